Background: an optimization exercise with open tools, aiming at a short achievable clock period and few clock cycles per item. Do not read the settings as production practice.
RTL that was checked went through simulation tests only; none was proved equivalent to the original.
Runs are listed by start time; runs that overlapped did not see each other's results, and the first one shown may already differ from the original design.
Not every run is shown, and edits may drop behaviour that the tests do not exercise.
No functional check of the RTL was part of runs 3 and 5.
No activity file was given, so power comes from the tool's default toggle rates.

File: flow/config.mk
export PLATFORM = sky130hd
export DESIGN_NAME = ooo_top
export DESIGN_NICKNAME = ooo_top
export VERILOG_FILES = /design/flow/design.v
export SDC_FILE = /design/flow/constraint.sdc
export NUM_CORES = 4
export LEC_CHECK = 0
export CAP_MARGIN = 20
export CORE_MARGIN = 2
export CORE_UTILIZATION = 40
export SLEW_MARGIN = 20
File: flow/constraint.sdc
create_clock -name core_clock -period 8.0 [get_ports {clock}]
set_input_delay 1.6000 -clock core_clock [delete_from_list [all_inputs] [get_ports {clock}]]
set_output_delay 1.6000 -clock core_clock [all_outputs]
set_load 0.01 [all_outputs]
File: flow/design.v
`default_nettype none
package ooo_pkg;
    localparam int DATA_WIDTH  = 16;             
    localparam int NUM_REGS    = 8;              
    localparam int REG_IDX_W   = 3;
    localparam int ROB_DEPTH   = 8;              
    localparam int TAG_W       = 3;
    localparam int ROB_CNT_W   = TAG_W + 1;      
    localparam int RS_DEPTH    = 4;
    localparam int RS_IDX_W    = 2;
    localparam int MUL_LATENCY = 3;              
    localparam logic [2:0] OP_LI  = 3'd0;
    localparam logic [2:0] OP_ADD = 3'd1;
    localparam logic [2:0] OP_SUB = 3'd2;
    localparam logic [2:0] OP_AND = 3'd3;
    localparam logic [2:0] OP_OR  = 3'd4;
    localparam logic [2:0] OP_XOR = 3'd5;
    localparam logic [2:0] OP_MUL = 3'd6;
    typedef struct packed {
        logic [2:0]            op;
        logic [REG_IDX_W-1:0]  rd;
        logic [REG_IDX_W-1:0]  rs1;
        logic [REG_IDX_W-1:0]  rs2;
        logic [DATA_WIDTH-1:0] imm;              
    } inst_t;
    typedef struct packed {
        logic                  ready;
        logic [TAG_W-1:0]      tag;
        logic [DATA_WIDTH-1:0] value;
    } operand_t;
    typedef struct packed {
        logic                  valid;
        logic [2:0]            op;
        logic [TAG_W-1:0]      tag;              
        logic [DATA_WIDTH-1:0] a;
        logic [DATA_WIDTH-1:0] b;
    } issue_t;
    typedef struct packed {
        logic                  valid;
        logic [TAG_W-1:0]      tag;
        logic [DATA_WIDTH-1:0] value;
    } cdb_t;
    typedef struct packed {
        logic [REG_IDX_W-1:0]  rd;
        logic [DATA_WIDTH-1:0] data;
    } commit_t;
endpackage
`default_nettype wire
`timescale 1ns/1ps
`default_nettype none
module dispatch (
    input  logic                           clock,
    input  logic                           reset,
    input  logic                           inst_valid,
    input  ooo_pkg::inst_t                 inst,
    output logic                           inst_ready,
    input  logic [ooo_pkg::TAG_W-1:0]      rob_tail_tag,    
    input  logic                           rob_full,
    input  logic                           rs_full,
    input  logic                           lookup_done_a,
    input  logic                           lookup_done_b,
    input  logic [ooo_pkg::DATA_WIDTH-1:0] lookup_value_a,
    input  logic [ooo_pkg::DATA_WIDTH-1:0] lookup_value_b,
    input  ooo_pkg::cdb_t                  cdb,
    input  logic                           commit_valid,
    input  ooo_pkg::commit_t               commit,
    input  logic [ooo_pkg::TAG_W-1:0]      commit_tag,
    output logic                           rs_write,
    output logic [2:0]                     rs_op,
    output ooo_pkg::operand_t              rs_src_a,
    output ooo_pkg::operand_t              rs_src_b,
    output logic [ooo_pkg::TAG_W-1:0]      rs_tag,
    output logic                           rob_alloc,
    output logic [ooo_pkg::REG_IDX_W-1:0]  rob_alloc_rd,
    output logic [ooo_pkg::TAG_W-1:0]      lookup_tag_a,
    output logic [ooo_pkg::TAG_W-1:0]      lookup_tag_b
);
    localparam int DATA_WIDTH = ooo_pkg::DATA_WIDTH;
    localparam int TAG_W      = ooo_pkg::TAG_W;
    localparam int NUM_REGS   = ooo_pkg::NUM_REGS;
    logic [DATA_WIDTH-1:0] regs  [NUM_REGS];   
    logic [TAG_W-1:0]      owner [NUM_REGS];   
    logic [NUM_REGS-1:0]   busy;
    logic                  accept_en;           
    logic                  accept;
    assign inst_ready   = accept_en && !rob_full && !rs_full;
    assign accept       = inst_valid && inst_ready;
    assign rs_write     = accept;
    assign rob_alloc    = accept;
    assign rob_alloc_rd = inst.rd;
    assign rs_op        = inst.op;
    assign rs_tag       = rob_tail_tag;
    assign lookup_tag_a = owner[inst.rs1];
    assign lookup_tag_b = owner[inst.rs2];
    always_comb begin
        rs_src_a.ready = 1'b1;
        rs_src_a.tag   = owner[inst.rs1];
        rs_src_a.value = regs[inst.rs1];
        if (busy[inst.rs1]) begin
            if (lookup_done_a) begin
                rs_src_a.value = lookup_value_a;             
            end else if (cdb.valid && cdb.tag == owner[inst.rs1]) begin
                rs_src_a.value = cdb.value;                  
            end else begin
                rs_src_a.ready = 1'b0;                       
            end
        end
        rs_src_b.ready = 1'b1;
        rs_src_b.tag   = owner[inst.rs2];
        rs_src_b.value = regs[inst.rs2];
        if (busy[inst.rs2]) begin
            if (lookup_done_b) begin
                rs_src_b.value = lookup_value_b;
            end else if (cdb.valid && cdb.tag == owner[inst.rs2]) begin
                rs_src_b.value = cdb.value;
            end else begin
                rs_src_b.ready = 1'b0;
            end
        end
        if (inst.op == ooo_pkg::OP_LI) begin                
            rs_src_a.ready = 1'b1;
            rs_src_a.tag   = '0;
            rs_src_a.value = inst.imm;
            rs_src_b.ready = 1'b1;
            rs_src_b.tag   = '0;
            rs_src_b.value = '0;
        end
    end
    always_ff @(posedge clock) begin
        if (reset) begin
            accept_en <= 1'b0;
            busy      <= '0;
            for (int i = 0; i < NUM_REGS; i++) begin
                regs[i]  <= '0;
                owner[i] <= '0;
            end
        end else begin
            accept_en <= 1'b1;
            if (commit_valid) begin
                regs[commit.rd] <= commit.data;
                if (owner[commit.rd] == commit_tag) busy[commit.rd] <= 1'b0;
            end
            if (accept) begin                        
                busy[inst.rd]  <= 1'b1;
                owner[inst.rd] <= rob_tail_tag;
            end
        end
    end
endmodule
`default_nettype wire
`timescale 1ns/1ps
`default_nettype none
module reservation_station (
    input  logic                      clock,
    input  logic                      reset,
    input  logic                      rs_write,
    input  logic [2:0]                rs_op,
    input  ooo_pkg::operand_t         rs_src_a,
    input  ooo_pkg::operand_t         rs_src_b,
    input  logic [ooo_pkg::TAG_W-1:0] rs_tag,
    input  ooo_pkg::cdb_t             cdb,
    input  logic                      alu_ready,
    output logic                      rs_full,
    output ooo_pkg::issue_t           alu_issue,
    output ooo_pkg::issue_t           mul_issue
);
    localparam int RS_DEPTH = ooo_pkg::RS_DEPTH;
    localparam int RS_IDX_W = ooo_pkg::RS_IDX_W;
    localparam int TAG_W    = ooo_pkg::TAG_W;
    logic [RS_DEPTH-1:0] ent_valid;
    logic [2:0]          ent_op  [RS_DEPTH];
    logic [TAG_W-1:0]    ent_tag [RS_DEPTH];
    localparam int DATA_WIDTH = ooo_pkg::DATA_WIDTH;
    logic [RS_DEPTH-1:0]   ent_a_ready;
    logic [TAG_W-1:0]      ent_a_tag   [RS_DEPTH];
    logic [DATA_WIDTH-1:0] ent_a_value [RS_DEPTH];
    logic [RS_DEPTH-1:0]   ent_b_ready;
    logic [TAG_W-1:0]      ent_b_tag   [RS_DEPTH];
    logic [DATA_WIDTH-1:0] ent_b_value [RS_DEPTH];
    logic                alu_hit;
    logic                mul_hit;
    logic [RS_IDX_W-1:0] alu_idx;
    logic [RS_IDX_W-1:0] mul_idx;
    logic [RS_IDX_W-1:0] free_idx;
    assign rs_full = &ent_valid;
    always_comb begin
        alu_hit  = 1'b0;
        mul_hit  = 1'b0;
        alu_idx  = '0;
        mul_idx  = '0;
        free_idx = '0;
        for (int i = RS_DEPTH - 1; i >= 0; i--) begin   
            if (!ent_valid[i]) free_idx = RS_IDX_W'(i);
            if (ent_valid[i] && ent_a_ready[i] && ent_b_ready[i]) begin
                if (ent_op[i] == ooo_pkg::OP_MUL) begin
                    mul_hit = 1'b1;
                    mul_idx = RS_IDX_W'(i);
                end else begin
                    alu_hit = 1'b1;
                    alu_idx = RS_IDX_W'(i);
                end
            end
        end
    end
    always_comb begin
        alu_issue.valid = alu_hit && alu_ready;
        alu_issue.op    = ent_op[alu_idx];
        alu_issue.tag   = ent_tag[alu_idx];
        alu_issue.a     = ent_a_value[alu_idx];
        alu_issue.b     = ent_b_value[alu_idx];
        mul_issue.valid = mul_hit;                       
        mul_issue.op    = ent_op[mul_idx];
        mul_issue.tag   = ent_tag[mul_idx];
        mul_issue.a     = ent_a_value[mul_idx];
        mul_issue.b     = ent_b_value[mul_idx];
    end
    always_ff @(posedge clock) begin
        if (reset) begin
            ent_valid <= '0;
        end else begin
            if (alu_issue.valid) ent_valid[alu_idx] <= 1'b0;    
            if (mul_issue.valid) ent_valid[mul_idx] <= 1'b0;
            if (rs_write)        ent_valid[free_idx] <= 1'b1;   
        end
    end
    always_ff @(posedge clock) begin
        for (int i = 0; i < RS_DEPTH; i++) begin
            if (!ent_a_ready[i] && cdb.valid && cdb.tag == ent_a_tag[i]) begin
                ent_a_ready[i] <= 1'b1;
                ent_a_value[i] <= cdb.value;
            end
            if (!ent_b_ready[i] && cdb.valid && cdb.tag == ent_b_tag[i]) begin
                ent_b_ready[i] <= 1'b1;
                ent_b_value[i] <= cdb.value;
            end
        end
        if (rs_write) begin
            ent_op[free_idx]  <= rs_op;
            ent_tag[free_idx] <= rs_tag;
            ent_a_ready[free_idx] <= rs_src_a.ready;   
            ent_a_tag[free_idx]   <= rs_src_a.tag;
            ent_a_value[free_idx] <= rs_src_a.value;
            ent_b_ready[free_idx] <= rs_src_b.ready;
            ent_b_tag[free_idx]   <= rs_src_b.tag;
            ent_b_value[free_idx] <= rs_src_b.value;
        end
    end
endmodule
`default_nettype wire
`timescale 1ns/1ps
`default_nettype none
module exec_units (
    input  logic            clock,
    input  logic            reset,
    input  ooo_pkg::issue_t alu_issue,
    input  ooo_pkg::issue_t mul_issue,
    output logic            alu_ready,
    output ooo_pkg::cdb_t   cdb
);
    localparam int DATA_WIDTH  = ooo_pkg::DATA_WIDTH;
    localparam int MUL_LATENCY = ooo_pkg::MUL_LATENCY;
    ooo_pkg::cdb_t         alu_res;                   
    localparam int TAG_W       = ooo_pkg::TAG_W;
    logic [MUL_LATENCY-1:0] mul_valid;
    logic [TAG_W-1:0]       mul_tag   [MUL_LATENCY];
    logic [DATA_WIDTH-1:0]  mul_value [MUL_LATENCY];
    ooo_pkg::cdb_t          mul_out;
    logic [DATA_WIDTH-1:0] alu_value;
    always_comb begin
        case (alu_issue.op)
            ooo_pkg::OP_ADD: alu_value = alu_issue.a + alu_issue.b;    
            ooo_pkg::OP_SUB: alu_value = alu_issue.a - alu_issue.b;
            ooo_pkg::OP_AND: alu_value = alu_issue.a & alu_issue.b;
            ooo_pkg::OP_OR:  alu_value = alu_issue.a | alu_issue.b;
            ooo_pkg::OP_XOR: alu_value = alu_issue.a ^ alu_issue.b;
            default:         alu_value = alu_issue.a;                  
        endcase
    end
    assign mul_out.valid = mul_valid[MUL_LATENCY-1];
    assign mul_out.tag   = mul_tag[MUL_LATENCY-1];
    assign mul_out.value = mul_value[MUL_LATENCY-1];
    assign cdb       = mul_out.valid ? mul_out : alu_res;   
    assign alu_ready = !alu_res.valid || !mul_out.valid;    
    always_ff @(posedge clock) begin
        if (reset) begin
            alu_res.valid <= 1'b0;
        end else if (alu_issue.valid) begin
            alu_res.valid <= 1'b1;
            alu_res.tag   <= alu_issue.tag;
            alu_res.value <= alu_value;
        end else if (alu_res.valid && !mul_out.valid) begin
            alu_res.valid <= 1'b0;                   
        end
    end
    always_ff @(posedge clock) begin
        if (reset) begin
            for (int i = 0; i < MUL_LATENCY; i++) begin
                mul_valid[i] <= 1'b0;
            end
        end else begin
            mul_valid[0] <= mul_issue.valid;
            mul_tag[0]   <= mul_issue.tag;
            mul_value[0] <= mul_issue.a * mul_issue.b;   
            for (int i = 1; i < MUL_LATENCY; i++) begin
                mul_valid[i] <= mul_valid[i-1];
                mul_tag[i]   <= mul_tag[i-1];
                mul_value[i] <= mul_value[i-1];
            end
        end
    end
endmodule
`default_nettype wire
`timescale 1ns/1ps
`default_nettype none
module reorder_buffer (
    input  logic                           clock,
    input  logic                           reset,
    input  logic                           rob_alloc,
    input  logic [ooo_pkg::REG_IDX_W-1:0]  rob_alloc_rd,
    input  ooo_pkg::cdb_t                  cdb,
    input  logic [ooo_pkg::TAG_W-1:0]      lookup_tag_a,
    input  logic [ooo_pkg::TAG_W-1:0]      lookup_tag_b,
    output logic [ooo_pkg::TAG_W-1:0]      rob_tail_tag,
    output logic                           rob_full,
    output logic                           lookup_done_a,
    output logic                           lookup_done_b,
    output logic [ooo_pkg::DATA_WIDTH-1:0] lookup_value_a,
    output logic [ooo_pkg::DATA_WIDTH-1:0] lookup_value_b,
    output logic                           commit_valid,
    output ooo_pkg::commit_t               commit,
    output logic [ooo_pkg::TAG_W-1:0]      commit_tag
);
    localparam int DATA_WIDTH = ooo_pkg::DATA_WIDTH;
    localparam int TAG_W      = ooo_pkg::TAG_W;
    localparam int REG_IDX_W  = ooo_pkg::REG_IDX_W;
    localparam int ROB_DEPTH  = ooo_pkg::ROB_DEPTH;
    localparam int ROB_CNT_W  = ooo_pkg::ROB_CNT_W;
    logic [TAG_W-1:0]      head;     
    logic [TAG_W-1:0]      tail;     
    logic [ROB_CNT_W-1:0]  count;
    logic [ROB_DEPTH-1:0]  done;
    logic [REG_IDX_W-1:0]  ent_rd    [ROB_DEPTH];
    logic [DATA_WIDTH-1:0] ent_value [ROB_DEPTH];
    assign rob_tail_tag = tail;
    assign rob_full     = (count == ROB_CNT_W'(ROB_DEPTH));
    assign commit_valid = (count != '0) && done[head];
    assign commit_tag   = head;
    assign commit.rd    = ent_rd[head];
    assign commit.data  = ent_value[head];
    assign lookup_done_a  = done[lookup_tag_a];
    assign lookup_done_b  = done[lookup_tag_b];
    assign lookup_value_a = ent_value[lookup_tag_a];
    assign lookup_value_b = ent_value[lookup_tag_b];
    always_ff @(posedge clock) begin
        if (reset) begin
            head  <= '0;
            tail  <= '0;
            count <= '0;
            done  <= '0;
        end else begin
            if (cdb.valid) done[cdb.tag] <= 1'b1;
            if (rob_alloc) begin
                done[tail] <= 1'b0;                  
                tail       <= tail + 1'b1;           
            end
            if (commit_valid) head <= head + 1'b1;
            case ({rob_alloc, commit_valid})
                2'b10:   count <= count + 1'b1;
                2'b01:   count <= count - 1'b1;
                default: count <= count;
            endcase
        end
    end
    always_ff @(posedge clock) begin
        if (rob_alloc) ent_rd[tail]       <= rob_alloc_rd;
        if (cdb.valid) ent_value[cdb.tag] <= cdb.value;
    end
endmodule
`default_nettype wire
`timescale 1ns/1ps
`default_nettype none
module ooo_core (
    input  logic    clock,
    input  logic    reset,
    input  logic    inst_valid,
    input  ooo_pkg::inst_t   inst,
    output logic    inst_ready,
    output logic    commit_valid,
    output ooo_pkg::commit_t commit
);
    logic                  rs_write;
    logic [2:0]                   rs_op;
    ooo_pkg::operand_t              rs_src_a;
    ooo_pkg::operand_t              rs_src_b;
    logic [ooo_pkg::TAG_W-1:0]      rs_tag;
    logic                  rs_full;
    logic                  rob_alloc;
    logic [ooo_pkg::REG_IDX_W-1:0]  rob_alloc_rd;
    logic [ooo_pkg::TAG_W-1:0]      rob_tail_tag;
    logic                  rob_full;
    logic [ooo_pkg::TAG_W-1:0]      lookup_tag_a;
    logic [ooo_pkg::TAG_W-1:0]      lookup_tag_b;
    logic                  lookup_done_a;
    logic                  lookup_done_b;
    logic [ooo_pkg::DATA_WIDTH-1:0] lookup_value_a;
    logic [ooo_pkg::DATA_WIDTH-1:0] lookup_value_b;
    ooo_pkg::issue_t                alu_issue;
    ooo_pkg::issue_t                mul_issue;
    logic                  alu_ready;
    ooo_pkg::cdb_t                  cdb;
    logic [ooo_pkg::TAG_W-1:0]      commit_tag;
    dispatch u_dispatch (
        .clock          (clock),
        .reset          (reset),
        .inst_valid     (inst_valid),
        .inst           (inst),
        .inst_ready     (inst_ready),
        .rob_tail_tag   (rob_tail_tag),
        .rob_full       (rob_full),
        .rs_full        (rs_full),
        .lookup_done_a  (lookup_done_a),
        .lookup_done_b  (lookup_done_b),
        .lookup_value_a (lookup_value_a),
        .lookup_value_b (lookup_value_b),
        .cdb            (cdb),
        .commit_valid   (commit_valid),
        .commit         (commit),
        .commit_tag     (commit_tag),
        .rs_write       (rs_write),
        .rs_op          (rs_op),
        .rs_src_a       (rs_src_a),
        .rs_src_b       (rs_src_b),
        .rs_tag         (rs_tag),
        .rob_alloc      (rob_alloc),
        .rob_alloc_rd   (rob_alloc_rd),
        .lookup_tag_a   (lookup_tag_a),
        .lookup_tag_b   (lookup_tag_b)
    );
    reservation_station u_rs (
        .clock     (clock),
        .reset     (reset),
        .rs_write  (rs_write),
        .rs_op     (rs_op),
        .rs_src_a  (rs_src_a),
        .rs_src_b  (rs_src_b),
        .rs_tag    (rs_tag),
        .cdb       (cdb),
        .alu_ready (alu_ready),
        .rs_full   (rs_full),
        .alu_issue (alu_issue),
        .mul_issue (mul_issue)
    );
    exec_units u_exec (
        .clock     (clock),
        .reset     (reset),
        .alu_issue (alu_issue),
        .mul_issue (mul_issue),
        .alu_ready (alu_ready),
        .cdb       (cdb)
    );
    reorder_buffer u_rob (
        .clock          (clock),
        .reset          (reset),
        .rob_alloc      (rob_alloc),
        .rob_alloc_rd   (rob_alloc_rd),
        .cdb            (cdb),
        .lookup_tag_a   (lookup_tag_a),
        .lookup_tag_b   (lookup_tag_b),
        .rob_tail_tag   (rob_tail_tag),
        .rob_full       (rob_full),
        .lookup_done_a  (lookup_done_a),
        .lookup_done_b  (lookup_done_b),
        .lookup_value_a (lookup_value_a),
        .lookup_value_b (lookup_value_b),
        .commit_valid   (commit_valid),
        .commit         (commit),
        .commit_tag     (commit_tag)
    );
endmodule
`default_nettype wire
`timescale 1ns/1ps
`default_nettype none
module ooo_top (
    input  logic        clock,
    input  logic        reset,
    input  logic        inst_valid,
    input  logic [2:0]  inst_op,
    input  logic [2:0]  inst_rd,
    input  logic [2:0]  inst_rs1,
    input  logic [2:0]  inst_rs2,
    input  logic [15:0] inst_imm,
    output logic        inst_ready,
    output logic        commit_valid,
    output logic [2:0]  commit_rd,
    output logic [15:0] commit_data
);
    ooo_pkg::inst_t   inst;
    ooo_pkg::commit_t commit;
    always_comb begin
        inst.op  = inst_op;
        inst.rd  = inst_rd;
        inst.rs1 = inst_rs1;
        inst.rs2 = inst_rs2;
        inst.imm = inst_imm;
    end
    assign commit_rd   = commit.rd;
    assign commit_data = commit.data;
    ooo_core u_core (
        .clock        (clock),
        .reset        (reset),
        .inst_valid   (inst_valid),
        .inst         (inst),
        .inst_ready   (inst_ready),
        .commit_valid (commit_valid),
        .commit       (commit)
    );
endmodule
`default_nettype wire
File: flow/run.sh
#!/bin/bash
# synth_recipe.tcl (not shown) runs the flow's synth.tcl, then flattens the netlist and writes it again
# the make line also repeats each setting of config.mk as NAME=value (left out here)
make -C /OpenROAD-flow-scripts/flow DESIGN_CONFIG=/design/flow/config.mk WORK_HOME=/design/flow/orfs CLKGATE_MAP_FILE= SYNTH_SCRIPT=/design/flow/synth_recipe.tcl finish
==> impl_results.md, run 1 <==
* Status: timing/DRC/antenna clean
* Number of global-route vias before repair at 25300
* Ant. Diodes at 0
* Post-synthesis cell type count at 85
* Most frequent cells in the layout: 556 x edfxtp_1, 436 x nor2_1, 237 x a21oi_1
* Max Slew Vio Count at 0
* Minimum clock period after layout at approximately 7.3 ns
* Slowest CP cell: nor3_1
* Via/cell ratio at a little under 6
* Final Total Pwr at between 9 and 10 mW
* Gpl congestion at approximately 0.95
* First-pass GRT wire length at between 150000 and 200000 um
* Hold Vio Cnt, Final at 0
* Die Wd at about 300 um
* Mapped Cells at approximately 3100
* Hold Buf Count CTS at 0
* Power Density at roughly 220 mW/mm^2
* Port buffer count at 51
* Yosys reg bits at 602
* Mapped Nets at between 3000 and 4000
* Area delta synth->final at 11.3%
* Starting Density at 0.405
* Post-synthesis instance area at 0.0365 mm^2
* Worst path max stage delay at between 0.7 and 0.8 ns
* CTS tree: done
* Most used cell, CP: fa_1
* Setup_tns at 0 ns
* GRT Overall Usage at 0.230
* Drt pass-1 iters at 8
* Per-cell routed wire length at 24.8 um
* CP Launch Type: flop
* Core area at around 0.09 mm^2
* Sinks on Clock Net at ~600
* Die Y-Extent at roughly 310 um
* Rel. slew slack at 0.228
* Post-synth EDFFs at around 560
* Die footprint at about 0.094 mm^2
* Root Buffer: clkbuf_16
* Top Ports at 52
* Setup Viol. Count Final at 0
* Nets at ~3300
* Critical path type: flop to flop
* Worst Path Arrival at about 7.7 ns
* Slew at the pin with the worst max-slew slack at about 1.1 ns
* Synth warnings at 7
* Async SR Flop Fraction at 0
* Rows at 110
* CP Cell Sequence: nand3b_1 > or2_1 > nand3_4 > buf_4 > o22ai_1 > nor3_1 > nand2_1 > fa_1 > inv_1 > fa_1 > inv_1 > fa_1 > fa_1 > fa_1 > fa_1 > xor2_1 > xnor2_1 > xnor2_1 > xnor2_1 > xnor2_1 > xnor2_1 > xnor3_1
* Post-CTS setup buffers at 0
* Seq/Total Area, Yosys at 0.483
* PostCTS Resize Cnt at 0
* Vias at around 26000
* Synth Flop Type: edfxtp_1
* Leakage at between 15 and 20 nW
* Ratio of cells with drive above 1 in the final layout at 0.137
* Syn Area/Cell at around 12 um^2
* Commonest non-fill, non-tap cell in the layout: edfxtp_1
* Worst skew pair latency at approximately 0.65 ns
* Initial antenna violation count at 0
* Max_cap viols at 0
* Num CTS Buffers at 68
* 1st-iter DRT viols at about 2800
* Peak supply drop at 321 uV
* Grt ovf at 0
* Clock buffer depth at 3
* Placed wire-length estimate at roughly 74000 um
* Final period util at 0.917
* Reg clk slew, reported paths at roughly 0.050 ns
* CP Max Fanout at 20
* Fin Clk Skew at between 0.03 and 0.04 ns
* Remaining DRCs at 0
* WL final at ~110000 um
* ANT nets after route at 0
* # H-tree levels at 3
* Fmax at around 140 MHz
* RSZ-0062 raised after global routing: no
* Pin count of the biggest net entering global routing at 63
* HP Class: flop to flop
* CP required at between 8 and 9 ns
* Setup crit end kind: flop
==> registers in the layout, indices dropped and copies added (netlist names), 20 cells and up, named ones only <==
register,cells
u_core.u_rs.ent_b_value,64
u_core.u_rob.ent_rd,24
u_core.u_exec.mul_value,48
u_core.u_dispatch.owner,24
u_core.u_rob.ent_value,128
u_core.u_rs.ent_a_value,64
u_core.u_dispatch.regs,128
u_core.u_exec.alu_res,20
==> power breakdown <==
part / internal, mW / switching (mW)
Sequential: 3.67 / 0.0652
Combinational: 1.01 / 1.22
Clock: 1.75 / 1.35
==> Yosys cell counts, drive strengths merged, types with 4 or more instances <==
library cell	instances	area (um^2)
a21o	4	30.0
or2	16	100
nor4	31	215
clkbuf	105	394
nand4	4	25.0
nand3b	7	52.6
a21oi	238	1190
mux2	20	225
xnor3	4	90.1
or4	7	60.1
or3	10	62.6
dfxtp	46	921
nor3	64	325
mux2i	234	2390
o221a	7	78.8
a221oi	19	166
fa	82	1640
buf	65	368
nor2b	11	68.8
o21ai	63	315
nor2	441	1660
o211ai	31	233
a211oi	15	118
o21bai	7	52.6
nand2b	16	100
xor2	31	272
ha	121	1510
inv	201	754
a221o	17	170
clkinv	4	15.0
a222oi	8	80.1
o22ai	52	325
nand3	24	150
o31ai	6	45.0
and3b	4	35.0
mux4	154	3470
o221ai	11	120
edfxtp	556	16700
nand2	178	676
a41oi	5	43.8
and2	21	131
and3	11	68.8
a31oi	9	71.3
xnor2	67	587
o22a	12	114
==> through the flow <==
step	setup slack, ns	cell area [um^2]	hold slack [ns]	instances	util
6_report	0.663	40600	0.417	4332	0.451
5_1_grt	0.355	40600	0.424	4332	0.451
4_1_cts	0.739	40600	0.416	4332	0.451
3_5_place_dp	0.771	38400	0.405	4209	0.426
3_3_place_gp	0.831	38400	0.401	4209	0.426
2_1_floorplan	1.39	36500	0.400	3068	-
==> logic make-up after synthesis <==
kind of cell	after synthesis	synth area share
simple gates	849	0.103
compound gates	529	0.0926
flops	602	0.483
fa+ha+maj	203	0.0865
mux	408	0.167
buf+inv	375	0.0420
xor+xnor	102	0.0260
==> final timing paths <==
path / end / cells after the start / start / slack [ns]
max: u_core.u_exec.mul_value[0][15]$_DFFE_PN_ / 22 / u_core.u_rs.ent_op[0][0]$_DFFE_PP_ / 0.66
min: u_core.u_exec.mul_value[2][12]$_DFFE_PN_ / 0 / u_core.u_exec.mul_value[1][12]$_DFFE_PN_ / 0.42
max reg2reg: u_core.u_exec.mul_value[0][15]$_DFFE_PN_ / 22 / u_core.u_rs.ent_op[0][0]$_DFFE_PP_ / 0.66
min reg2reg: u_core.u_exec.mul_value[2][12]$_DFFE_PN_ / 0 / u_core.u_exec.mul_value[1][12]$_DFFE_PN_ / 0.42
==> worst max-delay path: cells and delay by family (launching register included) <==
kind            cells  cell delay, ns
buf+inv             3            0.35
xor+xnor            7            1.31
compound gates      1            0.11
fa+ha+maj           6            2.82
simple gates        5            2.03
flops               1            0.43
==> final cells by class <==
type / count / area (um^2)
fill: 8179 / 49500
sequential: 602 / 17600
multi-input combinational: 2091 / 17500
clock buffer: 91 / 1890
tap: 1176 / 1470
timing repair buffer: 135 / 1110
inverter: 205 / 771
clock inverter: 32 / 287
==> per-layer routing <==
metal	track usage	vias up	part of all wire
met5	0	-	0
met4	0.0762	0	0.031
met3	0.0383	203	0.084
met2	0.373	1214	0.47
met1	0.314	12700	0.42
li1	-	11500	-
Testbench counts, summed over its fixed seeds: cycles 28,591, insts 24,000.
==> inputs of run 2 (changes only) <==
==> flow/design.v (replaced) <==
`default_nettype none
package ooo_pkg;
    localparam int DATA_WIDTH  = 16;             
    localparam int NUM_REGS    = 8;              
    localparam int REG_IDX_W   = 3;
    localparam int ROB_DEPTH   = 8;              
    localparam int TAG_W       = 3;
    localparam int ROB_CNT_W   = TAG_W + 1;      
    localparam int RS_DEPTH    = 4;
    localparam int RS_IDX_W    = 2;
    localparam int MUL_LATENCY = 3;              
    localparam logic [2:0] OP_LI  = 3'd0;
    localparam logic [2:0] OP_ADD = 3'd1;
    localparam logic [2:0] OP_SUB = 3'd2;
    localparam logic [2:0] OP_AND = 3'd3;
    localparam logic [2:0] OP_OR  = 3'd4;
    localparam logic [2:0] OP_XOR = 3'd5;
    localparam logic [2:0] OP_MUL = 3'd6;
    typedef struct packed {
        logic [2:0]            op;
        logic [REG_IDX_W-1:0]  rd;
        logic [REG_IDX_W-1:0]  rs1;
        logic [REG_IDX_W-1:0]  rs2;
        logic [DATA_WIDTH-1:0] imm;              
    } inst_t;
    typedef struct packed {
        logic                  ready;
        logic [TAG_W-1:0]      tag;
        logic [DATA_WIDTH-1:0] value;
    } operand_t;
    typedef struct packed {
        logic                  valid;
        logic [2:0]            op;
        logic [TAG_W-1:0]      tag;              
        logic [DATA_WIDTH-1:0] a;
        logic [DATA_WIDTH-1:0] b;
    } issue_t;
    typedef struct packed {
        logic                  valid;
        logic [TAG_W-1:0]      tag;
        logic [DATA_WIDTH-1:0] value;
    } cdb_t;
    typedef struct packed {
        logic [REG_IDX_W-1:0]  rd;
        logic [DATA_WIDTH-1:0] data;
    } commit_t;
    typedef struct packed {
        logic         mul;
        logic         li;
        logic         add;
        logic         sub;
        logic         andl;
        logic         orl;
        logic         xorl;
        logic [2:0]   rd;
        logic [2:0]   rs1;
        logic [2:0]   rs2;
        logic [NUM_REGS-1:0] rd_oh;
        logic [NUM_REGS-1:0] rs1_oh;
        logic [NUM_REGS-1:0] rs2_oh;
        logic [DATA_WIDTH-1:0] imm;
    } dec_t;
endpackage
`default_nettype wire
`timescale 1ns/1ps
`default_nettype none
module ooo_core (
    input  logic        clock,
    input  logic        reset,
    input  logic        inst_valid,
    input  logic [2:0]  inst_op,
    input  logic [2:0]  inst_rd,
    input  logic [2:0]  inst_rs1,
    input  logic [2:0]  inst_rs2,
    input  logic [15:0] inst_imm,
    output logic        inst_ready,
    output logic        commit_valid,
    output logic [2:0]  commit_rd,
    output logic [15:0] commit_data
);
    localparam int W = ooo_pkg::DATA_WIDTH;
    localparam int N = ooo_pkg::NUM_REGS;
    ooo_pkg::dec_t pin_dec;
    always_comb begin
        pin_dec.mul    = (inst_op == ooo_pkg::OP_MUL);
        pin_dec.li     = (inst_op == ooo_pkg::OP_LI);
        pin_dec.add    = (inst_op == ooo_pkg::OP_ADD);
        pin_dec.sub    = (inst_op == ooo_pkg::OP_SUB);
        pin_dec.andl   = (inst_op == ooo_pkg::OP_AND);
        pin_dec.orl    = (inst_op == ooo_pkg::OP_OR);
        pin_dec.xorl   = (inst_op == ooo_pkg::OP_XOR);
        pin_dec.rd     = inst_rd;
        pin_dec.rs1    = inst_rs1;
        pin_dec.rs2    = inst_rs2;
        pin_dec.rd_oh  = 8'b1 << inst_rd;
        pin_dec.rs1_oh = 8'b1 << inst_rs1;
        pin_dec.rs2_oh = 8'b1 << inst_rs2;
        pin_dec.imm    = inst_imm;
    end
    logic  rdy_q;
    logic  ir_v, sk_v;
    ooo_pkg::dec_t  ir, sk;
    logic  accept, stall, issue, take;
    logic         s2_v, s2_mul;
    logic [2:0]   s2_rd;
    logic [N-1:0] s2_rd_oh;
    assign inst_ready = rdy_q;
    assign accept     = inst_valid && rdy_q;
    assign stall      = ir_v && !ir.li && s2_v && s2_mul &&
                        ((s2_rd == ir.rs1) || (s2_rd == ir.rs2));
    assign issue      = ir_v && !stall;
    assign take       = !ir_v || !stall;
    always_ff @(posedge clock) begin
        if (reset) begin
            rdy_q <= 1'b1;
            ir_v  <= 1'b0;
            sk_v  <= 1'b0;
        end else if (take) begin
            ir_v  <= sk_v || accept;
            sk_v  <= 1'b0;
            rdy_q <= 1'b1;
        end else begin
            sk_v  <= sk_v || accept;
            rdy_q <= !(sk_v || accept);
        end
    end
    always_ff @(posedge clock) begin
        if (take) ir <= sk_v ? sk : pin_dec;
        if (!sk_v) sk <= pin_dec;
    end
    logic [W-1:0] rf [N];
    logic [W-1:0] opa, opb;
    always_comb begin
        opa = '0;
        opb = '0;
        for (int i = 0; i < N; i++) begin
            opa = opa | (rf[i] & {W{ir.rs1_oh[i]}});
            opb = opb | (rf[i] & {W{ir.rs2_oh[i]}});
        end
    end
    logic [W-1:0] sum, alu;
    assign sum = opa + (opb ^ {W{ir.sub}}) + W'(ir.sub);
    assign alu = (sum         & {W{ir.add | ir.sub}})
               | ((opa & opb) & {W{ir.andl}})
               | ((opa | opb) & {W{ir.orl}})
               | ((opa ^ opb) & {W{ir.xorl}})
               | (ir.imm      & {W{ir.li}});
    logic [W-1:0] l0 [16];
    logic [W-1:0] l1 [11];
    logic [W-1:0] l2 [8];
    logic [W-1:0] l3 [6];
    logic [W-1:0] l4 [4];
    logic [W-1:0] m4 [4];       
    logic [W-1:0] l5 [3];
    logic [W-1:0] l6 [2];
    logic [W-1:0] prod;
    always_comb begin
        for (int i = 0; i < 16; i++) l0[i] = (opa << i) & {W{opb[i]}};
        for (int k = 0; k < 5; k++) begin
            l1[2*k]   = l0[3*k] ^ l0[3*k+1] ^ l0[3*k+2];
            l1[2*k+1] = ((l0[3*k] & l0[3*k+1]) | (l0[3*k] & l0[3*k+2]) | (l0[3*k+1] & l0[3*k+2])) << 1;
        end
        l1[10] = l0[15];
        for (int k = 0; k < 3; k++) begin
            l2[2*k]   = l1[3*k] ^ l1[3*k+1] ^ l1[3*k+2];
            l2[2*k+1] = ((l1[3*k] & l1[3*k+1]) | (l1[3*k] & l1[3*k+2]) | (l1[3*k+1] & l1[3*k+2])) << 1;
        end
        l2[6] = l1[9];
        l2[7] = l1[10];
        for (int k = 0; k < 2; k++) begin
            l3[2*k]   = l2[3*k] ^ l2[3*k+1] ^ l2[3*k+2];
            l3[2*k+1] = ((l2[3*k] & l2[3*k+1]) | (l2[3*k] & l2[3*k+2]) | (l2[3*k+1] & l2[3*k+2])) << 1;
        end
        l3[4] = l2[6];
        l3[5] = l2[7];
        for (int k = 0; k < 2; k++) begin
            l4[2*k]   = l3[3*k] ^ l3[3*k+1] ^ l3[3*k+2];
            l4[2*k+1] = ((l3[3*k] & l3[3*k+1]) | (l3[3*k] & l3[3*k+2]) | (l3[3*k+1] & l3[3*k+2])) << 1;
        end
        l5[0] = m4[0] ^ m4[1] ^ m4[2];
        l5[1] = ((m4[0] & m4[1]) | (m4[0] & m4[2]) | (m4[1] & m4[2])) << 1;
        l5[2] = m4[3];
        l6[0] = l5[0] ^ l5[1] ^ l5[2];
        l6[1] = ((l5[0] & l5[1]) | (l5[0] & l5[2]) | (l5[1] & l5[2])) << 1;
        prod  = l6[0] + l6[1];
    end
    logic [W-1:0] s2_alu;
    logic         c_v;
    logic [2:0]   c_rd;
    logic [W-1:0] c_data;
    always_ff @(posedge clock) begin
        if (reset) begin
            s2_v <= 1'b0;
            c_v  <= 1'b0;
        end else begin
            s2_v <= issue;
            c_v  <= s2_v;
        end
    end
    always_ff @(posedge clock) begin
        s2_mul   <= ir.mul;
        s2_rd    <= ir.rd;
        s2_rd_oh <= ir.rd_oh;
        s2_alu   <= alu;
        for (int k = 0; k < 4; k++) m4[k] <= l4[k];
        c_rd     <= s2_rd;
        c_data   <= s2_mul ? prod : s2_alu;
    end
    always_ff @(posedge clock) begin
        for (int i = 0; i < N; i++) begin
            if (reset) begin
                rf[i] <= '0;
            end else if (issue && !ir.mul && ir.rd_oh[i]) begin
                rf[i] <= alu;
            end else if (s2_v && s2_mul && s2_rd_oh[i]) begin
                rf[i] <= prod;
            end
        end
    end
    assign commit_valid = c_v;
    assign commit_rd    = c_rd;
    assign commit_data  = c_data;
endmodule
`default_nettype wire
`timescale 1ns/1ps
`default_nettype none
module ooo_top (
    input  logic        clock,
    input  logic        reset,
    input  logic        inst_valid,
    input  logic [2:0]  inst_op,
    input  logic [2:0]  inst_rd,
    input  logic [2:0]  inst_rs1,
    input  logic [2:0]  inst_rs2,
    input  logic [15:0] inst_imm,
    output logic        inst_ready,
    output logic        commit_valid,
    output logic [2:0]  commit_rd,
    output logic [15:0] commit_data
);
    ooo_core u_core (
        .clock        (clock),
        .reset        (reset),
        .inst_valid   (inst_valid),
        .inst_op      (inst_op),
        .inst_rd      (inst_rd),
        .inst_rs1     (inst_rs1),
        .inst_rs2     (inst_rs2),
        .inst_imm     (inst_imm),
        .inst_ready   (inst_ready),
        .commit_valid (commit_valid),
        .commit_rd    (commit_rd),
        .commit_data  (commit_data)
    );
endmodule
`default_nettype wire
--- a/flow/config.mk
+++ b/flow/config.mk
@@ -5,7 +5,9 @@
 export SDC_FILE = /design/flow/constraint.sdc
 export NUM_CORES = 4
 export LEC_CHECK = 0
+export ABC_CLOCK_PERIOD_IN_PS = 2500
 export CAP_MARGIN = 20
 export CORE_MARGIN = 2
 export CORE_UTILIZATION = 40
+export SETUP_SLACK_MARGIN = 5
 export SLEW_MARGIN = 20
==> impl_results.md, run 2 <==
* Fmax at around 240 MHz
* RSZ-0062 raised after global routing: yes
* Max_cap viols at 0
* Placed Area at 0.0191 mm^2
* Clock buffer depth at 3
* Sinks on Clock Net at around 330
* Largest regs: u_core.rf x128, u_core.ir x56, u_core.sk x56
* Number of global-route vias before repair at between 15000 and 20000
* Hold Vio Cnt, Final at 0
* Ratio of cells with drive above 1 in the final layout at 0.335
* ANT nets after route at 0
* Per-cell routed wire length at around 26 um
* Leakage at between 9 and 10 nW
* Post-route cell area at 0.0249 mm^2
* Worst Path Arrival at ~4.6 ns
* Setup_tns at 0 ns
* Cell-internal power at roughly 3.0 mW
* Drt pass-1 iters at 9
* Fin Clk Skew at roughly 0.046 ns
* Worst reg2reg path depth at 18
* NetSw at ~1.1 mW
* Leading area contributor after synthesis: dfxtp_1
* First-pass GRT wire length at approximately 100000 um
* Die Wd at about 220 um
* Worst Slack Setup Final at 3.90 ns
* WL final at about 72000 um
* Minimum clock period after layout at 4.10 ns
* Flop2flop setup slack at 3.90 ns
* Top Ports at 52
* Critical path type: flop to flop
* Max reg flops at approximately 130
* Clk network pwr share at 0.442
* Syn Area/Cell at ~9.4 um^2
* Most common cell in the netlist: dfxtp_1
* Status: timing/DRC/antenna clean
* RR Startpoint: u_core.ir[27]$_DFFE_PP_
* CTS tree: done
* Reg clk slew, reported paths at roughly 0.07 ns
* Dpl ws at between 3 and 4 ns
* CP required at between 8 and 9 ns
* Final period util at 0.513
* Rel. slew slack at 0.0547
* Most frequent cells in the layout: 267 x dfxtp_1, 178 x buf_4, 175 x nand2_1
* Final core utilization at 0.561
* Post-synthesis cell type count at just under 70
* Commonest cells in the netlist: 270 x dfxtp_1, 199 x nand2_1, 193 x nor2_1, 125 x a22oi_1, 123 x inv_1
* Commonest non-fill, non-tap cell in the layout: dfxtp_1
* Synth warnings at 10
* Setup crit end kind: flop
* Worst skew pair latency at roughly 0.6 ns
* Placed wire-length estimate at approximately 44000 um
* Gpl congestion at between 0.9 and 1
* Pin count of the biggest net entering global routing at roughly 100
* Core area at 0.0444 mm^2
* Vias at roughly 17000
* Yosys reg bits at approximately 330
* CP Launch Type: flop
* Grt ovf at 0
* Num CTS Buffers at 37
* End of the worst hold path: u_core.s2_rd[2]$_DFF_P_
* Worst Min Path Start: u_core.ir[48]$_DFFE_PP_
* Comb pwr share at 0.116
* Initial antenna violation count at 0
* GRT Overall Usage at 0.296
* Setup Viol. Count Final at 0
* Switching share of total power at 0.264
* Seq/Total Area, Yosys at 0.393
* WHS Path Cells at 0
* Post-synth EDFFs at 56
* Mapped Nets at 2117
* Area contributors post-synth: dfxtp_1 30%, fa_1 9.4%, edfxtp_1 9.3%
* Cells after DPL at ~2400
* Peak supply drop at between 150 and 200 uV
* Power Density at about 160 mW/mm^2
* CP Max Fanout at 4
* Root Buffer: clkbuf_16
* Port buffer count at around 50
* Async SR Flop Fraction at 0
* HP Class: flop to flop
* 1st-iter DRT viols at roughly 1900
* Slew at the pin with the worst max-slew slack at 1.42 ns
* Fin cells at around 2800
* Mapped Cells at ~1900
* Die footprint at 0.0468 mm^2
* Area delta synth->final at 38.2%
* Synth top area share at 0.300
* Rows at between 70 and 80
* Hold Buf Count CTS at 0
* Max Slew Vio Count at 0
* Post-synthesis instance area at 0.0180 mm^2
* Remaining DRCs at 0
* Fillers at between 3000 and 4000
* Sequential Power Share at 0.442
* Starting Density at 0.406
* Synth Flop Type: dfxtp_1
* R2R Path End: u_core.m4[0][15]$_DFF_P_
* Die Y-Extent at 216 um
* Top reg by flops: u_core.rf
* Nets at roughly 2400
* Via/cell ratio at approximately 6
* # H-tree levels at 2
## run 2: changes by cell type in the layout (fill, tap and decap cells not counted), moves of 54 or more
| cell | previous run | this run |
|---|---|---|
| inv_1 | 198 | 82 |
| a21oi_1 | 237 | 42 |
| a22oi_1 | 2 | 69 |
| mux4_2 | 154 | 0 |
| mux2i_1 | 222 | 5 |
| a22oi_2 | 0 | 59 |
| nor2_1 | 436 | 170 |
| buf_4 | 84 | 178 |
| buf_6 | 0 | 89 |
| ha_1 | 121 | 67 |
| edfxtp_1 | 556 | 56 |
| dfxtp_1 | 44 | 267 |
## run 2: metrics by stage
| stage | power, mW | hold WS (ns) |
|---|---|---|
| 6_report | 4.01 | 0.341 |
| 3_3_place_gp | 2.07 | 0.330 |
| 4_1_cts | 3.96 | 0.343 |
| 3_5_place_dp | 2.08 | 0.329 |
| 2_1_floorplan | 1.96 | 0.323 |
| 5_1_grt | 4.12 | 0.351 |
## run 2: cell type report
type / count / area (um^2) / share of cell area
clock buffer: 48 / 1040 / 0.0416
timing repair buffer: 354 / 3540 / 0.142
multi-input combinational: 1322 / 11700 / 0.468
inverter: 129 / 596 / 0.0239
timing repair inverter: 1 / 8.76 / 0.000351
antenna: 1 / 2.50 / 0.000100
sequential: 326 / 7090 / 0.284
clock inverter: 20 / 234 / 0.00938
tap: 592 / 741 / 0.0297
## run 2: kinds of logic (layout without fill, tap and decap cells)
group,Yosys count,in the layout,share of synthesized area
buf+inv,272,552,0.0603
xor+xnor,65,65,0.0324
flops,326,326,0.393
simple gates,551,552,0.134
fa+ha+maj,171,171,0.154
compound gates,496,499,0.206
other cells,0,1,0
mux,34,35,0.0209
## run 2: worst max-delay path by stage
stage	end	depth (start not counted)	slack (ns)	from
2_1_floorplan	u_core.m4[0][15]$_DFF_P_	18	4.10	u_core.ir[23]$_DFFE_PP_
4_1_cts	u_core.m4[0][15]$_DFF_P_	18	3.97	u_core.ir[23]$_DFFE_PP_
3_3_place_gp	u_core.m4[0][15]$_DFF_P_	16	3.23	u_core.ir[21]$_DFFE_PP_
5_1_grt	u_core.m4[0][15]$_DFF_P_	19	3.76	u_core.ir[27]$_DFFE_PP_
6_report	u_core.m4[0][15]$_DFF_P_	18	3.90	u_core.ir[27]$_DFFE_PP_
3_5_place_dp	u_core.m4[0][15]$_DFF_P_	16	3.25	u_core.ir[23]$_DFFE_PP_
## run 2: power groups by stage
stage	sequential (mW)	combinational [mW]	clock, mW
after floorplan	1.78	0.182	0
after global placement	1.82	0.250	0
after detailed placement	1.82	0.253	0
after CTS	1.77	0.397	1.80
after global routing	1.78	0.483	1.86
final	1.77	0.464	1.77
## run 2: worst max-delay path, stage by stage (launching register included)
cell and delay, ns:
edfxtp_1 0.47, buf_6 0.16, buf_4 0.14, a22oi_2 0.12
nand4_1 0.28, inv_2 0.18, nor2_2 0.06, fa_1 0.51
inv_2 0.04, fa_1 0.54, inv_2 0.04, fa_2 0.39
xnor2_2 0.14, xnor2_1 0.18, xnor2_1 0.15, xnor2_1 0.15
xnor2_1 0.15, xnor2_1 0.15, xnor2_1 0.14
## run 2: layer usage
layer	vias to the layer above	part of all wire	track usage
met3	291	0.093	0.0529
met1	8323	0.40	0.392
met4	0	0.064	0.157
li1	7389	-	-
met2	1057	0.44	0.460
met5	-	0	0
## run 2: what timing repair did
| action | in CTS | in global routing |
|---|---|---|
| gates cloned | 7 | 4 |
| gates resized for setup | 326 | 182 |
| pin swaps | 189 | 152 |
| endpoints found under the setup margin | 199 | 170 |
| setup buffers | 197 | 76 |
Testbench counts for the RTL of run 2, summed over its fixed seeds: cycles 25,188, insts 24,000.
==> inputs of run 3 (changes only) <==
==> flow/design.v (replaced) <==
`default_nettype none
package ooo_pkg;
    localparam int DATA_WIDTH  = 16;             
    localparam int NUM_REGS    = 8;              
    localparam int REG_IDX_W   = 3;
    localparam int ROB_DEPTH   = 8;              
    localparam int TAG_W       = 3;
    localparam int ROB_CNT_W   = TAG_W + 1;      
    localparam int RS_DEPTH    = 4;
    localparam int RS_IDX_W    = 2;
    localparam int MUL_LATENCY = 3;              
    localparam logic [2:0] OP_LI  = 3'd0;
    localparam logic [2:0] OP_ADD = 3'd1;
    localparam logic [2:0] OP_SUB = 3'd2;
    localparam logic [2:0] OP_AND = 3'd3;
    localparam logic [2:0] OP_OR  = 3'd4;
    localparam logic [2:0] OP_XOR = 3'd5;
    localparam logic [2:0] OP_MUL = 3'd6;
    typedef struct packed {
        logic [2:0]            op;
        logic [REG_IDX_W-1:0]  rd;
        logic [REG_IDX_W-1:0]  rs1;
        logic [REG_IDX_W-1:0]  rs2;
        logic [DATA_WIDTH-1:0] imm;              
    } inst_t;
    typedef struct packed {
        logic                  ready;
        logic [TAG_W-1:0]      tag;
        logic [DATA_WIDTH-1:0] value;
    } operand_t;
    typedef struct packed {
        logic                  valid;
        logic [2:0]            op;
        logic [TAG_W-1:0]      tag;              
        logic [DATA_WIDTH-1:0] a;
        logic [DATA_WIDTH-1:0] b;
    } issue_t;
    typedef struct packed {
        logic                  valid;
        logic [TAG_W-1:0]      tag;
        logic [DATA_WIDTH-1:0] value;
    } cdb_t;
    typedef struct packed {
        logic [REG_IDX_W-1:0]  rd;
        logic [DATA_WIDTH-1:0] data;
    } commit_t;
    typedef struct packed {
        logic                  mul;
        logic                  li;
        logic                  addsub;
        logic                  sub;
        logic                  andl;
        logic                  orl;
        logic                  xorl;
        logic [REG_IDX_W-1:0]  rd;
        logic [REG_IDX_W-1:0]  rs1;
        logic [REG_IDX_W-1:0]  rs2;
        logic [NUM_REGS-1:0]   rd_oh;
        logic [NUM_REGS-1:0]   rs1_oh;
        logic [NUM_REGS-1:0]   rs2_oh;
        logic [DATA_WIDTH-1:0] imm;
    } dec_t;
endpackage
`default_nettype wire
`timescale 1ns/1ps
`default_nettype none
module mul_stage1 (
    input  logic [15:0] a,
    input  logic [15:0] b,
    output logic [15:0] r0,
    output logic [15:0] r1,
    output logic [15:0] r2,
    output logic [15:0] r3
);
    logic [7:0]  bl, bm, bh, one, two, neg;
    logic [15:0] mag [8];
    logic [15:0] row [8];
    logic [1:0]  top;
    logic [15:0] s0, c0, s1, c1;
    always_comb begin
        for (int j = 0; j < 8; j++) begin
            bl[j]  = (j == 0) ? 1'b0 : b[2*j-1];
            bm[j]  = b[2*j];
            bh[j]  = b[2*j+1];
            one[j] = bm[j] ^ bl[j];
            two[j] = (bh[j] & ~bm[j] & ~bl[j]) | (~bh[j] & bm[j] & bl[j]);
            neg[j] = bh[j];
            mag[j] = (a & {16{one[j]}}) | ((a << 1) & {16{two[j]}});
        end
        row[0] = mag[0] ^ {16{neg[0]}};
        for (int j = 1; j < 7; j++) begin
            row[j] = (((mag[j] ^ {16{neg[j]}}) << (2*j)) | (16'(neg[j-1]) << (2*j-2)));
        end
        top    = (mag[7][1:0] ^ {2{neg[7]}}) + {1'b0, neg[7]};
        row[7] = {top, 14'b0} | (16'(neg[6]) << 12);
        s0 = row[0] ^ row[1] ^ row[2];
        c0 = ((row[0] & row[1]) | (row[0] & row[2]) | (row[1] & row[2])) << 1;
        s1 = row[3] ^ row[4] ^ row[5];
        c1 = ((row[3] & row[4]) | (row[3] & row[5]) | (row[4] & row[5])) << 1;
        r0 = s0 ^ c0 ^ s1;
        r1 = ((s0 & c0) | (s0 & s1) | (c0 & s1)) << 1;
        r2 = c1 ^ row[6] ^ row[7];
        r3 = ((c1 & row[6]) | (c1 & row[7]) | (row[6] & row[7])) << 1;
    end
endmodule
module mul_stage2 (
    input  logic [15:0] r0,
    input  logic [15:0] r1,
    input  logic [15:0] r2,
    input  logic [15:0] r3,
    output logic [15:0] p
);
    logic [15:0] s0, c0, s1, c1;
    always_comb begin
        s0 = r0 ^ r1 ^ r2;
        c0 = ((r0 & r1) | (r0 & r2) | (r1 & r2)) << 1;
        s1 = s0 ^ c0 ^ r3;
        c1 = ((s0 & c0) | (s0 & r3) | (c0 & r3)) << 1;
        p  = s1 + c1;
    end
endmodule
`default_nettype wire
`timescale 1ns/1ps
`default_nettype none
module ooo_core (
    input  logic        clock,
    input  logic        reset,
    input  logic        inst_valid,
    input  logic [2:0]  inst_op,
    input  logic [2:0]  inst_rd,
    input  logic [2:0]  inst_rs1,
    input  logic [2:0]  inst_rs2,
    input  logic [15:0] inst_imm,
    output logic        inst_ready,
    output logic        commit_valid,
    output logic [2:0]  commit_rd,
    output logic [15:0] commit_data
);
    localparam int W = ooo_pkg::DATA_WIDTH;
    localparam int N = ooo_pkg::NUM_REGS;
    logic rst_q;
    always_ff @(posedge clock) rst_q <= reset;
    ooo_pkg::dec_t pin_dec;
    always_comb begin
        pin_dec.mul    = (inst_op == ooo_pkg::OP_MUL);
        pin_dec.li     = (inst_op == ooo_pkg::OP_LI);
        pin_dec.addsub = (inst_op == ooo_pkg::OP_ADD) || (inst_op == ooo_pkg::OP_SUB);
        pin_dec.sub    = (inst_op == ooo_pkg::OP_SUB);
        pin_dec.andl   = (inst_op == ooo_pkg::OP_AND);
        pin_dec.orl    = (inst_op == ooo_pkg::OP_OR);
        pin_dec.xorl   = (inst_op == ooo_pkg::OP_XOR);
        pin_dec.rd     = inst_rd;
        pin_dec.rs1    = inst_rs1;
        pin_dec.rs2    = inst_rs2;
        pin_dec.rd_oh  = 8'b1 << inst_rd;
        pin_dec.rs1_oh = 8'b1 << inst_rs1;
        pin_dec.rs2_oh = 8'b1 << inst_rs2;
        pin_dec.imm    = inst_imm;
    end
    logic          rdy_q;
    logic          f_v, ir_v, s2_v, c_v;
    ooo_pkg::dec_t f, ir;
    logic          ir_haz;       
    logic          ir_early;     
    logic          ir_late;      
    logic          s2_late;
    logic [2:0]    s2_rd;
    logic [N-1:0]  s2_rd_oh;
    logic          accept, stall, move_ir, move_f;
    logic          f_reads_ir, f_reads_s2, f_early, f_haz;
    assign inst_ready = rdy_q;
    assign accept     = inst_valid && rdy_q;
    assign stall      = ir_haz;
    assign move_ir    = !stall;                  
    assign move_f     = !stall || !f_v;
    assign f_reads_ir = ir_v && !f.li && ((f.rs1 == ir.rd) || (f.rs2 == ir.rd));
    assign f_reads_s2 = s2_v && s2_late && !f.li && ((f.rs1 == s2_rd) || (f.rs2 == s2_rd));
    assign f_early    = f.mul && !f_reads_ir && !f_reads_s2;
    assign f_haz      = f_reads_ir && ir_late;
    always_ff @(posedge clock) begin
        if (reset) begin
            rdy_q <= 1'b0;
            c_v   <= 1'b0;
        end else if (rst_q) begin
            rdy_q <= 1'b1;
            c_v   <= 1'b0;
        end else begin
            rdy_q <= !(move_ir && f_v && f_haz);
            c_v   <= s2_v;
        end
    end
    always_ff @(posedge clock) begin
        if (rst_q) begin
            f_v    <= 1'b0;
            ir_v   <= 1'b0;
            s2_v   <= 1'b0;
            ir_haz <= 1'b0;
        end else begin
            if (move_f) f_v <= accept;
            if (move_ir) begin
                ir_v   <= f_v;
                ir_haz <= f_v && f_haz;
            end else begin
                ir_haz <= 1'b0;
            end
            s2_v <= ir_v && !stall;
        end
    end
    always_ff @(posedge clock) begin
        if (move_f) f <= pin_dec;
        if (move_ir) begin
            ir       <= f;
            ir_early <= f_early;
            ir_late  <= f.mul && !f_early;
        end
    end
    logic [W-1:0] rf [N];
    logic [N-1:0] sel_a1, sel_a2, sel_l1, sel_l2, sel_e1, sel_e2;
    logic [W-1:0] alu_a, alu_b, ml_a, ml_b, me_a, me_b;
    assign sel_a1 = ir.rs1_oh & {N{!ir.mul}};
    assign sel_a2 = ir.rs2_oh & {N{!ir.mul}};
    assign sel_l1 = ir.rs1_oh & {N{ir.mul}};
    assign sel_l2 = ir.rs2_oh & {N{ir.mul}};
    assign sel_e1 = f.rs1_oh & {N{f.mul}};
    assign sel_e2 = f.rs2_oh & {N{f.mul}};
    always_comb begin
        alu_a = '0;
        alu_b = '0;
        ml_a  = '0;
        ml_b  = '0;
        me_a  = '0;
        me_b  = '0;
        for (int i = 0; i < N; i++) begin
            alu_a = alu_a | (rf[i] & {W{sel_a1[i]}});
            alu_b = alu_b | (rf[i] & {W{sel_a2[i]}});
            ml_a  = ml_a  | (rf[i] & {W{sel_l1[i]}});
            ml_b  = ml_b  | (rf[i] & {W{sel_l2[i]}});
            me_a  = me_a  | (rf[i] & {W{sel_e1[i]}});
            me_b  = me_b  | (rf[i] & {W{sel_e2[i]}});
        end
    end
    logic [W-1:0] me_r0, me_r1, me_r2, me_r3;    
    logic [W-1:0] ml_r0, ml_r1, ml_r2, ml_r3;    
    logic [W-1:0] e_r0, e_r1, e_r2, e_r3;        
    logic [W-1:0] l_r0, l_r1, l_r2, l_r3;        
    logic [W-1:0] prod_e, prod_l;
    mul_stage1 u_me1 (.a(me_a), .b(me_b), .r0(me_r0), .r1(me_r1), .r2(me_r2), .r3(me_r3));
    mul_stage1 u_ml1 (.a(ml_a), .b(ml_b), .r0(ml_r0), .r1(ml_r1), .r2(ml_r2), .r3(ml_r3));
    mul_stage2 u_me2 (.r0(e_r0), .r1(e_r1), .r2(e_r2), .r3(e_r3), .p(prod_e));
    mul_stage2 u_ml2 (.r0(l_r0), .r1(l_r1), .r2(l_r2), .r3(l_r3), .p(prod_l));
    always_ff @(posedge clock) begin
        e_r0 <= me_r0;
        e_r1 <= me_r1;
        e_r2 <= me_r2;
        e_r3 <= me_r3;
        l_r0 <= ml_r0;
        l_r1 <= ml_r1;
        l_r2 <= ml_r2;
        l_r3 <= ml_r3;
    end
    logic [W-1:0] sum, res;
    assign sum = alu_a + (alu_b ^ {W{ir.sub}}) + W'(ir.sub);
    assign res = (sum             & {W{ir.addsub}})
               | ((alu_a & alu_b) & {W{ir.andl}})
               | ((alu_a | alu_b) & {W{ir.orl}})
               | ((alu_a ^ alu_b) & {W{ir.xorl}})
               | (ir.imm          & {W{ir.li}})
               | (prod_e          & {W{ir_early}});
    logic [W-1:0] s2_res;
    logic [2:0]   c_rd;
    logic [W-1:0] c_data;
    always_ff @(posedge clock) begin
        s2_late  <= ir_late;
        s2_rd    <= ir.rd;
        s2_rd_oh <= ir.rd_oh;
        s2_res   <= res;
        c_rd     <= s2_rd;
        c_data   <= s2_late ? prod_l : s2_res;
    end
    logic         wr_ir;
    assign wr_ir = ir_v && !stall && !ir_late;
    always_ff @(posedge clock) begin
        for (int i = 0; i < N; i++) begin
            if (rst_q) begin
                rf[i] <= '0;
            end else if (wr_ir && ir.rd_oh[i]) begin
                rf[i] <= res;
            end else if (s2_v && s2_late && s2_rd_oh[i]) begin
                rf[i] <= prod_l;
            end
        end
    end
    assign commit_valid = c_v;
    assign commit_rd    = c_rd;
    assign commit_data  = c_data;
endmodule
`default_nettype wire
`timescale 1ns/1ps
`default_nettype none
module ooo_top (
    input  logic        clock,
    input  logic        reset,
    input  logic        inst_valid,
    input  logic [2:0]  inst_op,
    input  logic [2:0]  inst_rd,
    input  logic [2:0]  inst_rs1,
    input  logic [2:0]  inst_rs2,
    input  logic [15:0] inst_imm,
    output logic        inst_ready,
    output logic        commit_valid,
    output logic [2:0]  commit_rd,
    output logic [15:0] commit_data
);
    ooo_core u_core (
        .clock        (clock),
        .reset        (reset),
        .inst_valid   (inst_valid),
        .inst_op      (inst_op),
        .inst_rd      (inst_rd),
        .inst_rs1     (inst_rs1),
        .inst_rs2     (inst_rs2),
        .inst_imm     (inst_imm),
        .inst_ready   (inst_ready),
        .commit_valid (commit_valid),
        .commit_rd    (commit_rd),
        .commit_data  (commit_data)
    );
endmodule
`default_nettype wire
==> impl_results.md, run 3 <==
* Top Ports at 52
* Most frequent cells in the layout: 265 x buf_4, 260 x dfxtp_1, 251 x nand2_1
* Die Y-Extent at around 260 um
* Peak supply drop at 134 uV
* Starting Density at 0.403
* Mapped Nets at about 3100
* Area delta synth->final at 36.8%
* Per-cell routed wire length at ~29 um
* Mapped Cells at 2875
* Syn Area/Cell at 8.83 um^2
* R2R Path End: u_core.rf[3][12]$_SDFFE_PP0P_
* Die Wd at 256 um
* Post-synthesis cell type count at 91
* Minimum clock period after layout at a little under 4 ns
* Critical path type: flop to flop
* Synth warnings at 6
* Area contributors post-synth: dfxtp_1 21%, edfxtp_1 13%, a22oi_1 8.6%
* Top reg by flops: u_core.rf
* Worst Path Arrival at 4.40 ns
* Status: timing/DRC/antenna clean
* Reg clk slew, reported paths at 0.06 ns
* Initial antenna violation count at 1
* Post-route cell area at roughly 0.035 mm^2
* End of the worst hold path: u_core.s2_rd_oh[1]$_DFF_P_
* Rows at 92
* Synth Flop Type: dfxtp_1
* Leading area contributor after synthesis: dfxtp_1
* Via/cell ratio at 6.79
* Fin Clk Skew at 0.0236 ns
* Buf/Inv on CP at 3
* Number of global-route vias before repair at ~26000
* Dominant delay contributor by cell family on the critical path: compound AO/OA/AOI/OAI gates
* WL final at ~120000 um
* CTS tree: done
* Commonest non-fill, non-tap cell in the layout: buf_4
* Max_cap viols at 0
* Commonest cells in the netlist: 292 x a22oi_1, 291 x nand2_1, 264 x dfxtp_1, 188 x nor2_1, 187 x clkbuf_1
* Worst reg2reg path depth at 16
* Slowest CP cell: edfxtp_1
* Critical path depth at 16
* First-pass GRT wire length at between 150000 and 200000 um
* CP Cell Sequence: buf_6 > a22oi_2 > nand4_1 > and2_4 > xor2_1 > ha_2 > o21ai_0 > nand2b_1 > o2111a_1 > o31ai_4 > a21oi_2 > xor2_2 > a221oi_4 > buf_4 > buf_12 > a221oi_1
* Pin count of the biggest net entering global routing at about 80
* Hold Vio Cnt, Final at 0
* ANT nets after route at 0
* RR Startpoint: u_core.ir[18]$_DFFE_PN_
* Port buffer count at a little over 50
* Die footprint at 0.0655 mm^2
* Root Buffer: clkbuf_16
* Dpl ws at 3.47 ns
* GRT Overall Usage at 0.324
* Yosys reg bits at between 300 and 400
* Largest regs: u_core.rf x128, u_core.f x56, u_core.ir x50
* Sinks on Clock Net at about 370
* Num CTS Buffers at 42
* Nets at roughly 3400
* HP Class: flop to flop
* Post-synth EDFFs at roughly 110
* Ratio of cells with drive above 1 in the final layout at 0.319
* Worst Slack Setup Final at between 4 and 5 ns
* Max Slew Vio Count at 0
* Ant. Diodes at 0
* Placed wire-length estimate at approximately 69000 um
* Grt ovf at 0
* Worst Min Path Start: u_core.ir[33]$_DFFE_PN_
* Clock buffer depth at 3
* Seq/Total Area, Yosys at 0.336
* Setup_tns at 0 ns
* # H-tree levels at 2
* Worst path max stage delay at around 0.45 ns
* 1st-iter DRT viols at between 4000 and 5000
* Max reg flops at 128
* Slew at the pin with the worst max-slew slack at 1.20 ns
* CP required at 8.49 ns
* Leakage at about 13 nW
* Flop2flop setup slack at between 4 and 5 ns
* Setup crit end kind: flop
* Setup Viol. Count Final at 0
* Final period util at 0.489
* CP Launch Type: flop
* Power Density at between 100 and 150 mW/mm^2
* Vias at roughly 27000
* Gpl congestion at around 1.1
* Drt pass-1 iters at 13
* Async SR Flop Fraction at 0
* Synth top area share at 0.208
* Most common cell in the netlist: a22oi_1
* RSZ-0062 raised after global routing: yes
* Placed Area at 0.0264 mm^2
* Worst skew pair latency at 0.61 ns
* Fmax at roughly 260 MHz
* Post-synthesis instance area at 0.0254 mm^2
* WHS Path Cells at 0
* CP Max Fanout at 10
* Rel. slew slack at 0.198
* Core area at 0.0630 mm^2
* Remaining DRCs at 0
[run 3: cell types whose count changed in the layout (fill, tap and decap cells not counted), moves of 31 or more]
cell,before,now
buf_4,178,265
a22oi_1,69,232
a21oi_1,42,127
o22ai_1,0,32
o21ai_0,40,101
nand3_1,55,24
a221oi_2,1,33
a211oi_1,44,100
ha_1,67,99
xor2_1,7,40
edfxtp_1,56,108
nand2_1,175,251
[run 3: final cells by class]
cell class / instances / area, um^2
inverters: 107 / 470
clock buffers: 49 / 1140
repair buffers: 469 / 4990
fillers: 5279 / 28200
clock inverters: 25 / 226
flip-flops and latches: 372 / 8540
multi-input cells: 2142 / 18300
repair inverters: 4 / 38.8
well taps: 846 / 1060
[run 3: logic make-up after synthesis]
| group | Yosys count | synth area share |
|---|---|---|
| adders and majority gates | 196 | 0.118 |
| xor gates and xnor gates | 124 | 0.0447 |
| buffers and inverters | 369 | 0.0582 |
| and+or+nand+nor | 738 | 0.134 |
| AOI/OAI and AO/OA | 1053 | 0.299 |
| DFF | 372 | 0.336 |
| muxes | 23 | 0.00961 |
[run 3: routing by layer]
layer  share of wire  global-route usage
met4           0.085               0.212
met2            0.42               0.488
met5         0.00087             0.00950
met1            0.37               0.394
met3            0.13               0.110
[run 3: how the worst max path moves through the flow]
| stage | startpoint | endpoint | slack, ns |
|---|---|---|---|
| 2_1_floorplan | u_core.ir[16]$_DFFE_PN_ | u_core.rf[0][12]$_SDFFE_PP0P_ | 4.74 |
| 3_3_place_gp | u_core.f[55]$_DFFE_PP_ | u_core.e_r0[10]$_DFF_P_ | 3.31 |
| 3_5_place_dp | u_core.ir[55]$_DFFE_PN_ | u_core.rf[3][12]$_SDFFE_PP0P_ | 3.47 |
| 4_1_cts | u_core.ir[20]$_DFFE_PN_ | u_core.rf[7][11]$_SDFFE_PP0P_ | 4.41 |
| 5_1_grt | u_core.ir[23]$_DFFE_PN_ | u_core.rf[3][12]$_SDFFE_PP0P_ | 3.95 |
| 6_report | u_core.ir[18]$_DFFE_PN_ | u_core.rf[3][12]$_SDFFE_PP0P_ | 4.09 |
[run 3: report_power, final]
group          switching [mW]  internal, mW
sequential             0.0472          1.98
clock                   0.862          1.12
combinational           0.214         0.167
total                    1.12          3.27
[run 3: repair_timing]
item                                    CTS  global route
resized for setup                       412           317
endpoints found under the setup margin  240           203
hold buffers                              0             0
setup buffers                           281            90
gates cloned                             24             4
hold endpoints to repair                  0             0
pin swaps                               115           143
[run 3: metrics by stage]
| stage | util | total power [mW] | hold slack, ns | instances |
|---|---|---|---|---|
| global route | 0.552 | 4.49 | 0.403 | 4014 |
| detailed placement | 0.420 | 2.29 | 0.373 | 3541 |
| CTS | 0.517 | 4.36 | 0.386 | 3920 |
| floorplan | - | 2.19 | 0.363 | 2875 |
| global placement | 0.419 | 2.28 | 0.374 | 3540 |
| finish | 0.552 | 4.39 | 0.383 | 4014 |
==> inputs of run 4 (changes only) <==
--- a/flow/design.v
+++ b/flow/design.v
@@ -160,23 +160,30 @@
     logic          rdy_q;
     logic          f_v, ir_v, s2_v, c_v;
     ooo_pkg::dec_t f, ir;
-    logic          ir_haz;       
-    logic          ir_early;     
-    logic          ir_late;      
-    logic          s2_late;
+    logic          f_early;      
+    logic          f_haz;        
+    logic          f_hold;       
+    logic          ir_early, ir_late, s2_late;
     logic [2:0]    s2_rd;
-    logic [N-1:0]  s2_rd_oh;
-    logic          accept, stall, move_ir, move_f;
-    logic          f_reads_ir, f_reads_s2, f_early, f_haz;
+    logic [W-1:0]  s2_res, c_data;
+    logic [2:0]    c_rd;
     assign inst_ready = rdy_q;
-    assign accept     = inst_valid && rdy_q;
-    assign stall      = ir_haz;
-    assign move_ir    = !stall;                  
-    assign move_f     = !stall || !f_v;
-    assign f_reads_ir = ir_v && !f.li && ((f.rs1 == ir.rd) || (f.rs2 == ir.rd));
-    assign f_reads_s2 = s2_v && s2_late && !f.li && ((f.rs1 == s2_rd) || (f.rs2 == s2_rd));
-    assign f_early    = f.mul && !f_reads_ir && !f_reads_s2;
-    assign f_haz      = f_reads_ir && ir_late;
+    assign f_hold     = f_v && f_haz;
+    logic [2:0] nf_rs1, nf_rs2;
+    logic       nf_li, nf_mul, nf_sub;
+    assign nf_rs1 = f_hold ? f.rs1 : inst_rs1;
+    assign nf_rs2 = f_hold ? f.rs2 : inst_rs2;
+    assign nf_li  = f_hold ? f.li  : pin_dec.li;
+    assign nf_mul = f_hold ? f.mul : pin_dec.mul;
+    assign nf_sub = f_hold ? f.sub : pin_dec.sub;
+    logic f_late_mv, p_reads_f, p_reads_irl, p_early, p_haz;
+    assign f_late_mv   = f_v && !f_hold && f.mul && !f_early;
+    assign p_reads_f   = f_v && !pin_dec.li &&
+                         ((inst_rs1 == f.rd) || (inst_rs2 == f.rd));
+    assign p_reads_irl = ir_v && ir_late && !pin_dec.li &&
+                         ((inst_rs1 == ir.rd) || (inst_rs2 == ir.rd));
+    assign p_early     = !f_hold && pin_dec.mul && !p_reads_f && !p_reads_irl && !f_late_mv;
+    assign p_haz       = !f_hold && p_reads_f && f_late_mv;
     always_ff @(posedge clock) begin
         if (reset) begin
             rdy_q <= 1'b0;
@@ -185,108 +192,149 @@
             rdy_q <= 1'b1;
             c_v   <= 1'b0;
         end else begin
-            rdy_q <= !(move_ir && f_v && f_haz);
+            rdy_q <= !(inst_valid && rdy_q && p_haz);
             c_v   <= s2_v;
         end
     end
     always_ff @(posedge clock) begin
         if (rst_q) begin
-            f_v    <= 1'b0;
-            ir_v   <= 1'b0;
-            s2_v   <= 1'b0;
-            ir_haz <= 1'b0;
+            f_v  <= 1'b0;
+            ir_v <= 1'b0;
+            s2_v <= 1'b0;
         end else begin
-            if (move_f) f_v <= accept;
-            if (move_ir) begin
-                ir_v   <= f_v;
-                ir_haz <= f_v && f_haz;
-            end else begin
-                ir_haz <= 1'b0;
-            end
-            s2_v <= ir_v && !stall;
+            if (!f_hold) f_v <= inst_valid && rdy_q;
+            ir_v <= f_v && !f_hold;
+            s2_v <= ir_v;
         end
     end
     always_ff @(posedge clock) begin
-        if (move_f) f <= pin_dec;
-        if (move_ir) begin
-            ir       <= f;
-            ir_early <= f_early;
-            ir_late  <= f.mul && !f_early;
-        end
+        if (!f_hold) f <= pin_dec;
+        f_early <= p_early;
+        f_haz   <= p_haz;
     end
     logic [W-1:0] rf [N];
-    logic [N-1:0] sel_a1, sel_a2, sel_l1, sel_l2, sel_e1, sel_e2;
-    logic [W-1:0] alu_a, alu_b, ml_a, ml_b, me_a, me_b;
-    assign sel_a1 = ir.rs1_oh & {N{!ir.mul}};
-    assign sel_a2 = ir.rs2_oh & {N{!ir.mul}};
-    assign sel_l1 = ir.rs1_oh & {N{ir.mul}};
-    assign sel_l2 = ir.rs2_oh & {N{ir.mul}};
-    assign sel_e1 = f.rs1_oh & {N{f.mul}};
-    assign sel_e2 = f.rs2_oh & {N{f.mul}};
+    logic [W-1:0] rd_a, rd_b;
     always_comb begin
-        alu_a = '0;
-        alu_b = '0;
-        ml_a  = '0;
-        ml_b  = '0;
-        me_a  = '0;
-        me_b  = '0;
+        rd_a = '0;
+        rd_b = '0;
         for (int i = 0; i < N; i++) begin
-            alu_a = alu_a | (rf[i] & {W{sel_a1[i]}});
-            alu_b = alu_b | (rf[i] & {W{sel_a2[i]}});
-            ml_a  = ml_a  | (rf[i] & {W{sel_l1[i]}});
-            ml_b  = ml_b  | (rf[i] & {W{sel_l2[i]}});
-            me_a  = me_a  | (rf[i] & {W{sel_e1[i]}});
-            me_b  = me_b  | (rf[i] & {W{sel_e2[i]}});
+            rd_a = rd_a | (rf[i] & {W{pin_dec.rs1_oh[i]}});
+            rd_b = rd_b | (rf[i] & {W{pin_dec.rs2_oh[i]}});
         end
     end
-    logic [W-1:0] me_r0, me_r1, me_r2, me_r3;    
-    logic [W-1:0] ml_r0, ml_r1, ml_r2, ml_r3;    
-    logic [W-1:0] e_r0, e_r1, e_r2, e_r3;        
-    logic [W-1:0] l_r0, l_r1, l_r2, l_r3;        
-    logic [W-1:0] prod_e, prod_l;
-    mul_stage1 u_me1 (.a(me_a), .b(me_b), .r0(me_r0), .r1(me_r1), .r2(me_r2), .r3(me_r3));
-    mul_stage1 u_ml1 (.a(ml_a), .b(ml_b), .r0(ml_r0), .r1(ml_r1), .r2(ml_r2), .r3(ml_r3));
-    mul_stage2 u_me2 (.r0(e_r0), .r1(e_r1), .r2(e_r2), .r3(e_r3), .p(prod_e));
-    mul_stage2 u_ml2 (.r0(l_r0), .r1(l_r1), .r2(l_r2), .r3(l_r3), .p(prod_l));
-    always_ff @(posedge clock) begin
-        e_r0 <= me_r0;
-        e_r1 <= me_r1;
-        e_r2 <= me_r2;
-        e_r3 <= me_r3;
-        l_r0 <= ml_r0;
-        l_r1 <= ml_r1;
-        l_r2 <= ml_r2;
-        l_r3 <= ml_r3;
+    logic [W-1:0] opf_a, opf_b;          
+    logic         fs2_a, fs2_b;          
+    logic         fc_a, fc_b;            
+    logic [W-1:0] vf_a, vf_b;
+    assign vf_a = (s2_res & {W{fs2_a}}) | (c_data & {W{fc_a}}) | (opf_a & {W{!fs2_a && !fc_a}});
+    assign vf_b = (s2_res & {W{fs2_b}}) | (c_data & {W{fc_b}}) | (opf_b & {W{!fs2_b && !fc_b}});
+    logic m_ir1, m_ir2, m_s21, m_s22;
+    assign m_ir1 = ir_v && (nf_rs1 == ir.rd);
+    assign m_ir2 = ir_v && (nf_rs2 == ir.rd);
+    assign m_s21 = s2_v && (nf_rs1 == s2_rd) && (s2_late || !f_hold);
+    assign m_s22 = s2_v && (nf_rs2 == s2_rd) && (s2_late || !f_hold);
+    always_ff @(posedge clock) begin
+        opf_a <= f_hold ? vf_a : (pin_dec.li ? inst_imm : rd_a);
+        opf_b <= f_hold ? vf_b : (pin_dec.li ? {W{1'b0}} : rd_b);
+        fs2_a <= !nf_li && m_ir1 && !ir_late && !f_hold;
+        fs2_b <= !nf_li && m_ir2 && !ir_late && !f_hold;
+        fc_a  <= !nf_li && !m_ir1 && m_s21;
+        fc_b  <= !nf_li && !m_ir2 && m_s22;
+    end
+    logic [W-1:0] opi_a, opi_b;
+    logic         is2_ap, is2_an, is2_b, ic_ap, ic_an, ic_b, io_a, io_b;
+    logic         fi1, fi2, fl1, fl2;
+    logic         ir_sum, ir_and, ir_or, ir_xor, ir_sub;
+    logic [W-1:0] alu_a, alu_b;
+    assign fi1 = ir_v && !ir_late && (f.rs1 == ir.rd) && !f.li;
+    assign fi2 = ir_v && !ir_late && (f.rs2 == ir.rd) && !f.li;
+    assign fl1 = !fi1 && s2_v && s2_late && (f.rs1 == s2_rd) && !f.li;
+    assign fl2 = !fi2 && s2_v && s2_late && (f.rs2 == s2_rd) && !f.li;
+    always_ff @(posedge clock) begin
+        ir       <= f;
+        ir_early <= f.mul && f_early;
+        ir_late  <= f.mul && !f_early;
+        opi_a    <= vf_a ^ {W{f.sub}};
+        opi_b    <= vf_b;
+        io_a     <= !fi1 && !fl1;
+        io_b     <= !fi2 && !fl2;
+        is2_ap   <= fi1 && !f.sub;
+        is2_an   <= fi1 && f.sub;
+        is2_b    <= fi2;
+        ic_ap    <= fl1 && !f.sub;
+        ic_an    <= fl1 && f.sub;
+        ic_b     <= fl2;
+        ir_sum   <= f.addsub || f.li;
+        ir_and   <= f.andl;
+        ir_or    <= f.orl;
+        ir_xor   <= f.xorl;
+        ir_sub   <= f.sub;
+    end
+    assign alu_a = (opi_a & {W{io_a}})
+                 | (s2_res & {W{is2_ap}}) | (~s2_res & {W{is2_an}})
+                 | (c_data & {W{ic_ap}})  | (~c_data & {W{ic_an}});
+    assign alu_b = (opi_b & {W{io_b}}) | (s2_res & {W{is2_b}}) | (c_data & {W{ic_b}});
+    logic         mo_a, mo_b, mi_a, mi_b, ms_a, ms_b, mc_a, mc_b;
+    logic [W-1:0] m_a, m_b;
+    logic [W-1:0] mc_r0, mc_r1, mc_r2, mc_r3;
+    logic [W-1:0] m_r0, m_r1, m_r2, m_r3;
+    logic [W-1:0] prod;
+    always_ff @(posedge clock) begin
+        if (f_late_mv) begin
+            mo_a <= 1'b0;
+            mo_b <= 1'b0;
+            mi_a <= !fi1 && !fl1;
+            mi_b <= !fi2 && !fl2;
+            ms_a <= fi1;
+            ms_b <= fi2;
+            mc_a <= fl1;
+            mc_b <= fl2;
+        end else begin
+            mo_a <= p_early && !m_ir1 && !m_s21;
+            mo_b <= p_early && !m_ir2 && !m_s22;
+            mi_a <= 1'b0;
+            mi_b <= 1'b0;
+            ms_a <= p_early && m_ir1;
+            ms_b <= p_early && m_ir2;
+            mc_a <= p_early && !m_ir1 && m_s21;
+            mc_b <= p_early && !m_ir2 && m_s22;
+        end
+    end
+    assign m_a = (opf_a & {W{mo_a}}) | (opi_a & {W{mi_a}}) | (s2_res & {W{ms_a}}) | (c_data & {W{mc_a}});
+    assign m_b = (opf_b & {W{mo_b}}) | (opi_b & {W{mi_b}}) | (s2_res & {W{ms_b}}) | (c_data & {W{mc_b}});
+    mul_stage1 u_m1 (.a(m_a), .b(m_b), .r0(mc_r0), .r1(mc_r1), .r2(mc_r2), .r3(mc_r3));
+    mul_stage2 u_m2 (.r0(m_r0), .r1(m_r1), .r2(m_r2), .r3(m_r3), .p(prod));
+    always_ff @(posedge clock) begin
+        m_r0 <= mc_r0;
+        m_r1 <= mc_r1;
+        m_r2 <= mc_r2;
+        m_r3 <= mc_r3;
     end
     logic [W-1:0] sum, res;
-    assign sum = alu_a + (alu_b ^ {W{ir.sub}}) + W'(ir.sub);
-    assign res = (sum             & {W{ir.addsub}})
-               | ((alu_a & alu_b) & {W{ir.andl}})
-               | ((alu_a | alu_b) & {W{ir.orl}})
-               | ((alu_a ^ alu_b) & {W{ir.xorl}})
-               | (ir.imm          & {W{ir.li}})
-               | (prod_e          & {W{ir_early}});
-    logic [W-1:0] s2_res;
-    logic [2:0]   c_rd;
-    logic [W-1:0] c_data;
-    always_ff @(posedge clock) begin
-        s2_late  <= ir_late;
-        s2_rd    <= ir.rd;
-        s2_rd_oh <= ir.rd_oh;
-        s2_res   <= res;
-        c_rd     <= s2_rd;
-        c_data   <= s2_late ? prod_l : s2_res;
+    assign sum = alu_a + alu_b;
+    assign res = ((sum ^ {W{ir_sub}}) & {W{ir_sum}})
+               | ((alu_a & alu_b)     & {W{ir_and}})
+               | ((alu_a | alu_b)     & {W{ir_or}})
+               | ((alu_a ^ alu_b)     & {W{ir_xor}})
+               | (prod                & {W{ir_early}});
+    logic [N-1:0] we_r, we_l;        
+    always_ff @(posedge clock) begin
+        s2_res  <= res;
+        s2_late <= ir_late;
+        s2_rd   <= ir.rd;
+        we_r    <= ir.rd_oh & {N{ir_v && !ir_late && !rst_q}};
+        we_l    <= ir.rd_oh & {N{ir_v && ir_late && !rst_q}};
+        c_rd    <= s2_rd;
+        c_data  <= s2_late ? prod : s2_res;
     end
-    logic         wr_ir;
-    assign wr_ir = ir_v && !stall && !ir_late;
     always_ff @(posedge clock) begin
         for (int i = 0; i < N; i++) begin
             if (rst_q) begin
                 rf[i] <= '0;
-            end else if (wr_ir && ir.rd_oh[i]) begin
-                rf[i] <= res;
-            end else if (s2_v && s2_late && s2_rd_oh[i]) begin
-                rf[i] <= prod_l;
+            end else begin
+                rf[i] <= (s2_res & {W{we_r[i]}})
+                       | (prod   & {W{we_l[i]}})
+                       | (rf[i]  & {W{!(we_r[i] || we_l[i])}});
             end
         end
     end
==> flow/flow/run.sh (new file) <==
#!/bin/bash
# The standard layout, with two changes to how it is made:
#  - no adder-cell extraction in synthesis (ADDER_MAP_FILE empty), so abc maps
#    the adders and carry-save trees itself; the registers are unchanged
#  - a larger setup margin for repair_timing
set -euo pipefail
bash standard.sh ADDER_MAP_FILE= SETUP_SLACK_MARGIN=5.5 finish > standard.log 2>&1
==> flow/standard.sh (new file) <==
#!/bin/bash
# synth_recipe.tcl (not shown) runs the flow's synth.tcl, then flattens the netlist and writes it again
# the make line also repeats each setting of config.mk as NAME=value (left out here)
make -C /OpenROAD-flow-scripts/flow DESIGN_CONFIG=/design/flow/config.mk WORK_HOME=/design/flow/orfs CLKGATE_MAP_FILE= SYNTH_SCRIPT=/design/flow/synth_recipe.tcl "${@:-finish}"
--- a/flow/config.mk
+++ b/flow/config.mk
@@ -5,7 +5,7 @@
 export SDC_FILE = /design/flow/constraint.sdc
 export NUM_CORES = 4
 export LEC_CHECK = 0
-export ABC_CLOCK_PERIOD_IN_PS = 2500
+export ABC_CLOCK_PERIOD_IN_PS = 1500
 export CAP_MARGIN = 20
 export CORE_MARGIN = 2
 export CORE_UTILIZATION = 40
removed: flow/run.sh
==> impl_results.md, run 4 <==
* Rel. slew slack at 0.123
* Die Wd at between 200 and 250 um
* Post-synthesis cell type count at 77
* Via/cell ratio at between 6 and 7
* Clock buffer depth at 3
* Final Total Pwr at about 5.0 mW
* Worst setup endpoint: u_core.rf[1][13]$_SDFF_PP0_
* Top reg by flops: u_core.rf
* Leading area contributor after synthesis: dfxtp_1
* Mapped Cells at roughly 2600
* Fin Clk Skew at 0.0283 ns
* Pin count of the biggest net entering global routing at 86
* Power Density at between 150 and 200 mW/mm^2
* Fmax at between 300 and 400 MHz
* Initial antenna violation count at 2
* Top Ports at 52
* Area contributors post-synth: dfxtp_1 31%, a22oi_1 8.1%, xnor2_1 6.7%
* Comb pwr share at 0.177
* Ant. Diodes at 0
* Yosys reg bits at between 300 and 400
* Async SR Flop Fraction at 0
* Commonest non-fill, non-tap cell in the layout: nand2_1
* Status: timing/DRC/antenna clean
* Minimum clock period after layout at 2.95 ns
* Starting Density at 0.405
* Final core utilization at 0.564
* Cell-internal power at between 3 and 4 mW
* Placed wire-length estimate at between 50000 and 60000 um
* 1st-iter DRT viols at between 2000 and 3000
* Die Y-Extent at about 230 um
* Most frequent cells in the layout: 299 x nand2_1, 275 x dfxtp_1, 234 x buf_4
* Sinks on Clock Net at between 300 and 400
* Setup_tns at 0 ns
* Per-cell routed wire length at ~27 um
* Drt pass-1 iters at 7
* Setup crit end kind: flop
* NetSw at between 1 and 1.5 mW
* Core area at between 0.05 and 0.06 mm^2
* Flop2flop setup slack at slightly above 5 ns
* Synth warnings at 6
* Clk network pwr share at 0.418
* Sequential Power Share at 0.405
* RR Startpoint: u_core.m_r0[8]$_DFF_P_
* Most common cell in the netlist: nand2_1
* Gpl congestion at approximately 0.95
* First-pass GRT wire length at between 100000 and 150000 um
* HP Class: flop to flop
* Area delta synth->final at 39.5%
* Hold Vio Cnt, Final at 0
* Mapped Nets at approximately 2600
* Setup Viol. Count Final at 0
* WL final at about 95000 um
* Port buffer count at just over 50
* Rows at 84
* Worst skew pair latency at roughly 0.59 ns
* Root Buffer: clkbuf_16
* GRT Overall Usage at 0.314
* Switching share of total power at 0.296
* Remaining DRCs at 0
* Post-synth EDFFs at 24
* R2R Path End: u_core.rf[1][13]$_SDFF_PP0_
* Vias at approximately 23000
* Worst Path Arrival at 3.45 ns
* Max Slew Vio Count at 0
* Leakage at between 10 and 15 nW
* Grt ovf at 0
* Critical path type: flop to flop
* Ratio of cells with drive above 1 in the final layout at 0.353
* Largest regs: u_core.rf x128, u_core.f x24
* Final period util at 0.369
* Seq/Total Area, Yosys at 0.348
* Crit path launch: u_core.m_r0[8]$_DFF_P_
* RSZ-0062 raised after global routing: yes
* Peak supply drop at between 100 and 150 uV
* Hold Buf Count CTS at 0
* ANT nets after route at 0
* Die footprint at about 0.055 mm^2
* Worst reg2reg path depth at 10
* Slew at the pin with the worst max-slew slack at around 1.3 ns
* CP Max Fanout at 7
* # H-tree levels at 2
* Max reg flops at 128
* CTS tree: done
* Synth Flop Type: dfxtp_1
* CP Launch Type: flop
* Num CTS Buffers at 42
* Nets at between 2000 and 3000
* Post-synthesis instance area at ~0.021 mm^2
* Number of global-route vias before repair at between 20000 and 25000
* Syn Area/Cell at 8.30 um^2
* Commonest cells in the netlist: 349 x nand2_1, 334 x dfxtp_1, 254 x a21oi_1, 229 x a22oi_1, 211 x clkbuf_1
* Synth top area share at 0.314
* Reg clk slew, reported paths at ~0.060 ns
* Max_cap viols at 0
* CP required at 8.50 ns
-- run 4: changes by cell type after synthesis, sizes merged, moves of 59 or more --
| cell | before | now |
|---|---|---|
| a211oi | 131 | 10 |
| ha | 114 | 0 |
| a21oi | 164 | 255 |
| xnor2 | 73 | 162 |
| edfxtp | 108 | 24 |
| inv | 104 | 26 |
| fa | 75 | 0 |
| dfxtp | 264 | 334 |
| a22oi | 296 | 229 |
| nor2 | 189 | 123 |
| mux2i | 12 | 71 |
-- run 4: per-layer routing --
metal / global-route usage / vias to the layer above / share of wire
met3: 0.0825 / 422 / 0.13
met1: 0.409 / 11000 / 0.37
li1: - / 9769 / -
met4: 0.134 / 0 / 0.063
met2: 0.491 / 1675 / 0.43
met5: 0 / - / 0
-- run 4: final cells by class --
type                    count  area (um^2)
inverters                  28          115
clock buffers              54         1230
repair buffers            395         4250
well taps                 688          861
fillers                  4470        22900
clock inverters            24          268
flip-flops and latches    358         7590
multi-input cells        1939        15300
-- run 4: stage by stage --
stage          hold slack (ns)  setup slack [ns]  instances  instance area [um^2]
5_1_grt                  0.348              4.91       3486                 29700
6_report                 0.339              5.05       3486                 29700
3_3_place_gp             0.327              3.95       3081                 22300
4_1_cts                  0.341              5.11       3327                 26700
2_1_floorplan            0.323              5.11       2561                 22000
3_5_place_dp             0.327              3.96       3081                 22300
-- run 4: critical path, cell delays in order (launching register included) --
cell and delay (ns):
dfxtp_1 0.54, and2_1 0.34, a21oi_1 0.13, nand4b_1 0.19
a31oi_1 0.33, a41o_1 0.21, a21oi_4 0.06, maj3_2 0.43
xor2_4 0.37, nand2_1 0.10, a21oi_1 0.16
-- run 4: worst min-delay path by stage --
stage	startpoint	to	cells past startpoint
after global placement	u_core.f[38]$_SDFFCE_PN0N_	u_core.ir[38]$_DFF_P_	0
final	u_core.f[37]$_SDFFCE_PN0N_	u_core.ir[37]$_DFF_P_	0
after global routing	u_core.f[39]$_SDFFCE_PN0N_	u_core.ir[39]$_DFF_P_	0
after detailed placement	u_core.f[37]$_SDFFCE_PN0N_	u_core.ir[37]$_DFF_P_	0
after floorplan	u_core.f[32]$_SDFFCE_PP0N_	u_core.ir[32]$_DFF_P_	0
after CTS	u_core.f[37]$_SDFFCE_PN0N_	u_core.ir[37]$_DFF_P_	0
-- run 4: power by group through the flow --
stage               clock [mW]  sequential (mW)  combinational [mW]
detailed placement           0             2.09               0.505
global route              2.15             2.02               0.910
finish                    2.08             2.01               0.878
floorplan                    0             1.96               0.420
global placement             0             2.09               0.496
CTS                       2.09             2.01               0.754
-- run 4: repair_timing --
action,4_1_cts,5_1_grt
resized for setup,463,349
setup buffers,149,147
endpoints found under the hold margin,0,0
gates cloned,19,11
pin swaps,85,214
setup endpoints to repair,191,168
-- run 4: kinds of logic (layout without fill, tap and decap cells) --
kind of cell    Yosys count  after routing  share of synthesized area
compound gates          850            850                      0.265
fa+ha+maj                38             38                     0.0180
xor+xnor                236            238                      0.100
flops                   358            358                      0.348
mux                     129            129                     0.0779
buf+inv                 271            501                     0.0483
simple gates            679            684                      0.142
Testbench counts for the RTL of run 4, summed over its fixed seeds: cycles 24,394, insts 24,000.
==> inputs of run 5 (changes only) <==
--- a/flow/design.v
+++ b/flow/design.v
@@ -167,6 +167,9 @@
     logic [2:0]    s2_rd;
     logic [W-1:0]  s2_res, c_data;
     logic [2:0]    c_rd;
+    logic [2:0]    w_rd;
+    logic [W-1:0]  w_data;
+    logic          c_wv;         
     assign inst_ready = rdy_q;
     assign f_hold     = f_v && f_haz;
     logic [2:0] nf_rs1, nf_rs2;
@@ -225,14 +228,18 @@
     logic [W-1:0] opf_a, opf_b;          
     logic         fs2_a, fs2_b;          
     logic         fc_a, fc_b;            
+    logic         fw_a, fw_b;            
+    logic         fo_a, fo_b;            
     logic [W-1:0] vf_a, vf_b;
-    assign vf_a = (s2_res & {W{fs2_a}}) | (c_data & {W{fc_a}}) | (opf_a & {W{!fs2_a && !fc_a}});
-    assign vf_b = (s2_res & {W{fs2_b}}) | (c_data & {W{fc_b}}) | (opf_b & {W{!fs2_b && !fc_b}});
-    logic m_ir1, m_ir2, m_s21, m_s22;
+    assign vf_a = (s2_res & {W{fs2_a}}) | (c_data & {W{fc_a}}) | (w_data & {W{fw_a}}) | (opf_a & {W{fo_a}});
+    assign vf_b = (s2_res & {W{fs2_b}}) | (c_data & {W{fc_b}}) | (w_data & {W{fw_b}}) | (opf_b & {W{fo_b}});
+    logic m_ir1, m_ir2, m_s21, m_s22, m_c1, m_c2;
     assign m_ir1 = ir_v && (nf_rs1 == ir.rd);
     assign m_ir2 = ir_v && (nf_rs2 == ir.rd);
     assign m_s21 = s2_v && (nf_rs1 == s2_rd) && (s2_late || !f_hold);
     assign m_s22 = s2_v && (nf_rs2 == s2_rd) && (s2_late || !f_hold);
+    assign m_c1  = c_wv && (nf_rs1 == c_rd) && !f_hold;
+    assign m_c2  = c_wv && (nf_rs2 == c_rd) && !f_hold;
     always_ff @(posedge clock) begin
         opf_a <= f_hold ? vf_a : (pin_dec.li ? inst_imm : rd_a);
         opf_b <= f_hold ? vf_b : (pin_dec.li ? {W{1'b0}} : rd_b);
@@ -240,6 +247,10 @@
         fs2_b <= !nf_li && m_ir2 && !ir_late && !f_hold;
         fc_a  <= !nf_li && !m_ir1 && m_s21;
         fc_b  <= !nf_li && !m_ir2 && m_s22;
+        fw_a  <= !nf_li && !m_ir1 && !m_s21 && m_c1;
+        fw_b  <= !nf_li && !m_ir2 && !m_s22 && m_c2;
+        fo_a  <= nf_li || !((m_ir1 && !ir_late && !f_hold) || m_s21 || m_c1);
+        fo_b  <= nf_li || !((m_ir2 && !ir_late && !f_hold) || m_s22 || m_c2);
     end
     logic [W-1:0] opi_a, opi_b;
     logic         is2_ap, is2_an, is2_b, ic_ap, ic_an, ic_b, io_a, io_b;
@@ -274,7 +285,7 @@
                  | (s2_res & {W{is2_ap}}) | (~s2_res & {W{is2_an}})
                  | (c_data & {W{ic_ap}})  | (~c_data & {W{ic_an}});
     assign alu_b = (opi_b & {W{io_b}}) | (s2_res & {W{is2_b}}) | (c_data & {W{ic_b}});
-    logic         mo_a, mo_b, mi_a, mi_b, ms_a, ms_b, mc_a, mc_b;
+    logic         mo_a, mo_b, mi_a, mi_b, ms_a, ms_b, mc_a, mc_b, mw_a, mw_b;
     logic [W-1:0] m_a, m_b;
     logic [W-1:0] mc_r0, mc_r1, mc_r2, mc_r3;
     logic [W-1:0] m_r0, m_r1, m_r2, m_r3;
@@ -289,9 +300,13 @@
             ms_b <= fi2;
             mc_a <= fl1;
             mc_b <= fl2;
+            mw_a <= 1'b0;
+            mw_b <= 1'b0;
         end else begin
-            mo_a <= p_early && !m_ir1 && !m_s21;
-            mo_b <= p_early && !m_ir2 && !m_s22;
+            mo_a <= p_early && !m_ir1 && !m_s21 && !m_c1;
+            mo_b <= p_early && !m_ir2 && !m_s22 && !m_c2;
+            mw_a <= p_early && !m_ir1 && !m_s21 && m_c1;
+            mw_b <= p_early && !m_ir2 && !m_s22 && m_c2;
             mi_a <= 1'b0;
             mi_b <= 1'b0;
             ms_a <= p_early && m_ir1;
@@ -300,8 +315,10 @@
             mc_b <= p_early && !m_ir2 && m_s22;
         end
     end
-    assign m_a = (opf_a & {W{mo_a}}) | (opi_a & {W{mi_a}}) | (s2_res & {W{ms_a}}) | (c_data & {W{mc_a}});
-    assign m_b = (opf_b & {W{mo_b}}) | (opi_b & {W{mi_b}}) | (s2_res & {W{ms_b}}) | (c_data & {W{mc_b}});
+    assign m_a = (opf_a & {W{mo_a}}) | (opi_a & {W{mi_a}}) | (s2_res & {W{ms_a}}) | (c_data & {W{mc_a}})
+               | (w_data & {W{mw_a}});
+    assign m_b = (opf_b & {W{mo_b}}) | (opi_b & {W{mi_b}}) | (s2_res & {W{ms_b}}) | (c_data & {W{mc_b}})
+               | (w_data & {W{mw_b}});
     mul_stage1 u_m1 (.a(m_a), .b(m_b), .r0(mc_r0), .r1(mc_r1), .r2(mc_r2), .r3(mc_r3));
     mul_stage2 u_m2 (.r0(m_r0), .r1(m_r1), .r2(m_r2), .r3(m_r3), .p(prod));
     always_ff @(posedge clock) begin
@@ -317,13 +334,16 @@
                | ((alu_a | alu_b)     & {W{ir_or}})
                | ((alu_a ^ alu_b)     & {W{ir_xor}})
                | (prod                & {W{ir_early}});
-    logic [N-1:0] we_r, we_l;        
+    logic [N-1:0] s2_rd_oh, we_c;    
     always_ff @(posedge clock) begin
         s2_res  <= res;
         s2_late <= ir_late;
         s2_rd   <= ir.rd;
-        we_r    <= ir.rd_oh & {N{ir_v && !ir_late && !rst_q}};
-        we_l    <= ir.rd_oh & {N{ir_v && ir_late && !rst_q}};
+        s2_rd_oh <= ir.rd_oh;
+        we_c    <= s2_rd_oh & {N{s2_v && !rst_q}};
+        c_wv    <= s2_v && !rst_q;
+        w_rd    <= c_rd;
+        w_data  <= c_data;
         c_rd    <= s2_rd;
         c_data  <= s2_late ? prod : s2_res;
     end
@@ -332,9 +352,7 @@
             if (rst_q) begin
                 rf[i] <= '0;
             end else begin
-                rf[i] <= (s2_res & {W{we_r[i]}})
-                       | (prod   & {W{we_l[i]}})
-                       | (rf[i]  & {W{!(we_r[i] || we_l[i])}});
+                rf[i] <= (c_data & {W{we_c[i]}}) | (rf[i] & {W{!we_c[i]}});
             end
         end
     end
==> impl_results.md, run 5 <==
* Per-cell routed wire length at ~25 um
* Slowest CP cell: a222oi_1
* Most common cell in the netlist: dfxtp_1
* Synth top area share at 0.330
* Setup Viol. Count Final at 0
* CP Max Fanout at 6
* Async SR Flop Fraction at 0
* Area contributors post-synth: dfxtp_1 33%, mux2i_1 9.7%, xnor2_1 6.0%
* HP Class: flop to flop
* Most used cell, CP: maj3_2
* Hold Vio Cnt, Final at 0
* Max Slew Vio Count at 0
* Most frequent cells in the layout: 309 x dfxtp_1, 242 x nor2_1, 219 x nand2_1
* Via/cell ratio at 6.22
* CP Cell Sequence: a222oi_1 > a31oi_2 > maj3_2 > maj3_2 > a41o_4 > a211oi_4 > buf_6 > maj3_2 > xnor2_1 > a221o_1
* Die Wd at between 200 and 250 um
* Rel. slew slack at 0.484
* Drt pass-1 iters at 9
* Clk network pwr share at 0.420
* Worst Path Arrival at about 3.5 ns
* Number of global-route vias before repair at ~20000
* CTS tree: done
* Reg clk slew, reported paths at 0.07 ns
* Comb pwr share at 0.146
* CP required at 8.49 ns
* Root Buffer: clkbuf_16
* Worst skew pair latency at around 0.6 ns
* WL final at approximately 84000 um
* Sinks on Clock Net at 381
* Minimum clock period after layout at approximately 3.0 ns
* Starting Density at 0.404
* Switching share of total power at 0.277
* First-pass GRT wire length at roughly 120000 um
* Peak supply drop at about 140 uV
* GRT Overall Usage at 0.285
* Initial antenna violation count at 0
* RSZ-0062 raised after global routing: yes
* Yosys reg bits at about 380
* Fillers at around 4700
* Fin Clk Skew at between 0.03 and 0.04 ns
* Sequential Power Share at 0.434
* Commonest cells in the netlist: 357 x dfxtp_1, 267 x nor2_1, 229 x nand2_1, 210 x mux2i_1, 205 x clkbuf_1
* Mapped Cells at about 2500
* Seq/Total Area, Yosys at 0.364
* NetSw at 1.36 mW
* Mapped Nets at 2509
* Placed wire-length estimate at roughly 50000 um
* Area delta synth->final at 33.7%
* Port buffer count at 51
* Cell-internal power at about 3.5 mW
* Nets at between 2000 and 3000
* Post-synth EDFFs at 24
* CP Launch Type: flop
* Syn Area/Cell at 8.73 um^2
* Max_cap viols at 0
* Post-synthesis cell type count at 67
* Ratio of cells with drive above 1 in the final layout at 0.300
* Post-synthesis instance area at approximately 0.022 mm^2
* Fmax at about 340 MHz
* Vias at between 20000 and 25000
* Dominant delay contributor by cell family on the critical path: compound AO/OA/AOI/OAI gates
* 1st-iter DRT viols at 2802
* Core area at 0.0536 mm^2
* Power Density at 169 mW/mm^2
* # H-tree levels at 2
* Pin count of the biggest net entering global routing at between 70 and 80
* Leakage at approximately 11 nW
* Die footprint at roughly 0.056 mm^2
* Final core utilization at 0.540
* Setup crit end kind: flop
* Slew at the pin with the worst max-slew slack at between 0.7 and 0.8 ns
* Die Y-Extent at 237 um
* Synth warnings at 6
* Worst path max stage delay at 0.49 ns
* Rows at 85
* Remaining DRCs at 0
* Multi-input gate area at 0.0146 mm^2
* Clock buffer depth at 3
* Grt ovf at 0
* Status: timing/DRC/antenna clean
* Setup_tns at 0 ns
* Register Area at around 0.0080 mm^2
* Hold slack at 0.326 ns
* Leading area contributor after synthesis: dfxtp_1
* Critical path type: flop to flop
* Buf/Inv on CP at 1
* Ant. Diodes at 0
* Final period util at 0.370
* Final Total Pwr at between 4 and 5 mW
* Gpl congestion at between 0.9 and 1
* Commonest non-fill, non-tap cell in the layout: dfxtp_1
* Top Ports at 52
* Num CTS Buffers at 42
* ANT nets after route at 0
* Synth Flop Type: dfxtp_1
==> run 5: final timing paths <==
check	startpoint	to	cells after the start	slack, ns
setup / recovery	u_core.is2_b$_DFF_P_	u_core.s2_res[11]$_DFF_P_	10	5.04
hold / removal	u_core.ir[35]$_DFF_P_	u_core.s2_rd_oh[3]$_DFF_P_	0	0.33
setup reg to reg	u_core.is2_b$_DFF_P_	u_core.s2_res[11]$_DFF_P_	10	5.04
hold reg to reg	u_core.ir[35]$_DFF_P_	u_core.s2_rd_oh[3]$_DFF_P_	0	0.33
==> run 5: cell type report <==
class | count | area share
clock buffer | 57 | 0.0411
clock inverter | 21 | 0.00874
inverter | 27 | 0.00407
multi-input combinational | 1846 | 0.505
sequential | 381 | 0.277
tap | 696 | 0.0301
timing repair buffer | 360 | 0.134
==> run 5: metal layers <==
layer / wire [um] / track usage / part of all wire
met5: 0 / 0 / 0
met3: 7120 / 0.0539 / 0.085
met4: 5690 / 0.193 / 0.068
met2: 38400 / 0.451 / 0.46
met1: 33000 / 0.354 / 0.39
==> run 5: what timing repair did <==
action | CTS | global route
setup endpoints to repair | 128 | 105
pin swaps | 123 | 131
gates cloned | 19 | 0
hold buffers | 0 | 0
setup buffers | 185 | 73
resized for setup | 465 | 174
==> run 5: logic make-up after synthesis <==
group,after synthesis,share of synthesized area
xor gates and xnor gates,231,0.0995
muxes,272,0.139
buffers and inverters,251,0.0438
adders and majority gates,42,0.0195
AOI/OAI and AO/OA,590,0.187
and+or+nand+nor,711,0.147
DFF,381,0.364
==> run 5: per-stage QoR <==
stage	setup WS (ns)	std cells	area, um^2
3_3_place_gp	4.12	3033	22700
5_1_grt	4.99	3388	28900
3_5_place_dp	4.08	3033	22700
6_report	5.04	3388	28900
2_1_floorplan	5.02	2478	22500
4_1_cts	5.09	3315	27500
==> run 5: power groups by stage <==
stage	clock network (mW)	logic, mW	registers [mW]
after floorplan	0	0.374	2.09
after global placement	0	0.427	2.21
after detailed placement	0	0.432	2.21
after CTS	2.08	0.650	2.12
after global routing	2.15	0.747	2.13
final	2.06	0.715	2.13
==> inputs of run 6 (changes only) <==
--- a/flow/design.v
+++ b/flow/design.v
@@ -167,6 +167,8 @@
     logic [2:0]    s2_rd;
     logic [W-1:0]  s2_res, c_data;
     logic [2:0]    c_rd;
+    logic [2:0]    co_rd;        
+    logic [W-1:0]  co_data;
     logic [2:0]    w_rd;
     logic [W-1:0]  w_data;
     logic          c_wv;         
@@ -335,30 +337,34 @@
                | ((alu_a ^ alu_b)     & {W{ir_xor}})
                | (prod                & {W{ir_early}});
     logic [N-1:0] s2_rd_oh, we_c;    
+    logic [N-1:0] keep_c;            
     always_ff @(posedge clock) begin
         s2_res  <= res;
         s2_late <= ir_late;
         s2_rd   <= ir.rd;
         s2_rd_oh <= ir.rd_oh;
         we_c    <= s2_rd_oh & {N{s2_v && !rst_q}};
+        keep_c  <= ~(s2_rd_oh & {N{s2_v}});
         c_wv    <= s2_v && !rst_q;
         w_rd    <= c_rd;
         w_data  <= c_data;
         c_rd    <= s2_rd;
         c_data  <= s2_late ? prod : s2_res;
+        co_rd   <= s2_rd & {3{s2_v}};
+        co_data <= (s2_late ? prod : s2_res) & {W{s2_v}};
     end
     always_ff @(posedge clock) begin
         for (int i = 0; i < N; i++) begin
             if (rst_q) begin
                 rf[i] <= '0;
             end else begin
-                rf[i] <= (c_data & {W{we_c[i]}}) | (rf[i] & {W{!we_c[i]}});
+                rf[i] <= (c_data & {W{we_c[i]}}) | (rf[i] & {W{keep_c[i]}});
             end
         end
     end
     assign commit_valid = c_v;
-    assign commit_rd    = c_rd;
-    assign commit_data  = c_data;
+    assign commit_rd    = co_rd;
+    assign commit_data  = co_data;
 endmodule
 `default_nettype wire
 `timescale 1ns/1ps
==> flow/flow/run.sh (replaced) <==
#!/bin/bash
# The standard layout, with these changes to how it is made:
#  - no adder-cell extraction in synthesis (ADDER_MAP_FILE empty), so abc maps
#    the adders and carry-save trees itself; the registers are unchanged
#  - sky130_fd_sc_hd__a222oi_1, which comes in one weak size only, is added to
#    the platform's don't-use list, so muxes map to cells the resizer can size;
#    so are the slow three-input xor/xnor cells, which abc then builds from
#    two-input ones
#  - a larger setup margin for repair_timing
set -euo pipefail
du=$(make -s -C "$FLOW_HOME" DESIGN_CONFIG="$PWD/config.mk" WORK_HOME="$PWD/orfs_probe" \
       print-DONT_USE_CELLS 2> print_dont_use.log | sed -n 's/^DONT_USE_CELLS: //p')
if [[ -z "$du" ]]; then
  echo "could not read the platform's DONT_USE_CELLS" >&2
  exit 1
fi
echo "$du" > dont_use_base.log
bash standard.sh ADDER_MAP_FILE= SETUP_SLACK_MARGIN=5.5 \
  "DONT_USE_CELLS=$du sky130_fd_sc_hd__a222oi_1 sky130_fd_sc_hd__xor3_1 sky130_fd_sc_hd__xor3_2 sky130_fd_sc_hd__xor3_4 sky130_fd_sc_hd__xnor3_1 sky130_fd_sc_hd__xnor3_2 sky130_fd_sc_hd__xnor3_4" finish > standard.log 2>&1
--- a/flow/config.mk
+++ b/flow/config.mk
@@ -9,5 +9,6 @@
 export CAP_MARGIN = 20
 export CORE_MARGIN = 2
 export CORE_UTILIZATION = 40
+export PLACE_DENSITY = 0.65
 export SETUP_SLACK_MARGIN = 5
 export SLEW_MARGIN = 20
==> impl_results.md, run 6 <==
* Most frequent cells in the layout: 321 x dfxtp_1, 277 x nand2_1, 245 x nor2_1
* Leading area contributor after synthesis: dfxtp_1
* Commonest non-fill, non-tap cell in the layout: dfxtp_1
* Reg clk slew, reported paths at about 0.060 ns
* Core area at 0.0551 mm^2
* Commonest cells in the netlist: 384 x dfxtp_1, 295 x nand2_1, 263 x a22oi_1, 258 x nor2_1, 173 x clkbuf_1
* Starting Density at 0.405
* Synth Flop Type: dfxtp_1
* Final core utilization at 0.528
* Worst Slack Setup Final at 5.29 ns
* Area contributors post-synth: dfxtp_1 34%, a22oi_1 8.9%, xnor2_1 6.4%
* WHS Path Cells at 0
* Peak supply drop at just under 200 uV
* Most common cell in the netlist: dfxtp_1
* Post-synthesis instance area at around 0.022 mm^2
* Setup_tns at 0 ns
* Slew at the pin with the worst max-slew slack at around 1.1 ns
* Mapped Nets at between 2000 and 3000
* Sinks on Clock Net at 408
* Max_cap viols at 0
* Final period util at 0.339
* Synth warnings at 6
* Largest regs: u_core.rf x128, u_core.f x24
* Synth top area share at 0.345
* Top Ports at 52
* Ant. Diodes at 0
* HP Class: flop to flop
* Worst Path Arrival at 3.24 ns
* Max Slew Vio Count at 0
* Initial antenna violation count at 0
* Clock buffer depth at 3
* Root Buffer: clkbuf_16
* Fin Clk Skew at roughly 0.029 ns
* Ratio of cells with drive above 1 in the final layout at 0.288
* Final Total Pwr at between 5 and 6 mW
* Async SR Flop Fraction at 0
* Number of global-route vias before repair at between 20000 and 25000
* CTS tree: done
* Seq/Total Area, Yosys at 0.377
* RSZ-0062 raised after global routing: yes
* Max reg flops at ~130
* Remaining DRCs at 0
* Per-cell routed wire length at ~25 um
* Yosys reg bits at 408
* Hold Buf Count CTS at 0
* Vias at between 20000 and 25000
* CP required at about 8.5 ns
* Fillers at 4764
* CP Launch Type: flop
* Minimum clock period after layout at roughly 2.7 ns
* Die Wd at between 200 and 250 um
* WL final at a little under 90000 um
* 1st-iter DRT viols at ~3300
* Dpl ws at about 3.8 ns
* Post-synth EDFFs at 24
* Top reg by flops: u_core.rf
* Worst reg2reg path depth at 11
* Power Density at 173 mW/mm^2
* Area delta synth->final at 30.4%
* Setup crit end kind: flop
* Mapped Cells at 2586
* Leakage at ~11 nW
* Status: timing/DRC/antenna clean
* Syn Area/Cell at approximately 8.6 um^2
* Setup Viol. Count Final at 0
* Rows at 86
* GRT Overall Usage at 0.278
* Placed wire-length estimate at 50200 um
* Critical path type: flop to flop
* Rel. slew slack at 0.261
* Grt ovf at 0
* ANT nets after route at 0
* First-pass GRT wire length at 123000 um
* Nets at 2743
* Pin count of the biggest net entering global routing at around 110
* Die Y-Extent at 240 um
* Die footprint at 0.0576 mm^2
* Num CTS Buffers at 45
* Drt pass-1 iters at 9
* Via/cell ratio at approximately 6.3
* Worst skew pair latency at 0.62 ns
* Gpl congestion at roughly 0.93
* CP Max Fanout at 7
* Port buffer count at just over 50
* # H-tree levels at 2
* Hold Vio Cnt, Final at 0
* Post-synthesis cell type count at 78
* Fmax at 369 MHz
==> run 6: cell count changes after synthesis, sizes merged, moves of 17 or more <==
cell	delta
a21oi	+22
a221oi	-20
a222oi	-28
a22oi	+156
buf	+53
clkbuf	-31
dfxtp	+27
mux2i	-131
mux4	+17
nand2	+66
==> run 6: critical path, cell delays in order, from the launching register on <==
cell,delay (ns)
dfxtp_4,0.40
buf_8,0.17
a22oi_2,0.21
nand3_4,0.24
xnor2_4,0.27
nor2_4,0.06
buf_4,0.15
a221oi_4,0.36
xor2_2,0.14
xnor2_2,0.26
xor2_1,0.20
xnor2_1,0.13
==> run 6: metal layers <==
metal,track usage,part of all wire,wire length (um)
met2,0.433,0.44,38100
met5,0,0,0
met1,0.357,0.38,33000
met3,0.0567,0.11,9780
met4,0.166,0.072,6270
==> run 6: cell families (layout without fill, tap and decap cells) <==
family                   Yosys count  after routing  share of synthesized area
AO/OA/AOI/OAI                    716            716                      0.220
XOR/XNOR                         248            248                     0.0981
adder cells (fa/ha/maj)           31             31                     0.0141
buffers and inverters            264            423                     0.0482
flip-flops                       408            408                      0.377
multiplexers                     146            146                     0.0875
AND/OR/NAND/NOR                  773            777                      0.155
==> run 6: worst paths after layout <==
check | from | endpoint | slack (ns)
min | u_core.ir[36]$_DFF_P_ | u_core.s2_rd_oh[4]$_DFF_P_ | 0.33
max reg2reg | u_core.ms_b$_DFF_P_ | u_core.m_r0[14]$_DFF_P_ | 5.29
max | u_core.ms_b$_DFF_P_ | u_core.m_r0[14]$_DFF_P_ | 5.29
min reg2reg | u_core.ir[36]$_DFF_P_ | u_core.s2_rd_oh[4]$_DFF_P_ | 0.33
==> run 6: final cells by class <==
| class | count | area (um^2) | share of cell area |
|---|---|---|---|
| Timing Repair Buffer | 321 | 3390 | 0.117 |
| Tap cell | 748 | 936 | 0.0322 |
| Clock inverter | 26 | 378 | 0.0130 |
| Multi-Input combinational cell | 1918 | 14400 | 0.496 |
| Sequential cell | 408 | 8590 | 0.296 |
| Clock buffer | 58 | 1270 | 0.0436 |
| Inverter | 18 | 76.3 | 0.00263 |
==> run 6: per-stage QoR <==
stage / instance area [um^2] / cells / hold slack [ns]
2_1_floorplan: 22700 / 2586 / 0.310
3_3_place_gp: 23000 / 3157 / 0.310
5_1_grt: 29100 / 3497 / 0.331
6_report: 29100 / 3497 / 0.326
3_5_place_dp: 23000 / 3158 / 0.313
4_1_cts: 27200 / 3387 / 0.328
==> run 6: where the power goes <==
part / switching [mW] / internal [mW] / leakage, nW
Sequential: 0.145 / 2.11 / 3.43
Combinational: 0.247 / 0.223 / 6.77
Clock: 0.943 / 1.36 / 0.790
==> run 6: repair_timing <==
action                     in CTS  in global routing
setup endpoints to repair     132                 99
resized for setup             378                228
pin swaps                      95                115
gates cloned                   17                  7
setup buffers                 128                103
Testbench counts for the RTL of run 6, summed over its fixed seeds: cycles 24,394, insts 24,000.
==> inputs of run 7 (changes only) <==
--- a/flow/config.mk
+++ b/flow/config.mk
@@ -8,7 +8,7 @@
 export ABC_CLOCK_PERIOD_IN_PS = 1500
 export CAP_MARGIN = 20
 export CORE_MARGIN = 2
-export CORE_UTILIZATION = 40
-export PLACE_DENSITY = 0.65
+export CORE_UTILIZATION = 55
+export PLACE_DENSITY = 0.75
 export SETUP_SLACK_MARGIN = 5
 export SLEW_MARGIN = 20
==> impl_results.md, run 7 <==
* Gpl congestion at just under 1
* Top reg by flops: u_core.rf
* Final Total Pwr at about 4.9 mW
* Most common cell in the netlist: dfxtp_1
* Rel. slew slack at 0.180
* Die Y-Extent at roughly 210 um
* Die Wd at between 200 and 250 um
* Placed Area at between 0.02 and 0.025 mm^2
* Max Slew Vio Count at 0
* GRT Overall Usage at 0.386
* Max reg flops at ~130
* Fin Clk Skew at between 0.04 and 0.05 ns
* Post-route cell area at slightly below 0.03 mm^2
* Post-synthesis cell type count at 78
* Rows at 73
* Pin count of the biggest net entering global routing at 120
* Placed wire-length estimate at between 40000 and 50000 um
* 1st-iter DRT viols at roughly 4300
* Worst skew pair latency at 0.62 ns
* Drt pass-1 iters at 11
* Post-synthesis instance area at about 0.022 mm^2
* Core area at ~0.040 mm^2
* Minimum clock period after layout at ~2.8 ns
* Num CTS Buffers at 44
* RSZ-0062 raised after global routing: yes
* Max_cap viols at 0
* Cells after DPL at 2936
* Worst reg2reg path depth at 14
* Seq/Total Area, Yosys at 0.377
* CP Max Fanout at 7
* Number of global-route vias before repair at 21300
* Synth warnings at 6
* Die footprint at about 0.042 mm^2
* Flop2flop setup slack at 5.17 ns
* WL final at between 90000 and 100000 um
* Post-synth EDFFs at 24
* Remaining DRCs at 0
* Starting Density at 0.559
* Peak supply drop at approximately 180 uV
* Async SR Flop Fraction at 0
* Yosys reg bits at a little over 400
* Worst Min Path Start: u_core.ir[37]$_DFF_P_
* Largest regs: u_core.rf x128, u_core.f x24
* Hold Vio Cnt, Final at 0
* HP Class: flop to flop
* Commonest non-fill, non-tap cell in the layout: dfxtp_1
* Critical path type: flop to flop
* Area contributors post-synth: dfxtp_1 34%, a22oi_1 8.9%, xnor2_1 6.4%
* Final period util at 0.354
* Area delta synth->final at 30.6%
* Vias at approximately 23000
* Port buffer count at roughly 50
* End of the worst hold path: u_core.s2_rd_oh[5]$_DFF_P_
* Setup crit end kind: flop
* Slew at the pin with the worst max-slew slack at roughly 1.2 ns
* First-pass GRT wire length at between 100000 and 150000 um
* Synth Flop Type: dfxtp_1
* Fin cells at 3279
* Root Buffer: clkbuf_16
* Mapped Nets at 2617
* CP Launch Type: flop
* Mapped Cells at ~2600
* Top Ports at 52
* Clock buffer depth at 3
* Leading area contributor after synthesis: dfxtp_1
* Nets at 2749
* Initial antenna violation count at 4
* Reg clk slew, reported paths at 0.06 ns
* Fmax at about 350 MHz
* ANT nets after route at 0
* Per-cell routed wire length at about 28 um
* Power Density at approximately 170 mW/mm^2
* Most frequent cells in the layout: 327 x dfxtp_1, 279 x nand2_1, 243 x a22oi_1
* CP required at between 8 and 9 ns
* Leakage at 11.1 nW
* Commonest cells in the netlist: 384 x dfxtp_1, 295 x nand2_1, 263 x a22oi_1, 258 x nor2_1, 173 x clkbuf_1
* Syn Area/Cell at about 8.6 um^2
* Worst Path Arrival at 3.34 ns
* Setup Viol. Count Final at 0
* R2R Path End: u_core.m_r1[13]$_DFF_P_
* Grt ovf at 0
* Ratio of cells with drive above 1 in the final layout at 0.301
* # H-tree levels at 2
* WHS Path Cells at 0
* Sinks on Clock Net at ~410
* Hold Buf Count CTS at 0
* CTS tree: done
* Status: timing/DRC/antenna clean
* Synth top area share at 0.345
* RR Startpoint: u_core.ms_b$_DFF_P_
* Via/cell ratio at about 7
* Setup_tns at 0 ns
==> run 7: worst max-delay path, cell delays in order, from the launching register on <==
cell,delay (ns)
dfxtp_4,0.40
buf_8,0.16
buf_4,0.15
nand2_1,0.08
nand4_1,0.13
buf_6,0.19
buf_4,0.16
a221oi_1,0.33
a21oi_1,0.10
a21oi_2,0.20
xnor2_1,0.18
xor2_1,0.28
buf_4,0.18
nand2_1,0.05
a21oi_1,0.13
==> run 7: worst max-delay path by stage <==
| stage | startpoint | endpoint | slack [ns] |
|---|---|---|---|
| 5_1_grt | u_core.c_data[3]$_DFF_P_ | u_core.m_r0[12]$_DFF_P_ | 5.07 |
| 4_1_cts | u_core.m_r0[2]$_DFF_P_ | u_core.co_data[12]$_DFF_P_ | 5.28 |
| 6_report | u_core.ms_b$_DFF_P_ | u_core.m_r1[13]$_DFF_P_ | 5.17 |
| 3_5_place_dp | inst_op[0] | u_core.opf_a[15]$_DFF_P_ | 3.96 |
| 3_3_place_gp | inst_op[0] | u_core.opf_a[15]$_DFF_P_ | 4.05 |
| 2_1_floorplan | inst_rs1[0] | u_core.opf_a[15]$_DFF_P_ | 5.12 |
==> run 7: cell families after synthesis <==
kind of cell	count (synthesis)	synth area share
XOR/XNOR	248	0.0981
multiplexers	146	0.0875
AND/OR/NAND/NOR	773	0.155
flip-flops	408	0.377
adder cells (fa/ha/maj)	31	0.0141
AO/OA/AOI/OAI	716	0.220
buffers and inverters	264	0.0482
==> run 7: where the power goes <==
group          leakage [nW]  total [mW]  internal [mW]  switching (mW)
sequential             3.43        2.27           2.11           0.153
combinational          6.96       0.484          0.223           0.261
clock                 0.755        2.19           1.27           0.921
==> run 7: through the flow <==
step                      setup WS, ns   util  hold slack, ns
after floorplan                   5.12      -           0.310
after global placement            4.05  0.570           0.311
after detailed placement          3.96  0.570           0.312
after CTS                         5.28  0.678           0.323
after global routing              5.07  0.729           0.331
final                             5.17  0.729           0.323
==> run 7: layout make-up <==
type / count / area [um^2]
flip-flops and latches: 408 / 8570
multi-input cells: 1917 / 14700
fillers: 2574 / 10800
inverters: 18 / 76.3
diodes: 1 / 2.50
clock inverters: 25 / 320
repair buffers: 329 / 3580
well taps: 525 / 657
clock buffers: 56 / 1240
==> run 7: metal layers <==
metal  vias up  global-route usage  share of wire
li1       9619                   -              -
met3       810               0.114           0.15
met2      2219               0.593           0.42
met1     10800               0.466           0.33
met4         4               0.265           0.10
met5         -                   0        0.00034
==> run 7: what timing repair did <==
action | in CTS | in global routing
gates resized for setup | 376 | 293
pin swaps | 97 | 146
setup buffers | 157 | 79
gates cloned | 17 | 8
endpoints found under the setup margin | 131 | 112
==> inputs of run 8 (changes only) <==
--- a/flow/design.v
+++ b/flow/design.v
@@ -187,7 +187,7 @@
                          ((inst_rs1 == f.rd) || (inst_rs2 == f.rd));
     assign p_reads_irl = ir_v && ir_late && !pin_dec.li &&
                          ((inst_rs1 == ir.rd) || (inst_rs2 == ir.rd));
-    assign p_early     = !f_hold && pin_dec.mul && !p_reads_f && !p_reads_irl && !f_late_mv;
+    assign p_early     = !f_hold && pin_dec.mul && !p_reads_f && !p_reads_irl;
     assign p_haz       = !f_hold && p_reads_f && f_late_mv;
     always_ff @(posedge clock) begin
         if (reset) begin
@@ -259,6 +259,8 @@
     logic         fi1, fi2, fl1, fl2;
     logic         ir_sum, ir_and, ir_or, ir_xor, ir_sub;
     logic [W-1:0] alu_a, alu_b;
+    logic f_late;
+    assign f_late = f.mul && !f_early;
     assign fi1 = ir_v && !ir_late && (f.rs1 == ir.rd) && !f.li;
     assign fi2 = ir_v && !ir_late && (f.rs2 == ir.rd) && !f.li;
     assign fl1 = !fi1 && s2_v && s2_late && (f.rs1 == s2_rd) && !f.li;
@@ -266,7 +268,7 @@
     always_ff @(posedge clock) begin
         ir       <= f;
         ir_early <= f.mul && f_early;
-        ir_late  <= f.mul && !f_early;
+        ir_late  <= f_late;
         opi_a    <= vf_a ^ {W{f.sub}};
         opi_b    <= vf_b;
         io_a     <= !fi1 && !fl1;
@@ -287,47 +289,35 @@
                  | (s2_res & {W{is2_ap}}) | (~s2_res & {W{is2_an}})
                  | (c_data & {W{ic_ap}})  | (~c_data & {W{ic_an}});
     assign alu_b = (opi_b & {W{io_b}}) | (s2_res & {W{is2_b}}) | (c_data & {W{ic_b}});
-    logic         mo_a, mo_b, mi_a, mi_b, ms_a, ms_b, mc_a, mc_b, mw_a, mw_b;
-    logic [W-1:0] m_a, m_b;
-    logic [W-1:0] mc_r0, mc_r1, mc_r2, mc_r3;
-    logic [W-1:0] m_r0, m_r1, m_r2, m_r3;
-    logic [W-1:0] prod;
-    always_ff @(posedge clock) begin
-        if (f_late_mv) begin
-            mo_a <= 1'b0;
-            mo_b <= 1'b0;
-            mi_a <= !fi1 && !fl1;
-            mi_b <= !fi2 && !fl2;
-            ms_a <= fi1;
-            ms_b <= fi2;
-            mc_a <= fl1;
-            mc_b <= fl2;
-            mw_a <= 1'b0;
-            mw_b <= 1'b0;
-        end else begin
-            mo_a <= p_early && !m_ir1 && !m_s21 && !m_c1;
-            mo_b <= p_early && !m_ir2 && !m_s22 && !m_c2;
-            mw_a <= p_early && !m_ir1 && !m_s21 && m_c1;
-            mw_b <= p_early && !m_ir2 && !m_s22 && m_c2;
-            mi_a <= 1'b0;
-            mi_b <= 1'b0;
-            ms_a <= p_early && m_ir1;
-            ms_b <= p_early && m_ir2;
-            mc_a <= p_early && !m_ir1 && m_s21;
-            mc_b <= p_early && !m_ir2 && m_s22;
-        end
-    end
-    assign m_a = (opf_a & {W{mo_a}}) | (opi_a & {W{mi_a}}) | (s2_res & {W{ms_a}}) | (c_data & {W{mc_a}})
-               | (w_data & {W{mw_a}});
-    assign m_b = (opf_b & {W{mo_b}}) | (opi_b & {W{mi_b}}) | (s2_res & {W{ms_b}}) | (c_data & {W{mc_b}})
-               | (w_data & {W{mw_b}});
-    mul_stage1 u_m1 (.a(m_a), .b(m_b), .r0(mc_r0), .r1(mc_r1), .r2(mc_r2), .r3(mc_r3));
-    mul_stage2 u_m2 (.r0(m_r0), .r1(m_r1), .r2(m_r2), .r3(m_r3), .p(prod));
-    always_ff @(posedge clock) begin
-        m_r0 <= mc_r0;
-        m_r1 <= mc_r1;
-        m_r2 <= mc_r2;
-        m_r3 <= mc_r3;
+    logic         ml_o, ml_s2, ml_c;     
+    logic         ml_o2, ml_s22, ml_c2;
+    logic [W-1:0] ml_a, ml_b;
+    logic [W-1:0] me_r0, me_r1, me_r2, me_r3, e_r0, e_r1, e_r2, e_r3;
+    logic [W-1:0] ml_r0, ml_r1, ml_r2, ml_r3, l_r0, l_r1, l_r2, l_r3;
+    logic [W-1:0] prod_e, prod_l;
+    always_ff @(posedge clock) begin
+        ml_o   <= f_late && !fi1 && !fl1;
+        ml_s2  <= f_late && fi1;
+        ml_c   <= f_late && fl1;
+        ml_o2  <= f_late && !fi2 && !fl2;
+        ml_s22 <= f_late && fi2;
+        ml_c2  <= f_late && fl2;
+    end
+    assign ml_a = (opi_a & {W{ml_o}})  | (s2_res & {W{ml_s2}})  | (c_data & {W{ml_c}});
+    assign ml_b = (opi_b & {W{ml_o2}}) | (s2_res & {W{ml_s22}}) | (c_data & {W{ml_c2}});
+    mul_stage1 u_me1 (.a(vf_a), .b(vf_b), .r0(me_r0), .r1(me_r1), .r2(me_r2), .r3(me_r3));
+    mul_stage1 u_ml1 (.a(ml_a), .b(ml_b), .r0(ml_r0), .r1(ml_r1), .r2(ml_r2), .r3(ml_r3));
+    mul_stage2 u_me2 (.r0(e_r0), .r1(e_r1), .r2(e_r2), .r3(e_r3), .p(prod_e));
+    mul_stage2 u_ml2 (.r0(l_r0), .r1(l_r1), .r2(l_r2), .r3(l_r3), .p(prod_l));
+    always_ff @(posedge clock) begin
+        e_r0 <= me_r0;
+        e_r1 <= me_r1;
+        e_r2 <= me_r2;
+        e_r3 <= me_r3;
+        l_r0 <= ml_r0;
+        l_r1 <= ml_r1;
+        l_r2 <= ml_r2;
+        l_r3 <= ml_r3;
     end
     logic [W-1:0] sum, res;
     assign sum = alu_a + alu_b;
@@ -335,7 +325,7 @@
                | ((alu_a & alu_b)     & {W{ir_and}})
                | ((alu_a | alu_b)     & {W{ir_or}})
                | ((alu_a ^ alu_b)     & {W{ir_xor}})
-               | (prod                & {W{ir_early}});
+               | (prod_e              & {W{ir_early}});
     logic [N-1:0] s2_rd_oh, we_c;    
     logic [N-1:0] keep_c;            
     always_ff @(posedge clock) begin
@@ -349,9 +339,9 @@
         w_rd    <= c_rd;
         w_data  <= c_data;
         c_rd    <= s2_rd;
-        c_data  <= s2_late ? prod : s2_res;
+        c_data  <= s2_late ? prod_l : s2_res;
         co_rd   <= s2_rd & {3{s2_v}};
-        co_data <= (s2_late ? prod : s2_res) & {W{s2_v}};
+        co_data <= (s2_late ? prod_l : s2_res) & {W{s2_v}};
     end
     always_ff @(posedge clock) begin
         for (int i = 0; i < N; i++) begin
--- a/flow/config.mk
+++ b/flow/config.mk
@@ -8,7 +8,7 @@
 export ABC_CLOCK_PERIOD_IN_PS = 1500
 export CAP_MARGIN = 20
 export CORE_MARGIN = 2
-export CORE_UTILIZATION = 55
-export PLACE_DENSITY = 0.75
+export CORE_UTILIZATION = 40
+export PLACE_DENSITY = 0.65
 export SETUP_SLACK_MARGIN = 5
 export SLEW_MARGIN = 20
==> impl_results.md, run 8 <==
* Area contributors post-synth: dfxtp_1 32%, xnor2_1 8.3%, a22oi_1 6.9%
* Power Density at 175 mW/mm^2
* # H-tree levels at 2
* Setup crit end kind: flop
* Commonest non-fill, non-tap cell in the layout: dfxtp_1
* Starting Density at 0.403
* Fmax at around 340 MHz
* Drt pass-1 iters at 12
* Max_cap viols at 0
* Gpl congestion at slightly below 1
* 1st-iter DRT viols at 4477
* Setup_tns at 0 ns
* Max reg flops at about 130
* Final period util at 0.371
* Rel. slew slack at 0.240
* Nets at between 3000 and 4000
* Die Wd at 261 um
* Seq/Total Area, Yosys at 0.346
* Post-route cell area at 0.0349 mm^2
* Most used cell, CP: maj3_2
* Die footprint at 0.0682 mm^2
* Post-synthesis instance area at roughly 0.026 mm^2
* Core area at 0.0656 mm^2
* WHS Path Cells at 0
* Post-synthesis cell type count at 84
* Largest regs: u_core.rf x128, u_core.f x24
* Flop2flop setup slack at 5.03 ns
* WL final at ~110000 um
* Area delta synth->final at 31.7%
* Initial antenna violation count at 2
* Worst Min Path Start: u_core.f[51]$_DFFE_PN_
* Largest family of logic cells by synthesized area: compound AO/OA/AOI/OAI gates
* Mapped Nets at roughly 3200
* End of the worst hold path: u_core.ir_and$_DFF_P_
* R2R Path End: u_core.s2_res[15]$_DFF_P_
* Slowest CP cell: dfxtp_4
* Synth top area share at 0.318
* Pin count of the biggest net entering global routing at between 70 and 80
* Ratio of cells with drive above 1 in the final layout at 0.305
* Minimum clock period after layout at 2.97 ns
* Critical path type: flop to flop
* Remaining DRCs at 0
* Most common cell in the netlist: dfxtp_1
* CTS tree: done
* Fin cells at approximately 4300
* Leakage at ~13 nW
* Post-synth EDFFs at 24
* Hold Vio Cnt, Final at 0
* Leading area contributor after synthesis: dfxtp_1
* Most frequent cells in the layout: 355 x dfxtp_1, 325 x nand2_1, 287 x nor2_1
* Worst Path Arrival at about 3.5 ns
* Syn Area/Cell at a little over 8 um^2
* Setup Viol. Count Final at 0
* Synth warnings at 6
* Adder-cell area share of the yosys netlist at 0.0228
* Grt ovf at 0
* Top reg by flops: u_core.rf
* RR Startpoint: u_core.is2_ap$_DFF_P_
* Commonest cells in the netlist: 421 x dfxtp_1, 374 x nand2_1, 303 x nor2_1, 251 x xnor2_1, 244 x clkbuf_1
* Via/cell ratio at 6.46
* Max Slew Vio Count at 0
* GRT Overall Usage at 0.280
* Fin Clk Skew at roughly 0.085 ns
* Worst skew pair latency at between 0.6 and 0.7 ns
* Per-cell routed wire length at 25.1 um
* RSZ-0062 raised after global routing: yes
* Vias at roughly 27000
* Worst path max stage delay at ~0.4 ns
* Post-synthesis simple-gate area fraction at 0.155
* CP Launch Type: flop
* Status: timing/DRC/antenna clean
* CP Max Fanout at 8
* Final Total Pwr at ~6.1 mW
* Root Buffer: clkbuf_16
* Slew at the pin with the worst max-slew slack at around 1.1 ns
* Async SR Flop Fraction at 0
* Rows at 94
* Mux cell area share after synthesis at 0.0704
* Mapped Cells at between 3000 and 4000
* Reg clk slew, reported paths at roughly 0.060 ns
* Cells after DPL at around 3900
* Peak supply drop at approximately 190 uV
* Clock buffer depth at 3
* Num CTS Buffers at 49
* Placed wire-length estimate at just over 60000 um
* Yosys reg bits at roughly 450
* ANT nets after route at 0
* Worst reg2reg path depth at 12
* Fillers at roughly 5700
* HP Class: flop to flop
* Crit path launch: u_core.is2_ap$_DFF_P_
* Top Ports at 52
* First-pass GRT wire length at roughly 150000 um
* Placed Area at around 0.027 mm^2
* Complex-gate fraction of the synthesized area at 0.234
* Sinks on Clock Net at around 450
* Port buffer count at 51
* Die Y-Extent at between 200 and 300 um
* Number of global-route vias before repair at roughly 24000
* CP Cell Sequence: buf_4 > mux2i_1 > nand3_2 > xor2_1 > and4_1 > o211ai_2 > o221ai_2 > maj3_2 > maj3_2 > o2111ai_2 > o41ai_1 > a211o_1
* Synth Flop Type: dfxtp_1
* Xor and xnor fraction of the mapped netlist area at 0.122
* CP required at about 8.5 ns
-- run 8: cell count changes in the layout (fill, tap and decap cells not counted), moves of 42 or more --
cell     change
buf_4       +42
nand2_1     +46
nor2_1      +45
o21ai_0     +70
xnor2_1     +78
-- run 8: routing by layer --
layer | vias to the layer above | share of wire | track usage
met4 | 2 | 0.086 | 0.185
met3 | 698 | 0.11 | 0.0664
met1 | 12900 | 0.37 | 0.351
met2 | 2046 | 0.43 | 0.428
li1 | 11900 | - | -
met5 | - | 0.00012 | 0
-- run 8: worst max-delay path by stage --
stage / end / slack (ns) / cells after the start
floorplan: u_core.opf_a[6]$_DFF_P_ / 5.16 / 7
global placement: u_core.e_r0[10]$_DFF_P_ / 4.17 / 8
detailed placement: u_core.e_r0[10]$_DFF_P_ / 4.09 / 8
CTS: u_core.co_data[12]$_DFF_P_ / 5.04 / 12
global route: u_core.s2_res[15]$_DFF_P_ / 4.97 / 11
finish: u_core.s2_res[15]$_DFF_P_ / 5.03 / 12
-- run 8: logic make-up (layout without fill, tap and decap cells) --
group | after synthesis | after routing
and+or+nand+nor | 944 | 956
AOI/OAI and AO/OA | 925 | 925
adders and majority gates | 60 | 60
muxes | 142 | 142
xor gates and xnor gates | 370 | 370
DFF | 445 | 445
other | 0 | 1
buffers and inverters | 332 | 490
-- run 8: where the power goes --
group	internal [mW]	switching [mW]
Clock	1.39	0.999
Sequential	2.34	0.192
Combinational	0.516	0.671
-- run 8: cell type report --
cell class / count / area (um^2) / area share
repair inverters: 1 / 7.51 / 0.000215
flip-flops and latches: 445 / 9360 / 0.268
clock inverters: 19 / 304 / 0.00872
clock buffers: 72 / 1390 / 0.0399
repair buffers: 364 / 3670 / 0.105
inverters: 34 / 165 / 0.00474
diodes: 1 / 2.50 / 0.0000718
multi-input cells: 2453 / 18900 / 0.542
well taps: 864 / 1080 / 0.0310
-- run 8: what timing repair did --
| action | CTS | global route |
|---|---|---|
| setup buffers | 140 | 128 |
| gates resized for setup | 521 | 385 |
| gates cloned | 16 | 16 |
| hold buffers | 0 | 0 |
| setup endpoints to repair | 159 | 129 |
| pin swaps | 92 | 189 |
-- run 8: stage by stage --
| step | util | hold WS [ns] | worst slack, ns |
|---|---|---|---|
| final | 0.531 | 0.304 | 5.03 |
| after CTS | 0.485 | 0.319 | 5.04 |
| after global placement | 0.415 | 0.310 | 4.17 |
| after floorplan | - | 0.310 | 5.16 |
| after global routing | 0.531 | 0.326 | 4.97 |
| after detailed placement | 0.415 | 0.312 | 4.09 |
-- run 8: worst max-delay path, delay by kind of cell (launching register included) --
kind | cells | cell delay (ns)
xor+xnor | 1 | 0.22
mux | 1 | 0.15
flops | 1 | 0.40
simple gates | 2 | 0.40
fa+ha+maj | 2 | 0.69
buf+inv | 1 | 0.15
compound gates | 5 | 0.77
Testbench counts for the RTL of run 8, summed over its fixed seeds: cycles 24,323, insts 24,000.
==> inputs of run 9 (changes only) <==
==> flow/design.v: back to that of run 6 <==
--- a/flow/flow/run.sh
+++ b/flow/flow/run.sh
@@ -6,7 +6,7 @@
 #    the platform's don't-use list, so muxes map to cells the resizer can size;
 #    so are the slow three-input xor/xnor cells, which abc then builds from
 #    two-input ones
-#  - a larger setup margin for repair_timing
+#  - a larger setup margin for repair_timing (5.3 ns)
 set -euo pipefail
 du=$(make -s -C "$FLOW_HOME" DESIGN_CONFIG="$PWD/config.mk" WORK_HOME="$PWD/orfs_probe" \
        print-DONT_USE_CELLS 2> print_dont_use.log | sed -n 's/^DONT_USE_CELLS: //p')
@@ -15,5 +15,5 @@
   exit 1
 fi
 echo "$du" > dont_use_base.log
-bash standard.sh ADDER_MAP_FILE= SETUP_SLACK_MARGIN=5.5 \
+bash standard.sh ADDER_MAP_FILE= SETUP_SLACK_MARGIN=5.3 \
   "DONT_USE_CELLS=$du sky130_fd_sc_hd__a222oi_1 sky130_fd_sc_hd__xor3_1 sky130_fd_sc_hd__xor3_2 sky130_fd_sc_hd__xor3_4 sky130_fd_sc_hd__xnor3_1 sky130_fd_sc_hd__xnor3_2 sky130_fd_sc_hd__xnor3_4" finish > standard.log 2>&1
==> impl_results.md, run 9 <==
* Status: timing/DRC/antenna clean
* HP Class: flop to flop
* Cell-internal power at 3.59 mW
* Flop2flop setup slack at about 5.3 ns
* Area contributors post-synth: dfxtp_1 34%, a22oi_1 8.9%, xnor2_1 6.4%
* Power Density at about 180 mW/mm^2
* Core area at approximately 0.055 mm^2
* Post-route cell area at 0.0268 mm^2
* Ant. Diodes at 0
* NetSw at ~1.3 mW
* Placed Area at ~0.023 mm^2
* Seq/Total Area, Yosys at 0.377
* Synth Flop Type: dfxtp_1
* Die Y-Extent at about 240 um
* Hold Vio Cnt, Final at 0
* RR Startpoint: u_core.m_r2[7]$_DFF_P_
* Commonest non-fill, non-tap cell in the layout: dfxtp_1
* Worst path max stage delay at approximately 0.33 ns
* Commonest cells in the netlist: 384 x dfxtp_1, 295 x nand2_1, 263 x a22oi_1, 258 x nor2_1, 173 x clkbuf_1
* CP Max Fanout at 9
* Clk network pwr share at 0.455
* Post-synth EDFFs at 24
* Fillers at between 5000 and 6000
* Peak supply drop at between 150 and 200 uV
* First-pass GRT wire length at about 110000 um
* Area delta synth->final at 20.4%
* Leakage at 9.92 nW
* Num CTS Buffers at 46
* Slew at the pin with the worst max-slew slack at 1.15 ns
* Top reg by flops: u_core.rf
* Post-synthesis instance area at between 0.02 and 0.025 mm^2
* CP Cell Sequence: clkbuf_4 > buf_12 > buf_4 > mux2_2 > a21oi_1 > o22ai_1 > a311o_1 > o211ai_1 > o21ai_1
* GRT Overall Usage at 0.254
* Max Slew Vio Count at 0
* R2R Path End: u_core.s2_res[15]$_DFF_P_
* Drt pass-1 iters at 6
* Setup_tns at 0 ns
* Worst Path Arrival at 3.23 ns
* Synth warnings at 6
* Slowest CP cell: mux2_2
* Switching share of total power at 0.265
* Number of global-route vias before repair at roughly 19000
* Minimum clock period after layout at roughly 2.8 ns
* Initial antenna violation count at 1
* Die Wd at 240 um
* Critical path type: input port to flop
* Post-synthesis cell type count at 78
* Mapped Nets at about 2600
* Yosys reg bits at approximately 400
* Rows at 86
* Per-cell routed wire length at about 24 um
* Vias at between 20000 and 25000
* WHS Path Cells at 0
* Hold Buf Count CTS at 0
* Rel. slew slack at 0.234
* Gpl congestion at 0.957
* End of the worst hold path: u_core.s2_rd_oh[2]$_DFF_P_
* Setup Viol. Count Final at 0
* Fin Clk Skew at between 0.015 and 0.02 ns
* Worst skew pair latency at just over 0.6 ns
* Root Buffer: clkbuf_16
* CTS tree: done
* Dominant delay contributor by cell family on the critical path: compound AO/OA/AOI/OAI gates
* Via/cell ratio at 6.16
* Sinks on Clock Net at between 400 and 500
* Max_cap viols at 0
* Starting Density at 0.405
* ANT nets after route at 0
* Reg clk slew, reported paths at 0.06 ns
* Placed wire-length estimate at around 50000 um
* Pin count of the biggest net entering global routing at between 100 and 150
* Clock buffer depth at 3
* Grt ovf at 0
* Port buffer count at 51
* Ratio of cells with drive above 1 in the final layout at 0.208
* RSZ-0062 raised after global routing: yes
* WL final at between 70000 and 80000 um
* Most common cell in the netlist: dfxtp_1
* Most frequent cells in the layout: 330 x dfxtp_1, 286 x nand2_1, 253 x a22oi_1
* Setup crit end kind: flop
* CP Launch Type: input port
* Final period util at 0.344
* Worst Min Path Start: u_core.ir[34]$_DFF_P_
* Nets at approximately 2600
* 1st-iter DRT viols at roughly 2700
* Die footprint at 0.0576 mm^2
* Mapped Cells at roughly 2600
* Buf/Inv on CP at 3
* Max reg flops at roughly 130
* Synth top area share at 0.345
* Comb pwr share at 0.082
* Syn Area/Cell at between 8 and 9 um^2
* CP required at around 8.5 ns
* Leading area contributor after synthesis: dfxtp_1
* # H-tree levels at 2
* Top Ports at 52
* Remaining DRCs at 0
* Sequential Power Share at 0.463
* Worst reg2reg path depth at 10
* Async SR Flop Fraction at 0
* Fmax at roughly 360 MHz
* Largest regs: u_core.rf x128, u_core.f x24
## run 9: cell count changes after synthesis, sizes merged, moves of 43 or more
cell and change:
clkbuf -70, nand2 -79, nor2 -43, o21ai -83, o221ai -64, xnor2 -86
## run 9: power groups by stage
| stage | Clock (mW) | Combinational [mW] | Sequential, mW |
|---|---|---|---|
| 6_report | 2.22 | 0.400 | 2.26 |
| 5_1_grt | 2.33 | 0.424 | 2.26 |
| 4_1_cts | 2.25 | 0.334 | 2.25 |
| 3_5_place_dp | 0 | 0.305 | 2.31 |
| 3_3_place_gp | 0 | 0.300 | 2.31 |
| 2_1_floorplan | 0 | 0.292 | 2.20 |
## run 9: area by class of cell
cell class | instances | area, um^2 | area share
multi-input cells | 1917 | 13700 | 0.511
flip-flops and latches | 408 | 8570 | 0.319
repair buffers | 203 | 1900 | 0.0710
clock buffers | 61 | 1340 | 0.0500
well taps | 748 | 936 | 0.0349
clock inverters | 21 | 274 | 0.0102
inverters | 18 | 83.8 | 0.00312
## run 9: per-stage QoR
step	utilization	power (mW)	setup slack, ns	cells	hold WS (ns)
6_report	0.487	4.88	5.25	3376	0.321
5_1_grt	0.487	5.01	5.18	3376	0.320
4_1_cts	0.461	4.83	5.22	3294	0.322
3_5_place_dp	0.416	2.61	3.55	3160	0.314
3_3_place_gp	0.416	2.61	3.67	3160	0.312
2_1_floorplan	-	2.49	5.12	2586	0.310
## run 9: repair_timing
action	in CTS	in global routing
endpoints found under the setup margin	127	61
setup buffers	50	70
pin swaps	25	43
resized for setup	232	156
cloned	2	12
## run 9: kinds of logic after synthesis
logic type | Yosys count | share of synthesized area
buffers and inverters | 264 | 0.0482
adder cells (fa/ha/maj) | 31 | 0.0141
flip-flops | 408 | 0.377
XOR/XNOR | 248 | 0.0981
multiplexers | 146 | 0.0875
AO/OA/AOI/OAI | 716 | 0.220
AND/OR/NAND/NOR | 773 | 0.155
## run 9: worst max-delay path by stage
stage | startpoint | cells after the start | to | slack (ns)
after CTS | u_core.c_data[7]$_DFF_P_ | 10 | u_core.s2_res[12]$_DFF_P_ | 5.22
after detailed placement | inst_op[0] | 6 | u_core.opf_a[15]$_DFF_P_ | 3.55
final | inst_rs1[2] | 9 | u_core.opf_a[15]$_DFF_P_ | 5.25
after global routing | u_core.io_b$_DFF_P_ | 11 | u_core.s2_res[14]$_DFF_P_ | 5.18
after floorplan | inst_rs1[0] | 9 | u_core.opf_a[15]$_DFF_P_ | 5.12
after global placement | inst_op[1] | 6 | u_core.opf_a[15]$_DFF_P_ | 3.67
## run 9: per-layer routing
metal	up-vias	routed length [um]	GRT usage
met1	9851	30800	0.328
met2	1282	35600	0.403
met5	-	0	0
met4	0	4540	0.123
li1	9375	-	-
met3	296	8550	0.0561
Testbench counts for the RTL of run 9, summed over its fixed seeds: cycles 24,394, insts 24,000.
==> inputs of run 10 (changes only) <==
--- a/flow/flow/run.sh
+++ b/flow/flow/run.sh
@@ -6,7 +6,7 @@
 #    the platform's don't-use list, so muxes map to cells the resizer can size;
 #    so are the slow three-input xor/xnor cells, which abc then builds from
 #    two-input ones
-#  - a larger setup margin for repair_timing (5.3 ns)
+#  - a larger setup margin for repair_timing
 set -euo pipefail
 du=$(make -s -C "$FLOW_HOME" DESIGN_CONFIG="$PWD/config.mk" WORK_HOME="$PWD/orfs_probe" \
        print-DONT_USE_CELLS 2> print_dont_use.log | sed -n 's/^DONT_USE_CELLS: //p')
@@ -15,5 +15,5 @@
   exit 1
 fi
 echo "$du" > dont_use_base.log
-bash standard.sh ADDER_MAP_FILE= SETUP_SLACK_MARGIN=5.3 \
+bash standard.sh ADDER_MAP_FILE= SETUP_SLACK_MARGIN=5.5 \
   "DONT_USE_CELLS=$du sky130_fd_sc_hd__a222oi_1 sky130_fd_sc_hd__xor3_1 sky130_fd_sc_hd__xor3_2 sky130_fd_sc_hd__xor3_4 sky130_fd_sc_hd__xnor3_1 sky130_fd_sc_hd__xnor3_2 sky130_fd_sc_hd__xnor3_4" finish > standard.log 2>&1
--- a/flow/config.mk
+++ b/flow/config.mk
@@ -8,7 +8,6 @@
 export ABC_CLOCK_PERIOD_IN_PS = 1500
 export CAP_MARGIN = 20
 export CORE_MARGIN = 2
-export CORE_UTILIZATION = 40
-export PLACE_DENSITY = 0.65
+export CORE_UTILIZATION = 35
 export SETUP_SLACK_MARGIN = 5
 export SLEW_MARGIN = 20
==> impl_results.md, run 10 <==
* 1st-iter DRT viols at approximately 2600
* Area contributors post-synth: dfxtp_1 34%, a22oi_1 8.9%, xnor2_1 6.4%
* Adder-cell area share of the yosys netlist at 0.0141
* Setup_tns at 0 ns
* Setup crit end kind: flop
* Crit path launch: u_core.m_r0[2]$_DFF_P_
* Peak supply drop at 145 uV
* Hold Buf Count CTS at 0
* Die footprint at between 0.06 and 0.07 mm^2
* Root Buffer: clkbuf_16
* Critical path type: flop to flop
* Worst Path Arrival at around 3.2 ns
* HP Class: flop to flop
* Starting Density at 0.353
* Placed Area at around 0.023 mm^2
* Worst Min Path Start: u_core.ir[37]$_DFF_P_
* Top Ports at 52
* Max_cap viols at 0
* Top reg by flops: u_core.rf
* Final Total Pwr at just under 5 mW
* Max Slew Vio Count at 0
* Synth warnings at 6
* Synth top area share at 0.345
* Most frequent cells in the layout: 320 x dfxtp_1, 275 x nand2_1, 244 x a22oi_1, 244 x nor2_1, 147 x buf_4
* Num CTS Buffers at 44
* CTS tree: done
* ANT nets after route at 0
* Ratio of cells with drive above 1 in the final layout at 0.286
* Post-synthesis cell type count at 78
* Max reg flops at roughly 130
* Synth Flop Type: dfxtp_1
* Seq/Total Area, Yosys at 0.377
* Fmax at about 370 MHz
* Fin Clk Skew at 0.0316 ns
* Most common cell in the netlist: dfxtp_1
* CP Max Fanout at 3
* Area delta synth->final at 30.1%
* Number of global-route vias before repair at roughly 20000
* Placed wire-length estimate at just over 50000 um
* Xor and xnor fraction of the mapped netlist area at 0.0981
* Fin cells at 3558
* Post-synthesis simple-gate area fraction at 0.155
* Die Y-Extent at approximately 260 um
* Register Area at 0.00858 mm^2
* Syn Area/Cell at between 8 and 9 um^2
* Die Wd at about 260 um
* WL final at roughly 85000 um
* Core area at around 0.063 mm^2
* Mapped Nets at 2617
* RSZ-0062 raised after global routing: yes
* Hold Vio Cnt, Final at 0
* Mux cell area share after synthesis at 0.0875
* Port buffer count at about 50
* Grt ovf at 0
* Commonest non-fill, non-tap cell in the layout: dfxtp_1
* Post-synth EDFFs at 24
* Reg clk slew, reported paths at around 0.070 ns
* Drt pass-1 iters at 7
* Multi-input gate area at approximately 0.015 mm^2
* Minimum clock period after layout at 2.73 ns
* Nets at ~2700
* Final core utilization at 0.460
* First-pass GRT wire length at between 100000 and 150000 um
* Post-synthesis instance area at 0.0223 mm^2
* Fillers at ~5900
* Ant. Diodes at 0
* Leakage at approximately 11 nW
* Clock buffer depth at 3
* Gpl congestion at 0.919
* Rows at slightly above 90
* Leading area contributor after synthesis: dfxtp_1
* Worst skew pair latency at about 0.60 ns
* Status: timing/DRC/antenna clean
* CP required at approximately 8.5 ns
* Vias at about 22000
* Slew at the pin with the worst max-slew slack at ~1.0 ns
* Cells after DPL at ~3300
* RR Startpoint: u_core.m_r0[2]$_DFF_P_
* Pin count of the biggest net entering global routing at 111
* Initial antenna violation count at 1
* Rel. slew slack at 0.300
* CP Launch Type: flop
* Complex-gate fraction of the synthesized area at 0.220
* Largest family of logic cells by synthesized area: compound AO/OA/AOI/OAI gates
* Commonest cells in the netlist: 384 x dfxtp_1, 295 x nand2_1, 263 x a22oi_1, 258 x nor2_1, 173 x clkbuf_1
* Remaining DRCs at 0
* # H-tree levels at 2
* Sinks on Clock Net at between 400 and 500
* Async SR Flop Fraction at 0
* Power Density at roughly 170 mW/mm^2
* Setup Viol. Count Final at 0
* Largest regs: u_core.rf x128, u_core.f x24
* Mapped Cells at around 2600
* Final period util at 0.341
* Via/cell ratio at a little over 6
* Post-route cell area at between 0.02 and 0.03 mm^2
* GRT Overall Usage at 0.234
* Yosys reg bits at a little over 400
* Per-cell routed wire length at approximately 24 um
## run 10: cell counts after synthesis
Identical to the previous run, type by type.
## run 10: report_power, final
| group | total [mW] | switching, mW | internal (mW) |
|---|---|---|---|
| clock | 2.20 | 0.905 | 1.30 |
| sequential | 2.26 | 0.144 | 2.11 |
| combinational | 0.466 | 0.250 | 0.217 |
| total | 4.93 | 1.30 | 3.63 |
## run 10: critical path: stages (launching register included)
cell     delay [ns]
dfxtp_4        0.37
a41oi_4        0.14
o31ai_4        0.35
a31oi_2        0.16
maj3_2         0.38
o311a_4        0.34
or2_4          0.26
xnor2_4        0.15
mux2_4         0.28
and2_4         0.16
## run 10: repair_timing
action | in CTS | in global routing
setup buffers | 116 | 78
pin swaps | 79 | 154
gates cloned | 15 | 11
endpoints found under the setup margin | 131 | 101
gates resized for setup | 363 | 285
## run 10: layer usage
layer  up-vias  track usage  wire length, um
li1       9542            -                -
met1     10400        0.308            34100
met2      1333        0.365            38200
met3       289       0.0388             8010
met4         0        0.126             4840
met5         -            0                0
## run 10: kinds of logic (layout without fill, tap and decap cells)
group | count (synthesis) | count (layout)
AND/OR/NAND/NOR | 773 | 779
AO/OA/AOI/OAI | 716 | 716
flip-flops | 408 | 408
buffers and inverters | 264 | 384
XOR/XNOR | 248 | 248
multiplexers | 146 | 146
adder cells (fa/ha/maj) | 31 | 31
## run 10: cell type report
cell class	count	share of cell area
Sequential cell	408	0.296
Multi-Input combinational cell	1920	0.503
Clock buffer	59	0.0427
Clock inverter	23	0.0113
Tap cell	846	0.0365
Timing Repair Buffer	284	0.108
Inverter	18	0.00276
## run 10: through the flow
step           worst slack, ns  hold slack [ns]
2_1_floorplan             5.12            0.310
3_3_place_gp              3.93            0.314
3_5_place_dp              3.81            0.313
4_1_cts                   5.24            0.327
5_1_grt                   5.17            0.330
6_report                  5.27            0.326
## run 10: path summary, 6_finish.rpt
kind | end | slack (ns) | cells past startpoint
setup / recovery | u_core.co_data[12]$_DFF_P_ | 5.27 | 9
hold / removal | u_core.s2_rd_oh[5]$_DFF_P_ | 0.33 | 0
hold reg to reg | u_core.s2_rd_oh[5]$_DFF_P_ | 0.33 | 0
setup reg to reg | u_core.co_data[12]$_DFF_P_ | 5.27 | 9
==> inputs of run 11 (changes only) <==
--- a/flow/config.mk
+++ b/flow/config.mk
@@ -8,6 +8,6 @@
 export ABC_CLOCK_PERIOD_IN_PS = 1500
 export CAP_MARGIN = 20
 export CORE_MARGIN = 2
-export CORE_UTILIZATION = 35
+export CORE_UTILIZATION = 30
 export SETUP_SLACK_MARGIN = 5
 export SLEW_MARGIN = 20
==> impl_results.md, run 11 <==
* Status: timing/DRC/antenna clean
* Drt pass-1 iters at 6
* CP required at between 8 and 9 ns
* Yosys reg bits at just over 400
* Commonest non-fill, non-tap cell in the layout: dfxtp_1
* Fillers at 7077
* Mapped Nets at approximately 2600
* RR Startpoint: u_core.s2_res[11]$_DFF_P_
* Via/cell ratio at 5.79
* Port buffer count at a little over 50
* CP Launch Type: flop
* Setup crit end kind: flop
* First-pass GRT wire length at 121000 um
* Fin Clk Skew at 0.0347 ns
* Fmax at 358 MHz
* Starting Density at 0.304
* Top Ports at 52
* Area contributors post-synth: dfxtp_1 34%, a22oi_1 8.9%, xnor2_1 6.4%
* Synth Flop Type: dfxtp_1
* Pin count of the biggest net entering global routing at between 100 and 150
* Seq/Total Area, Yosys at 0.377
* Power Density at 174 mW/mm^2
* Max_cap viols at 0
* Mapped Cells at ~2600
* RSZ-0062 raised after global routing: yes
* Sinks on Clock Net at between 400 and 500
* Post-synthesis instance area at 0.0223 mm^2
* Num CTS Buffers at 47
* Async SR Flop Fraction at 0
* Remaining DRCs at 0
* Ratio of cells with drive above 1 in the final layout at 0.289
* Ant. Diodes at 0
* Met2 GRT Util at 0.316
* Rows at ~100
* GRT met3 Usage at 0.0360
* Setup_tns at 0 ns
* Initial antenna violation count at 1
* Largest regs: u_core.rf x128, u_core.f x24
* Die footprint at about 0.077 mm^2
* Peak supply drop at 162 uV
* CTS tree: done
* Area delta synth->final at 32.2%
* Gpl congestion at between 0.9 and 1
* Max reg flops at between 100 and 150
* ANT nets after route at 0
* Leakage at approximately 11 nW
* Flop2flop setup slack at ~5.2 ns
* Root Buffer: clkbuf_16
* R2R Path End: u_core.s2_res[15]$_DFF_P_
* Post-synthesis cell type count at slightly below 80
* Commonest cells in the netlist: 384 x dfxtp_1, 295 x nand2_1, 263 x a22oi_1, 258 x nor2_1, 173 x clkbuf_1
* HP Class: flop to flop
* Worst Path Arrival at 3.26 ns
* Core area at 0.0733 mm^2
* Vias at roughly 21000
* Worst reg2reg path depth at 9
* Slew at the pin with the worst max-slew slack at 1.11 ns
* Top reg by flops: u_core.rf
* Reg clk slew, reported paths at ~0.06 ns
* Die Wd at between 200 and 300 um
* Clock buffer depth at 3
* GRT Overall Usage at 0.203
* Critical path type: flop to flop
* Placed wire-length estimate at 49500 um
* GR Layer Usage met1 at 0.268
* CP Max Fanout at 7
* Hold Vio Cnt, Final at 0
* Synth warnings at 6
* Per-cell routed wire length at ~23 um
* End of the worst hold path: u_core.s2_rd_oh[1]$_DFF_P_
* Leading area contributor after synthesis: dfxtp_1
* Post-synth EDFFs at 24
* Number of global-route vias before repair at between 15000 and 20000
* Max Slew Vio Count at 0
* Final period util at 0.349
* Final Total Pwr at around 5.1 mW
* WL final at ~84000 um
* # H-tree levels at 2
* Synth top area share at 0.345
* Grt ovf at 0
* Most common cell in the netlist: dfxtp_1
* Rel. slew slack at 0.259
* Most frequent cells in the layout: 321 x dfxtp_1, 279 x nand2_1, 245 x a22oi_1
* Busiest layer in global routing: met2
* 1st-iter DRT viols at 2932
* Nets at roughly 2700
* Setup Viol. Count Final at 0
* WHS Path Cells at 0
* Worst Min Path Start: u_core.ir[33]$_DFF_P_
* Die Y-Extent at approximately 280 um
* Minimum clock period after layout at around 2.8 ns
* Syn Area/Cell at roughly 8.6 um^2
* Worst skew pair latency at 0.62 ns
-- run 11: cell counts after synthesis --
No cell type changed its count.
-- run 11: how the worst max path moves through the flow --
stage,start,to,slack [ns],cells after the start
2_1_floorplan,inst_rs1[0],u_core.opf_a[15]$_DFF_P_,5.12,9
3_3_place_gp,inst_op[0],u_core.opf_a[15]$_DFF_P_,3.90,6
3_5_place_dp,inst_op[0],u_core.opf_a[15]$_DFF_P_,3.83,6
4_1_cts,u_core.m_r0[3]$_DFF_P_,u_core.co_data[15]$_DFF_P_,5.29,10
5_1_grt,u_core.m_r0[3]$_DFF_P_,u_core.co_data[15]$_DFF_P_,5.12,10
6_report,u_core.s2_res[11]$_DFF_P_,u_core.s2_res[15]$_DFF_P_,5.21,9
-- run 11: metal layers --
layer	wire, um	part of all wire	up-vias
met5	0	0	-
met4	4670	0.055	0
met3	8520	0.10	291
met2	37800	0.45	1277
met1	33500	0.40	10200
li1	-	-	9577
-- run 11: repair_timing --
action	4_1_cts	5_1_grt
gates cloned	19	7
hold buffers	0	0
pin swaps	91	156
endpoints found under the setup margin	132	105
gates resized for setup	375	292
setup buffers	130	78
-- run 11: critical path, stage by stage (launching register included) --
cell	delay (ns)
dfxtp_1	0.61
mux2i_1	0.26
nand3_1	0.25
a31oi_1	0.23
o31ai_1	0.09
maj3_1	0.38
nor2_1	0.19
o31ai_4	0.12
mux2i_1	0.13
a221o_1	0.39
-- run 11: final cells by class --
class / instances / area, um^2 / area share
clock buffers: 62 / 1280 / 0.0435
inverters: 18 / 83.8 / 0.00284
repair buffers: 301 / 3300 / 0.112
multi-input cells: 1918 / 14600 / 0.494
well taps: 959 / 1200 / 0.0407
flip-flops and latches: 408 / 8580 / 0.291
clock inverters: 25 / 465 / 0.0158
-- run 11: where the power goes --
| part | switching, mW | total, mW | internal (mW) |
|---|---|---|---|
| Sequential | 0.145 | 2.26 | 2.11 |
| Clock | 0.942 | 2.41 | 1.47 |
| Combinational | 0.245 | 0.460 | 0.214 |
-- run 11: logic make-up (layout without fill, tap and decap cells) --
group | count (synthesis) | after routing | share of synthesized area
AOI/OAI and AO/OA | 716 | 716 | 0.220
xor gates and xnor gates | 248 | 248 | 0.0981
adders and majority gates | 31 | 31 | 0.0141
buffers and inverters | 264 | 406 | 0.0482
DFF | 408 | 408 | 0.377
muxes | 146 | 146 | 0.0875
and+or+nand+nor | 773 | 777 | 0.155
-- run 11: per-stage QoR --
stage | hold slack (ns) | instances | worst slack, ns | util | cell area, um^2
after floorplan | 0.310 | 2586 | 5.12 | - | 22700
after global placement | 0.310 | 3370 | 3.90 | 0.318 | 23300
after detailed placement | 0.312 | 3370 | 3.83 | 0.318 | 23300
after CTS | 0.326 | 3606 | 5.29 | 0.376 | 27500
after global routing | 0.334 | 3691 | 5.12 | 0.402 | 29500
final | 0.322 | 3691 | 5.21 | 0.402 | 29500

[re-timing with driven ports]
How much do the figures lean on ideal ports? The routed layouts below were timed once more, with nothing changed but the port constraints. Step 1: set_driving_cell puts a clkbuf_16 on clock and a buf_2 on each other input, an assumption about the parent block. Step 2 adds t to the input delays and takes it off the output delays; t is the mean of the earliest and latest rising clock arrival at the registers after step 1. Input paths then give back, and output paths get back, about the clock's delay inside the block. a / b / c = ideal / step 1 / step 2; a / b = the first two.
| run | t (ns) | slack for setup (ns) | hold slack, ns | pins driven straight from the clock port |
|---|---|---|---|---|
| run 1 | 0.706 | 0.663 / 0.663 / 0.663 | 0.417 / 0.417 / 0.417 | 1 |
| run 2 | 0.619 | 3.897 / 3.897 / 3.897 | 0.341 / 0.341 / 0.341 | 1 |
| run 3 | 0.665 | 4.086 / 4.086 / 4.086 | 0.383 / 0.383 / 0.383 | 1 |
| run 4 | 0.637 | 5.051 / 5.051 / 4.788 | 0.339 / 0.339 / 0.339 | 1 |
| run 5 | 0.638 | 5.038 / 5.038 / 4.747 | 0.326 / 0.326 / 0.326 | 1 |
| run 6 | 0.662 | 5.291 / 5.291 / 4.693 | 0.326 / 0.326 / 0.326 | 1 |
| run 7 | 0.653 | 5.169 / 5.169 / 4.765 | 0.323 / 0.323 / 0.323 | 1 |
| run 8 | 0.684 | 5.032 / 5.032 / 4.842 | 0.304 / 0.304 / 0.304 | 1 |
| run 9 | 0.654 | 5.249 / 5.277 / 4.627 | 0.321 / 0.321 / 0.321 | 1 |
| run 10 | 0.643 | 5.272 / 5.272 / 4.787 | 0.326 / 0.326 / 0.326 | 1 |
| run 11 | 0.675 | 5.209 / 5.209 / 4.846 | 0.322 / 0.322 / 0.322 | 1 |
After both steps every run listed still meets setup and hold. The setup slack of run 9, which loses most, moves by +0.028 ns with the drivers and by -0.622 ns with both steps.
